What follows belongs to an exercise in optimizing a design on an open flow for small area and a short achievable clock period; a production flow would make more cautious choices. At most, simulation tests tie the RTL to the original design; equivalence was not proved. The runs stand in the order in which they began. Some may have run side by side, so a run need not build on the results above it, and the first need not be the original design. Not every run is shown, and edits may drop behaviour that the tests do not exercise. No functional check of the RTL was part of run 11. Power and IR drop assume default switching activity.

### config.mk
export PLATFORM = sky130hd
export DESIGN_NAME = instr_fetch_mem
export DESIGN_NICKNAME = instr_fetch_mem
export VERILOG_FILES = /design/flow/design.v
export SDC_FILE = /design/flow/constraint.sdc
export NUM_CORES = 4
export LEC_CHECK = 0
export CAP_MARGIN = 20
export CORE_MARGIN = 2
export CORE_UTILIZATION = 40
export SLEW_MARGIN = 20
### constraint.sdc
create_clock -name core_clock -period 5.0 [get_ports {clk}]
set_input_delay 1.0000 -clock core_clock [delete_from_list [all_inputs] [get_ports {clk}]]
set_output_delay 1.0000 -clock core_clock [all_outputs]
set_load 0.01 [all_outputs]
### design.v
package imem_pkg;
    localparam int FAULT_W        = 2;
    localparam int FAULT_MISALIGN = 0;
    localparam int FAULT_RANGE    = 1;
    localparam logic [31:0] NOP_INSTR = 32'h0000_0013;
endpackage
module imem_array #(
    parameter int DATA_W = 32,
    parameter int DEPTH  = 64,
    parameter int IDX_W  = 6
) (
    input  logic              clk,
    input  logic              wr_en,
    input  logic [IDX_W-1:0]  wr_idx,
    input  logic [DATA_W-1:0] wr_data,
    input  logic              rd_en,
    input  logic [IDX_W-1:0]  rd_idx,
    output logic [DATA_W-1:0] rd_data
);
    logic [DATA_W-1:0] mem [DEPTH];
    always_ff @(posedge clk) begin
        if (wr_en && (32'(wr_idx) < 32'(DEPTH))) begin
            mem[wr_idx] <= wr_data;
        end
        if (rd_en) begin
            rd_data <= mem[rd_idx];
        end
    end
endmodule
module instr_fetch_mem #(
    parameter int                DATA_W    = 32,
    parameter int                ADDR_W    = 32,
    parameter int                DEPTH     = 64,
    parameter logic [ADDR_W-1:0] BASE_ADDR = '0,
    parameter logic [DATA_W-1:0] NOP_INSTR = imem_pkg::NOP_INSTR,
    localparam int               IDX_W     = (DEPTH > 1) ? $clog2(DEPTH) : 1
) (
    input  logic                         clk,
    input  logic                         reset,
    input  logic                         req_valid,
    output logic                         req_ready,
    input  logic [ADDR_W-1:0]            req_addr,
    output logic                         resp_valid,
    input  logic                         resp_ready,
    output logic [DATA_W-1:0]            resp_instr,
    output logic [ADDR_W-1:0]            resp_addr,
    output logic [imem_pkg::FAULT_W-1:0] resp_fault,
    input  logic                         load_en,
    input  logic [IDX_W-1:0]             load_idx,
    input  logic [DATA_W-1:0]            load_data
);
    localparam int FAULT_W        = imem_pkg::FAULT_W;
    localparam int FAULT_MISALIGN = imem_pkg::FAULT_MISALIGN;
    localparam int FAULT_RANGE    = imem_pkg::FAULT_RANGE;
    logic               accept;
    logic [ADDR_W-1:0]  off;
    logic [ADDR_W-1:0]  idx;
    logic [FAULT_W-1:0] fault;
    logic               instr_vld;
    logic [DATA_W-1:0]  rd_data;
    assign req_ready = !load_en && (!resp_valid || resp_ready);
    assign accept    = req_valid && req_ready;
    assign off = req_addr - BASE_ADDR;
    assign idx = off >> 2;
    always_comb begin
        fault                 = '0;
        fault[FAULT_MISALIGN] = (req_addr[1:0] != 2'b00);
        fault[FAULT_RANGE]    = (req_addr < BASE_ADDR) || (idx >= ADDR_W'(DEPTH));
    end
    imem_array #(
        .DATA_W (DATA_W),
        .DEPTH  (DEPTH),
        .IDX_W  (IDX_W)
    ) u_array (
        .clk     (clk),
        .wr_en   (load_en),
        .wr_idx  (load_idx),
        .wr_data (load_data),
        .rd_en   (accept && (fault == '0)),
        .rd_idx  (idx[IDX_W-1:0]),
        .rd_data (rd_data)
    );
    always_ff @(posedge clk or posedge reset) begin
        if (reset) begin
            resp_valid <= 1'b0;
            resp_addr  <= '0;
            resp_fault <= '0;
            instr_vld  <= 1'b0;
        end else if (accept) begin
            resp_valid <= 1'b1;
            resp_addr  <= req_addr;
            resp_fault <= fault;
            instr_vld  <= 1'b1;
        end else if (resp_ready) begin
            resp_valid <= 1'b0;
        end
    end
    assign resp_instr = (instr_vld && (resp_fault == '0)) ? rd_data : NOP_INSTR;
endmodule
### run.sh
#!/bin/bash
# synth_recipe.tcl (not shown) runs the flow's synth.tcl, then flattens the netlist and writes it again
# the make line also repeats each setting of config.mk as NAME=value (left out here)
make -C /OpenROAD-flow-scripts/flow DESIGN_CONFIG=/design/flow/config.mk WORK_HOME=/design/flow/orfs CLKGATE_MAP_FILE= SYNTH_SCRIPT=/design/flow/synth_recipe.tcl finish
==> reports/qor.yml, run 1 <==
swShare_pct: 21.4
cp_slowest_cell: "clkdlybuf4s50_1"
grt_max_degree: 86
max_freq_mhz: 259
hp-class: "reg -> reg"
hold_viol: 0
post_cts_buffers: 0
p_per_area_nw_per_um2: 398
p_int_mw: 29.3
yosysUniqueCellTypes: 56
p_comb_share_pct: 5.5
finalNetCount: 4060
slowest_delay_ps: 600
grt_pass1_wl_um: 301000
area_growth_pct: 15.4
final_area_um2: 93700
fillCellCount: 16600
clock-sinks: 2116
fin_skew_ps: 71.4
syn_inst: 3654
core_area_um2: 202000
p_seq_share_pct: 52.9
clkPwrFrac_pct: 41.7
ir_worst_vdd_v: 0.000389
clkLatencyLatePin_ps: 860
drv_slew: 0
clkTransAtPathRegs_ps: 60
critPathBufInv: 2
port_buffers: 142
arrival_ps: 2860
synthTopCellsByArea: "edfxtp_1, mux4_2, mux2i_1"
seq_area_frac_synth_pct: 78.0
synth.cell_area_um2: 81200
cts_tree: "done"
fin_crit_sh_pct: 77.1
path_cells: "nor3b_2 > buf_4 > and2_1 > clkdlybuf4s50_1"
rr_worst_depth: 5
cts_resized: 0
vias: 39700
antenna_found_initial: 11
ant_nets: 0
synth_edf_count: 2080
dieArea_um2: 207000
layout-drive-gt1-share_pct: 27.1
finalWirelength_um: 213000
fp.dieW_um: 455
firstDrtPassIters: 5
p_switching_mw: 7.96
startpoint_type: "register"
placed_area_um2: 86800
drv_cap: 0
setup_tns_ps: 0
h-tree-depth: 4
yosys.area.top_type: "edfxtp_1"
worst_slew_margin_rel_pct: 27.7
grt_setup_unrepaired: "no"
worst_pin_slew_ps: 1080
synth.avg_cell_area_um2: 22.2
min_path_cells: 1
gp_congestion: 0.816
vias_per_cell: 5.81
io_pins: 143
ys_seq_elements: 2116
p_leak_nw: 29.4
root_buffer: "clkbuf_16"
initial_core_util_pct: 40.2
ys.flop_type: "edfxtp_1"
drc: 0
grtUsageTotal_pct: 20.5
ctsHoldBuffers: 0
grt_pass1_vias: 39300
fp-row-count: 165
cp.required_ps: 4000
gr-total-overflow: 0
yosys.area.top_type_share_pct: 76.9
status: "timing/DRC/antenna clean"
path_delay_family: "buffers and inverters"
post-route-min-period_ps: 3860
cts_made_buffers: 210
clock_path_buffers: 3
hpwlAfterDp_um: 122000
die_h_um: 455
setup.worst_path.end_class: "primary output"
synthArstFlopShare_pct: 1.70
yosysWarnings: 2
drt_iter0_drc: 4925
final-setup-viol-count: 0
cp.depth: 4
path_class: "reg -> out"
avgRoutedWirePerCell_um: 31.1
crit_fanout: 32
[layout by cell type, fill, tap and decap left out, types with 26 or more instances in the layout]
cell type / count
mux4_2: 515
nor2_4: 62
and2_1: 31
buf_4: 166
a21oi_1: 61
clkinv_1: 49
buf_12: 27
mux2i_1: 116
edfxtp_1: 2080
clkbuf_1: 53
clkdlybuf4s50_1: 104
nor2_1: 35
dfrtp_1: 36
clkinv_2: 26
mux2_2: 41
clkbuf_16: 211
nand3_1: 68
o21ai_0: 26
nand2_1: 166
[layer usage]
layer,share of wire (%),GRT usage [%]
met4,2.0,4.59
met1,42,29.5
met3,7.7,4.08
met2,48,32.6
met5,0,0
[final timing paths]
kind,start,endpoint,slack (ps)
worst max-delay path,resp_fault[1]$_DFFE_PP0P_,resp_instr[13],1140
worst min-delay path,instr_vld$_DFFE_PP0P_,instr_vld$_DFFE_PP0P_,460
worst max register to register,resp_valid$_DFFE_PP0P_,u_array.rd_data[22]$_DFFE_PP_,2420
worst min register to register,instr_vld$_DFFE_PP0P_,instr_vld$_DFFE_PP0P_,460
max in group asynchronous,reset,resp_addr[11]$_DFFE_PP0P_,4100
min in group asynchronous,reset,resp_addr[19]$_DFFE_PP0P_,550
[registers in the layout, indices dropped and copies added, names as in the netlist]
name	cells
u_array.rd_data	32
instr_vld	1
resp_fault	2
resp_valid	1
resp_addr	32
u_array.mem	2048
[power groups by stage]
| stage | combinational, mW | sequential [mW] | clock (mW) |
|---|---|---|---|
| final | 2.03 | 19.7 | 15.5 |
| after global routing | 2.15 | 19.7 | 16.5 |
| after CTS | 2.04 | 19.7 | 15.8 |
| after detailed placement | 2.04 | 20.1 | 0 |
| after global placement | 2.01 | 20.1 | 0 |
| after floorplan | 1.04 | 20.1 | 0 |
[cells in the mapped netlist (26+ instances only)]
cell / n
mux4_2: 515
mux2_2: 41
a21oi_1: 61
nand2_1: 166
edfxtp_1: 2080
o21ai_0: 26
dfrtp_1: 36
nand3_1: 68
buf_4: 28
buf_2: 54
mux2i_1: 116
nor2_1: 97
clkbuf_1: 71
and2_1: 32
[logic make-up (layout without fill, tap and decap cells)]
logic type / count (synthesis) / count (layout) / synth area share (%)
compound gates: 217 / 217 / 1.80
other cells: 0 / 9 / 0
buf+inv: 208 / 711 / 1.39
simple gates: 441 / 441 / 2.48
mux: 672 / 672 / 16.3
flops: 2116 / 2116 / 78.0
[per-stage QoR]
step / utilization [%] / hold slack, ps / instances / setup slack (ps) / total power, mW
after floorplan: - / 425 / 3654 / 693 / 21.1
after global placement: 43.0 / 453 / 6444 / 851 / 22.1
after detailed placement: 43.0 / 451 / 6444 / 910 / 22.1
after CTS: 46.4 / 469 / 6828 / 1050 / 37.6
after global routing: 46.4 / 505 / 6831 / 1020 / 38.3
final: 46.4 / 463 / 6838 / 1140 / 37.3
[layout make-up]
cell class | count | area [µm²] | area share (%)
Tap cell | 2672 | 3340 | 3.57
Sequential cell | 2116 | 63400 | 67.6
Antenna cell | 9 | 22.5 | 0.0240
Clock inverter | 116 | 1260 | 1.34
Inverter | 9 | 41.3 | 0.0441
Timing Repair Buffer | 318 | 2960 | 3.16
Multi-Input combinational cell | 1330 | 17200 | 18.3
Clock buffer | 268 | 5530 | 5.91
==> inputs of run 2 (changes only) <==
==> design.v (replaced) <==
package imem_pkg;
    localparam int FAULT_W        = 2;
    localparam int FAULT_MISALIGN = 0;
    localparam int FAULT_RANGE    = 1;
    localparam logic [31:0] NOP_INSTR = 32'h0000_0013;
endpackage
module imem_hold #(
    parameter int W = 32
) (
    input  logic [W-1:0] q,
    input  logic [W-1:0] d,
    input  logic         keep,
    input  logic         load,
    output logic [W-1:0] nxt
);
    assign nxt = (q & {W{keep}}) | (d & {W{load}});
endmodule
module imem_aoi3 (
    input  logic [2:0] a,
    input  logic [2:0] s,
    output logic       y_n
);
    assign y_n = !(|(a & s));
endmodule
module imem_aoi2 (
    input  logic [1:0] a,
    input  logic [1:0] s,
    output logic       y_n
);
    assign y_n = !(|(a & s));
endmodule
module imem_nand_tree #(
    parameter int N = 22
) (
    input  logic [N-1:0] y_n,
    output logic         y
);
    assign y = !(&y_n);
endmodule
module imem_rd_bit #(
    parameter int  DEPTH = 64,
    parameter bit  NOP_B = 1'b0
) (
    input  logic [DEPTH-1:0] col,
    input  logic [DEPTH-1:0] sel,
    input  logic             q,
    input  logic             hold,
    input  logic             nop,
    output logic             nxt
);
    localparam int NT = DEPTH + 1 + (NOP_B ? 1 : 0);
    localparam int NG = (NT + 2) / 3;
    logic [3*NG-1:0] a;
    logic [3*NG-1:0] s;
    logic [NG-1:0]   g_n;
    always_comb begin
        a = '0;
        s = '0;
        a[DEPTH-1:0] = col;
        s[DEPTH-1:0] = sel;
        a[DEPTH]     = q;
        s[DEPTH]     = hold;
        if (NOP_B) begin
            a[DEPTH+1] = 1'b1;
            s[DEPTH+1] = nop;
        end
    end
    for (genvar g = 0; g < NG; g++) begin : g_grp
        if (3 * g + 3 <= NT) begin : g_3
            imem_aoi3 u_aoi (.a(a[3*g +: 3]), .s(s[3*g +: 3]), .y_n(g_n[g]));
        end else if (3 * g + 2 == NT) begin : g_2
            imem_aoi2 u_aoi (.a(a[3*g +: 2]), .s(s[3*g +: 2]), .y_n(g_n[g]));
        end else begin : g_1
            assign g_n[g] = !(a[3*g] && s[3*g]);
        end
    end
    imem_nand_tree #(.N(NG)) u_tree (.y_n(g_n), .y(nxt));
endmodule
module instr_fetch_mem #(
    parameter int                DATA_W    = 32,
    parameter int                ADDR_W    = 32,
    parameter int                DEPTH     = 64,
    parameter logic [ADDR_W-1:0] BASE_ADDR = '0,
    parameter logic [DATA_W-1:0] NOP_INSTR = imem_pkg::NOP_INSTR,
    localparam int               IDX_W     = (DEPTH > 1) ? $clog2(DEPTH) : 1
) (
    input  logic                         clk,
    input  logic                         reset,
    input  logic                         req_valid,
    output logic                         req_ready,
    input  logic [ADDR_W-1:0]            req_addr,
    output logic                         resp_valid,
    input  logic                         resp_ready,
    output logic [DATA_W-1:0]            resp_instr,
    output logic [ADDR_W-1:0]            resp_addr,
    output logic [imem_pkg::FAULT_W-1:0] resp_fault,
    input  logic                         load_en,
    input  logic [IDX_W-1:0]             load_idx,
    input  logic [DATA_W-1:0]            load_data
);
    localparam int FAULT_W        = imem_pkg::FAULT_W;
    localparam int FAULT_MISALIGN = imem_pkg::FAULT_MISALIGN;
    localparam int FAULT_RANGE    = imem_pkg::FAULT_RANGE;
    logic [ADDR_W-1:0]  off;
    logic [ADDR_W-1:0]  idx;
    logic [FAULT_W-1:0] fault;
    logic               bad;
    logic               take;
    logic               hold;
    logic               nop;
    logic [DEPTH-1:0]   sel;
    logic [DATA_W-1:0]  mem_q [DEPTH];
    logic [DATA_W-1:0]  instr_q;
    logic [DATA_W-1:0]  instr_d;
    logic [ADDR_W-1:0]  addr_d;
    logic [FAULT_W-1:0] fault_d;
    assign req_ready = !load_en && (!resp_valid || resp_ready);
    assign off = req_addr - BASE_ADDR;
    assign idx = off >> 2;
    always_comb begin
        fault                 = '0;
        fault[FAULT_MISALIGN] = (req_addr[1:0] != 2'b00);
        fault[FAULT_RANGE]    = (req_addr < BASE_ADDR) || (idx >= ADDR_W'(DEPTH));
    end
    assign bad = |fault;
    for (genvar w = 0; w < DEPTH; w++) begin : g_word
        logic              we;
        logic              keep;
        logic [DATA_W-1:0] d;
        assign we   = load_en && (load_idx == IDX_W'(w));
        assign keep = !we;
        imem_hold #(.W(DATA_W)) u_hold (
            .q    (mem_q[w]),
            .d    (load_data),
            .keep (keep),
            .load (we),
            .nxt  (d)
        );
        always_ff @(posedge clk) begin
            mem_q[w] <= d;
        end
    end
    assign take = req_ready && !bad;
    assign nop  = req_ready && bad;
    assign hold = !req_ready;
    for (genvar w = 0; w < DEPTH; w++) begin : g_sel
        assign sel[w] = take && (idx[IDX_W-1:0] == IDX_W'(w));
    end
    for (genvar b = 0; b < DATA_W; b++) begin : g_rd
        logic [DEPTH-1:0] col;
        for (genvar w = 0; w < DEPTH; w++) begin : g_col
            assign col[w] = mem_q[w][b];
        end
        imem_rd_bit #(.DEPTH(DEPTH), .NOP_B(NOP_INSTR[b])) u_rd (
            .col  (col),
            .sel  (sel),
            .q    (instr_q[b]),
            .hold (hold),
            .nop  (nop),
            .nxt  (instr_d[b])
        );
    end
    imem_hold #(.W(ADDR_W)) u_addr_hold (
        .q    (resp_addr),
        .d    (req_addr),
        .keep (hold),
        .load (req_ready),
        .nxt  (addr_d)
    );
    imem_hold #(.W(FAULT_W)) u_fault_hold (
        .q    (resp_fault),
        .d    (fault),
        .keep (hold),
        .load (req_ready),
        .nxt  (fault_d)
    );
    always_ff @(posedge clk) begin
        instr_q    <= instr_d;
        resp_addr  <= addr_d;
        resp_fault <= fault_d;
    end
    always_ff @(posedge clk or posedge reset) begin
        if (reset) begin
            resp_valid <= 1'b0;
        end else begin
            resp_valid <= (req_valid && req_ready) || (resp_valid && !resp_ready);
        end
    end
    assign resp_instr = instr_q;
endmodule
--- a/config.mk
+++ b/config.mk
@@ -7,5 +7,7 @@
 export LEC_CHECK = 0
 export CAP_MARGIN = 20
 export CORE_MARGIN = 2
-export CORE_UTILIZATION = 40
+export CORE_UTILIZATION = 60
 export SLEW_MARGIN = 20
+export SYNTH_HIERARCHICAL = 1
+export SYNTH_MINIMUM_KEEP_SIZE = 0
==> run 2 against run 1 <==
Against the previous run:
- critical path type is now in -> reg
- final cell count up 16%
- wire length grew 41%
- cell area down 9.4%
- critical path depth is 8 higher
- global-route usage rose by 25 points
- worst hold slack worse by 160 ps
- total power is 5.9% higher
==> reports/qor.yml, run 2 <==
antenna_found_initial: 24  # +13
cp_slowest_cell: "nand4_1"
biggestRegsByFlops: "mem_q: 2048 flops, instr_q: 32 flops, resp_addr: 32 flops"
reg2reg_from: "resp_valid$_DFF_PP0_"
cp.required_ps: 5670  # +1670 ps
max_freq_mhz: 236  # -8.9%
worst_slew_margin_rel_pct: 14.3  # -13 points
clkTransAtPathRegs_ps: 60  # about the same
p_leak_nw: 32.1  # +9.3%
avgRoutedWirePerCell_um: 38.0  # +22%
post_cts_buffers: 0  # unchanged
yosysMostFrequentCell: "dfxtp_1"
yosysUniqueCellTypes: 34  # -39%
synthArstFlopShare_pct: 0.0473  # -1.7 points
r2r_end: "instr_q[18]$_DFF_P_"
gp_congestion: 0.991  # +21%
layout-drive-gt1-share_pct: 15.4  # -12 points
finalPower_mw: 39.5  # +5.9%
port_buffers: 142  # unchanged
vias: 62700  # +58%
fp-row-count: 130  # -21%
clock_path_buffers: 3  # unchanged
finalWirelength_um: 301000  # +41%
dieArea_um2: 129000  # -38%
area_growth_pct: 12.6
yosys.area.top_type_share_pct: 56.1  # -21 points
startpoint_type: "input port"
yosysWarnings: 11  # +9
h-tree-depth: 4  # unchanged
fin_ws_ps: 769  # -375 ps
finalNetCount: 6170  # +52%
grt_pass1_wl_um: 424000  # +41%
cp.depth: 12  # +8
crit_fanout: 39  # +22%
fin_skew_ps: 30.3  # -41.1 ps
core_area_um2: 125000  # -38%
gr-total-overflow: 0  # unchanged
fp.dieW_um: 359  # -21%
p_per_area_nw_per_um2: 465  # +17%
ff2ff_setup_slack_ps: 1120  # -1300 ps
hp-class: "in -> async"
grt_pass1_vias: 57700  # +47%
cts_resized: 0  # unchanged
path_cells: "clkdlybuf4s50_1 > nor4_1 > nand4_1 > buf_12 > buf_4 > nor4_2 > buf_12 > a222oi_1 > nand4_1 > nor4_1 > buf_4 > nand4_1"
hpwlAfterDp_um: 174000  # +43%
grt_setup_unrepaired: "no"
clkLatencyLatePin_ps: 850  # about the same
hold_viol: 0  # unchanged
drv_cap: 0  # unchanged
largest_reg_flops: 2048  # unchanged
synth.avg_cell_area_um2: 12.9  # -42%
clock-sinks: 2115  # -0.047%
firstDrtPassIters: 13  # +8
status: "timing/DRC/antenna clean"
path_class: "in -> reg"
fillCellCount: 9408  # -43%
setup_tns_ps: 0  # unchanged
root_buffer: "clkbuf_16"
ir_worst_vdd_v: 0.000383  # -1.5%
top_register: "mem_q"
synthTopCellsByArea: "dfxtp_1, a22o_1, a222oi_1"
arrival_ps: 4900  # +2040 ps
cts_tree: "done"
post-route-min-period_ps: 4230  # +375 ps
syn_inst: 5847  # +60%
drt_iter0_drc: 12000  # +140%
drv_slew: 0  # unchanged
drc: 0  # unchanged
utilization_pct: 67.8  # +21 points
synth_common_cells: "dfxtp_1, a22o_1, a222oi_1"
layout_common_cells: "dfxtp_1, a22o_1, a222oi_1"
setup.worst_path.end_class: "register"
synth_edf_count: 0  # -100%
vias_per_cell: 7.92  # +36%
initial_core_util_pct: 60.2  # +20 points
place_ws_ps: 60.0  # -850 ps
ys.flop_type: "dfxtp_1"
cts_made_buffers: 202  # -3.8%
die_h_um: 359  # -21%
grt_max_degree: 67  # -22%
path_delay_family: "simple AND/OR/NAND/NOR gates"
worst_pin_slew_ps: 1280  # +208 ps
io_pins: 143  # unchanged
yosys.area.top_type: "dfxtp_1"
ant_nets: 0  # unchanged
rr_worst_depth: 12  # +7
slowest_delay_ps: 560  # -40 ps
seq_area_frac_synth_pct: 56.2  # -22 points
cp_common_cell: "nand4_1"
critPathBufInv: 5  # +3
cp-endpoint: "instr_q[18]$_DFF_P_"
grtUsageTotal_pct: 45.0  # +25 points
final-setup-viol-count: 0  # unchanged
ys_seq_elements: 2115  # -0.047%
layout_commonest_cell: "dfxtp_1"
startpoint: "req_addr[14]"
synth.cell_area_um2: 75400  # -7.1%
ctsHoldBuffers: 0  # unchanged
holdWs_ps: 305  # -158 ps
fin_crit_sh_pct: 84.6  # +7.5 points
## run 2: cell count changes in the layout (fill, tap and decap cells not counted), moves of 55 or more
cell	previous run	this run
nand2_1	166	83
nand3_1	68	13
mux2i_1	116	0
dfxtp_1	0	2114
a222oi_1	0	675
mux4_2	515	0
nand4_1	3	163
a22o_1	3	1952
a21oi_1	61	0
edfxtp_1	2080	0
buf_4	166	291
a22o_2	0	130
## run 2: how the worst min path moves through the flow
| stage | endpoint | slack, ps | cells past startpoint | start |
|---|---|---|---|---|
| after floorplan | instr_q[0]$_DFF_P_ | 460 | 2 | mem_q[31][0]$_DFF_P_ |
| after global placement | mem_q[6][14]$_DFF_P_ | 460 | 1 | mem_q[6][14]$_DFF_P_ |
| after detailed placement | resp_addr[19]$_DFF_P_ | 470 | 1 | resp_addr[19]$_DFF_P_ |
| after CTS | resp_valid$_DFF_PP0_ | 280 | 2 | reset |
| after global routing | resp_valid$_DFF_PP0_ | 300 | 2 | reset |
| final | resp_valid$_DFF_PP0_ | 300 | 2 | reset |
## run 2: cell type report
type	count	area [µm²]	area share [%]
sequential	2115	42300	49.9
multi-input combinational	3296	29100	34.3
clock buffer	314	6100	7.18
timing repair buffer	471	4530	5.34
tap	1650	2060	2.43
clock inverter	54	727	0.856
inverter	9	33.8	0.0398
antenna	8	20.0	0.0236
## run 2: power breakdown
part | internal, mW | switching, mW | leakage [nW] | total (mW)
Sequential | 19.2 | 1.31 | 17.4 | 20.5
Combinational | 2.01 | 1.15 | 11.3 | 3.16
Clock | 9.18 | 6.65 | 3.36 | 15.8
Total | 30.4 | 9.11 | 32.1 | 39.5
## run 2: stage by stage
stage	std cells	cell area, µm²
after floorplan	5847	75400
after global placement	7533	78000
after detailed placement	7540	78100
after CTS	7908	84900
after global routing	7911	84900
final	7917	84900
## run 2: cells by family after synthesis
kind of cell           after synthesis  share of synthesized area (%)
AO/OA/AOI/OAI                     2788                           33.9
buffers and inverters              436                           6.08
flip-flops                        2115                           56.2
other                                3                         0.0149
AND/OR/NAND/NOR                    505                           3.89
## run 2: per-module statistics from Yosys, one instance, submodules excluded, excerpt
module,cell area [µm²],flops+latches,cells inside,times used
instr_fetch_mem,44000,2115,2444,1
imem_aoi2,12.5,0,1,29
imem_aoi3,10.0,0,1,675
## run 2: layer usage
layer / up-vias / routed length [µm] / global-route usage (%)
met3: 878 / 45200 / 16.9
li1: 25500 / - / -
met5: - / 208 / 0
met2: 4961 / 120000 / 61.0
met1: 31300 / 116000 / 60.6
met4: 30 / 20000 / 27.3
==> inputs of run 3 (changes only) <==
==> design.v (replaced) <==
package imem_pkg;
    localparam int FAULT_W        = 2;
    localparam int FAULT_MISALIGN = 0;
    localparam int FAULT_RANGE    = 1;
    localparam logic [31:0] NOP_INSTR = 32'h0000_0013;
endpackage
module imem_hold (
    input  logic q,
    input  logic d,
    input  logic keep,
    input  logic load,
    output logic nxt
);
    assign nxt = (q & keep) | (d & load);
endmodule
module imem_aoi #(
    parameter int N = 3
) (
    input  logic [N-1:0] a,
    input  logic [N-1:0] s,
    output logic         y_n
);
    assign y_n = !(|(a & s));
endmodule
module imem_nand #(
    parameter int N = 4
) (
    input  logic [N-1:0] a,
    output logic         y_n
);
    assign y_n = !(&a);
endmodule
module imem_nor #(
    parameter int N = 3
) (
    input  logic [N-1:0] a,
    output logic         y_n
);
    assign y_n = !(|a);
endmodule
module imem_rd_fin #(
    parameter bit NOP_B = 1'b0
) (
    input  logic [1:0] m_n,
    input  logic       take,
    input  logic       q,
    input  logic       hold,
    input  logic       nop,
    output logic       nxt
);
    assign nxt = (!(&m_n) & take) | (q & hold) | (NOP_B & nop);
endmodule
module imem_ready (
    input  logic load_en,
    input  logic resp_valid,
    input  logic resp_ready,
    output logic req_ready
);
    assign req_ready = !load_en && (!resp_valid || resp_ready);
endmodule
module imem_rd_bit #(
    parameter int DEPTH = 64,
    parameter bit NOP_B = 1'b0
) (
    input  logic [DEPTH-1:0] col,
    input  logic [DEPTH-1:0] sel,
    input  logic             take,
    input  logic             q,
    input  logic             hold,
    input  logic             nop,
    output logic             nxt
);
    localparam int NG = (DEPTH + 2) / 3;       
    localparam int NH = (NG + 3) / 4;          
    localparam int NA = (NH + 1) / 2;          
    localparam int NB = NH - NA;               
    logic [NG-1:0] g_n;
    logic [NH-1:0] h;
    logic [1:0]    m_n;
    for (genvar g = 0; g < NG; g++) begin : g_grp
        localparam int LO = 3 * g;
        localparam int CNT = (DEPTH - LO >= 3) ? 3 : DEPTH - LO;
        imem_aoi #(.N(CNT)) u_aoi (
            .a   (col[LO +: CNT]),
            .s   (sel[LO +: CNT]),
            .y_n (g_n[g])
        );
    end
    for (genvar k = 0; k < NH; k++) begin : g_nand
        localparam int BASE = NG / NH;
        localparam int XTRA = NG % NH;
        localparam int LO   = k * BASE + ((k < XTRA) ? k : XTRA);
        localparam int CNT  = BASE + ((k < XTRA) ? 1 : 0);
        imem_nand #(.N(CNT)) u_nand (
            .a   (g_n[LO +: CNT]),
            .y_n (h[k])
        );
    end
    imem_nor #(.N(NA)) u_nor_a (.a(h[0 +: NA]), .y_n(m_n[0]));
    imem_nor #(.N(NB)) u_nor_b (.a(h[NA +: NB]), .y_n(m_n[1]));
    imem_rd_fin #(.NOP_B(NOP_B)) u_fin (
        .m_n  (m_n),
        .take (take),
        .q    (q),
        .hold (hold),
        .nop  (nop),
        .nxt  (nxt)
    );
endmodule
module instr_fetch_mem #(
    parameter int                DATA_W    = 32,
    parameter int                ADDR_W    = 32,
    parameter int                DEPTH     = 64,
    parameter logic [ADDR_W-1:0] BASE_ADDR = '0,
    parameter logic [DATA_W-1:0] NOP_INSTR = imem_pkg::NOP_INSTR,
    localparam int               IDX_W     = (DEPTH > 1) ? $clog2(DEPTH) : 1
) (
    input  logic                         clk,
    input  logic                         reset,
    input  logic                         req_valid,
    output logic                         req_ready,
    input  logic [ADDR_W-1:0]            req_addr,
    output logic                         resp_valid,
    input  logic                         resp_ready,
    output logic [DATA_W-1:0]            resp_instr,
    output logic [ADDR_W-1:0]            resp_addr,
    output logic [imem_pkg::FAULT_W-1:0] resp_fault,
    input  logic                         load_en,
    input  logic [IDX_W-1:0]             load_idx,
    input  logic [DATA_W-1:0]            load_data
);
    localparam int FAULT_W        = imem_pkg::FAULT_W;
    localparam int FAULT_MISALIGN = imem_pkg::FAULT_MISALIGN;
    localparam int FAULT_RANGE    = imem_pkg::FAULT_RANGE;
    logic [ADDR_W-1:0]  off;
    logic [ADDR_W-1:0]  idx;
    logic [FAULT_W-1:0] fault;
    logic               bad;
    logic               rdy;
    logic               take;
    logic               hold;
    logic               nop;
    logic [DEPTH-1:0]   sel;
    logic [DATA_W-1:0]  mem_q [DEPTH];
    logic [DATA_W-1:0]  instr_q;
    logic [DATA_W-1:0]  instr_d;
    logic [ADDR_W-1:0]  addr_d;
    logic [FAULT_W-1:0] fault_d;
    imem_ready u_ready (
        .load_en    (load_en),
        .resp_valid (resp_valid),
        .resp_ready (resp_ready),
        .req_ready  (req_ready)
    );
    assign rdy = !load_en && (!resp_valid || resp_ready);
    assign off = req_addr - BASE_ADDR;
    assign idx = off >> 2;
    always_comb begin
        fault                 = '0;
        fault[FAULT_MISALIGN] = (req_addr[1:0] != 2'b00);
        fault[FAULT_RANGE]    = (req_addr < BASE_ADDR) || (idx >= ADDR_W'(DEPTH));
    end
    assign bad = |fault;
    for (genvar w = 0; w < DEPTH; w++) begin : g_word
        logic              we;
        logic              keep;
        logic [DATA_W-1:0] d;
        assign we   = load_en && (load_idx == IDX_W'(w));
        assign keep = !we;
        for (genvar b = 0; b < DATA_W; b++) begin : g_bit
            imem_hold u_hold (
                .q    (mem_q[w][b]),
                .d    (load_data[b]),
                .keep (keep),
                .load (we),
                .nxt  (d[b])
            );
        end
        always_ff @(posedge clk) begin
            mem_q[w] <= d;
        end
    end
    assign take = rdy && !bad;
    assign nop  = rdy && bad;
    assign hold = !rdy;
    for (genvar w = 0; w < DEPTH; w++) begin : g_sel
        assign sel[w] = (idx[IDX_W-1:0] == IDX_W'(w));
    end
    for (genvar b = 0; b < DATA_W; b++) begin : g_rd
        logic [DEPTH-1:0] col;
        for (genvar w = 0; w < DEPTH; w++) begin : g_col
            assign col[w] = mem_q[w][b];
        end
        imem_rd_bit #(.DEPTH(DEPTH), .NOP_B(NOP_INSTR[b])) u_rd (
            .col  (col),
            .sel  (sel),
            .take (take),
            .q    (instr_q[b]),
            .hold (hold),
            .nop  (nop),
            .nxt  (instr_d[b])
        );
    end
    for (genvar b = 0; b < ADDR_W; b++) begin : g_addr
        imem_hold u_hold (
            .q    (resp_addr[b]),
            .d    (req_addr[b]),
            .keep (hold),
            .load (rdy),
            .nxt  (addr_d[b])
        );
    end
    for (genvar b = 0; b < FAULT_W; b++) begin : g_fault
        imem_hold u_hold (
            .q    (resp_fault[b]),
            .d    (fault[b]),
            .keep (hold),
            .load (rdy),
            .nxt  (fault_d[b])
        );
    end
    always_ff @(posedge clk) begin
        instr_q    <= instr_d;
        resp_addr  <= addr_d;
        resp_fault <= fault_d;
    end
    always_ff @(posedge clk or posedge reset) begin
        if (reset) begin
            resp_valid <= 1'b0;
        end else begin
            resp_valid <= (req_valid && rdy) || (resp_valid && !resp_ready);
        end
    end
    assign resp_instr = instr_q;
endmodule
--- a/config.mk
+++ b/config.mk
@@ -7,7 +7,8 @@
 export LEC_CHECK = 0
 export CAP_MARGIN = 20
 export CORE_MARGIN = 2
-export CORE_UTILIZATION = 60
+export CORE_UTILIZATION = 50
+export SETUP_SLACK_MARGIN = 2.5
 export SLEW_MARGIN = 20
 export SYNTH_HIERARCHICAL = 1
 export SYNTH_MINIMUM_KEEP_SIZE = 0
==> run 3 against run 2 <==
Against the previous run:
- still clean on timing, DRC and antenna
- utilization shrank 5.2 points
- non-clock buffer count up 238
- die area grew 13%
- area after synthesis is 5.9% lower
- total power up 0.99%
- synthesized cell count decreased by 5.3%
- cell area is 4.1% higher
- first-iteration DRC count increased by 3.0%
- global-route usage fell by 3.3 points
- combinational power grew 19%
- maximum frequency grew 32%
- sequential power hardly changed
- critical endpoint unchanged
- largest cell class unchanged
- largest power group unchanged
==> reports/qor.yml, run 3 <==
status: "timing/DRC/antenna clean"
drv_cap: 0  # unchanged
finalWirelength_um: 318000  # +5.8%
placed_area_um2: 78000  # about the same
utilization_pct: 62.6  # -5.2 points
crit_fanout: 16  # -59%
yosysWarnings: 9  # -2
yosys.area.top_type_share_pct: 59.7  # +3.5 points
path_cells: "buf_12 > buf_12 > buf_12 > nand3_4 > nor2_4 > buf_12 > buf_4 > a222oi_1 > nand4_1 > nor3_4 > nand2_1 > a22o_1"
vias_per_cell: 7.52  # -5.1%
clock_path_buffers: 3  # unchanged
fin_ws_ps: 1790  # +1020 ps
startpoint: "req_addr[5]"
root_buffer: "clkbuf_16"
avgRoutedWirePerCell_um: 37.4  # -1.6%
final_area_um2: 88400  # +4.1%
rr_worst_depth: 5  # -7
layout-drive-gt1-share_pct: 18.7  # +3.3 points
yosysUniqueCellTypes: 30  # -12%
gr-total-overflow: 0  # unchanged
yosys.area.top_type: "dfxtp_1"
p_per_area_nw_per_um2: 451  # -3.0%
grt_max_degree: 65  # -3.0%
grt_setup_unrepaired: "yes"
die_h_um: 381  # +6.2%
seq_area_frac_synth_pct: 59.7  # +3.5 points
holdWs_ps: 303  # -1.77 ps
drt_iter0_drc: 12300  # +3.0%
gp_congestion: 0.972  # -1.9%
ir_worst_vdd_v: 0.000339  # -12%
fillCellCount: 11200  # +19%
fin_crit_sh_pct: 64.3  # -20 points
ff2ff_setup_slack_ps: 2360  # +1240 ps
arrival_ps: 3930  # -970 ps
worst_slew_margin_rel_pct: 22.1  # +7.7 points
ys_seq_elements: 2115  # unchanged
cp.required_ps: 5710  # +40 ps
fp-row-count: 138  # +6.2%
largest_reg_flops: 2048  # unchanged
synth_edf_count: 0  # unchanged
setup_tns_ps: 0  # unchanged
clkTransAtPathRegs_ps: 60  # about the same
finalPower_mw: 39.9  # +0.99%
firstDrtPassIters: 10  # -3
final-setup-viol-count: 0  # unchanged
reg2reg_from: "mem_q[24][17]$_DFF_P_"
synth_common_cells: "dfxtp_1, a22o_1, a222oi_1"
dieArea_um2: 145000  # +13%
io_pins: 143  # unchanged
fp.dieW_um: 381  # +6.2%
grt_pass1_wl_um: 447000  # +5.3%
layout_common_cells: "a22o_1, dfxtp_1, a222oi_1"
h-tree-depth: 4  # unchanged
startpoint_type: "input port"
initial_core_util_pct: 50.2  # -10 points
post-place-cells: 7863  # +4.3%
cts_tree: "done"
drv_slew: 0  # unchanged
fin_skew_ps: 27.2  # -3.11 ps
top_register: "mem_q"
p_leak_nw: 34.5  # +7.4%
slowest_delay_ps: 690  # +130 ps
cts_made_buffers: 210  # +4.0%
drc: 0  # unchanged
port_buffers: 142  # unchanged
vias: 64000  # +2.1%
biggestRegsByFlops: "mem_q: 2048 flops, instr_q: 32 flops, resp_addr: 32 flops"
syn_inst: 5535  # -5.3%
layout_commonest_cell: "a22o_1"
synthTopCellsByArea: "dfxtp_1, a22o_1, a222oi_1"
antenna_found_initial: 7  # -71%
fin_cells: 8512  # +7.5%
cp-endpoint: "instr_q[18]$_DFF_P_"
yosysMostFrequentCell: "dfxtp_1"
grtUsageTotal_pct: 41.7  # -3.3 points
clkLatencyLatePin_ps: 840  # about the same
synthArstFlopShare_pct: 0.0473  # unchanged
clock-sinks: 2115  # unchanged
post-route-min-period_ps: 3210  # -1020 ps
setup.worst_path.end_class: "register"
finalNetCount: 6533  # +5.9%
place_ws_ps: -93.7  # -154 ps
hold_viol: 0  # unchanged
ctsHoldBuffers: 0  # unchanged
ys.flop_type: "dfxtp_1"
cp_common_cell: "buf_12"
r2r_end: "instr_q[17]$_DFF_P_"
synth.cell_area_um2: 70900  # -5.9%
ant_nets: 0  # unchanged
area_growth_pct: 24.7
path_class: "in -> reg"
cp_slowest_cell: "nand4_1"
core_area_um2: 141000  # +13%
hpwlAfterDp_um: 176000  # +1.1%
grt_pass1_vias: 59800  # +3.8%
max_freq_mhz: 311  # +32%
worst_pin_slew_ps: 1170  # -117 ps
synth.avg_cell_area_um2: 12.8  # -0.63%
hp-class: "in -> async"
## run 3: Yosys stat by module, one instance, submodules excluded, a selection
module / area, µm² / cells / flops+latches / times used
imem_ready: 12.5 / 2 / 0 / 1
imem_hold: 8.76 / 1 / 0 / 2082
instr_fetch_mem: 43700 / 2427 / 2115 / 1
## run 3: worst min path at each step
stage | cells past startpoint | endpoint | from
3_5_place_dp | 1 | resp_addr[27]$_DFF_P_ | resp_addr[27]$_DFF_P_
5_1_grt | 2 | resp_valid$_DFF_PP0_ | reset
6_report | 2 | resp_valid$_DFF_PP0_ | reset
3_3_place_gp | 1 | mem_q[39][11]$_DFF_P_ | mem_q[39][11]$_DFF_P_
4_1_cts | 2 | resp_valid$_DFF_PP0_ | reset
2_1_floorplan | 1 | mem_q[0][0]$_DFF_P_ | mem_q[0][0]$_DFF_P_
## run 3: timing repair
item	4_1_cts	5_1_grt
gates resized for setup	443	42
setup endpoints to repair	2096	40
gates cloned	36	8
setup buffers	178	51
pin swaps	170	121
## run 3: final cells by class
| class | instances | area, µm² | share of cell area [%] |
|---|---|---|---|
| diodes | 4 | 10.0 | 0.0113 |
| clock buffers | 330 | 6320 | 7.15 |
| clock inverters | 42 | 388 | 0.439 |
| inverters | 10 | 52.6 | 0.0594 |
| multi-input cells | 3409 | 30000 | 33.9 |
| flip-flops and latches | 2115 | 42400 | 48.0 |
| well taps | 1890 | 2360 | 2.67 |
| repair buffers | 709 | 6880 | 7.78 |
| repair inverters | 3 | 22.5 | 0.0255 |
## run 3: report_power, final
part	switching [mW]	leakage (nW)	internal, mW
combinational	1.58	13.7	2.19
clock	6.73	3.32	8.92
sequential	1.29	17.5	19.2
## run 3: kinds of logic after synthesis
group,after synthesis,synth area share (%)
AOI/OAI and AO/OA,2789,35.6
DFF,2115,59.7
buffers and inverters,33,0.203
and+or+nand+nor,598,4.48
## run 3: critical path: cells and delay by family
family,cells,cell delay [ps]
buffers and inverters,5,740
AND/OR/NAND/NOR,5,1690
AO/OA/AOI/OAI,2,440
## run 3: layer usage
layer / GRT usage [%] / share of wire [%] / up-vias
met2: 58.9 / 41 / 4726
met1: 56.7 / 39 / 32200
met3: 14.9 / 14 / 880
met4: 19.5 / 5.3 / 14
met5: 0 / 0.026 / -
li1: - / - / 26200
==> inputs of run 4 (changes only) <==
--- a/config.mk
+++ b/config.mk
@@ -5,10 +5,13 @@
 export SDC_FILE = /design/flow/constraint.sdc
 export NUM_CORES = 4
 export LEC_CHECK = 0
-export CAP_MARGIN = 20
+export CAP_MARGIN = 10
 export CORE_MARGIN = 2
 export CORE_UTILIZATION = 50
+export CTS_BUF_LIST = sky130_fd_sc_hd__clkbuf_8
+export CTS_CLUSTER_DIAMETER = 40
+export CTS_CLUSTER_SIZE = 14
 export SETUP_SLACK_MARGIN = 2.5
-export SLEW_MARGIN = 20
+export SLEW_MARGIN = 10
 export SYNTH_HIERARCHICAL = 1
 export SYNTH_MINIMUM_KEEP_SIZE = 0
==> run 4 against run 3 <==
Against the previous run:
- still clean on timing, DRC and antenna
- wire length is 1.6% lower
- clock-buffer cell count is 54 lower
- global-route usage is 0.80 points lower
- sequential power hardly changed
- critical path type unchanged
- critical endpoint is now instr_q[24]$_DFF_P_
==> reports/qor.yml, run 4 <==
clkTransAtPathRegs_ps: 80  # +20 ps
hpwlAfterDp_um: 176000  # unchanged
grt-busiest-layer: "met2"
yosys.area.top_type: "dfxtp_1"
drc: 0  # unchanged
yosysUniqueCellTypes: 30  # unchanged
vias_per_cell: 7.47  # -0.63%
yosys.area.top_type_share_pct: 59.7  # unchanged
p_comb_share_pct: 9.8  # +0.4 points
path_class: "in -> reg"
fin_skew_ps: 57.3  # +30.1 ps
path_cells: "buf_6 > nor2_4 > nand2_4 > buf_4 > nor2_4 > a222oi_1 > nand4_1 > nor3_2 > nand2_1 > a22o_1"
cts_made_buffers: 240  # +14%
synth.cell_area_um2: 70900  # unchanged
finalWirelength_um: 313000  # -1.6%
syn_inst: 5535  # unchanged
vias: 63600  # -0.66%
rr_worst_depth: 5  # unchanged
synth.avg_cell_area_um2: 12.8  # unchanged
fin_cells: 8509  # -0.035%
use_met1_pct: 56.9  # +0.19 points
r2r_end: "instr_q[11]$_DFF_P_"
port_buffers: 142  # unchanged
synthArstFlopShare_pct: 0.0473  # unchanged
layout_common_cells: "a22o_1, dfxtp_1, a222oi_1"
reg2reg_from: "mem_q[24][11]$_DFF_P_"
clock-sinks: 2115  # unchanged
seq_area_frac_synth_pct: 59.7  # unchanged
grtUsageTotal_pct: 40.9  # -0.80 points
die_h_um: 381  # unchanged
setup.worst_path.end_class: "register"
initial_core_util_pct: 50.2  # unchanged
core_area_um2: 141000  # unchanged
gr-total-overflow: 0  # unchanged
synth_edf_count: 0  # unchanged
ys.flop_type: "dfxtp_1"
p_switching_mw: 9.89  # +3.0%
drv_cap: 0  # unchanged
placed_area_um2: 78000  # unchanged
layout-drive-gt1-share_pct: 20.6  # +1.9 points
grt_use_met2_pct: 57.0  # -1.9 points
yosysMostFrequentCell: "dfxtp_1"
grt_pass1_wl_um: 439000  # -1.7%
ant_nets: 0  # unchanged
antenna_found_initial: 8  # +1
finalNetCount: 6481  # -0.80%
ff2ff_setup_slack_ps: 2340  # -20 ps
drt_iter0_drc: 12500  # +1.8%
crit_fanout: 16  # unchanged
synth_common_cells: "dfxtp_1, a22o_1, a222oi_1"
dieArea_um2: 145000  # unchanged
ir_worst_vdd_v: 0.000312  # -7.8%
root_buffer: "clkbuf_8"
drv_slew: 0  # unchanged
largest_reg_flops: 2048  # unchanged
top_register: "mem_q"
clock_path_buffers: 3  # unchanged
post-place-cells: 7863  # unchanged
grt_pass1_vias: 59300  # -0.93%
arrival_ps: 4040  # +110 ps
p_seq_share_pct: 53.6  # +2.3 points
final-setup-viol-count: 0  # unchanged
fp.dieW_um: 381  # unchanged
io_pins: 143  # unchanged
cp.required_ps: 5870  # +160 ps
startpoint_type: "input port"
p_per_area_nw_per_um2: 440  # -2.5%
biggestRegsByFlops: "mem_q: 2048 flops, instr_q: 32 flops, resp_addr: 32 flops"
ctsHoldBuffers: 0  # unchanged
hold_viol: 0  # unchanged
fp-row-count: 138  # unchanged
final_area_um2: 86800  # -1.9%
clkPwrFrac_pct: 36.7  # -2.5 points
firstDrtPassIters: 12  # +2
max_freq_mhz: 316  # +1.5%
ys_seq_elements: 2115  # unchanged
synthTopCellsByArea: "dfxtp_1, a22o_1, a222oi_1"
grtUsageMet3_pct: 13.5  # -1.4 points
h-tree-depth: 4  # unchanged
area_growth_pct: 22.3
grt_setup_unrepaired: "yes"
p_leak_nw: 33.7  # -2.4%
worst_pin_slew_ps: 1230  # +65.5 ps
swShare_pct: 25.9  # +1.9 points
hp-class: "in -> async"
finalPower_mw: 38.1  # -4.3%
yosysWarnings: 9  # unchanged
avgRoutedWirePerCell_um: 36.8  # -1.6%
slowest_delay_ps: 840  # +150 ps
status: "timing/DRC/antenna clean"
holdWs_ps: 136  # -167 ps
worst_slew_margin_rel_pct: 17.8  # -4.3 points
gp_congestion: 0.972  # unchanged
cp_common_cell: "nor2_4"
clkLatencyLatePin_ps: 1000  # +160 ps
layout_commonest_cell: "a22o_1"
cp_slowest_cell: "nand4_1"
fin_crit_sh_pct: 63.3  # -0.98 points
post-route-min-period_ps: 3170  # -48.8 ps
p_int_mw: 28.2  # -6.7%
cts_tree: "done"
grt_max_degree: 65  # unchanged
## run 4: cell count changes in the layout (fill, tap and decap cells not counted), moves of 29 or more
cell	change
clkbuf_1	-66
buf_4	-29
clkbuf_8	+229
inv_6	+29
buf_6	+30
clkbuf_16	-216
dlygate4sd2_1	-32
dfxtp_2	+34
dfxtp_1	-42
## run 4: cell families after synthesis
kind of cell           after synthesis  share of synthesized area [%]
AND/OR/NAND/NOR                    598                           4.48
AO/OA/AOI/OAI                     2789                           35.6
flip-flops                        2115                           59.7
buffers and inverters               33                          0.203
## run 4: layout make-up
| type | count | area (µm²) |
|---|---|---|
| Antenna cell | 5 | 12.5 |
| Tap cell | 1890 | 2360 |
| Clock inverter | 174 | 2030 |
| Clock buffer | 276 | 3800 |
| Sequential cell | 2115 | 42500 |
| Timing Repair inverter | 3 | 22.5 |
| Fill cell | 11400 | 54500 |
| Multi-Input combinational cell | 3403 | 29900 |
| Inverter | 10 | 52.6 |
| Timing Repair Buffer | 633 | 6120 |
## run 4: how the worst max path moves through the flow
stage	startpoint	to	slack, ps	cells after the start
2_1_floorplan	load_idx[5]	mem_q[32][0]$_DFF_P_	2100	6
3_3_place_gp	req_addr[2]	instr_q[18]$_DFF_P_	-160	10
3_5_place_dp	req_addr[2]	instr_q[18]$_DFF_P_	-90	10
4_1_cts	req_addr[5]	instr_q[17]$_DFF_P_	2200	10
5_1_grt	req_addr[5]	instr_q[18]$_DFF_P_	2010	12
6_report	req_addr[2]	instr_q[24]$_DFF_P_	1830	10
## run 4: timing repair
action,in CTS,in global routing
cloned,25,8
setup buffers,119,39
pin swaps,96,88
setup endpoints to repair,1373,868
gates resized for setup,588,67
## run 4: per-layer routing
| layer | vias up | share of wire (%) |
|---|---|---|
| met3 | 761 | 14 |
| li1 | 26100 | - |
| met2 | 4745 | 41 |
| met4 | 8 | 5.1 |
| met5 | - | 0.015 |
| met1 | 32000 | 40 |
## run 4: critical path, delay by kind of cell
kind | cells | cell delay [ps]
compound gates | 2 | 560
buf+inv | 2 | 510
simple gates | 6 | 1920
## run 4: through the flow
step	setup TNS, ps	utilization (%)	worst slack [ps]
after detailed placement	-158	55.2	-93.7
after floorplan	0	-	2100
after global placement	-275	55.2	-158
final	0	61.4	1830
after global routing	0	61.4	2010
after CTS	0	60.9	2200
## run 4: power by group through the flow
stage	Clock (mW)	Sequential, mW	Combinational [mW]
after detailed placement	0	20.7	3.50
after global routing	14.7	20.7	3.93
final	14.0	20.4	3.72
after CTS	14.0	20.4	3.61
after floorplan	0	20.4	2.40
after global placement	0	20.7	3.40
## run 4: per-module statistics from Yosys (local to each module, per instance), excerpt
module	area, µm²	cells inside	flops+latches
instr_fetch_mem	43700	2427	2115
imem_hold	8.76	1	0
imem_ready	12.5	2	0
==> inputs of run 5 (changes only) <==
--- a/config.mk
+++ b/config.mk
@@ -8,10 +8,11 @@
 export CAP_MARGIN = 10
 export CORE_MARGIN = 2
 export CORE_UTILIZATION = 50
-export CTS_BUF_LIST = sky130_fd_sc_hd__clkbuf_8
-export CTS_CLUSTER_DIAMETER = 40
-export CTS_CLUSTER_SIZE = 14
-export SETUP_SLACK_MARGIN = 2.5
+export CTS_BUF_LIST = sky130_fd_sc_hd__clkbuf_16
+export CTS_CLUSTER_DIAMETER = 50
+export CTS_CLUSTER_SIZE = 20
+export SETUP_SLACK_MARGIN = 2.6
 export SLEW_MARGIN = 10
 export SYNTH_HIERARCHICAL = 1
 export SYNTH_MINIMUM_KEEP_SIZE = 0
+export TNS_END_PERCENT = 5
==> run 5 against run 4 <==
Against the previous run:
- clock power grew 4%
- maximum frequency shrank 1.8%
- sequential cell count is the same
- synthesized cell count is the same
- first-iteration DRC count grew 7.3%
- largest power group unchanged
- worst setup slack lost 56 ps
- wire length grew 4.1%
- sequential share of layout area shrank 0.25 points
==> reports/qor.yml, run 5 <==
grt_setup_unrepaired: "yes"
p_comb_share_pct: 9.7  # about the same
syn_inst: 5535  # unchanged
vias_per_cell: 7.68  # +2.7%
gr-total-overflow: 0  # unchanged
hp-class: "in -> async"
ys.flop_type: "dfxtp_1"
avgRoutedWirePerCell_um: 38.8  # +5.3%
synthArstFlopShare_pct: 0.0473  # unchanged
seq_area_frac_synth_pct: 59.7  # unchanged
largest_reg_flops: 2048  # unchanged
swShare_pct: 26.0  # +0.050 points
top_register: "mem_q"
crit_fanout: 11  # -5
layout-drive-gt1-share_pct: 17.8  # -2.8 points
p_leak_nw: 33.7  # about the same
synth.cell_area_um2: 70900  # unchanged
fp-row-count: 138  # unchanged
ys_seq_elements: 2115  # unchanged
biggestRegsByFlops: "mem_q: 2048 flops, instr_q: 32 flops, resp_addr: 32 flops"
root_buffer: "clkbuf_16"
clock_path_buffers: 3  # unchanged
worst_pin_slew_ps: 1300  # +70.9 ps
post-place-cells: 7864  # +0.013%
fillCellCount: 11300  # -0.52%
p_seq_share_pct: 52.7  # -0.9 points
grt_pass1_vias: 58800  # -0.74%
slowest_delay_ps: 710  # -130 ps
drv_cap: 0  # unchanged
path_delay_family: "simple AND/OR/NAND/NOR gates"
vias: 64500  # +1.5%
h-tree-depth: 4  # unchanged
cp_slowest_cell: "nand4_1"
yosys.area.top_type_share_pct: 59.7  # unchanged
p_switching_mw: 10.1  # +1.8%
final-setup-viol-count: 0  # unchanged
post-route-min-period_ps: 3220  # +56.5 ps
initial_core_util_pct: 50.2  # unchanged
firstDrtPassIters: 13  # +1
critPathBufInv: 2  # unchanged
cts_made_buffers: 172  # -28%
p_int_mw: 28.7  # +1.6%
die_h_um: 381  # unchanged
grtUsageTotal_pct: 42.5  # +1.5 points
clkLatencyLatePin_ps: 850  # -150 ps
grt_max_degree: 65  # unchanged
path_cells: "buf_6 > nor2b_4 > nand2_4 > nor2_4 > buf_6 > a222oi_1 > nand4_1 > nor3_4 > nand2_1 > a22o_1"
yosysUniqueCellTypes: 30  # unchanged
clkPwrFrac_pct: 37.6  # +0.9 points
synth_edf_count: 0  # unchanged
synth_common_cells: "dfxtp_1, a22o_1, a222oi_1"
antenna_found_initial: 11  # +3
area_growth_pct: 22.7
drt_iter0_drc: 13500  # +7.3%
ir_worst_vdd_v: 0.000349  # +12%
drc: 0  # unchanged
drv_slew: 0  # unchanged
gp_congestion: 0.960  # -1.2%
cp_common_cell: "buf_6"
p_per_area_nw_per_um2: 445  # +1.3%
dieArea_um2: 145000  # unchanged
fin_skew_ps: 24.0  # -33.3 ps
cts_tree: "done"
layout_common_cells: "a22o_1, dfxtp_1, a222oi_1"
yosysWarnings: 9  # unchanged
fin_cells: 8406  # -1.2%
finalWirelength_um: 326000  # +4.1%
grt_pass1_wl_um: 451000  # +2.7%
synth.avg_cell_area_um2: 12.8  # unchanged
worst_slew_margin_rel_pct: 13.0  # -4.7 points
yosys.area.top_type: "dfxtp_1"
layout_commonest_cell: "a22o_1"
hold_viol: 0  # unchanged
clock-sinks: 2115  # unchanged
synthTopCellsByArea: "dfxtp_1, a22o_1, a222oi_1"
cp.required_ps: 5730  # -140 ps
ant_nets: 0  # unchanged
fp.dieW_um: 381  # unchanged
core_area_um2: 141000  # unchanged
port_buffers: 142  # unchanged
finalNetCount: 6441  # -0.62%
startpoint_type: "input port"
setup.worst_path.end_class: "register"
yosysMostFrequentCell: "dfxtp_1"
hpwlAfterDp_um: 181000  # +2.5%
status: "timing/DRC/antenna clean"
path_class: "in -> reg"
arrival_ps: 3960  # -80 ps
fin_crit_sh_pct: 64.4  # +1.1 points
max_freq_mhz: 310  # -1.8%
io_pins: 143  # unchanged
setup_tns_ps: 0  # unchanged
clkTransAtPathRegs_ps: 70  # about the same
## run 5: cell types whose count changed in the layout (fill, tap and decap cells not counted), sizes merged, moves of 7 or more
cell / previous run / this run
clkbuf: 285 / 184
clkdlybuf4s50: 29 / 77
buf: 588 / 559
inv: 65 / 87
clkinvlp: 36 / 16
bufinv: 31 / 12
clkinv: 55 / 45
nor2: 155 / 162
## run 5: per-module statistics from Yosys (local to each module, per instance), excerpt
| module | copies in the design | cells inside | cell area [µm²] |
|---|---|---|---|
| instr_fetch_mem | 1 | 2427 | 43700 |
| imem_ready | 1 | 2 | 12.5 |
| imem_hold | 2082 | 1 | 8.76 |
## run 5: power groups by stage
stage                     clock network [mW]  registers, mW  logic (mW)
after floorplan                            0           20.4        2.40
after global placement                     0           20.7        3.41
after detailed placement                   0           20.7        3.51
after CTS                               14.6           20.4        3.63
after global routing                    15.2           20.7        3.95
final                                   14.6           20.4        3.76
## run 5: area by class of cell
cell class	count	area (µm²)	share of cell area, %
antenna	2	5.00	0.00575
clock buffer	174	4350	5.00
clock inverter	148	1620	1.86
inverter	10	52.6	0.0604
multi-input combinational	3411	29900	34.3
sequential	2115	42400	48.7
tap	1890	2360	2.72
timing repair buffer	654	6360	7.30
timing repair inverter	2	15.0	0.0172
## run 5: cells by family (layout without fill, tap and decap cells)
group	Yosys count	after routing	synth area share, %
compound gates	2789	2789	35.6
flops	2115	2115	59.7
simple gates	598	622	4.48
buf+inv	33	988	0.203
other cells	0	2	0
## run 5: routing by layer
metal	vias up	GRT usage, %	wire (µm)	share of wire [%]
li1	26000	-	-	-
met1	32300	57.3	125000	38
met2	5214	59.5	133000	41
met3	994	16.0	51000	16
met4	12	20.2	17500	5.4
met5	-	0.562	76	0.023
## run 5: what timing repair did
| item | 4_1_cts | 5_1_grt |
|---|---|---|
| setup endpoints to repair | 2010 | 2162 |
| gates resized for setup | 347 | 64 |
| hold buffers | 0 | 0 |
| gates cloned | 32 | 9 |
| setup buffers | 96 | 81 |
| pin swaps | 148 | 91 |
## run 5: worst reg2reg max path: cells and delay by family (launching register included)
| family | cells | cell delay, ps |
|---|---|---|
| flops | 1 | 320 |
| compound gates | 2 | 690 |
| simple gates | 3 | 1410 |
## run 5: stage by stage
step | util [%] | hold WS, ps | cell area (µm²) | total power [mW] | setup WS, ps
2_1_floorplan | - | 455 | 71700 | 22.8 | 2120
3_3_place_gp | 55.1 | 465 | 77800 | 24.1 | 81.2
3_5_place_dp | 55.1 | 470 | 77800 | 24.2 | 97.0
4_1_cts | 60.9 | 278 | 86000 | 38.6 | 2000
5_1_grt | 61.6 | 295 | 87000 | 39.9 | 1830
6_report | 61.6 | 301 | 87000 | 38.8 | 1780
## run 5: path summary, 6_finish.rpt
path                            cells after the start                   from  slack, ps               endpoint
worst min-delay path                                2                  reset        300   resp_valid$_DFF_PP0_
worst min register to register                      1  mem_q[10][22]$_DFF_P_        490  mem_q[10][22]$_DFF_P_
min in group core_clock                             2            req_addr[4]        420   resp_addr[4]$_DFF_P_
max in group asynchronous                           2                  reset       4610   resp_valid$_DFF_PP0_
worst max-delay path                               10            req_addr[3]       1780    instr_q[25]$_DFF_P_
worst max register to register                      5    mem_q[6][4]$_DFF_P_       2470     instr_q[4]$_DFF_P_
==> inputs of run 6 (changes only) <==
==> flow/run.sh (new file) <==
#!/bin/bash
# Own layout flow: the standard flow (standard.sh, unchanged synthesis) with three
# layout choices passed to ORFS as make variables:
#  - ports are buffered with buf_4 instead of the default pick (a slow delay buffer),
#  - the clock tree uses clkbuf_8 leaves under a clkbuf_16 root, clusters of 14 sinks,
#    and no dummy loads.
# Each tool's full output stays in orfs/logs/ (ORFS writes one log per step); make's own
# output goes to flow_make.log in this folder.
set -euo pipefail
bash standard.sh \
  "BUFFER_PORTS_ARGS=-buffer_cell sky130_fd_sc_hd__buf_4" \
  "CTS_ARGS=-sink_clustering_enable -repair_clock_nets -dont_use_dummy_load -sink_clustering_size 14 -sink_clustering_max_diameter 40 -root_buf sky130_fd_sc_hd__clkbuf_16 -buf_list sky130_fd_sc_hd__clkbuf_8" \
  finish > flow_make.log 2>&1
==> standard.sh (new file) <==
#!/bin/bash
# synth_recipe.tcl (not shown) runs the flow's synth.tcl, then flattens the netlist and writes it again
# the make line also repeats each setting of config.mk as NAME=value (left out here)
make -C /OpenROAD-flow-scripts/flow DESIGN_CONFIG=/design/flow/config.mk WORK_HOME=/design/flow/orfs CLKGATE_MAP_FILE= SYNTH_SCRIPT=/design/flow/synth_recipe.tcl "${@:-finish}"
--- a/config.mk
+++ b/config.mk
@@ -8,9 +8,6 @@
 export CAP_MARGIN = 10
 export CORE_MARGIN = 2
 export CORE_UTILIZATION = 50
-export CTS_BUF_LIST = sky130_fd_sc_hd__clkbuf_16
-export CTS_CLUSTER_DIAMETER = 50
-export CTS_CLUSTER_SIZE = 20
 export SETUP_SLACK_MARGIN = 2.6
 export SLEW_MARGIN = 10
 export SYNTH_HIERARCHICAL = 1
removed: run.sh
==> run 6 against run 5 <==
Against the previous run:
- still clean on timing, DRC and antenna
- sequential power about the same
- sequential share of layout area up 2.7 points
- clock skew up 47 ps
- via count down 3.4%
- non-clock buffer count down 148
- first-iteration DRC count down 13%
==> reports/qor.yml, run 6 <==
avgRoutedWirePerCell_um: 37.7  # -2.7%
hold_viol: 0  # unchanged
worst_slew_margin_rel_pct: 6.34  # -6.7 points
placed_area_um2: 76800  # -1.3%
synthArstFlopShare_pct: 0.0473  # unchanged
grt_max_degree: 65  # unchanged
clkLatencyLatePin_ps: 860  # about the same
max_freq_mhz: 297  # -4.2%
cts_made_buffers: 241  # +40%
core_area_um2: 141000  # unchanged
path_class: "in -> reg"
p_seq_share_pct: 60.0  # +7.3 points
drt_iter0_drc: 11700  # -13%
dieArea_um2: 145000  # unchanged
setup_tns_ps: 0  # unchanged
biggestRegsByFlops: "mem_q: 2048 flops, instr_q: 32 flops, resp_addr: 32 flops"
initial_core_util_pct: 50.2  # unchanged
clock-sinks: 2115  # unchanged
port_buffers: 142  # unchanged
drc: 0  # unchanged
gp_congestion: 0.901  # -6.2%
drv_slew: 0  # unchanged
ys.flop_type: "dfxtp_1"
gr-total-overflow: 0  # unchanged
clock_path_buffers: 3  # unchanged
synth.avg_cell_area_um2: 12.8  # unchanged
cp.required_ps: 5720  # about the same
ir_worst_vdd_v: 0.000245  # -30%
p_switching_mw: 8.58  # -15%
grt_pass1_wl_um: 427000  # -5.4%
startpoint_type: "input port"
largest_reg_flops: 2048  # unchanged
area_growth_pct: 16.1
layout_common_cells: "dfxtp_1, a22o_1, a222oi_1"
synth.cell_area_um2: 70900  # unchanged
syn_inst: 5535  # unchanged
vias_per_cell: 7.62  # -0.69%
ant_nets: 0  # unchanged
grt_pass1_vias: 57900  # -1.7%
fin_crit_sh_pct: 67.3  # +2.8 points
arrival_ps: 4080  # +120 ps
drv_cap: 0  # unchanged
post-route-min-period_ps: 3360  # +141 ps
final_area_um2: 82400  # -5.4%
worst_pin_slew_ps: 1390  # +89.8 ps
die_h_um: 381  # unchanged
clkPwrFrac_pct: 29.3  # -8.3 points
grt_setup_unrepaired: "yes"
crit_fanout: 8  # -3
fp-row-count: 138  # unchanged
root_buffer: "clkbuf_16"
cp_slowest_cell: "nand4_1"
firstDrtPassIters: 14  # +1
rr_worst_depth: 5  # unchanged
finalWirelength_um: 309000  # -5.3%
yosys.area.top_type_share_pct: 59.7  # unchanged
final-setup-viol-count: 0  # unchanged
p_comb_share_pct: 10.7  # +1.0 points
yosysWarnings: 9  # unchanged
p_leak_nw: 31.6  # -6.1%
slowest_delay_ps: 690  # -20 ps
io_pins: 143  # unchanged
hp-class: "in -> reg"
yosys.area.top_type: "dfxtp_1"
ys_seq_elements: 2115  # unchanged
clkTransAtPathRegs_ps: 90  # +20 ps
fp.dieW_um: 381  # unchanged
finalNetCount: 6362  # -1.2%
top_register: "mem_q"
yosysMostFrequentCell: "dfxtp_1"
status: "timing/DRC/antenna clean"
cp_common_cell: "buf_12"
fin_skew_ps: 70.7  # +46.7 ps
path_cells: "buf_12 > nor2b_4 > nand2_4 > nor2_4 > buf_12 > buf_6 > a222oi_1 > nand4_1 > nor3_4 > nand2_2 > a22o_1"
vias: 62300  # -3.4%
yosysUniqueCellTypes: 30  # unchanged
synth_common_cells: "dfxtp_1, a22o_1, a222oi_1"
swShare_pct: 25.2  # -0.83 points
antenna_found_initial: 5  # -6
hpwlAfterDp_um: 170000  # -6.0%
h-tree-depth: 4  # unchanged
seq_area_frac_synth_pct: 59.7  # unchanged
layout-drive-gt1-share_pct: 16.3  # -1.6 points
synthTopCellsByArea: "dfxtp_1, a22o_1, a222oi_1"
p_int_mw: 25.5  # -11%
grtUsageTotal_pct: 39.7  # -2.7 points
min_path_cells: 2
layout_commonest_cell: "dfxtp_1"
synth_edf_count: 0  # unchanged
setup.worst_path.end_class: "register"
cts_tree: "done"
holdWs_ps: 376  # +75.5 ps
p_per_area_nw_per_um2: 414  # -7.0%
run 6: cell counts after synthesis:
Identical to the previous run, type by type.
run 6: final timing paths:
path                                       start                     to  slack [ps]
min reg2reg                mem_q[53][17]$_DFF_P_  mem_q[53][17]$_DFF_P_         480
max reg2reg                mem_q[21][15]$_DFF_P_    instr_q[15]$_DFF_P_        2290
min in group asynchronous                  reset   resp_valid$_DFF_PP0_         580
max                                  req_addr[4]    instr_q[14]$_DFF_P_        1640
min                                  req_addr[1]   resp_addr[1]$_DFF_P_         380
max in group asynchronous                  reset   resp_valid$_DFF_PP0_        4330
run 6: final cells by class:
cell class	count	area, µm²
diodes	4	10.0
clock buffers	241	3330
fillers	11700	58900
inverters	10	48.8
multi-input cells	3413	29900
flip-flops and latches	2115	42300
well taps	1890	2360
repair buffers	506	4380
run 6: stage by stage:
step           std cells  power [mW]  setup slack (ps)  utilization (%)
4_1_cts             8104        33.9              2000             57.6
2_1_floorplan       5535        22.8              2120                -
3_3_place_gp        7772        24.1               402             54.4
6_report            8179        34.1              1640             58.3
3_5_place_dp        7772        24.2               414             54.4
5_1_grt             8176        35.2              1860             58.3
run 6: modules after synthesis (local to each module, per instance), excerpt:
module,area (µm²),flip-flops and latches,cells
instr_fetch_mem,43700,2115,2427
imem_hold,8.76,0,1
imem_ready,12.5,0,2
run 6: worst max-delay path: cells and delay by family:
kind | cells | cell delay [ps]
buf+inv | 3 | 400
simple gates | 6 | 1870
compound gates | 2 | 790
run 6: cell families (layout without fill, tap and decap cells):
| logic type | after synthesis | in the layout | synth area share (%) |
|---|---|---|---|
| AO/OA/AOI/OAI | 2789 | 2789 | 35.6 |
| flip-flops | 2115 | 2115 | 59.7 |
| AND/OR/NAND/NOR | 598 | 624 | 4.48 |
| buffers and inverters | 33 | 757 | 0.203 |
| other | 0 | 4 | 0 |
run 6: layer usage:
layer / global-route usage [%] / routed length [µm] / vias up
met5: 0 / 135 / -
met3: 14.4 / 43500 / 787
met4: 16.9 / 14000 / 6
li1: - / - / 25600
met2: 57.2 / 129000 / 4454
met1: 53.6 / 122000 / 31500
run 6: what timing repair did:
item / in CTS / in global routing
setup buffers: 77 / 56
setup endpoints to repair: 265 / 656
resized for setup: 101 / 76
hold buffers: 1 / 0
cloned: 13 / 15
pin swaps: 79 / 121
endpoints found under the hold margin: 1 / 0
run 6: power groups by stage:
stage / Combinational [mW] / Clock (mW) / Sequential [mW]
after floorplan: 2.40 / 0 / 20.4
after global placement: 3.33 / 0 / 20.7
after detailed placement: 3.43 / 0 / 20.7
after CTS: 3.51 / 10.0 / 20.4
after global routing: 3.85 / 10.7 / 20.7
final: 3.64 / 10.0 / 20.5
==> inputs of run 7 (changes only) <==
--- a/flow/run.sh
+++ b/flow/run.sh
@@ -3,11 +3,13 @@
 # layout choices passed to ORFS as make variables:
 #  - ports are buffered with buf_4 instead of the default pick (a slow delay buffer),
 #  - the clock tree uses clkbuf_8 leaves under a clkbuf_16 root, clusters of 14 sinks,
-#    and no dummy loads.
+#    and no dummy loads,
+#  - timing repair may resize a cell to any footprint.
 # Each tool's full output stays in orfs/logs/ (ORFS writes one log per step); make's own
 # output goes to flow_make.log in this folder.
 set -euo pipefail
 bash standard.sh \
   "BUFFER_PORTS_ARGS=-buffer_cell sky130_fd_sc_hd__buf_4" \
   "CTS_ARGS=-sink_clustering_enable -repair_clock_nets -dont_use_dummy_load -sink_clustering_size 14 -sink_clustering_max_diameter 40 -root_buf sky130_fd_sc_hd__clkbuf_16 -buf_list sky130_fd_sc_hd__clkbuf_8" \
+  "MATCH_CELL_FOOTPRINT=0" \
   finish > flow_make.log 2>&1
==> run 7 against run 6 <==
Against the previous run:
- total power down 0.18%
- maximum frequency down 1.6%
- synthesized cell count unchanged
- utilization up 0.44 points
- worst hold slack better by 11 ps
- critical path depth up 1
- critical endpoint is now instr_q[12]$_DFF_P_
==> reports/qor.yml, run 7 <==
status: "timing/DRC/antenna clean"
hpwlAfterDp_um: 163000  # -4.2%
cts_made_buffers: 239  # -0.83%
layout_common_cells: "dfxtp_1, a22o_1, a222oi_1"
dieArea_um2: 145000  # unchanged
finalNetCount: 6386  # +0.38%
synth.cell_area_um2: 70900  # unchanged
clkLatencyLatePin_ps: 800  # -60 ps
synthTopCellsByArea: "dfxtp_1, a22o_1, a222oi_1"
clock-sinks: 2115  # unchanged
crit_fanout: 6  # -2
synth_edf_count: 0  # unchanged
gr-total-overflow: 0  # unchanged
root_buffer: "clkbuf_16"
layout-drive-gt1-share_pct: 16.5  # +0.19 points
min_path_cells: 2  # unchanged
path_cells: "buf_12 > buf_12 > nor2b_4 > nand3_2 > buf_8 > nor2_4 > buf_6 > a222oi_1 > nand4_1 > nor3_4 > nand2_1 > a22o_1"
grt_pass1_vias: 58200  # +0.63%
setup_tns_ps: 0  # unchanged
yosysMostFrequentCell: "dfxtp_1"
core_area_um2: 141000  # unchanged
grt_max_degree: 65  # unchanged
placed_area_um2: 76800  # -0.10%
ir_worst_vdd_v: 0.000271  # +11%
path_delay_family: "simple AND/OR/NAND/NOR gates"
hp-class: "in -> reg"
holdPathEnd: "resp_addr[25]$_DFF_P_"
hold_viol: 0  # unchanged
yosysWarnings: 9  # unchanged
grtUsageTotal_pct: 39.3  # -0.44 points
final_area_um2: 83000  # +0.75%
fin_ws_ps: 1580  # -55.6 ps
top_register: "mem_q"
reg2reg_from: "mem_q[27][12]$_DFF_P_"
h-tree-depth: 4  # unchanged
grt_pass1_wl_um: 424000  # -0.53%
drt_iter0_drc: 11400  # -2.2%
cp_common_cell: "buf_12"
post-route-min-period_ps: 3420  # +55.6 ps
fp.dieW_um: 381  # unchanged
critPathBufInv: 4  # +1
utilization_pct: 58.7  # +0.44 points
yosys.area.top_type_share_pct: 59.7  # unchanged
r2r_end: "instr_q[12]$_DFF_P_"
clkTransAtPathRegs_ps: 80  # about the same
cp.required_ps: 5690  # -30 ps
yosysUniqueCellTypes: 30  # unchanged
drv_cap: 0  # unchanged
setup.worst_path.end_class: "register"
fin_crit_sh_pct: 68.4  # +1.1 points
seq_area_frac_synth_pct: 59.7  # unchanged
worst_slew_margin_rel_pct: 12.3  # +6.0 points
fin_skew_ps: 68.1  # -2.66 ps
layout_commonest_cell: "dfxtp_1"
syn_inst: 5535  # unchanged
largest_reg_flops: 2048  # unchanged
p_leak_nw: 31.8  # +0.67%
firstDrtPassIters: 14  # unchanged
slowest_delay_ps: 1050  # +360 ps
antenna_found_initial: 10  # +5
area_growth_pct: 17.0
drv_slew: 0  # unchanged
fin_cells: 8205  # +0.32%
gp_congestion: 0.947  # +5.1%
synthArstFlopShare_pct: 0.0473  # unchanged
vias: 61900  # -0.75%
synth.avg_cell_area_um2: 12.8  # unchanged
port_buffers: 142  # unchanged
io_pins: 143  # unchanged
finalWirelength_um: 305000  # -1.3%
max_freq_mhz: 293  # -1.6%
biggestRegsByFlops: "mem_q: 2048 flops, instr_q: 32 flops, resp_addr: 32 flops"
synth_common_cells: "dfxtp_1, a22o_1, a222oi_1"
initial_core_util_pct: 50.2  # unchanged
worst_pin_slew_ps: 1310  # -79.1 ps
clock_path_buffers: 3  # unchanged
yosys.area.top_type: "dfxtp_1"
rr_worst_depth: 5  # unchanged
startpoint_type: "input port"
ff2ff_setup_slack_ps: 2140  # -150 ps
cts_tree: "done"
arrival_ps: 4110  # +30 ps
final-setup-viol-count: 0  # unchanged
fp-row-count: 138  # unchanged
die_h_um: 381  # unchanged
p_per_area_nw_per_um2: 410  # -0.92%
ant_nets: 0  # unchanged
post-place-cells: 7766  # -0.077%
holdCritStartpoint: "req_addr[25]"
place_ws_ps: 385  # -29.5 ps
path_class: "in -> reg"
avgRoutedWirePerCell_um: 37.1  # -1.6%
drc: 0  # unchanged
cp_slowest_cell: "a222oi_1"
grt_setup_unrepaired: "yes"
ys.flop_type: "dfxtp_1"
vias_per_cell: 7.54  # -1.1%
ys_seq_elements: 2115  # unchanged
-- run 7: cell counts after synthesis --
Identical to the previous run, type by type.
-- run 7: power breakdown --
part | internal, mW | switching, mW | total (mW)
combinational | 2.13 | 1.51 | 3.65
clock | 4.22 | 5.73 | 9.95
sequential | 19.2 | 1.28 | 20.4
total | 25.5 | 8.53 | 34.0
-- run 7: how the worst max path moves through the flow --
stage	from	endpoint	slack, ps	cells after the start
final	req_addr[3]	instr_q[12]$_DFF_P_	1580	12
after global routing	req_addr[3]	instr_q[12]$_DFF_P_	1900	12
after CTS	req_addr[3]	instr_q[15]$_DFF_P_	2140	10
after detailed placement	req_addr[7]	instr_q[15]$_DFF_P_	380	10
after global placement	req_addr[6]	instr_q[15]$_DFF_P_	400	10
after floorplan	load_idx[3]	mem_q[15][0]$_DFF_P_	2120	5
-- run 7: cells by family (layout without fill, tap and decap cells) --
logic type / after synthesis / after routing / synth area share, %
AOI/OAI and AO/OA: 2789 / 2789 / 35.6
buffers and inverters: 33 / 788 / 0.203
DFF: 2115 / 2115 / 59.7
other: 0 / 6 / 0
and+or+nand+nor: 598 / 617 / 4.48
-- run 7: per-module statistics from Yosys (local to each module, per instance), excerpt --
| module | flip-flops and latches | times used | cells | cell area (µm²) |
|---|---|---|---|---|
| imem_ready | 0 | 1 | 2 | 12.5 |
| imem_hold | 0 | 2082 | 1 | 8.76 |
| instr_fetch_mem | 2115 | 1 | 2427 | 43700 |
-- run 7: repair_timing --
item,CTS,global route
setup buffers,80,84
setup endpoints to repair,199,502
endpoints found under the hold margin,1,0
hold buffers,1,0
pin swaps,87,109
cloned,15,14
resized for setup,112,106
-- run 7: area by class of cell --
type | count | area [µm²]
Sequential cell | 2115 | 42300
Multi-Input combinational cell | 3406 | 29800
Timing Repair Buffer | 539 | 5110
Antenna cell | 6 | 15.0
Fill cell | 11600 | 58300
Clock buffer | 239 | 3300
Tap cell | 1890 | 2360
Inverter | 10 | 48.8
-- run 7: layer usage --
layer  vias to the layer above  global-route usage, %  share of wire (%)
met4                        14                   23.1                6.5
met3                       850                   11.3                 12
li1                      25600                      -                  -
met5                         -                      0              0.028
met1                     30900                   52.0                 39
met2                      4434                   57.1                 42
-- run 7: worst reg2reg max path, stage by stage (launching register included) --
cell and delay, ps:
dfxtp_1 320, a222oi_1 1100, nand4_1 510, nor3_4 490, nand2_1 130, a22o_1 210
-- run 7: through the flow --
stage | hold WS, ps | power [mW]
2_1_floorplan | 455 | 22.8
3_3_place_gp | 465 | 24.0
3_5_place_dp | 470 | 24.1
4_1_cts | 337 | 33.9
5_1_grt | 357 | 35.2
6_report | 387 | 34.0
==> inputs of run 8 (changes only) <==
--- a/config.mk
+++ b/config.mk
@@ -7,9 +7,9 @@
 export LEC_CHECK = 0
 export CAP_MARGIN = 10
 export CORE_MARGIN = 2
-export CORE_UTILIZATION = 50
+export CORE_UTILIZATION = 65
 export SETUP_SLACK_MARGIN = 2.6
 export SLEW_MARGIN = 10
 export SYNTH_HIERARCHICAL = 1
 export SYNTH_MINIMUM_KEEP_SIZE = 0
-export TNS_END_PERCENT = 5
+export TNS_END_PERCENT = 100
==> run 8 against run 7 <==
Against the previous run:
- clock power down 8.8%
- combinational power up 2%
- utilization up 17 points
- clock-buffer cell count down 37
- global-route usage up 8.3 points
- synthesized cell count unchanged
- sequential cell count unchanged
- sequential power about the same
==> reports/qor.yml, run 8 <==
p_per_area_nw_per_um2: 403  # -1.8%
cp.depth: 9  # -3
vias: 64600  # +4.4%
grt_max_degree: 65  # unchanged
root_buffer: "clkbuf_16"
seq_area_frac_synth_pct: 59.7  # unchanged
gp_congestion: 0.952  # +0.59%
fin_ws_ps: 1530  # -56.6 ps
setup_tns_ps: 0  # unchanged
io_pins: 143  # unchanged
place_ws_ps: 501  # +117 ps
fin_skew_ps: 63.9  # -4.23 ps
antenna_found_initial: 9  # -1
dieArea_um2: 112000  # -23%
drv_cap: 0  # unchanged
synth.avg_cell_area_um2: 12.8  # unchanged
ir_worst_vdd_v: 0.000356  # +31%
setup.worst_path.end_class: "register"
critPathBufInv: 1  # -3
hold_viol: 0  # unchanged
multi_input_area_um2: 30200  # +1.3%
placed_area_um2: 75800  # -1.3%
h-tree-depth: 4  # unchanged
regArea_um2: 42400  # about the same
synthArstFlopShare_pct: 0.0473  # unchanged
top_register: "mem_q"
ant_nets: 0  # unchanged
final_area_um2: 82500  # -0.52%
ys.flop_type: "dfxtp_1"
synth.cell_area_um2: 70900  # unchanged
finalNetCount: 6421  # +0.55%
ctsHoldBuffers: 0  # -1
final-setup-viol-count: 0  # unchanged
crit_fanout: 8  # +2
synthTopCellsByArea: "dfxtp_1, a22o_1, a222oi_1"
synth_common_cells: "dfxtp_1, a22o_1, a222oi_1"
port_buffers: 142  # unchanged
path_cells: "buf_16 > nor2b_4 > nand2_8 > nor2_4 > a222oi_1 > nand4_1 > nor3_4 > nand2_1 > a22o_1"
fp.dieW_um: 334  # -12%
worst_slew_margin_rel_pct: 11.9  # -0.46 points
core_area_um2: 109000  # -23%
synth_edf_count: 0  # unchanged
drc: 0  # unchanged
p_leak_nw: 31.8  # -0.20%
clock_path_buffers: 3  # unchanged
area_growth_pct: 16.4
fillCellCount: 7302  # -37%
layout_common_cells: "a22o_1, dfxtp_1, a222oi_1"
hpwlAfterDp_um: 151000  # -7.0%
path_delay_family: "simple AND/OR/NAND/NOR gates"
fp-row-count: 121  # -12%
max_freq_mhz: 288  # -1.6%
slowest_delay_ps: 760  # -290 ps
clock-sinks: 2115  # unchanged
cp.required_ps: 5660  # -30 ps
holdWs_ps: 48.1  # -339 ps
initial_core_util_pct: 65.3  # +15 points
firstDrtPassIters: 14  # unchanged
yosysMostFrequentCell: "dfxtp_1"
drv_slew: 0  # unchanged
avgRoutedWirePerCell_um: 37.8  # +1.9%
startpoint_type: "input port"
ys_seq_elements: 2115  # unchanged
clkTransAtPathRegs_ps: 90  # about the same
drt_iter0_drc: 14200  # +25%
yosysWarnings: 9  # unchanged
cts_made_buffers: 202  # -15%
cts_tree: "done"
rr_worst_depth: 5  # unchanged
post-route-min-period_ps: 3470  # +56.6 ps
grtUsageTotal_pct: 47.6  # +8.3 points
gr-total-overflow: 0  # unchanged
status: "timing/DRC/antenna clean"
largest_reg_flops: 2048  # unchanged
yosysUniqueCellTypes: 30  # unchanged
yosys.area.top_type_share_pct: 59.7  # unchanged
path_class: "in -> reg"
worst_pin_slew_ps: 1310  # -3.18 ps
biggestRegsByFlops: "mem_q: 2048 flops, instr_q: 32 flops, resp_addr: 32 flops"
clkLatencyLatePin_ps: 790  # about the same
die_h_um: 334  # -12%
finalPower_mw: 33.3  # -2.3%
fin_crit_sh_pct: 69.5  # +1.1 points
grt_setup_unrepaired: "yes"
grt_pass1_wl_um: 398000  # -6.2%
layout_commonest_cell: "a22o_1"
arrival_ps: 4140  # +30 ps
cp_slowest_cell: "nand4_1"
layout-drive-gt1-share_pct: 17.2  # +0.73 points
yosys.area.top_type: "dfxtp_1"
hp-class: "in -> async"
syn_inst: 5535  # unchanged
vias_per_cell: 8.31  # +10%
grt_pass1_vias: 58500  # +0.40%
finalWirelength_um: 294000  # -3.5%
-- run 8: cells by family after synthesis --
kind of cell / count (synthesis) / share of synthesized area [%]
simple gates: 598 / 4.48
flops: 2115 / 59.7
buf+inv: 33 / 0.203
compound gates: 2789 / 35.6
-- run 8: final cells by class --
type | instances | share of cell area, %
multi-input combinational | 3439 | 36.6
tap | 1414 | 2.14
clock buffer | 202 | 3.38
antenna | 12 | 0.0364
timing repair buffer | 577 | 6.45
timing repair inverter | 1 | 0.00909
sequential | 2115 | 51.3
inverter | 10 | 0.0591
-- run 8: modules after synthesis (local to each module, per instance), a selection --
module	times used	area (µm²)	cells
instr_fetch_mem	1	43700	2427
imem_ready	1	12.5	2
imem_hold	2082	8.76	1
-- run 8: layer usage --
metal  up-vias  share of wire (%)  track usage (%)
met5         -              0.013            0.521
met1     31400                 35             62.0
li1      25800                  -                -
met3      1396                 17             18.4
met4         4                7.7             28.7
met2      6056                 40             66.5
-- run 8: repair_timing --
item | 4_1_cts | 5_1_grt
resized for setup | 77 | 159
setup buffers | 33 | 224
pin swaps | 10 | 138
gates cloned | 27 | 31
endpoints found under the setup margin | 122 | 158
-- run 8: report_power, final --
part           internal (mW)  switching [mW]  leakage [nW]
Sequential              19.2            1.31          17.5
Combinational           2.15            1.58          12.9
Clock                   3.60            5.47          1.46
-- run 8: final timing paths --
check	endpoint	from	slack (ps)
worst min-delay path	resp_valid$_DFF_PP0_	reset	50
worst min register to register	mem_q[8][2]$_DFF_P_	mem_q[8][2]$_DFF_P_	490
max in group asynchronous	resp_valid$_DFF_PP0_	reset	4870
worst max-delay path	instr_q[25]$_DFF_P_	req_addr[3]	1530
worst max register to register	instr_q[25]$_DFF_P_	mem_q[18][25]$_DFF_P_	2000
min in group core_clock	resp_addr[0]$_DFF_P_	req_addr[0]	430
-- run 8: per-stage QoR --
stage	cells	util (%)
after detailed placement	7241	69.8
after global routing	7762	76.0
after CTS	7503	73.1
after global placement	7241	69.8
after floorplan	5535	-
final	7770	76.0
==> inputs of run 9 (changes only) <==
==> run.sh (new file) <==
#!/bin/bash
# synth_recipe.tcl (not shown) runs the flow's synth.tcl, then flattens the netlist and writes it again
# the make line also repeats each setting of config.mk as NAME=value (left out here)
make -C /OpenROAD-flow-scripts/flow DESIGN_CONFIG=/design/flow/config.mk WORK_HOME=/design/flow/orfs CLKGATE_MAP_FILE= SYNTH_SCRIPT=/design/flow/synth_recipe.tcl finish
--- a/config.mk
+++ b/config.mk
@@ -7,9 +7,12 @@
 export LEC_CHECK = 0
 export CAP_MARGIN = 10
 export CORE_MARGIN = 2
-export CORE_UTILIZATION = 65
+export CORE_UTILIZATION = 50
+export CTS_BUF_LIST = sky130_fd_sc_hd__clkbuf_8
+export CTS_CLUSTER_DIAMETER = 40
+export CTS_CLUSTER_SIZE = 14
 export SETUP_SLACK_MARGIN = 2.6
 export SLEW_MARGIN = 10
 export SYNTH_HIERARCHICAL = 1
 export SYNTH_MINIMUM_KEEP_SIZE = 0
-export TNS_END_PERCENT = 100
+export TNS_END_PERCENT = 5
removed: flow/run.sh
removed: standard.sh
==> run 9 against run 8 <==
Against the previous run:
- worst hold slack better by 78 ps
- total power up 17%
- still clean on timing, DRC and antenna
- area after synthesis stayed put
- highest routed layer unchanged
- critical path depth rose by 3
- cell area rose by 4.6%
- wire length up 11%
- utilization down 15 points
- critical endpoint is now instr_q[16]$_DFF_P_
- critical path type unchanged
- sequential share of layout area is 2.2 points lower
- combinational power about the same
==> reports/qor.yml, run 9 <==
worst_pin_slew_ps: 1300  # -8.28 ps
p_per_area_nw_per_um2: 449  # +11%
seq_area_frac_synth_pct: 59.7  # unchanged
ys_seq_elements: 2115  # unchanged
final-setup-viol-count: 0  # unchanged
gr-total-overflow: 0  # unchanged
fillCellCount: 11400  # +57%
setup_tns_ps: 0  # unchanged
placed_area_um2: 77800  # +2.7%
yosysUniqueCellTypes: 30  # unchanged
final_area_um2: 86400  # +4.6%
path_cells: "buf_12 > or2_4 > buf_12 > buf_6 > nor2_4 > buf_12 > buf_8 > a222oi_1 > nand4_1 > nor3_4 > nand2_1 > a22o_1"
slowest_delay_ps: 580  # -180 ps
vias: 64900  # +0.49%
synth_edf_count: 0  # unchanged
layout-drive-gt1-share_pct: 18.8  # +1.6 points
ctsHoldBuffers: 0  # unchanged
utilization_pct: 61.2  # -15 points
initial_core_util_pct: 50.2  # -15 points
drv_slew: 0  # unchanged
finalWirelength_um: 327000  # +11%
fp-row-count: 138  # +14%
grt_max_degree: 65  # unchanged
cts_made_buffers: 279  # +38%
yosys.area.top_type_share_pct: 59.7  # unchanged
p_leak_nw: 33.6  # +5.6%
drc: 0  # unchanged
avgRoutedWirePerCell_um: 38.5  # +1.7%
place_ws_ps: 97.0  # -404 ps
grt_setup_unrepaired: "yes"
hpwlAfterDp_um: 181000  # +19%
grtUsageTotal_pct: 42.8  # -4.8 points
path_class: "in -> reg"
ant_nets: 0  # unchanged
gp_congestion: 0.960  # +0.84%
synth.avg_cell_area_um2: 12.8  # unchanged
post-route-min-period_ps: 3000  # -479 ps
post-place-cells: 7864  # +8.6%
syn_inst: 5535  # unchanged
core_area_um2: 141000  # +30%
synth.cell_area_um2: 70900  # unchanged
synthArstFlopShare_pct: 0.0473  # unchanged
largest_reg_flops: 2048  # unchanged
h-tree-depth: 5  # +1
hp-class: "in -> async"
synthTopCellsByArea: "dfxtp_1, a22o_1, a222oi_1"
antenna_found_initial: 12  # +3
clkLatencyLatePin_ps: 1050  # +260 ps
fp.dieW_um: 381  # +14%
dieArea_um2: 145000  # +30%
drv_cap: 0  # unchanged
area_growth_pct: 21.8
synth_common_cells: "dfxtp_1, a22o_1, a222oi_1"
firstDrtPassIters: 11  # -3
hold_viol: 0  # unchanged
cp_slowest_cell: "nor3_4"
fin_ws_ps: 2000  # +479 ps
clock_path_buffers: 4  # +1
top_register: "mem_q"
cts_tree: "done"
biggestRegsByFlops: "mem_q: 2048 flops, instr_q: 32 flops, resp_addr: 32 flops"
die_h_um: 381  # +14%
layout_common_cells: "a22o_1, dfxtp_1, a222oi_1"
fin_cells: 8494  # +9.3%
clock-sinks: 2115  # unchanged
grt_pass1_wl_um: 455000  # +14%
clkTransAtPathRegs_ps: 80  # about the same
finalNetCount: 6479  # +0.90%
ys.flop_type: "dfxtp_1"
startpoint_type: "input port"
crit_fanout: 7  # -1
worst_slew_margin_rel_pct: 13.1  # +1.2 points
root_buffer: "clkbuf_8"
setup.worst_path.end_class: "register"
max_freq_mhz: 334  # +16%
cp_common_cell: "buf_12"
fin_skew_ps: 60.0  # -3.81 ps
holdWs_ps: 126  # +78.0 ps
ir_worst_vdd_v: 0.000321  # -9.8%
yosysMostFrequentCell: "dfxtp_1"
grt_pass1_vias: 59900  # +2.5%
vias_per_cell: 7.64  # -8.1%
arrival_ps: 3900  # -240 ps
yosysWarnings: 9  # unchanged
finalPower_mw: 38.8  # +17%
io_pins: 143  # unchanged
yosys.area.top_type: "dfxtp_1"
layout_commonest_cell: "a22o_1"
drt_iter0_drc: 12900  # -9.1%
status: "timing/DRC/antenna clean"
fin_crit_sh_pct: 59.9  # -9.6 points
port_buffers: 142  # unchanged
cp.required_ps: 5900  # +240 ps
[run 9: kinds of logic (layout without fill, tap and decap cells)]
group / after synthesis / in the layout / share of synthesized area [%]
AOI/OAI and AO/OA: 2789 / 2789 / 35.6
buffers and inverters: 33 / 1071 / 0.203
DFF: 2115 / 2115 / 59.7
other: 0 / 8 / 0
and+or+nand+nor: 598 / 621 / 4.48
[run 9: final cells by class]
type,instances,area (µm²),area share (%)
flip-flops and latches,2115,42400,49.1
multi-input cells,3410,29900,34.6
repair buffers,587,5510,6.38
clock buffers,312,4290,4.97
well taps,1890,2360,2.74
clock inverters,161,1830,2.12
inverters,10,48.8,0.0565
diodes,8,20.0,0.0232
repair inverters,1,7.51,0.00869
[run 9: timing repair]
| item | in CTS | in global routing |
|---|---|---|
| pin swaps | 140 | 61 |
| setup endpoints to repair | 978 | 2039 |
| cloned | 30 | 5 |
| setup buffers | 89 | 25 |
| gates resized for setup | 381 | 39 |
[run 9: Yosys stat by module, one instance, submodules excluded, excerpt]
module	flip-flops and latches	cells inside	times used	cell area, µm²
imem_hold	0	1	2082	8.76
imem_ready	0	2	1	12.5
instr_fetch_mem	2115	2427	1	43700
[run 9: routing by layer]
metal | share of wire, % | track usage (%) | routed length (µm) | up-vias
li1 | - | - | - | 26100
met4 | 5.8 | 22.5 | 18900 | 6
met2 | 41 | 59.5 | 133000 | 5296
met3 | 15 | 15.9 | 49200 | 1054
met1 | 39 | 57.5 | 126000 | 32500
met5 | 0.010 | 0 | 34 | -
[run 9: worst paths after layout]
kind	from	endpoint	cells past startpoint	slack, ps
min in group core_clock	req_addr[4]	resp_addr[4]$_DFF_P_	2	260
max in group asynchronous	reset	resp_valid$_DFF_PP0_	2	4780
setup / recovery	req_addr[7]	instr_q[16]$_DFF_P_	12	2000
hold reg to reg	resp_addr[22]$_DFF_P_	resp_addr[22]$_DFF_P_	1	490
hold / removal	reset	resp_valid$_DFF_PP0_	2	130
setup reg to reg	resp_valid$_DFF_PP0_	instr_q[4]$_DFF_P_	5	2450
[run 9: critical path: cells and delay by family]
family | cells | cell delay, ps
and+or+nand+nor | 5 | 1570
buffers and inverters | 5 | 740
AOI/OAI and AO/OA | 2 | 560
[run 9: power breakdown]
group / internal, mW / switching (mW) / total [mW]
Clock: 7.50 / 7.10 / 14.6
Combinational: 2.15 / 1.56 / 3.70
Sequential: 19.1 / 1.30 / 20.4
Total: 28.8 / 9.96 / 38.8
==> inputs of run 10 (changes only) <==
--- a/design.v
+++ b/design.v
@@ -49,6 +49,21 @@
     output logic       nxt
 );
     assign nxt = (!(&m_n) & take) | (q & hold) | (NOP_B & nop);
+endmodule
+module imem_dec_cell (
+    input  logic wr_hi,
+    input  logic wr_lo,
+    input  logic wr_hi_n,
+    input  logic wr_lo_n,
+    input  logic rd_hi_n,
+    input  logic rd_lo_n,
+    output logic we,
+    output logic keep,
+    output logic sel
+);
+    assign we   = !(wr_hi_n || wr_lo_n);
+    assign keep = !(wr_hi && wr_lo);
+    assign sel  = !(rd_hi_n || rd_lo_n);
 endmodule
 module imem_ready (
     input  logic load_en,
@@ -140,7 +155,6 @@
     logic               take;
     logic               hold;
     logic               nop;
-    logic [DEPTH-1:0]   sel;
     logic [DATA_W-1:0]  mem_q [DEPTH];
     logic [DATA_W-1:0]  instr_q;
     logic [DATA_W-1:0]  instr_d;
@@ -161,31 +175,62 @@
         fault[FAULT_RANGE]    = (req_addr < BASE_ADDR) || (idx >= ADDR_W'(DEPTH));
     end
     assign bad = |fault;
-    for (genvar w = 0; w < DEPTH; w++) begin : g_word
-        logic              we;
-        logic              keep;
-        logic [DATA_W-1:0] d;
-        assign we   = load_en && (load_idx == IDX_W'(w));
-        assign keep = !we;
-        for (genvar b = 0; b < DATA_W; b++) begin : g_bit
-            imem_hold u_hold (
-                .q    (mem_q[w][b]),
-                .d    (load_data[b]),
-                .keep (keep),
-                .load (we),
-                .nxt  (d[b])
+    localparam int LO_W    = IDX_W / 2;
+    localparam int HI_W    = IDX_W - LO_W;
+    localparam int NL      = 1 << LO_W;
+    localparam int NH      = 1 << HI_W;
+    localparam int SLICE_W = 8;
+    localparam int NSLICE  = DATA_W / SLICE_W;
+    logic [NH-1:0] wr_hi;
+    logic [NL-1:0] wr_lo;
+    logic [NH-1:0] rd_hi;
+    logic [NL-1:0] rd_lo;
+    logic [DEPTH-1:0] sel [NSLICE];
+    for (genvar h = 0; h < NH; h++) begin : g_hi
+        assign wr_hi[h] = load_en && (load_idx[IDX_W-1:LO_W] == HI_W'(h));
+        assign rd_hi[h] = (idx[IDX_W-1:LO_W] == HI_W'(h));
+    end
+    for (genvar l = 0; l < NL; l++) begin : g_lo
+        assign wr_lo[l] = (load_idx[LO_W-1:0] == LO_W'(l));
+        assign rd_lo[l] = (idx[LO_W-1:0] == LO_W'(l));
+    end
+    for (genvar k = 0; k < NSLICE; k++) begin : g_slice
+        logic [DEPTH-1:0] we;
+        logic [DEPTH-1:0] keep;
+        for (genvar w = 0; w < DEPTH; w++) begin : g_dec
+            imem_dec_cell u_dec (
+                .wr_hi   (wr_hi[w / NL]),
+                .wr_lo   (wr_lo[w % NL]),
+                .wr_hi_n (!wr_hi[w / NL]),
+                .wr_lo_n (!wr_lo[w % NL]),
+                .rd_hi_n (!rd_hi[w / NL]),
+                .rd_lo_n (!rd_lo[w % NL]),
+                .we      (we[w]),
+                .keep    (keep[w]),
+                .sel     (sel[k][w])
             );
         end
-        always_ff @(posedge clk) begin
-            mem_q[w] <= d;
+        for (genvar w = 0; w < DEPTH; w++) begin : g_word
+            for (genvar b = k * SLICE_W; b < (k + 1) * SLICE_W; b++) begin : g_bit
+                logic d;
+                logic q;
+                imem_hold u_hold (
+                    .q    (q),
+                    .d    (load_data[b]),
+                    .keep (keep[w]),
+                    .load (we[w]),
+                    .nxt  (d)
+                );
+                always_ff @(posedge clk) begin
+                    q <= d;
+                end
+                assign mem_q[w][b] = q;
+            end
         end
     end
     assign take = rdy && !bad;
     assign nop  = rdy && bad;
     assign hold = !rdy;
-    for (genvar w = 0; w < DEPTH; w++) begin : g_sel
-        assign sel[w] = (idx[IDX_W-1:0] == IDX_W'(w));
-    end
     for (genvar b = 0; b < DATA_W; b++) begin : g_rd
         logic [DEPTH-1:0] col;
         for (genvar w = 0; w < DEPTH; w++) begin : g_col
@@ -193,7 +238,7 @@
         end
         imem_rd_bit #(.DEPTH(DEPTH), .NOP_B(NOP_INSTR[b])) u_rd (
             .col  (col),
-            .sel  (sel),
+            .sel  (sel[b / SLICE_W]),
             .take (take),
             .q    (instr_q[b]),
             .hold (hold),
==> flow/run.sh (new file) <==
#!/bin/bash
# Own layout flow: the standard flow (standard.sh, unchanged synthesis) with three
# layout choices passed to ORFS as make variables:
#  - ports are buffered with buf_4 instead of the default pick (a slow delay buffer),
#  - the clock tree uses clkbuf_8 leaves under a clkbuf_16 root, clusters of 14 sinks,
#    and no dummy loads,
#  - timing repair may resize a cell to any footprint.
# Each tool's full output stays in orfs/logs/ (ORFS writes one log per step); make's own
# output goes to flow_make.log in this folder.
set -euo pipefail
bash standard.sh \
  "BUFFER_PORTS_ARGS=-buffer_cell sky130_fd_sc_hd__buf_4" \
  "CTS_ARGS=-sink_clustering_enable -repair_clock_nets -dont_use_dummy_load -sink_clustering_size 14 -sink_clustering_max_diameter 40 -root_buf sky130_fd_sc_hd__clkbuf_16 -buf_list sky130_fd_sc_hd__clkbuf_8" \
  "MATCH_CELL_FOOTPRINT=0" \
  finish > flow_make.log 2>&1
==> standard.sh (new file) <==
#!/bin/bash
# synth_recipe.tcl (not shown) runs the flow's synth.tcl, then flattens the netlist and writes it again
# the make line also repeats each setting of config.mk as NAME=value (left out here)
make -C /OpenROAD-flow-scripts/flow DESIGN_CONFIG=/design/flow/config.mk WORK_HOME=/design/flow/orfs CLKGATE_MAP_FILE= SYNTH_SCRIPT=/design/flow/synth_recipe.tcl "${@:-finish}"
==> config.mk (replaced) <==
export PLATFORM = sky130hd
export DESIGN_NAME = instr_fetch_mem
export DESIGN_NICKNAME = instr_fetch_mem
export VERILOG_FILES = /design/flow/design.v
export SDC_FILE = /design/flow/constraint.sdc
export NUM_CORES = 4
export LEC_CHECK = 0
export CAP_MARGIN = 20
export CORE_MARGIN = 2
export CORE_UTILIZATION = 50
export SETUP_SLACK_MARGIN = 2.6
export SLEW_MARGIN = 20
export SYNTH_HIERARCHICAL = 1
export SYNTH_MINIMUM_KEEP_SIZE = 0
export TNS_END_PERCENT = 100
removed: run.sh
==> run 10 against run 9 <==
Against the previous run:
- area after synthesis up 2.8%
- combinational power rose by 5.9%
- clock skew up 13 ps
- synthesized cell count rose by 9.6%
- critical path type unchanged
- wire length fell by 12%
- worst hold slack better by 270 ps
==> reports/qor.yml, run 10 <==
layout-drive-gt1-share_pct: 15.2  # -3.6 points
top_register: "g_slice.g_word.g_bit.q"
setup.worst_path.end_class: "register"
port_buffers: 142  # unchanged
p_per_area_nw_per_um2: 423  # -5.8%
clkTransAtPathRegs_ps: 80  # about the same
layout_commonest_cell: "a22o_1"
synthSimpleGateAreaFrac_pct: 7.18  # +2.7 points
seq_area_frac_synth_pct: 58.1  # -1.6 points
synth.cell_area_um2: 72900  # +2.8%
cp.required_ps: 5700  # -200 ps
core_area_um2: 145000  # +2.8%
worst_slew_margin_rel_pct: 21.5  # +8.4 points
muxShareOfSynthArea_pct: 0  # unchanged
vias: 63800  # -1.7%
biggestRegsByFlops: "g_slice.g_word.g_bit.q: 2048 flops, instr_q: 32 flops, resp_addr: 32 flops"
grtUsageTotal_pct: 36.8  # -6.0 points
reg2reg_from: "resp_valid$_DFF_PP0_"
h-tree-depth: 5  # unchanged
yosysUniqueCellTypes: 23  # -23%
firstDrtPassIters: 14  # +3
synth_common_cells: "dfxtp_1, a22o_1, a222oi_1"
root_buffer: "clkbuf_16"
synth_adder_area_share_pct: 0  # unchanged
rr_worst_depth: 4  # -1
drc: 0  # unchanged
max_freq_mhz: 373  # +12%
finalWirelength_um: 289000  # -12%
fin_cells: 8683  # +2.2%
io_pins: 143  # unchanged
min_path_cells: 2
synthTopCellsByArea: "dfxtp_1, a22o_1, a222oi_1"
fillCellCount: 11900  # +4.4%
grt_pass1_wl_um: 409000  # -10%
layout_common_cells: "a22o_1, dfxtp_1, a222oi_1"
area_growth_pct: 17.4
ys.flop_type: "dfxtp_1"
holdCritStartpoint: "req_addr[12]"
p_leak_nw: 32.7  # -2.6%
gr-total-overflow: 0  # unchanged
multi_input_area_um2: 31700  # +6.1%
synth_xor_area_share_pct: 0  # unchanged
grt_pass1_vias: 57900  # -3.3%
r2r_end: "resp_addr[31]$_DFF_P_"
yosysWarnings: 10  # +1
holdPathEnd: "resp_addr[12]$_DFF_P_"
yosys.area.top_type: "dfxtp_1"
drt_iter0_drc: 10100  # -21%
clkLatencyLatePin_ps: 850  # -200 ps
path_class: "in -> reg"
hold_viol: 0  # unchanged
vias_per_cell: 7.35  # -3.8%
grt_max_degree: 65  # unchanged
fin_skew_ps: 73.4  # +13.4 ps
antenna_found_initial: 9  # -3
synth_edf_count: 0  # unchanged
dieArea_um2: 149000  # +2.8%
clock-sinks: 2115  # unchanged
arrival_ps: 3390  # -510 ps
ant_nets: 0  # unchanged
ys_seq_elements: 2115  # unchanged
gp_congestion: 0.911  # -5.1%
fin_crit_sh_pct: 53.7  # -6.2 points
worst_pin_slew_ps: 1180  # -126 ps
initial_core_util_pct: 50.2  # about the same
grt_setup_unrepaired: "yes"
crit_fanout: 7  # unchanged
post-route-min-period_ps: 2680  # -312 ps
status: "timing/DRC/antenna clean"
syn_inst: 6065  # +9.6%
synthArstFlopShare_pct: 0.0473  # unchanged
startpoint_type: "input port"
cts_made_buffers: 283  # +1.4%
post-place-cells: 8190  # +4.1%
synth.avg_cell_area_um2: 12.0  # -6.2%
yosys.area.top_type_share_pct: 58.0  # -1.6 points
fp-row-count: 140  # +1.4%
drv_cap: 0  # unchanged
cts_tree: "done"
yosysMostFrequentCell: "dfxtp_1"
finalNetCount: 6837  # +5.5%
die_h_um: 386  # +1.4%
synth_compound_area_share_pct: 34.7  # -0.97 points
synth_comb_area_leader: "compound AO/OA/AOI/OAI gates"
startpoint: "req_addr[4]"
avgRoutedWirePerCell_um: 33.3  # -14%
hp-class: "in -> reg"
ir_worst_vdd_v: 0.000278  # -14%
hpwlAfterDp_um: 159000  # -12%
final-setup-viol-count: 0  # unchanged
ff2ff_setup_slack_ps: 2610  # +160 ps
clock_path_buffers: 4  # unchanged
drv_slew: 0  # unchanged
setup_tns_ps: 0  # unchanged
regArea_um2: 42400  # -0.12%
fp.dieW_um: 386  # +1.4%
largest_reg_flops: 2048  # unchanged
## run 10: changes by cell type after synthesis, sizes merged, moves of 3 or more
| cell | delta |
|---|---|
| nor2 | +377 |
| nand2 | +180 |
| clkbuf | -12 |
| buf | -11 |
| inv | +10 |
| nand3b | +7 |
| nand2b | -6 |
| nand3 | -6 |
| nor3 | -6 |
| or3b | +5 |
| nor2b | -4 |
| or3 | +3 |
## run 10: per-layer routing
layer	vias to the layer above	GRT usage (%)	part of all wire, %
li1	27300	-	-
met3	784	8.11	12
met5	-	0	0.012
met1	31300	53.2	42
met2	4407	52.5	41
met4	6	16.0	4.9
## run 10: worst max-delay path by stage
stage	slack (ps)	cells after the start	endpoint
floorplan	1990	4	g_slice[0].g_word[56].g_bit[0].q$_DFF_P_
global placement	990	8	instr_q[6]$_DFF_P_
global route	2390	11	instr_q[10]$_DFF_P_
CTS	2380	8	g_slice[0].g_word[8].g_bit[6].q$_DFF_P_
finish	2320	11	instr_q[14]$_DFF_P_
detailed placement	1010	10	instr_q[6]$_DFF_P_
## run 10: final cells by class
type                            count  share of cell area, %
Antenna cell                        6                 0.0175
Clock buffer                      283                   4.98
Sequential cell                  2115                   49.5
Timing Repair Buffer              407                   5.46
Timing Repair inverter              4                 0.0322
Multi-Input combinational cell   3931                   37.0
Tap cell                         1917                   2.80
Inverter                           20                  0.162
## run 10: per-module statistics from Yosys, one instance, submodules excluded, a selection
module	times used	flip-flops and latches	area, µm²	cells
instr_fetch_mem	1	2115	42800	2189
imem_dec_cell	256	0	11.3	3
imem_ready	1	0	12.5	2
imem_hold	2082	0	8.76	1
## run 10: critical path, stage by stage
cell and delay, ps:
buf_12 90, nand3b_1 170, buf_4 140, clkbuf_16 170
buf_12 140, nor2_4 50, a222oi_1 690, nand4_1 340
nor3_4 290, nand2_1 80, a22o_1 190
## run 10: report_power, final
| group | internal [mW] | switching, mW |
|---|---|---|
| registers | 19.2 | 1.48 |
| clock network | 5.62 | 6.00 |
| logic | 2.22 | 1.70 |
| total | 27.0 | 9.18 |
## run 10: repair_timing
item / 4_1_cts / 5_1_grt
setup buffers: 139 / 40
endpoints found under the setup margin: 1236 / 548
pin swaps: 219 / 160
hold buffers: 1 / 0
cloned: 22 / 2
gates resized for setup: 234 / 115
hold endpoints to repair: 1 / 0
## run 10: cells by family (layout without fill, tap and decap cells)
group                  Yosys count  count (layout)
AO/OA/AOI/OAI                 2789            2789
buffers and inverters           20             714
flip-flops                    2115            2115
other                            0               6
AND/OR/NAND/NOR               1141            1142
## run 10: stage by stage
step / power (mW) / util (%) / worst slack (ps) / area, µm² / hold WS [ps]
2_1_floorplan: 22.8 / - / 1990 / 73500 / 455
3_3_place_gp: 24.4 / 53.4 / 986 / 77600 / 466
3_5_place_dp: 24.5 / 53.5 / 1010 / 77700 / 470
4_1_cts: 36.1 / 58.4 / 2380 / 84800 / 349
5_1_grt: 37.3 / 58.9 / 2390 / 85600 / 371
6_report: 36.2 / 58.9 / 2320 / 85600 / 397
==> inputs of run 11 (changes only) <==
--- a/design.v
+++ b/design.v
@@ -42,13 +42,14 @@
     parameter bit NOP_B = 1'b0
 ) (
     input  logic [1:0] m_n,
-    input  logic       take,
-    input  logic       q,
-    input  logic       hold,
-    input  logic       nop,
+    input  logic       frc,
     output logic       nxt
 );
-    assign nxt = (!(&m_n) & take) | (q & hold) | (NOP_B & nop);
+    if (NOP_B) begin : g_one
+        assign nxt = !(&m_n && frc);
+    end else begin : g_zero
+        assign nxt = !(&m_n || frc);
+    end
 endmodule
 module imem_dec_cell (
     input  logic wr_hi,
@@ -79,25 +80,27 @@
 ) (
     input  logic [DEPTH-1:0] col,
     input  logic [DEPTH-1:0] sel,
-    input  logic             take,
     input  logic             q,
     input  logic             hold,
-    input  logic             nop,
+    input  logic             frc,
     output logic             nxt
 );
-    localparam int NG = (DEPTH + 2) / 3;       
+    localparam int NT = DEPTH + 1;             
+    localparam int NG = (NT + 2) / 3;          
     localparam int NH = (NG + 3) / 4;          
     localparam int NA = (NH + 1) / 2;          
     localparam int NB = NH - NA;               
+    logic [3*NG-1:0] a;
+    logic [3*NG-1:0] s;
     logic [NG-1:0] g_n;
     logic [NH-1:0] h;
     logic [1:0]    m_n;
+    assign a = (3*NG)'({q, col});
+    assign s = (3*NG)'({hold, sel});
     for (genvar g = 0; g < NG; g++) begin : g_grp
-        localparam int LO = 3 * g;
-        localparam int CNT = (DEPTH - LO >= 3) ? 3 : DEPTH - LO;
-        imem_aoi #(.N(CNT)) u_aoi (
-            .a   (col[LO +: CNT]),
-            .s   (sel[LO +: CNT]),
+        imem_aoi #(.N(3)) u_aoi (
+            .a   (a[3*g +: 3]),
+            .s   (s[3*g +: 3]),
             .y_n (g_n[g])
         );
     end
@@ -114,12 +117,9 @@
     imem_nor #(.N(NA)) u_nor_a (.a(h[0 +: NA]), .y_n(m_n[0]));
     imem_nor #(.N(NB)) u_nor_b (.a(h[NA +: NB]), .y_n(m_n[1]));
     imem_rd_fin #(.NOP_B(NOP_B)) u_fin (
-        .m_n  (m_n),
-        .take (take),
-        .q    (q),
-        .hold (hold),
-        .nop  (nop),
-        .nxt  (nxt)
+        .m_n     (m_n),
+        .frc     (frc),
+        .nxt     (nxt)
     );
 endmodule
 module instr_fetch_mem #(
@@ -152,9 +152,9 @@
     logic [FAULT_W-1:0] fault;
     logic               bad;
     logic               rdy;
-    logic               take;
     logic               hold;
-    logic               nop;
+    logic               force_p;
+    logic               force_n;
     logic [DATA_W-1:0]  mem_q [DEPTH];
     logic [DATA_W-1:0]  instr_q;
     logic [DATA_W-1:0]  instr_d;
@@ -188,7 +188,7 @@
     logic [DEPTH-1:0] sel [NSLICE];
     for (genvar h = 0; h < NH; h++) begin : g_hi
         assign wr_hi[h] = load_en && (load_idx[IDX_W-1:LO_W] == HI_W'(h));
-        assign rd_hi[h] = (idx[IDX_W-1:LO_W] == HI_W'(h));
+        assign rd_hi[h] = rdy && (idx[IDX_W-1:LO_W] == HI_W'(h));
     end
     for (genvar l = 0; l < NL; l++) begin : g_lo
         assign wr_lo[l] = (load_idx[LO_W-1:0] == LO_W'(l));
@@ -228,22 +228,21 @@
             end
         end
     end
-    assign take = rdy && !bad;
-    assign nop  = rdy && bad;
-    assign hold = !rdy;
+    assign hold  = !rdy;
+    assign force_p = rdy && bad;
+    assign force_n = !(rdy && bad);
     for (genvar b = 0; b < DATA_W; b++) begin : g_rd
         logic [DEPTH-1:0] col;
         for (genvar w = 0; w < DEPTH; w++) begin : g_col
             assign col[w] = mem_q[w][b];
         end
         imem_rd_bit #(.DEPTH(DEPTH), .NOP_B(NOP_INSTR[b])) u_rd (
-            .col  (col),
-            .sel  (sel[b / SLICE_W]),
-            .take (take),
-            .q    (instr_q[b]),
-            .hold (hold),
-            .nop  (nop),
-            .nxt  (instr_d[b])
+            .col     (col),
+            .sel     (sel[b / SLICE_W]),
+            .q       (instr_q[b]),
+            .hold    (hold),
+            .frc     (NOP_INSTR[b] ? force_n : force_p),
+            .nxt     (instr_d[b])
         );
     end
     for (genvar b = 0; b < ADDR_W; b++) begin : g_addr
==> run 11 against run 10 <==
Against the previous run:
- synthesized cell count about the same
- final cell count shrank 1.0%
- critical path type is now reg -> reg
- worst hold slack improved by 11 ps
- via count is 0.60% lower
- largest cell class unchanged
- global-route usage decreased by 0.91 points
==> reports/qor.yml, run 11 <==
status: "timing/DRC/antenna clean"
grtUsageTotal_pct: 35.9  # -0.91 points
yosysMostFrequentCell: "dfxtp_1"
hold_viol: 0  # unchanged
avgRoutedWirePerCell_um: 32.8  # -1.5%
p_per_area_nw_per_um2: 430  # +1.7%
drv_cap: 0  # unchanged
reg2reg_from: "resp_valid$_DFF_PP0_"
vias_per_cell: 7.38  # +0.42%
initial_core_util_pct: 50.3  # +0.081 points
yosysUniqueCellTypes: 27  # +17%
area_growth_pct: 14.8
ys_seq_elements: 2115  # unchanged
synth_edf_count: 0  # unchanged
syn_inst: 6071  # +0.099%
port_buffers: 142  # unchanged
die_h_um: 386  # +0.14%
max_freq_mhz: 348  # -6.7%
worst_pin_slew_ps: 1180  # -1.60 ps
clock-sinks: 2115  # unchanged
startpoint_type: "register"
cp.required_ps: 5670  # -30 ps
clkTransAtPathRegs_ps: 80  # about the same
worst_slew_margin_rel_pct: 21.6  # +0.11 points
cts_made_buffers: 283  # unchanged
fp-row-count: 140  # unchanged
holdWs_ps: 408  # +10.8 ps
finalWirelength_um: 282000  # -2.5%
synth.cell_area_um2: 73100  # +0.28%
seq_area_frac_synth_pct: 57.9  # -0.16 points
ys.flop_type: "dfxtp_1"
clock_path_buffers: 4  # unchanged
antenna_found_initial: 7  # -2
grt_use_met2_pct: 51.4  # -1.1 points
largest_reg_flops: 2048  # unchanged
cts_tree: "done"
ir_worst_vdd_v: 0.000322  # +16%
fin_ws_ps: 2120  # -193 ps
synthArstFlopShare_pct: 0.0473  # unchanged
post-route-min-period_ps: 2880  # +193 ps
hpwlAfterDp_um: 165000  # +3.8%
hp-class: "in -> reg"
yosys.area.top_type: "dfxtp_1"
p_leak_nw: 31.9  # -2.6%
gp_congestion: 0.926  # +1.7%
yosysWarnings: 10  # unchanged
synth.avg_cell_area_um2: 12.0  # +0.18%
dieArea_um2: 149000  # +0.28%
grt_max_degree: 67  # +3.1%
h-tree-depth: 5  # unchanged
fp.dieW_um: 386  # +0.14%
drt_iter0_drc: 11400  # +13%
grt-busiest-layer: "met2"
setup_tns_ps: 0  # unchanged
grt_setup_unrepaired: "yes"
startpoint: "resp_valid$_DFF_PP0_"
biggestRegsByFlops: "g_slice.g_word.g_bit.q: 2048 flops, instr_q: 32 flops, resp_addr: 32 flops"
final-setup-viol-count: 0  # unchanged
layout-drive-gt1-share_pct: 13.3  # -1.8 points
fin_skew_ps: 53.9  # -19.5 ps
grtUsageMet3_pct: 8.69  # +0.58 points
core_area_um2: 145000  # +0.12%
drv_slew: 0  # unchanged
fin_crit_sh_pct: 57.5  # +3.9 points
ant_nets: 0  # unchanged
grt_pass1_wl_um: 408000  # -0.20%
crit_fanout: 32  # +25
root_buffer: "clkbuf_16"
layout_common_cells: "a22o_1, dfxtp_1, a222oi_1"
io_pins: 143  # unchanged
yosys.area.top_type_share_pct: 57.9  # -0.16 points
use_met1_pct: 50.8  # -2.4 points
setup.worst_path.end_class: "register"
clkLatencyLatePin_ps: 810  # -40 ps
fillCellCount: 12100  # +1.6%
place_ws_ps: 759  # -247 ps
firstDrtPassIters: 14  # unchanged
grt_pass1_vias: 59200  # +2.1%
holdCritStartpoint: "req_valid"
synthTopCellsByArea: "dfxtp_1, a22o_1, a222oi_1"
drc: 0  # unchanged
finalNetCount: 6752  # -1.2%
vias: 63400  # -0.60%
gr-total-overflow: 0  # unchanged
arrival_ps: 3550  # +160 ps
synth_common_cells: "dfxtp_1, a22o_1, a222oi_1"
top_register: "g_slice.g_word.g_bit.q"
path_class: "reg -> reg"
## run 11: where the power goes
part / internal, mW / switching [mW]
combinational: 2.13 / 1.61
clock: 5.63 / 5.97
sequential: 19.2 / 1.57
## run 11: cells by family after synthesis
| family | count (synthesis) | synth area share [%] |
|---|---|---|
| and+or+nand+nor | 1084 | 6.86 |
| other | 32 | 0.164 |
| buffers and inverters | 21 | 0.109 |
| DFF | 2115 | 57.9 |
| AOI/OAI and AO/OA | 2819 | 35.0 |
## run 11: per-layer routing
metal / share of wire [%] / routed length, µm / vias up
met2: 41 / 116000 / 4353
li1: - / - / 27100
met4: 4.9 / 13800 / 6
met1: 42 / 117000 / 31100
met3: 12 / 34100 / 874
met5: 0.013 / 38 / -
## run 11: area by class of cell
class | count | area, µm² | share of cell area, %
Antenna cell | 2 | 5.00 | 0.00596
Clock buffer | 283 | 4270 | 5.08
Inverter | 20 | 114 | 0.136
Multi-Input combinational cell | 3970 | 31900 | 38.0
Sequential cell | 2115 | 42400 | 50.6
Tap cell | 1917 | 2400 | 2.86
Timing Repair Buffer | 286 | 2780 | 3.31
Timing Repair inverter | 1 | 7.51 | 0.00894
## run 11: path summary, 6_finish.rpt
kind / end / slack (ps) / cells past startpoint
worst max register to register: instr_q[27]$_DFF_P_ / 2120 / 10
worst min register to register: g_slice[0].g_word[61].g_bit[6].q$_DFF_P_ / 480 / 1
worst min-delay path: resp_valid$_DFF_PP0_ / 410 / 2
min in group asynchronous: resp_valid$_DFF_PP0_ / 590 / 3
worst max-delay path: instr_q[27]$_DFF_P_ / 2120 / 10
max in group asynchronous: resp_valid$_DFF_PP0_ / 4320 / 3
## run 11: metrics by stage
step / instances / util (%) / area [µm²] / power [mW]
6_report: 8594 / 57.7 / 83900 / 36.1
3_3_place_gp: 8230 / 53.6 / 78000 / 24.5
3_5_place_dp: 8231 / 53.7 / 78000 / 24.6
4_1_cts: 8569 / 57.4 / 83500 / 36.1
2_1_floorplan: 6103 / - / 73700 / 22.9
5_1_grt: 8592 / 57.7 / 83900 / 37.3
## run 11: repair_timing
item / in CTS / in global routing
setup buffers: 45 / 21
hold buffers: 1 / 0
gates cloned: 9 / 2
setup endpoints to repair: 417 / 493
hold endpoints to repair: 1 / 0
gates resized for setup: 162 / 60
pin swaps: 113 / 105
## run 11: critical path: stages (launching register included)
cell	delay, ps
dfrtp_1	360
nor2b_4	230
nor2_4	70
buf_12	130
nand3_2	80
buf_12	270
nor2_1	190
a222oi_1	460
nand4_1	400
nor3_4	450
a21oi_2	80
## run 11: modules after synthesis (local to each module, per instance), excerpt
module / copies in the design / area [µm²] / cells inside / flops+latches
imem_dec_cell: 256 / 11.3 / 3 / 0
imem_hold: 2082 / 8.76 / 1 / 0
imem_ready: 1 / 12.5 / 2 / 0
instr_fetch_mem: 1 / 42800 / 2195 / 2115
==> inputs of run 12 (changes only) <==
--- a/design.v
+++ b/design.v
@@ -90,17 +90,19 @@
     localparam int NH = (NG + 3) / 4;          
     localparam int NA = (NH + 1) / 2;          
     localparam int NB = NH - NA;               
-    logic [3*NG-1:0] a;
-    logic [3*NG-1:0] s;
+    logic [NT-1:0] a;
+    logic [NT-1:0] s;
     logic [NG-1:0] g_n;
     logic [NH-1:0] h;
     logic [1:0]    m_n;
-    assign a = (3*NG)'({q, col});
-    assign s = (3*NG)'({hold, sel});
+    assign a = {q, col};
+    assign s = {hold, sel};
     for (genvar g = 0; g < NG; g++) begin : g_grp
-        imem_aoi #(.N(3)) u_aoi (
-            .a   (a[3*g +: 3]),
-            .s   (s[3*g +: 3]),
+        localparam int LO  = 3 * g;
+        localparam int CNT = (NT - LO >= 3) ? 3 : NT - LO;
+        imem_aoi #(.N(CNT)) u_aoi (
+            .a   (a[LO +: CNT]),
+            .s   (s[LO +: CNT]),
             .y_n (g_n[g])
         );
     end
==> flow/run.sh (replaced) <==
#!/bin/bash
# Own layout flow: the standard flow (standard.sh, unchanged synthesis) with these
# layout choices passed to ORFS as make variables:
#  - ports are buffered with buf_4 instead of the default pick (a slow delay buffer),
#  - the clock tree uses clkbuf_8 under a clkbuf_16 root, clusters of up to 20 sinks
#    within 50 um, and no dummy loads,
#  - timing repair may resize a cell to any footprint,
#  - the floorplan step repairs timing without the extra setup margin (before placement
#    its estimates only upsize cells blindly); later steps use config.mk's margin.
# Each tool's full output stays in orfs/logs/ (ORFS writes one log per step); make's own
# output goes to flow_make_1.log and flow_make_2.log in this folder.
set -euo pipefail
ARGS=(
  "BUFFER_PORTS_ARGS=-buffer_cell sky130_fd_sc_hd__buf_4"
  "CTS_ARGS=-sink_clustering_enable -repair_clock_nets -dont_use_dummy_load -sink_clustering_size 20 -sink_clustering_max_diameter 50 -root_buf sky130_fd_sc_hd__clkbuf_16 -buf_list sky130_fd_sc_hd__clkbuf_8"
  "MATCH_CELL_FOOTPRINT=0"
)
bash standard.sh "${ARGS[@]}" "SETUP_SLACK_MARGIN=0" floorplan > flow_make_1.log 2>&1
bash standard.sh "${ARGS[@]}" finish > flow_make_2.log 2>&1
==> run 12 against run 11 <==
Against the previous run:
- still clean
- clock power decreased by 27%
- die area hardly changed
- first-iteration DRC count shrank 1.4%
- cell area shrank 2.8%
- global-route usage increased by 0.20 points
- worst setup slack gained 120 ps
- critical path depth is 2 lower
- highest routed layer unchanged
- sequential power hardly changed
- combinational power shrank 1%
==> reports/qor.yml, run 12 <==
root_buffer: "clkbuf_16"
port_buffers: 142  # unchanged
gr-total-overflow: 0  # unchanged
status: "timing/DRC/antenna clean"
h-tree-depth: 4  # -1
synthTopCellsByArea: "dfxtp_1, a22o_1, a222oi_1"
grt_setup_unrepaired: "yes"
syn_inst: 6039  # -0.53%
layout-drive-gt1-share_pct: 12.1  # -1.2 points
vias: 62400  # -1.6%
synth_common_cells: "dfxtp_1, a22o_1, a222oi_1"
yosys.area.top_type_share_pct: 57.9  # about the same
layout_commonest_cell: "dfxtp_1"
p_per_area_nw_per_um2: 404  # -6.1%
synth.cell_area_um2: 73100  # about the same
grt_pass1_vias: 56500  # -4.5%
fin_crit_sh_pct: 55.2  # -2.4 points
layout_common_cells: "dfxtp_1, a22o_1, a222oi_1"
firstDrtPassIters: 15  # +1
drv_cap: 0  # unchanged
finalPower_mw: 32.9  # -8.8%
placed_area_um2: 77400  # -0.79%
die_h_um: 386  # about the same
ys.flop_type: "dfxtp_1"
yosys.area.top_type: "dfxtp_1"
slowest_delay_ps: 660  # +200 ps
startpoint_type: "input port"
clock-sinks: 2115  # unchanged
synth_edf_count: 0  # unchanged
cts_made_buffers: 172  # -39%
antenna_found_initial: 25  # +18
hold_viol: 0  # unchanged
dieArea_um2: 149000  # about the same
arrival_ps: 3410  # -140 ps
cts_tree: "done"
cp_slowest_cell: "a222oi_1"
finalWirelength_um: 283000  # +0.44%
initial_core_util_pct: 50.3  # about the same
fp.dieW_um: 386  # about the same
final-setup-viol-count: 0  # unchanged
max_freq_mhz: 363  # +4.3%
setup_tns_ps: 0  # unchanged
io_pins: 143  # unchanged
area_growth_pct: 11.6
grt_pass1_wl_um: 403000  # -1.3%
fin_skew_ps: 74.4  # +20.5 ps
fin_ws_ps: 2240  # +120 ps
ys_seq_elements: 2115  # unchanged
drc: 0  # unchanged
drv_slew: 0  # unchanged
top_register: "g_slice.g_word.g_bit.q"
clkLatencyLatePin_ps: 800  # about the same
crit_fanout: 11  # -66%
seq_area_frac_synth_pct: 57.9  # about the same
avgRoutedWirePerCell_um: 33.6  # +2.4%
grtUsageTotal_pct: 36.1  # +0.20 points
drt_iter0_drc: 11300  # -1.4%
final_area_um2: 81600  # -2.8%
gp_congestion: 0.946  # +2.2%
post-route-min-period_ps: 2760  # -120 ps
ant_nets: 0  # unchanged
biggestRegsByFlops: "g_slice.g_word.g_bit.q: 2048 flops, instr_q: 32 flops, resp_addr: 32 flops"
path_class: "in -> reg"
hp-class: "in -> async"
fp-row-count: 140  # unchanged
cp.required_ps: 5660  # about the same
ir_worst_vdd_v: 0.000318  # -1.4%
clock_path_buffers: 3  # -1
synthArstFlopShare_pct: 0.0473  # unchanged
finalNetCount: 6581  # -2.5%
worst_pin_slew_ps: 1230  # +50.4 ps
yosysWarnings: 10  # unchanged
setup.worst_path.end_class: "register"
worst_slew_margin_rel_pct: 18.2  # -3.4 points
largest_reg_flops: 2048  # unchanged
ctsHoldBuffers: 0  # -1
synth.avg_cell_area_um2: 12.1  # +0.47%
clkTransAtPathRegs_ps: 80  # about the same
hpwlAfterDp_um: 167000  # +1.5%
core_area_um2: 145000  # unchanged
grt_max_degree: 65  # -3.0%
p_leak_nw: 30.2  # -5.3%
yosysMostFrequentCell: "dfxtp_1"
vias_per_cell: 7.40  # +0.32%
place_ws_ps: 866  # +107 ps
yosysUniqueCellTypes: 27  # unchanged
path_cells: "buf_4 > or3_2 > buf_6 > nor2_1 > a222oi_1 > nand4_1 > nor3_2 > nand3_1"
run 12: cell count changes in the layout (fill, tap and decap cells not counted), sizes merged, moves of 3 or more:
| cell | before | now |
|---|---|---|
| conb | 64 | 0 |
| clkbuf | 289 | 183 |
| a22oi | 0 | 32 |
| a222oi | 704 | 672 |
| diode | 2 | 7 |
| inv | 11 | 14 |
| buf | 279 | 283 |
| clkinv | 1 | 5 |
| clkinvlp | 9 | 1 |
run 12: modules after synthesis (local to each module, per instance), excerpt:
module,cell area (µm²),flops+latches,times used
imem_hold,8.76,0,2082
imem_dec_cell,11.3,0,256
imem_ready,12.5,0,1
instr_fetch_mem,42800,2115,1
run 12: timing repair:
action                                  CTS  global route
endpoints found under the setup margin  514           271
resized for setup                       160            98
cloned                                    9             3
pin swaps                               106            74
setup buffers                            60             4
run 12: logic make-up (layout without fill, tap and decap cells):
logic type      after synthesis  count (layout)  share of synthesized area (%)
other cells                   0               7                              0
compound gates             2819            2819                           35.1
flops                      2115            2115                           57.9
buf+inv                      21             486                          0.110
simple gates               1084            1084                           6.86
run 12: routing by layer:
| metal | GRT usage [%] | vias up | routed length [µm] |
|---|---|---|---|
| li1 | - | 26800 | - |
| met1 | 52.3 | 30700 | 120000 |
| met2 | 51.1 | 4181 | 116000 |
| met3 | 9.21 | 689 | 34900 |
| met4 | 14.3 | 24 | 12200 |
| met5 | 0 | - | 162 |
run 12: report_power, final:
group	internal (mW)	switching [mW]
Clock	3.09	5.39
Sequential	19.2	1.57
Combinational	2.12	1.58
run 12: final cells by class:
cell class | instances | area (µm²)
antenna | 7 | 17.5
clock buffer | 172 | 2380
fill | 12400 | 63800
inverter | 20 | 95.1
multi-input combinational | 3903 | 31300
sequential | 2115 | 42400
tap | 1917 | 2400
timing repair buffer | 294 | 2930
run 12: critical path: cells and delay by family:
family | cells | cell delay (ps)
and+or+nand+nor | 5 | 1290
AOI/OAI and AO/OA | 1 | 660
buffers and inverters | 2 | 440
run 12: per-stage QoR:
step                      utilization, %  cells  hold slack [ps]
after detailed placement            53.2   8173              470
after global routing                56.1   8421             56.3
after floorplan                        -   6039              455
after global placement              53.2   8173              465
final                               56.1   8428             91.4
after CTS                           55.8   8414             41.6
run 12: final timing paths:
path                            slack [ps]  cells after the start             startpoint                    end
worst min-delay path                    90                      2                  reset   resp_valid$_DFF_PP0_
worst max-delay path                  2240                      8            req_addr[4]     instr_q[1]$_DFF_P_
worst max register to register        2270                      9   resp_valid$_DFF_PP0_     instr_q[1]$_DFF_P_
worst min register to register         490                      1  resp_addr[21]$_DFF_P_  resp_addr[21]$_DFF_P_
max in group asynchronous             4820                      2                  reset   resp_valid$_DFF_PP0_
min in group core_clock                420                      2           req_addr[15]  resp_addr[15]$_DFF_P_
==> inputs of run 13 (changes only) <==
==> flow/run.sh (replaced) <==
#!/bin/bash
# Own layout flow: the standard flow (standard.sh, unchanged synthesis) with these
# layout choices passed to ORFS as make variables:
#  - ports are buffered with buf_4 instead of the default pick (a slow delay buffer),
#  - the clock tree uses clkbuf_8 under a clkbuf_16 root, clusters of up to 16 sinks
#    within 45 um, and no dummy loads,
#  - timing repair may resize a cell to any footprint,
#  - the floorplan step repairs timing without the extra setup margin (before placement
#    its estimates only upsize cells blindly); later steps use config.mk's margin.
# Each tool's full output stays in orfs/logs/ (ORFS writes one log per step); make's own
# output goes to flow_make_1.log and flow_make_2.log in this folder.
set -euo pipefail
ARGS=(
  "BUFFER_PORTS_ARGS=-buffer_cell sky130_fd_sc_hd__buf_4"
  "CTS_ARGS=-sink_clustering_enable -repair_clock_nets -dont_use_dummy_load -sink_clustering_size 16 -sink_clustering_max_diameter 45 -root_buf sky130_fd_sc_hd__clkbuf_16 -buf_list sky130_fd_sc_hd__clkbuf_8"
  "MATCH_CELL_FOOTPRINT=0"
)
bash standard.sh "${ARGS[@]}" "SETUP_SLACK_MARGIN=0" floorplan > flow_make_1.log 2>&1
bash standard.sh "${ARGS[@]}" finish > flow_make_2.log 2>&1
==> run 13 against run 12 <==
Against the previous run:
- cell area rose by 0.47%
- critical endpoint unchanged
- utilization rose by 0.26 points
- via count rose by 0.25%
- combinational power barely moved
- area after synthesis did not move
- maximum frequency fell by 1.3%
==> reports/qor.yml, run 13 <==
firstDrtPassIters: 15  # unchanged
hold_viol: 0  # unchanged
hp-class: "in -> async"
largest_reg_flops: 2048  # unchanged
gp_congestion: 0.946  # unchanged
path_class: "reg -> reg"
seq_area_frac_synth_pct: 57.9  # unchanged
yosysUniqueCellTypes: 27  # unchanged
clock_path_buffers: 3  # unchanged
post-route-min-period_ps: 2790  # +35.5 ps
fillCellCount: 12400  # -0.16%
top_register: "g_slice.g_word.g_bit.q"
worst_slew_margin_rel_pct: 17.7  # -0.56 points
ant_nets: 0  # unchanged
fp.dieW_um: 386  # unchanged
dieArea_um2: 149000  # unchanged
ys.flop_type: "dfxtp_1"
root_buffer: "clkbuf_16"
drc: 0  # unchanged
finalPower_mw: 33.7  # +2.1%
worst_pin_slew_ps: 1230  # +8.35 ps
area_growth_pct: 12.1
synthSimpleGateAreaFrac_pct: 6.86  # unchanged
drt_iter0_drc: 10400  # -7.8%
multi_input_area_um2: 31300  # -0.24%
die_h_um: 386  # unchanged
hpwlAfterDp_um: 167000  # unchanged
synth_compound_area_share_pct: 35.1  # unchanged
synth_common_cells: "dfxtp_1, a22o_1, a222oi_1"
fin_crit_sh_pct: 55.9  # +0.71 points
cts_tree: "done"
initial_core_util_pct: 50.3  # unchanged
vias: 62500  # +0.25%
regArea_um2: 42400  # about the same
synthArstFlopShare_pct: 0.0473  # unchanged
yosys.area.top_type_share_pct: 57.9  # unchanged
p_per_area_nw_per_um2: 411  # +1.7%
avgRoutedWirePerCell_um: 33.7  # +0.21%
biggestRegsByFlops: "g_slice.g_word.g_bit.q: 2048 flops, instr_q: 32 flops, resp_addr: 32 flops"
fin_skew_ps: 71.6  # -2.78 ps
core_area_um2: 145000  # unchanged
muxShareOfSynthArea_pct: 0  # unchanged
status: "timing/DRC/antenna clean"
layout-drive-gt1-share_pct: 12.2  # +0.080 points
io_pins: 143  # unchanged
finalWirelength_um: 285000  # +0.61%
synthTopCellsByArea: "dfxtp_1, a22o_1, a222oi_1"
gr-total-overflow: 0  # unchanged
layout_common_cells: "dfxtp_1, a22o_1, a222oi_1"
grt_pass1_wl_um: 407000  # +0.87%
cts_made_buffers: 204  # +19%
final-setup-viol-count: 0  # unchanged
yosys.area.top_type: "dfxtp_1"
max_freq_mhz: 358  # -1.3%
layout_commonest_cell: "dfxtp_1"
port_buffers: 142  # unchanged
synth_edf_count: 0  # unchanged
synth_comb_area_leader: "compound AO/OA/AOI/OAI gates"
fp-row-count: 140  # unchanged
synth_adder_area_share_pct: 0  # unchanged
finalNetCount: 6612  # +0.47%
h-tree-depth: 4  # unchanged
grt_pass1_vias: 57000  # +0.78%
p_leak_nw: 30.4  # +0.69%
clock-sinks: 2115  # unchanged
drv_slew: 0  # unchanged
ys_seq_elements: 2115  # unchanged
synth_xor_area_share_pct: 0  # unchanged
vias_per_cell: 7.39  # -0.15%
antenna_found_initial: 22  # -12%
yosysMostFrequentCell: "dfxtp_1"
cp.required_ps: 5680  # +20 ps
crit_fanout: 8  # -3
grt_setup_unrepaired: "yes"
grt_max_degree: 65  # unchanged
yosysWarnings: 10  # unchanged
clkTransAtPathRegs_ps: 80  # about the same
clkLatencyLatePin_ps: 820  # +20 ps
setup.worst_path.end_class: "register"
ir_worst_vdd_v: 0.000282  # -11%
drv_cap: 0  # unchanged
startpoint_type: "register"
synth.avg_cell_area_um2: 12.1  # unchanged
syn_inst: 6039  # unchanged
setup_tns_ps: 0  # unchanged
arrival_ps: 3470  # +60 ps
grtUsageTotal_pct: 36.5  # +0.36 points
synth.cell_area_um2: 73100  # unchanged
run 13: cell counts after synthesis:
No cell type changed its count.
run 13: worst max-delay path, stage by stage, from the launching register on:
cell	delay, ps
dfrtp_1	350
nor2b_4	240
nor3_4	100
nand2_2	150
buf_12	180
nor2_2	100
a222oi_1	670
nand4_1	450
nor3_2	330
nand3_1	110
run 13: final timing paths:
path                                                           start                                   endpoint  slack (ps)  cells after the start
max reg2reg                                     resp_valid$_DFF_PP0_                         instr_q[1]$_DFF_P_        2210                      9
min reg2reg                g_slice[3].g_word[50].g_bit[28].q$_DFF_P_  g_slice[3].g_word[50].g_bit[28].q$_DFF_P_         480                      1
max in group asynchronous                                      reset                       resp_valid$_DFF_PP0_        4850                      2
min in group core_clock                                 req_addr[15]                      resp_addr[15]$_DFF_P_         420                      2
max                                             resp_valid$_DFF_PP0_                         instr_q[1]$_DFF_P_        2210                      9
min                                                            reset                       resp_valid$_DFF_PP0_          60                      2
run 13: cell families after synthesis:
| family | count (synthesis) |
|---|---|
| AO/OA/AOI/OAI | 2819 |
| flip-flops | 2115 |
| AND/OR/NAND/NOR | 1084 |
| buffers and inverters | 21 |
run 13: report_power, final:
group | internal, mW | leakage [nW] | switching, mW
sequential | 19.2 | 17.5 | 1.57
combinational | 2.13 | 11.4 | 1.59
clock | 3.63 | 1.47 | 5.55
total | 24.9 | 30.4 | 8.71
run 13: modules after synthesis, one instance, submodules excluded, a selection:
module,cells,flip-flops and latches,area (µm²),times used
imem_hold,1,0,8.76,2082
instr_fetch_mem,2195,2115,42800,1
imem_dec_cell,3,0,11.3,256
imem_ready,2,0,12.5,1
run 13: stage by stage:
step	hold WS [ps]	instances	cell area (µm²)	utilization (%)	setup slack (ps)
floorplan	455	6039	73100	-	373
global placement	465	8173	77400	53.2	822
finish	62.8	8462	81900	56.4	2210
CTS	6.53	8446	81700	56.2	2400
global route	19.0	8456	81900	56.3	2220
detailed placement	470	8173	77400	53.2	866
run 13: area by class of cell:
cell class / count / share of cell area, %
sequential: 2115 / 51.8
clock buffer: 204 / 3.44
multi-input combinational: 3903 / 38.1
timing repair buffer: 293 / 3.58
inverter: 20 / 0.111
tap: 1917 / 2.93
antenna: 10 / 0.0305
run 13: metal layers:
| metal | share of wire, % | track usage (%) | vias to the layer above |
|---|---|---|---|
| li1 | - | - | 26800 |
| met1 | 42 | 53.1 | 30800 |
| met2 | 41 | 51.5 | 4202 |
| met3 | 13 | 9.28 | 697 |
| met4 | 4.2 | 13.9 | 24 |
| met5 | 0.057 | 0 | - |
run 13: timing repair:
action | CTS | global route
gates cloned | 13 | 0
hold buffers | 0 | 0
pin swaps | 133 | 65
resized for setup | 177 | 63
setup buffers | 56 | 6
setup endpoints to repair | 467 | 248
==> inputs of run 14 (changes only) <==
==> design.v: back to that of run 10 <==
==> run 14 against run 13 <==
Against the previous run:
- still clean
- sequential power hardly changed
- clock-buffer cell count decreased by 2
- via count increased by 0.21%
- area after synthesis decreased by 0.23%
- utilization grew 0.69 points
==> reports/qor.yml, run 14 <==
drc: 0  # unchanged
h-tree-depth: 4  # unchanged
drt_iter0_drc: 10200  # -2.2%
gr-total-overflow: 0  # unchanged
yosysWarnings: 10  # unchanged
fp.dieW_um: 386  # -0.11%
crit_fanout: 8  # unchanged
io_pins: 143  # unchanged
p_comb_share_pct: 11.4  # +0.4 points
synthArstFlopShare_pct: 0.0473  # unchanged
core_area_um2: 145000  # -0.12%
slowest_delay_ps: 670  # about the same
synth_edf_count: 0  # unchanged
antenna_found_initial: 7  # -68%
synth.cell_area_um2: 72900  # -0.23%
r2r_end: "instr_q[26]$_DFF_P_"
gp_congestion: 0.946  # about the same
grt_setup_unrepaired: "yes"
status: "timing/DRC/antenna clean"
top_register: "g_slice.g_word.g_bit.q"
fillCellCount: 12300  # -0.78%
finalNetCount: 6708  # +1.5%
fp-row-count: 140  # unchanged
p_per_area_nw_per_um2: 406  # -1.2%
vias_per_cell: 7.33  # -0.85%
seq_area_frac_synth_pct: 58.1  # +0.13 points
p_switching_mw: 8.69  # -0.19%
grt_max_degree: 65  # unchanged
final_area_um2: 82800  # +1.1%
grt_pass1_vias: 58000  # +1.8%
ff2ff_setup_slack_ps: 2570  # +360 ps
cts_made_buffers: 202  # -0.98%
yosysUniqueCellTypes: 23  # -15%
setup.worst_path.end_class: "register"
post-route-min-period_ps: 2680  # -117 ps
cp-endpoint: "instr_q[23]$_DFF_P_"
largest_reg_flops: 2048  # unchanged
cp_common_cell: "clkbuf_16"
vias: 62700  # +0.21%
cp.required_ps: 5670  # about the same
fin_skew_ps: 67.9  # -3.72 ps
yosys.area.top_type: "dfxtp_1"
path_class: "in -> reg"
area_growth_pct: 13.6
syn_inst: 6065  # +0.43%
p_int_mw: 24.9  # about the same
placed_area_um2: 77200  # -0.23%
clkTransAtPathRegs_ps: 90  # about the same
yosys.area.top_type_share_pct: 58.0  # +0.13 points
clock_path_buffers: 3  # unchanged
initial_core_util_pct: 50.2  # -0.053 points
drv_slew: 0  # unchanged
rr_worst_depth: 7  # -2
grt_pass1_wl_um: 406000  # -0.10%
startpoint: "req_addr[4]"
synthTopCellsByArea: "dfxtp_1, a22o_1, a222oi_1"
ys.flop_type: "dfxtp_1"
ys_seq_elements: 2115  # unchanged
clkPwrFrac_pct: 27.1  # -0.2 points
dieArea_um2: 149000  # -0.23%
firstDrtPassIters: 15  # unchanged
yosysMostFrequentCell: "dfxtp_1"
holdWs_ps: 76.7  # +13.9 ps
ir_worst_vdd_v: 0.000320  # +13%
path_cells: "clkbuf_16 > nand3b_1 > buf_12 > clkbuf_16 > nor2_4 > a222oi_1 > nand4_1 > nor3_2 > nand2_1 > a22o_1"
root_buffer: "clkbuf_16"
hp-class: "in -> async"
finalPower_mw: 33.6  # about the same
cp_slowest_cell: "a222oi_1"
avgRoutedWirePerCell_um: 33.2  # -1.4%
hold_viol: 0  # unchanged
synth.avg_cell_area_um2: 12.0  # -0.65%
drv_cap: 0  # unchanged
hpwlAfterDp_um: 166000  # -1.0%
max_freq_mhz: 374  # +4.4%
worst_pin_slew_ps: 1180  # -54.4 ps
synth_common_cells: "dfxtp_1, a22o_1, a222oi_1"
die_h_um: 386  # -0.11%
final-setup-viol-count: 0  # unchanged
ant_nets: 0  # unchanged
grtUsageTotal_pct: 36.4  # -0.12 points
utilization_pct: 57.1  # +0.69 points
clock-sinks: 2115  # unchanged
layout-drive-gt1-share_pct: 12.1  # -0.12 points
layout_commonest_cell: "a22o_1"
worst_slew_margin_rel_pct: 21.3  # +3.6 points
port_buffers: 142  # unchanged
layout_common_cells: "a22o_1, dfxtp_1, a222oi_1"
swShare_pct: 25.8  # -0.031 points
startpoint_type: "input port"
finalWirelength_um: 284000  # -0.34%
setup_tns_ps: 0  # unchanged
biggestRegsByFlops: "g_slice.g_word.g_bit.q: 2048 flops, instr_q: 32 flops, resp_addr: 32 flops"
reg2reg_from: "resp_valid$_DFF_PP0_"
fin_crit_sh_pct: 53.5  # -2.3 points
cts_tree: "done"
p_leak_nw: 31.2  # +2.7%
p_seq_share_pct: 61.5  # -0.2 points
arrival_ps: 3350  # -120 ps
clkLatencyLatePin_ps: 810  # about the same
-- run 14: cell types whose count changed after synthesis, sizes merged, moves of 2 or more --
cell and change:
nand3 -5, a22o +29, nor2b -2, a21oi -29
a221o +3, nor2 -3, nor3 -2, a22oi -32
nand2 +65, nand3b +3
-- run 14: power by group through the flow --
stage / logic (mW) / registers [mW] / clock network [mW]
after floorplan: 2.42 / 20.4 / 0
after global placement: 3.44 / 21.0 / 0
after detailed placement: 3.55 / 20.9 / 0
after CTS: 3.72 / 20.6 / 9.23
after global routing: 4.03 / 20.9 / 9.87
final: 3.82 / 20.7 / 9.13
-- run 14: area by class of cell --
class,count,area (µm²),area share [%]
Sequential cell,2115,42400,51.1
Inverter,20,95.1,0.115
Multi-Input combinational cell,3932,31300,37.7
Tap cell,1917,2400,2.90
Timing Repair Buffer,362,3920,4.74
Clock buffer,202,2790,3.37
Antenna cell,4,10.0,0.0121
-- run 14: routing by layer --
layer  vias up  share of wire [%]  global-route usage (%)
met4         2                5.0                    16.1
met1     30900                 42                    51.5
met3       719                 11                    7.37
li1      27000                  -                       -
met5         -             0.0039                       0
met2      4045                 42                    53.4
-- run 14: through the flow --
stage,worst slack [ps],std cells
final,2320,8552
after global routing,2400,8552
after CTS,2490,8519
after detailed placement,968,8201
after global placement,969,8201
after floorplan,935,6065
-- run 14: per-module statistics from Yosys, one instance, submodules excluded, excerpt --
module,cells,copies in the design
imem_ready,2,1
imem_dec_cell,3,256
imem_hold,1,2082
instr_fetch_mem,2189,1
-- run 14: worst min-delay path by stage --
stage | slack [ps] | cells after the start | to | from
floorplan | 460 | 1 | g_slice[0].g_word[0].g_bit[0].q$_DFF_P_ | g_slice[0].g_word[0].g_bit[0].q$_DFF_P_
global placement | 470 | 1 | g_slice[3].g_word[48].g_bit[29].q$_DFF_P_ | g_slice[3].g_word[48].g_bit[29].q$_DFF_P_
detailed placement | 470 | 1 | g_slice[3].g_word[48].g_bit[24].q$_DFF_P_ | g_slice[3].g_word[48].g_bit[24].q$_DFF_P_
CTS | 30 | 2 | resp_valid$_DFF_PP0_ | reset
global route | 50 | 2 | resp_valid$_DFF_PP0_ | reset
finish | 80 | 2 | resp_valid$_DFF_PP0_ | reset
-- run 14: kinds of logic after synthesis --
family / Yosys count / share of synthesized area (%)
AND/OR/NAND/NOR: 1141 / 7.18
flip-flops: 2115 / 58.1
AO/OA/AOI/OAI: 2789 / 34.7
buffers and inverters: 20 / 0.103
-- run 14: worst max-delay path, delay by kind of cell --
family                 cells  cell delay [ps]
and+or+nand+nor            5              910
AOI/OAI and AO/OA          2              870
buffers and inverters      3              530
-- run 14: timing repair --
item | in CTS | in global routing
setup buffers | 100 | 28
cloned | 16 | 1
setup endpoints to repair | 862 | 560
resized for setup | 223 | 98
hold buffers | 0 | 0
pin swaps | 172 | 172
==> inputs of run 15 (changes only) <==
--- a/design.v
+++ b/design.v
@@ -179,7 +179,7 @@
     localparam int HI_W    = IDX_W - LO_W;
     localparam int NL      = 1 << LO_W;
     localparam int NH      = 1 << HI_W;
-    localparam int SLICE_W = 8;
+    localparam int SLICE_W = 4;
     localparam int NSLICE  = DATA_W / SLICE_W;
     logic [NH-1:0] wr_hi;
     logic [NL-1:0] wr_lo;
==> run 15 against run 14 <==
Against the previous run:
- cell area grew 5.9%
- via count rose by 12%
- area after synthesis rose by 4.0%
- sequential share of layout area fell by 2.8 points
- critical endpoint is now instr_q[18]$_DFF_P_
==> reports/qor.yml, run 15 <==
synthArstFlopShare_pct: 0.0473  # unchanged
finalNetCount: 7585  # +13%
p_leak_nw: 32.7  # +4.8%
setup.worst_path.end_class: "register"
cp_slowest_cell: "a222oi_1"
ys_seq_elements: 2115  # unchanged
h-tree-depth: 4  # unchanged
largest_reg_flops: 2048  # unchanged
max_freq_mhz: 385  # +3.0%
slowest_delay_ps: 520  # -150 ps
ff2ff_setup_slack_ps: 2700  # +130 ps
reg2reg_from: "resp_valid$_DFF_PP0_"
worst_pin_slew_ps: 1100  # -77.9 ps
drc: 0  # unchanged
synth.cell_area_um2: 75800  # +4.0%
gp_congestion: 0.870  # -8.0%
root_buffer: "clkbuf_16"
drt_iter0_drc: 11600  # +14%
grtUsageTotal_pct: 38.0  # +1.7 points
synth_edf_count: 0  # unchanged
seq_area_frac_synth_pct: 55.9  # -2.2 points
fin_crit_sh_pct: 52.0  # -1.6 points
hp-class: "in -> reg"
yosys.area.top_type_share_pct: 55.8  # -2.2 points
fillCellCount: 12500  # +1.7%
finalWirelength_um: 320000  # +13%
synth_common_cells: "dfxtp_1, a22o_1, nor2_1"
crit_fanout: 12  # +4
utilization_pct: 58.4  # +1.4 points
path_class: "in -> reg"
gr-total-overflow: 0  # unchanged
drv_cap: 0  # unchanged
holdCritStartpoint: "req_addr[15]"
fp.dieW_um: 393  # +1.9%
top_register: "g_slice.g_word.g_bit.q"
core_area_um2: 150000  # +3.4%
yosysUniqueCellTypes: 23  # unchanged
arrival_ps: 3270  # -80 ps
fin_skew_ps: 76.1  # +8.23 ps
setup_tns_ps: 0  # unchanged
firstDrtPassIters: 14  # -1
synth.avg_cell_area_um2: 11.1  # -7.7%
grt_max_degree: 65  # unchanged
clock_path_buffers: 3  # unchanged
worst_slew_margin_rel_pct: 26.5  # +5.2 points
die_h_um: 393  # +1.9%
fp-row-count: 142  # +1.4%
drv_slew: 0  # unchanged
hold_viol: 0  # unchanged
p_per_area_nw_per_um2: 392  # -3.5%
initial_core_util_pct: 50.5  # +0.28 points
post-route-min-period_ps: 2600  # -78.4 ps
ys.flop_type: "dfxtp_1"
startpoint_type: "input port"
cts_tree: "done"
yosysWarnings: 10  # unchanged
startpoint: "req_addr[3]"
layout-drive-gt1-share_pct: 11.4  # -0.72 points
clkTransAtPathRegs_ps: 90  # about the same
cts_made_buffers: 211  # +4.5%
clock-sinks: 2115  # unchanged
vias: 70100  # +12%
synthTopCellsByArea: "dfxtp_1, a22o_1, a222oi_1"
area_growth_pct: 15.7
port_buffers: 142  # unchanged
layout_common_cells: "a22o_1, dfxtp_1, nor2_1"
status: "timing/DRC/antenna clean"
clkLatencyLatePin_ps: 830  # +20 ps
hpwlAfterDp_um: 161000  # -3.0%
grt_pass1_wl_um: 446000  # +9.7%
layout_commonest_cell: "a22o_1"
avgRoutedWirePerCell_um: 33.6  # +1.3%
ant_nets: 0  # unchanged
biggestRegsByFlops: "g_slice.g_word.g_bit.q: 2048 flops, instr_q: 32 flops, resp_addr: 32 flops"
grt_setup_unrepaired: "yes"
yosysMostFrequentCell: "dfxtp_1"
ir_worst_vdd_v: 0.000338  # +5.5%
path_delay_family: "simple AND/OR/NAND/NOR gates"
io_pins: 143  # unchanged
grt_pass1_vias: 66000  # +14%
dieArea_um2: 155000  # +3.9%
antenna_found_initial: 13  # +6
critPathBufInv: 4  # +1
cp.required_ps: 5670  # about the same
yosys.area.top_type: "dfxtp_1"
vias_per_cell: 7.36  # +0.42%
syn_inst: 6833  # +13%
path_cells: "clkbuf_16 > nand3b_1 > buf_4 > clkbuf_16 > buf_4 > nor2_1 > a222oi_1 > nand4_1 > nor3_2 > nand2_1 > a22o_1"
final-setup-viol-count: 0  # unchanged
run 15: worst paths after layout:
kind	endpoint	cells past startpoint
setup / recovery	instr_q[18]$_DFF_P_	11
max in group asynchronous	resp_valid$_DFF_PP0_	3
hold reg to reg	g_slice[3].g_word[8].g_bit[14].q$_DFF_P_	1
min in group asynchronous	resp_valid$_DFF_PP0_	3
hold / removal	resp_addr[15]$_DFF_P_	2
setup reg to reg	instr_q[4]$_DFF_P_	6
run 15: layer usage:
layer / part of all wire, % / vias to the layer above / global-route usage [%]
li1: - / 29700 / -
met1: 38 / 34400 / 50.3
met2: 43 / 5063 / 57.8
met3: 13 / 994 / 8.13
met4: 6.4 / 8 / 21.2
met5: 0.018 / - / 0
run 15: cell type report:
cell class,instances,area (µm²),area share (%)
Sequential cell,2115,42400,48.3
Multi-Input combinational cell,4704,33900,38.7
Timing Repair Buffer,458,5810,6.62
Clock buffer,211,2920,3.32
Tap cell,2016,2520,2.88
Inverter,20,140,0.160
Antenna cell,6,15.0,0.0171
run 15: power by group:
part	switching (mW)	internal (mW)
clock	5.69	3.75
sequential	1.49	19.2
combinational	1.97	2.31
total	9.14	25.2
run 15: stage by stage:
| step | total power, mW | std cells | hold slack [ps] | cell area (µm²) | setup WS, ps |
|---|---|---|---|---|---|
| floorplan | 22.9 | 6833 | 455 | 75800 | 488 |
| global placement | 24.6 | 9086 | 467 | 80700 | 1210 |
| detailed placement | 24.7 | 9087 | 470 | 80700 | 1210 |
| CTS | 34.1 | 9436 | 372 | 85900 | 2480 |
| global route | 35.4 | 9525 | 392 | 87700 | 2400 |
| finish | 34.4 | 9530 | 398 | 87700 | 2400 |
run 15: logic make-up (layout without fill, tap and decap cells):
| logic type | count (synthesis) | after routing | synth area share (%) |
|---|---|---|---|
| AOI/OAI and AO/OA | 2789 | 2789 | 33.3 |
| DFF | 2115 | 2115 | 55.9 |
| and+or+nand+nor | 1909 | 1915 | 10.7 |
| buffers and inverters | 20 | 689 | 0.0990 |
| other | 0 | 6 | 0 |
run 15: timing repair:
item,in CTS,in global routing
setup buffers,102,69
pin swaps,59,203
gates cloned,35,19
hold endpoints to repair,1,0
gates resized for setup,145,151
endpoints found under the setup margin,1338,580
hold buffers,1,0
run 15: modules after synthesis, one instance, submodules excluded, a selection:
module	flip-flops and latches	cells	cell area [µm²]	times used
instr_fetch_mem	2115	2189	42800	1
imem_ready	0	2	12.5	1
imem_dec_cell	0	3	11.3	512
imem_hold	0	1	8.76	2082
==> inputs of run 16 (changes only) <==
--- a/design.v
+++ b/design.v
@@ -179,7 +179,7 @@
     localparam int HI_W    = IDX_W - LO_W;
     localparam int NL      = 1 << LO_W;
     localparam int NH      = 1 << HI_W;
-    localparam int SLICE_W = 4;
+    localparam int SLICE_W = 8;
     localparam int NSLICE  = DATA_W / SLICE_W;
     logic [NH-1:0] wr_hi;
     logic [NL-1:0] wr_lo;
--- a/config.mk
+++ b/config.mk
@@ -7,8 +7,8 @@
 export LEC_CHECK = 0
 export CAP_MARGIN = 20
 export CORE_MARGIN = 2
-export CORE_UTILIZATION = 50
-export SETUP_SLACK_MARGIN = 2.6
+export CORE_UTILIZATION = 58
+export SETUP_SLACK_MARGIN = 2.7
 export SLEW_MARGIN = 20
 export SYNTH_HIERARCHICAL = 1
 export SYNTH_MINIMUM_KEEP_SIZE = 0
==> run 16 against run 15 <==
Against the previous run:
- largest cell class unchanged
- die area is 17% lower
- still clean on timing, DRC and antenna
- sequential share of layout area is 3.3 points higher
- worst setup slack worse by 110 ps
- critical path depth is 1 lower
- non-clock buffer count is 116 lower
- first-iteration DRC count is 8.8% higher
- area after synthesis is 3.8% lower
- cell area is 6.3% lower
- sequential cell count stayed put
==> reports/qor.yml, run 16 <==
firstDrtPassIters: 20  # +6
synth_adder_area_share_pct: 0  # unchanged
wl_met3_um: 36500  # -9.4%
vias_per_cell: 7.66  # +4.1%
drt_iter0_drc: 12600  # +8.8%
layout-drive-gt1-share_pct: 11.8  # +0.42 points
grt_pass1_vias: 57400  # -13%
io_pins: 143  # unchanged
holdWs_ps: 52.5  # -345 ps
gp_congestion: 0.985  # +13%
ys_seq_elements: 2115  # unchanged
wl_met2_um: 111000  # -19%
largest_reg_flops: 2048  # unchanged
initial_core_util_pct: 58.2  # +7.7 points
hp-class: "in -> async"
max_freq_mhz: 370  # -3.9%
r2r_end: "instr_q[29]$_DFF_P_"
die_h_um: 359  # -8.8%
core_area_um2: 125000  # -17%
grt_pass1_wl_um: 387000  # -13%
cp_common_cell: "buf_12"
ant_nets: 0  # unchanged
clkTransAtPathRegs_ps: 100  # about the same
grt_setup_unrepaired: "yes"
arrival_ps: 3390  # +120 ps
drv_slew: 0  # unchanged
muxShareOfSynthArea_pct: 0  # unchanged
syn_inst: 6065  # -11%
cp.required_ps: 5690  # +20 ps
grt_max_degree: 65  # unchanged
fp-row-count: 130  # -8.5%
slowest_delay_ps: 570  # +50 ps
status: "timing/DRC/antenna clean"
seq_area_frac_synth_pct: 58.1  # +2.2 points
fin_crit_sh_pct: 54.1  # +2.1 points
area_growth_pct: 12.7
ff2ff_setup_slack_ps: 2910  # +210 ps
setup.worst_path.end_class: "register"
ir_worst_vdd_v: 0.000411  # +22%
synthSimpleGateAreaFrac_pct: 7.18  # -3.5 points
layout_commonest_cell: "a22o_1"
topRoutingLayerUsed: "met5"
grtUsageTotal_pct: 39.8  # +1.8 points
port_buffers: 142  # unchanged
clkLatencyLatePin_ps: 810  # -20 ps
p_leak_nw: 30.9  # -5.5%
synth_common_cells: "dfxtp_1, a22o_1, a222oi_1"
ctsHoldBuffers: 0  # -1
fin_skew_ps: 63.6  # -12.6 ps
hold_viol: 0  # unchanged
path_cells: "clkbuf_16 > or3_4 > buf_12 > buf_12 > nor2_1 > a222oi_1 > nand4_1 > nor3_4 > nand2_1 > a22o_1"
setup_tns_ps: 0  # unchanged
hpwlAfterDp_um: 158000  # -1.4%
clock_path_buffers: 3  # unchanged
clock-sinks: 2115  # unchanged
path_class: "in -> reg"
synth.avg_cell_area_um2: 12.0  # +8.4%
final-setup-viol-count: 0  # unchanged
drt-met1-wl_um: 109000  # -12%
yosysWarnings: 10  # unchanged
synthTopCellsByArea: "dfxtp_1, a22o_1, a222oi_1"
root_buffer: "clkbuf_16"
top_register: "g_slice.g_word.g_bit.q"
rr_worst_depth: 5  # -1
synth_edf_count: 0  # unchanged
avgRoutedWirePerCell_um: 32.6  # -3.1%
drc: 0  # unchanged
reg2reg_from: "resp_valid$_DFF_PP0_"
fp.dieW_um: 359  # -8.8%
gr-total-overflow: 0  # unchanged
finalNetCount: 6672  # -12%
synth_compound_area_share_pct: 34.7  # +1.3 points
finalPower_mw: 33.2  # -3.5%
synth_xor_area_share_pct: 0  # unchanged
p_per_area_nw_per_um2: 404  # +3.1%
vias: 63200  # -9.9%
antenna_found_initial: 4  # -9
finalWirelength_um: 269000  # -16%
yosys.area.top_type: "dfxtp_1"
worst_pin_slew_ps: 1140  # +40.7 ps
post-route-min-period_ps: 2700  # +105 ps
h-tree-depth: 4  # unchanged
worst_slew_margin_rel_pct: 23.8  # -2.7 points
synth_comb_area_leader: "compound AO/OA/AOI/OAI gates"
layout_common_cells: "a22o_1, dfxtp_1, a222oi_1"
cp_slowest_cell: "a222oi_1"
cts_tree: "done"
yosysMostFrequentCell: "dfxtp_1"
synth.cell_area_um2: 72900  # -3.8%
synthArstFlopShare_pct: 0.0473  # unchanged
ys.flop_type: "dfxtp_1"
crit_fanout: 10  # -2
startpoint_type: "input port"
biggestRegsByFlops: "g_slice.g_word.g_bit.q: 2048 flops, instr_q: 32 flops, resp_addr: 32 flops"
cts_made_buffers: 187  # -11%
yosysUniqueCellTypes: 23  # unchanged
dieArea_um2: 129000  # -17%
yosys.area.top_type_share_pct: 58.0  # +2.2 points
drv_cap: 0  # unchanged
## run 16: changes by cell type in the layout (fill, tap and decap cells not counted), moves of 7 or more
cell | before | now
clkbuf_8 | 210 | 187
buf_6 | 30 | 55
buf_4 | 270 | 205
buf_12 | 87 | 50
clkbuf_16 | 35 | 11
nor2_2 | 28 | 64
nand2_1 | 578 | 323
nor2_1 | 976 | 415
dfxtp_4 | 4 | 16
dfxtp_1 | 2099 | 2081
buf_16 | 24 | 5
nand3_2 | 0 | 7
nor2_4 | 24 | 37
## run 16: metal layers
layer | up-vias | track usage [%]
li1 | 26900 | -
met1 | 30900 | 56.7
met2 | 4630 | 56.4
met3 | 825 | 11.0
met4 | 2 | 17.7
met5 | - | 0
## run 16: worst max-delay path: cells and delay by family
family | cells | cell delay (ps)
compound gates | 2 | 770
buf+inv | 3 | 440
simple gates | 5 | 1150
## run 16: final cells by class
| type | count | area [µm²] |
|---|---|---|
| antenna | 5 | 12.5 |
| clock buffer | 187 | 2580 |
| fill | 9628 | 43100 |
| inverter | 20 | 104 |
| multi-input combinational | 3930 | 31200 |
| sequential | 2115 | 42400 |
| tap | 1650 | 2060 |
| timing repair buffer | 342 | 3800 |
| timing repair inverter | 1 | 7.51 |
## run 16: what timing repair did
item / 4_1_cts / 5_1_grt
pin swaps: 190 / 98
cloned: 13 / 1
setup endpoints to repair: 1133 / 736
resized for setup: 301 / 75
setup buffers: 101 / 11
## run 16: kinds of logic after synthesis
group / after synthesis
flops: 2115
compound gates: 2789
buf+inv: 20
simple gates: 1141
## run 16: modules after synthesis (local to each module, per instance), a selection
module,area (µm²),flops+latches,copies in the design,cells
imem_dec_cell,11.3,0,256,3
instr_fetch_mem,42800,2115,1,2189
imem_ready,12.5,0,1,2
imem_hold,8.76,0,2082,1
## run 16: power by group
| part | total, mW | switching [mW] | internal, mW |
|---|---|---|---|
| clock | 8.71 | 5.37 | 3.34 |
| sequential | 20.7 | 1.53 | 19.2 |
| combinational | 3.77 | 1.60 | 2.16 |
| total | 33.2 | 8.50 | 24.7 |
## run 16: worst max-delay path by stage
| stage | start | end | slack (ps) | cells after the start |
|---|---|---|---|---|
| after CTS | req_addr[2] | instr_q[11]$_DFF_P_ | 2490 | 11 |
| after detailed placement | req_addr[5] | instr_q[9]$_DFF_P_ | 930 | 8 |
| after global placement | req_addr[5] | instr_q[9]$_DFF_P_ | 1030 | 8 |
| final | req_addr[4] | instr_q[9]$_DFF_P_ | 2300 | 10 |
| after floorplan | resp_ready | instr_q[0]$_DFF_P_ | 930 | 4 |
| after global routing | req_addr[2] | instr_q[9]$_DFF_P_ | 2400 | 12 |
## run 16: stage by stage
| step | worst slack, ps | util, % | cells | instance area [µm²] |
|---|---|---|---|---|
| after CTS | 2490 | 65.3 | 8233 | 81800 |
| final | 2300 | 65.6 | 8250 | 82200 |
| after detailed placement | 931 | 61.3 | 7932 | 76800 |
| after global placement | 1030 | 61.3 | 7932 | 76800 |
| after global routing | 2400 | 65.6 | 8245 | 82100 |
| after floorplan | 935 | - | 6065 | 72900 |
==> inputs of run 17 (changes only) <==
--- a/config.mk
+++ b/config.mk
@@ -7,8 +7,8 @@
 export LEC_CHECK = 0
 export CAP_MARGIN = 20
 export CORE_MARGIN = 2
-export CORE_UTILIZATION = 58
-export SETUP_SLACK_MARGIN = 2.7
+export CORE_UTILIZATION = 50
+export SETUP_SLACK_MARGIN = 2.4
 export SLEW_MARGIN = 20
 export SYNTH_HIERARCHICAL = 1
 export SYNTH_MINIMUM_KEEP_SIZE = 0
==> run 17 against run 16 <==
Against the previous run:
- via count fell by 1.4%
- clock skew rose by 5.5 ps
- wire length rose by 5.1%
- non-clock buffer count fell by 34
- utilization fell by 9.3 points
- sequential power barely moved
==> reports/qor.yml, run 17 <==
status: "timing/DRC/antenna clean"
largest_reg_flops: 2048  # unchanged
layout_common_cells: "dfxtp_1, a22o_1, a222oi_1"
yosys.area.top_type_share_pct: 58.0  # unchanged
p_comb_share_pct: 11.2  # -0.2 points
port_buffers: 142  # unchanged
place_ws_ps: 968  # +37.5 ps
hp-class: "in -> async"
grt_setup_unrepaired: "yes"
gr-total-overflow: 0  # unchanged
ys.flop_type: "dfxtp_1"
finalNetCount: 6653  # -0.28%
slowest_delay_ps: 570  # about the same
h-tree-depth: 4  # unchanged
fin_crit_sh_pct: 53.8  # -0.24 points
yosysUniqueCellTypes: 23  # unchanged
avgRoutedWirePerCell_um: 33.2  # +2.1%
p_leak_nw: 30.7  # -0.50%
dieArea_um2: 149000  # +16%
layout_commonest_cell: "dfxtp_1"
post-route-min-period_ps: 2690  # -12.0 ps
p_switching_mw: 8.66  # +1.9%
synthTopCellsByArea: "dfxtp_1, a22o_1, a222oi_1"
gp_congestion: 0.946  # -4.0%
fp.dieW_um: 386  # +7.6%
initial_core_util_pct: 50.2  # -8.0 points
fp-row-count: 140  # +7.7%
ir_worst_vdd_v: 0.000321  # -22%
setup_tns_ps: 0  # unchanged
grt_pass1_vias: 57900  # +0.78%
crit_fanout: 9  # -1
arrival_ps: 3360  # -30 ps
hpwlAfterDp_um: 166000  # +4.6%
cp.depth: 11  # +1
regArea_um2: 42300  # -0.19%
io_pins: 143  # unchanged
vias: 62300  # -1.4%
seq_area_frac_synth_pct: 58.1  # unchanged
rr_worst_depth: 5  # unchanged
path_class: "in -> reg"
syn_inst: 6065  # unchanged
vias_per_cell: 7.34  # -4.3%
drv_slew: 0  # unchanged
path_cells: "buf_6 > nand3b_1 > buf_12 > buf_12 > buf_12 > nor2_1 > a222oi_1 > nand4_1 > nor3_4 > nand2_1 > a22o_1"
area_growth_pct: 12.1
grt_max_degree: 65  # unchanged
synth.cell_area_um2: 72900  # unchanged
path_delay_family: "simple AND/OR/NAND/NOR gates"
startpoint_type: "input port"
root_buffer: "clkbuf_16"
clkTransAtPathRegs_ps: 70  # -30 ps
hold_viol: 0  # unchanged
core_area_um2: 145000  # +16%
yosysWarnings: 10  # unchanged
swShare_pct: 25.8  # +0.18 points
top_register: "g_slice.g_word.g_bit.q"
synth.avg_cell_area_um2: 12.0  # unchanged
ant_nets: 0  # unchanged
ys_seq_elements: 2115  # unchanged
worst_pin_slew_ps: 1160  # +15.0 ps
clock-sinks: 2115  # unchanged
worst_slew_margin_rel_pct: 22.8  # -1.0 points
cts_made_buffers: 202  # +8.0%
cts_tree: "done"
utilization_pct: 56.3  # -9.3 points
drv_cap: 0  # unchanged
critPathBufInv: 4  # +1
fin_skew_ps: 69.1  # +5.53 ps
die_h_um: 386  # +7.6%
p_seq_share_pct: 61.6  # -0.8 points
synthArstFlopShare_pct: 0.0473  # unchanged
clock_path_buffers: 3  # unchanged
synth_edf_count: 0  # unchanged
firstDrtPassIters: 15  # -25%
setup.worst_path.end_class: "register"
p_int_mw: 24.9  # +0.95%
finalWirelength_um: 282000  # +5.1%
synth_common_cells: "dfxtp_1, a22o_1, a222oi_1"
yosysMostFrequentCell: "dfxtp_1"
antenna_found_initial: 6  # +2
layout-drive-gt1-share_pct: 10.3  # -1.5 points
post-place-cells: 8201  # +3.4%
final-setup-viol-count: 0  # unchanged
drc: 0  # unchanged
fillCellCount: 12300  # +28%
grt_pass1_wl_um: 400000  # +3.2%
clkLatencyLatePin_ps: 810  # about the same
fin_cells: 8497  # +3.0%
ctsHoldBuffers: 0  # unchanged
yosys.area.top_type: "dfxtp_1"
p_per_area_nw_per_um2: 411  # +1.7%
biggestRegsByFlops: "g_slice.g_word.g_bit.q: 2048 flops, instr_q: 32 flops, resp_addr: 32 flops"
grtUsageTotal_pct: 35.7  # -4.2 points
max_freq_mhz: 371  # +0.44%
drt_iter0_drc: 10300  # -19%
fin_ws_ps: 2310  # +12.0 ps
cp_slowest_cell: "a222oi_1"
cp_common_cell: "buf_12"
multi_input_area_um2: 30900  # -0.76%
cp.required_ps: 5670  # -20 ps
clkPwrFrac_pct: 27.2  # +0.9 points
==> run 17: cell counts after synthesis <==
Identical to the previous run, type by type.
==> run 17: per-module statistics from Yosys (local to each module, per instance), a selection <==
module	area, µm²	cells inside	copies in the design	flops+latches
instr_fetch_mem	42800	2189	1	2115
imem_ready	12.5	2	1	0
imem_dec_cell	11.3	3	256	0
imem_hold	8.76	1	2082	0
==> run 17: power groups by stage <==
stage,logic (mW),registers [mW],clock network (mW)
floorplan,2.42,20.4,0
global placement,3.44,21.0,0
detailed placement,3.55,20.9,0
CTS,3.62,20.6,9.23
global route,3.95,20.9,9.87
finish,3.75,20.7,9.12
==> run 17: stage by stage <==
stage	power, mW	hold WS [ps]	instance area [µm²]
4_1_cts	33.4	30.1	80900
2_1_floorplan	22.8	455	72900
3_3_place_gp	24.4	466	77200
5_1_grt	34.7	38.2	81700
3_5_place_dp	24.5	470	77200
6_report	33.6	77.5	81700
==> run 17: layout make-up <==
class / instances / area share [%]
diodes: 4 / 0.0122
clock buffers: 202 / 3.42
inverters: 20 / 0.0995
multi-input cells: 3931 / 37.8
flip-flops and latches: 2115 / 51.8
well taps: 1917 / 2.93
repair buffers: 308 / 3.91
==> run 17: final timing paths <==
path,to,slack [ps],startpoint
min in group core_clock,resp_addr[25]$_DFF_P_,430,req_addr[25]
hold / removal,resp_valid$_DFF_PP0_,80,reset
max in group asynchronous,resp_valid$_DFF_PP0_,4830,reset
setup / recovery,instr_q[8]$_DFF_P_,2310,req_addr[7]
setup reg to reg,instr_q[30]$_DFF_P_,2860,resp_valid$_DFF_PP0_
hold reg to reg,g_slice[1].g_word[24].g_bit[8].q$_DFF_P_,480,g_slice[1].g_word[24].g_bit[8].q$_DFF_P_
==> run 17: cells by family after synthesis <==
family                 count (synthesis)  synth area share, %
AO/OA/AOI/OAI                       2789                 34.7
flip-flops                          2115                 58.1
AND/OR/NAND/NOR                     1141                 7.18
buffers and inverters                 20                0.103
==> run 17: layer usage <==
metal	routed length (µm)	part of all wire [%]	global-route usage, %
met1	118000	42	50.8
met2	119000	42	52.7
met5	12	0.0042	0
met3	31500	11	6.97
met4	13200	4.7	14.8
==> run 17: repair_timing <==
item	in CTS	in global routing
endpoints found under the setup margin	57	303
setup buffers	49	29
pin swaps	36	110
gates cloned	4	8
resized for setup	52	106
==> run 17: worst register-to-register path: stages (launching register included) <==
cell and delay [ps]:
dfrtp_1 410, nand2b_1 140, nand2b_4 300, nor4_4 360, buf_4 580, a22o_1 300
==> inputs of run 18 (changes only) <==
==> design.v: back to that of run 12 <==
==> run 18 against run 17 <==
Against the previous run:
- first-iteration DRC count increased by 6.2%
- sequential cell count did not move
- maximum frequency is 3.6% lower
- total power up 0.28%
- critical path depth fell by 3
- still clean on timing, DRC and antenna
- clock power rose by 0.9%
- global-route usage is 0.59 points higher
- synthesized cell count shrank 0.43%
- cell area about the same
- worst setup slack worse by 100 ps
- largest power group unchanged
==> reports/qor.yml, run 18 <==
layout_common_cells: "dfxtp_1, a22o_1, a222oi_1"
yosysWarnings: 10  # unchanged
yosysMostFrequentCell: "dfxtp_1"
antenna_found_initial: 18  # +12
avgRoutedWirePerCell_um: 33.6  # +1.1%
fp-row-count: 140  # unchanged
grt_max_degree: 65  # unchanged
cts_tree: "done"
synthArstFlopShare_pct: 0.0473  # unchanged
fin_crit_sh_pct: 55.8  # +2.0 points
fillCellCount: 12400  # +0.26%
clkTransAtPathRegs_ps: 80  # about the same
vias: 62500  # +0.28%
startpoint_type: "input port"
yosys.area.top_type: "dfxtp_1"
vias_per_cell: 7.40  # +0.83%
finalWirelength_um: 284000  # +0.54%
status: "timing/DRC/antenna clean"
drt_iter0_drc: 10900  # +6.2%
r2r_end: "instr_q[1]$_DFF_P_"
drc: 0  # unchanged
worst_pin_slew_ps: 1250  # +95.9 ps
regArea_um2: 42300  # about the same
post-route-min-period_ps: 2790  # +100 ps
core_area_um2: 145000  # +0.12%
dieArea_um2: 149000  # +0.23%
fin_skew_ps: 71.0  # +1.89 ps
setup_tns_ps: 0  # unchanged
finalNetCount: 6605  # -0.72%
clock-sinks: 2115  # unchanged
ir_worst_vdd_v: 0.000283  # -12%
fin_cells: 8451  # -0.54%
syn_inst: 6039  # -0.43%
crit_fanout: 11  # +2
ff2ff_setup_slack_ps: 2250  # -610 ps
cp.required_ps: 5680  # about the same
reg2reg_from: "resp_valid$_DFF_PP0_"
hold_viol: 0  # unchanged
io_pins: 143  # unchanged
hpwlAfterDp_um: 167000  # +1.0%
yosysUniqueCellTypes: 27  # +17%
synth.avg_cell_area_um2: 12.1  # +0.66%
biggestRegsByFlops: "g_slice.g_word.g_bit.q: 2048 flops, instr_q: 32 flops, resp_addr: 32 flops"
p_per_area_nw_per_um2: 412  # +0.35%
path_class: "in -> reg"
cp-endpoint: "instr_q[1]$_DFF_P_"
top_register: "g_slice.g_word.g_bit.q"
hp-class: "in -> async"
finalPower_mw: 33.6  # +0.28%
max_freq_mhz: 358  # -3.6%
synthTopCellsByArea: "dfxtp_1, a22o_1, a222oi_1"
layout_commonest_cell: "dfxtp_1"
worst_slew_margin_rel_pct: 16.4  # -6.4 points
grtUsageTotal_pct: 36.2  # +0.59 points
synth_edf_count: 0  # unchanged
grt_pass1_wl_um: 405000  # +1.3%
h-tree-depth: 4  # unchanged
ys_seq_elements: 2115  # unchanged
synth.cell_area_um2: 73100  # +0.23%
fp.dieW_um: 386  # +0.11%
clkLatencyLatePin_ps: 830  # +20 ps
clock_path_buffers: 3  # unchanged
drv_cap: 0  # unchanged
grt_setup_unrepaired: "yes"
holdWs_ps: 56.0  # -21.5 ps
post-place-cells: 8173  # -0.34%
initial_core_util_pct: 50.3  # +0.053 points
area_growth_pct: 11.8
setup.worst_path.end_class: "register"
p_leak_nw: 30.3  # -1.4%
seq_area_frac_synth_pct: 57.9  # -0.13 points
multi_input_area_um2: 31200  # +0.92%
gr-total-overflow: 0  # unchanged
final-setup-viol-count: 0  # unchanged
firstDrtPassIters: 15  # unchanged
root_buffer: "clkbuf_16"
ant_nets: 0  # unchanged
die_h_um: 386  # +0.11%
grt_pass1_vias: 56900  # -1.6%
port_buffers: 142  # unchanged
cts_made_buffers: 204  # +0.99%
rr_worst_depth: 9  # +4
startpoint: "req_addr[4]"
ys.flop_type: "dfxtp_1"
gp_congestion: 0.946  # about the same
arrival_ps: 3480  # +120 ps
layout-drive-gt1-share_pct: 11.4  # +1.1 points
synth_common_cells: "dfxtp_1, a22o_1, a222oi_1"
yosys.area.top_type_share_pct: 57.9  # -0.13 points
drv_slew: 0  # unchanged
largest_reg_flops: 2048  # unchanged
[run 18: cell count changes in the layout (fill, tap and decap cells not counted), sizes merged, moves of 3 or more]
cell and delta:
buf -22, a22o -29, a21oi +29, nand2 -66
nor2 +3, a221o -3, nand3 +5, a22oi +32
nand3b -3
[run 18: layer usage]
metal  global-route usage (%)  vias up  wire length [µm]
li1                         -    26800                 -
met1                     52.7    30900            120000
met2                     51.2     4162            117000
met3                     9.42      703             35700
met4                     13.7       20             11300
met5                        0        -               171
[run 18: what timing repair did]
| action | in CTS | in global routing |
|---|---|---|
| cloned | 8 | 2 |
| endpoints found under the setup margin | 289 | 168 |
| gates resized for setup | 92 | 62 |
| setup buffers | 47 | 11 |
| hold buffers | 0 | 0 |
| pin swaps | 87 | 82 |
[run 18: worst min path at each step]
stage | start | end | slack [ps] | cells past startpoint
floorplan | g_slice[0].g_word[0].g_bit[0].q$_DFF_P_ | g_slice[0].g_word[0].g_bit[0].q$_DFF_P_ | 460 | 1
global placement | g_slice[0].g_word[18].g_bit[5].q$_DFF_P_ | g_slice[0].g_word[18].g_bit[5].q$_DFF_P_ | 470 | 1
detailed placement | g_slice[1].g_word[9].g_bit[13].q$_DFF_P_ | g_slice[1].g_word[9].g_bit[13].q$_DFF_P_ | 470 | 1
CTS | reset | resp_valid$_DFF_PP0_ | 7 | 2
global route | reset | resp_valid$_DFF_PP0_ | 20 | 2
finish | reset | resp_valid$_DFF_PP0_ | 60 | 2
[run 18: critical path: stages]
cell and delay (ps):
buf_4 150, or3_2 210, buf_4 380, nor2_2 160
a222oi_1 670, nand4_1 430, nor3_2 320, nand3_1 120
[run 18: cell type report]
| cell class | count | area share (%) |
|---|---|---|
| Sequential cell | 2115 | 51.8 |
| Inverter | 20 | 0.103 |
| Timing Repair Buffer | 286 | 3.45 |
| Clock buffer | 204 | 3.45 |
| Multi-Input combinational cell | 3903 | 38.2 |
| Antenna cell | 6 | 0.0184 |
| Tap cell | 1917 | 2.94 |
[run 18: where the power goes]
| group | switching (mW) | leakage (nW) | internal, mW |
|---|---|---|---|
| Combinational | 1.58 | 11.4 | 2.12 |
| Clock | 5.57 | 1.47 | 3.63 |
| Sequential | 1.57 | 17.4 | 19.2 |
| Total | 8.72 | 30.3 | 24.9 |
[run 18: Yosys stat by module (local to each module, per instance), excerpt]
module           cell area, µm²  flip-flops and latches  times used  cells inside
imem_dec_cell              11.3                       0         256             3
imem_hold                  8.76                       0        2082             1
imem_ready                 12.5                       0           1             2
instr_fetch_mem           42800                    2115           1          2195
[run 18: cell families (layout without fill, tap and decap cells)]
kind of cell,count (synthesis),count (layout),synth area share (%)
buffers and inverters,21,510,0.110
other,0,6,0
AND/OR/NAND/NOR,1084,1084,6.86
flip-flops,2115,2115,57.9
AO/OA/AOI/OAI,2819,2819,35.1
[run 18: metrics by stage]
stage,util [%],setup WS [ps],instance area [µm²]
after detailed placement,53.2,866,77400
final,56.2,2210,81700
after CTS,55.9,2350,81300
after global placement,53.2,822,77400
after floorplan,-,373,73100
after global routing,56.2,2200,81700
==> inputs of run 19 (changes only) <==
--- a/config.mk
+++ b/config.mk
@@ -7,8 +7,8 @@
 export LEC_CHECK = 0
 export CAP_MARGIN = 20
 export CORE_MARGIN = 2
-export CORE_UTILIZATION = 50
-export SETUP_SLACK_MARGIN = 2.4
+export CORE_UTILIZATION = 58
+export SETUP_SLACK_MARGIN = 2.7
 export SLEW_MARGIN = 20
 export SYNTH_HIERARCHICAL = 1
 export SYNTH_MINIMUM_KEEP_SIZE = 0
==> run 19 against run 18 <==
Against the previous run:
- first-iteration DRC count increased by 12%
- worst hold slack got worse by 18 ps
- still clean
- area after synthesis did not move
- synthesized cell count unchanged
==> reports/qor.yml, run 19 <==
synth_edf_count: 0  # unchanged
port_buffers: 142  # unchanged
yosys.area.top_type: "dfxtp_1"
fin_skew_ps: 74.9  # +3.90 ps
ys_seq_elements: 2115  # unchanged
layout_commonest_cell: "a22o_1"
finalPower_mw: 33.4  # -0.80%
io_pins: 143  # unchanged
synth_common_cells: "dfxtp_1, a22o_1, a222oi_1"
cts_made_buffers: 189  # -7.4%
synth_compound_area_share_pct: 35.1  # unchanged
layout_common_cells: "a22o_1, dfxtp_1, a222oi_1"
hpwlAfterDp_um: 159000  # -4.8%
seq_area_frac_synth_pct: 57.9  # unchanged
cts_tree: "done"
fin_cells: 8207  # -2.9%
clock-sinks: 2115  # unchanged
reg2reg_from: "resp_valid$_DFF_PP0_"
cp_slowest_cell: "a222oi_1"
vias: 63500  # +1.7%
synth.avg_cell_area_um2: 12.1  # unchanged
grt_setup_unrepaired: "yes"
synthSimpleGateAreaFrac_pct: 6.86  # unchanged
drc: 0  # unchanged
placed_area_um2: 77000  # -0.54%
cp.required_ps: 5650  # -30 ps
max_freq_mhz: 363  # +1.5%
synthArstFlopShare_pct: 0.0473  # unchanged
biggestRegsByFlops: "g_slice.g_word.g_bit.q: 2048 flops, instr_q: 32 flops, resp_addr: 32 flops"
muxShareOfSynthArea_pct: 0  # unchanged
grt_max_degree: 65  # unchanged
grt_pass1_vias: 59400  # +4.3%
p_per_area_nw_per_um2: 406  # -1.6%
ant_nets: 0  # unchanged
synth_comb_area_leader: "compound AO/OA/AOI/OAI gates"
drv_slew: 0  # unchanged
arrival_ps: 3400  # -80 ps
startpoint: "req_addr[3]"
die_h_um: 359  # -7.1%
setup.worst_path.end_class: "register"
core_area_um2: 125000  # -14%
cp_common_cell: "buf_4"
h-tree-depth: 4  # unchanged
final_area_um2: 82300  # +0.77%
fp.dieW_um: 359  # -7.1%
setup_tns_ps: 0  # unchanged
synth_adder_area_share_pct: 0  # unchanged
gp_congestion: 0.982  # +3.8%
place_ws_ps: 882  # +15.5 ps
fin_crit_sh_pct: 55.0  # -0.81 points
yosysUniqueCellTypes: 27  # unchanged
dieArea_um2: 129000  # -14%
hp-class: "in -> async"
clock_path_buffers: 3  # unchanged
avgRoutedWirePerCell_um: 33.7  # +0.23%
slowest_delay_ps: 600  # -70 ps
area_growth_pct: 12.6
drt_iter0_drc: 12200  # +12%
final-setup-viol-count: 0  # unchanged
drv_cap: 0  # unchanged
largest_reg_flops: 2048  # unchanged
status: "timing/DRC/antenna clean"
root_buffer: "clkbuf_16"
hold_viol: 0  # unchanged
post-route-min-period_ps: 2750  # -40.6 ps
clkTransAtPathRegs_ps: 100  # +20 ps
grtUsageTotal_pct: 40.7  # +4.5 points
finalWirelength_um: 276000  # -2.7%
antenna_found_initial: 9  # -9
yosys.area.top_type_share_pct: 57.9  # unchanged
fillCellCount: 9837  # -21%
path_cells: "buf_4 > nand3b_1 > buf_4 > buf_6 > nor2_4 > a222oi_1 > nand4_1 > nor3_4 > nand3_1"
syn_inst: 6039  # unchanged
synth_xor_area_share_pct: 0  # unchanged
utilization_pct: 65.6  # +9.5 points
holdWs_ps: 38.3  # -17.6 ps
path_class: "in -> reg"
p_leak_nw: 30.5  # +0.65%
yosysMostFrequentCell: "dfxtp_1"
clkLatencyLatePin_ps: 820  # about the same
fin_ws_ps: 2250  # +40.6 ps
worst_slew_margin_rel_pct: 23.4  # +7.1 points
crit_fanout: 11  # unchanged
gr-total-overflow: 0  # unchanged
grt_pass1_wl_um: 400000  # -1.2%
initial_core_util_pct: 58.3  # +8.0 points
post-place-cells: 7901  # -3.3%
startpoint_type: "input port"
top_register: "g_slice.g_word.g_bit.q"
ir_worst_vdd_v: 0.000358  # +27%
vias_per_cell: 7.74  # +4.7%
yosysWarnings: 10  # unchanged
fp-row-count: 130  # -7.1%
ys.flop_type: "dfxtp_1"
firstDrtPassIters: 17  # +2
layout-drive-gt1-share_pct: 13.5  # +2.1 points
synthTopCellsByArea: "dfxtp_1, a22o_1, a222oi_1"
rr_worst_depth: 9  # unchanged
worst_pin_slew_ps: 1150  # -106 ps
finalNetCount: 6632  # +0.41%
synth.cell_area_um2: 73100  # unchanged
==> run 19: cell counts after synthesis <==
Identical to the previous run, type by type.
==> run 19: power by group <==
part	switching, mW	internal [mW]
clock	5.41	3.38
combinational	1.61	2.17
sequential	1.62	19.2
==> run 19: critical path: cells and delay by family <==
kind            cells  cell delay (ps)
simple gates        5             1130
compound gates      1              600
buf+inv             3              640
==> run 19: repair_timing <==
action	4_1_cts	5_1_grt
endpoints found under the setup margin	902	865
resized for setup	348	74
hold buffers	0	0
cloned	15	1
hold endpoints to repair	0	0
setup buffers	89	10
pin swaps	179	124
==> run 19: kinds of logic (layout without fill, tap and decap cells) <==
logic type | Yosys count | in the layout
compound gates | 2819 | 2819
buf+inv | 21 | 535
simple gates | 1084 | 1086
other cells | 0 | 2
flops | 2115 | 2115
==> run 19: final cells by class <==
cell class | count | area, µm² | area share (%)
Multi-Input combinational cell | 3905 | 31600 | 38.4
Antenna cell | 2 | 5.00 | 0.00608
Tap cell | 1650 | 2060 | 2.51
Sequential cell | 2115 | 42500 | 51.6
Timing Repair Buffer | 326 | 3440 | 4.18
Inverter | 20 | 125 | 0.152
Clock buffer | 189 | 2610 | 3.17
==> run 19: per-layer routing <==
metal  global-route usage [%]  routed length, µm
met3                     11.8              38300
met1                     54.5             106000
met4                     22.1              16700
met2                     59.5             115000
met5                        0                 74
==> run 19: worst paths after layout <==
check	slack [ps]	to
worst max-delay path	2250	instr_q[4]$_DFF_P_
worst min-delay path	40	resp_valid$_DFF_PP0_
worst max register to register	2290	instr_q[4]$_DFF_P_
worst min register to register	490	g_slice[3].g_word[21].g_bit[30].q$_DFF_P_
max in group asynchronous	4870	resp_valid$_DFF_PP0_
min in group core_clock	410	resp_valid$_DFF_PP0_
==> run 19: modules after synthesis, one instance, submodules excluded, a selection <==
module	flip-flops and latches	cell area, µm²	times used
imem_dec_cell	0	11.3	256
imem_hold	0	8.76	2082
imem_ready	0	12.5	1
instr_fetch_mem	2115	42800	1
==> inputs of run 20 (changes only) <==
==> design.v: back to that of run 10 <==
--- a/config.mk
+++ b/config.mk
@@ -8,7 +8,7 @@
 export CAP_MARGIN = 20
 export CORE_MARGIN = 2
 export CORE_UTILIZATION = 58
-export SETUP_SLACK_MARGIN = 2.7
+export SETUP_SLACK_MARGIN = 2.4
 export SLEW_MARGIN = 20
 export SYNTH_HIERARCHICAL = 1
 export SYNTH_MINIMUM_KEEP_SIZE = 0
==> run 20 against run 19 <==
Against the previous run:
- critical endpoint unchanged
- maximum frequency up 2.2%
- still clean
- utilization down 1.2 points
- largest power group unchanged
- synthesized cell count up 0.43%
- via count fell by 1.3%
- register-to-register slack better by 640 ps
- critical path type unchanged
- clock power shrank 0.8%
- worst setup slack better by 58 ps
- cell area is 2.0% lower
- first-iteration DRC count grew 4.1%
- non-clock buffer count fell by 35
- highest routed layer unchanged
- combinational power down 3%
- worst hold slack improved by 19 ps
==> reports/qor.yml, run 20 <==
cp_slowest_cell: "a222oi_1"
grt_setup_unrepaired: "yes"
place_ws_ps: 931  # +48.9 ps
multi_input_area_um2: 30800  # -2.5%
cp.required_ps: 5630  # -20 ps
fin_crit_sh_pct: 53.9  # -1.2 points
clock-sinks: 2115  # unchanged
ff2ff_setup_slack_ps: 2930  # +640 ps
avgRoutedWirePerCell_um: 32.4  # -3.9%
synth_common_cells: "dfxtp_1, a22o_1, a222oi_1"
worst_pin_slew_ps: 1160  # +10.4 ps
final-setup-viol-count: 0  # unchanged
yosys.area.top_type_share_pct: 58.0  # +0.13 points
gp_congestion: 0.985  # +0.24%
synth.cell_area_um2: 72900  # -0.23%
layout_commonest_cell: "dfxtp_1"
p_leak_nw: 30.4  # -0.46%
setup.worst_path.end_class: "register"
gr-total-overflow: 0  # unchanged
hp-class: "in -> async"
max_freq_mhz: 371  # +2.2%
cts_tree: "done"
clock_path_buffers: 3  # unchanged
port_buffers: 142  # unchanged
largest_reg_flops: 2048  # unchanged
crit_fanout: 9  # -2
layout-drive-gt1-share_pct: 9.55  # -3.9 points
setup_tns_ps: 0  # unchanged
drt_iter0_drc: 12700  # +4.1%
drv_cap: 0  # unchanged
ctsHoldBuffers: 0  # unchanged
finalPower_mw: 33.1  # -0.91%
hold_viol: 0  # unchanged
grt_pass1_vias: 56700  # -4.5%
grt_pass1_wl_um: 381000  # -4.6%
path_class: "in -> reg"
muxShareOfSynthArea_pct: 0  # unchanged
die_h_um: 359  # -0.11%
post-route-min-period_ps: 2690  # -58.4 ps
vias_per_cell: 7.65  # -1.2%
hpwlAfterDp_um: 158000  # -0.54%
status: "timing/DRC/antenna clean"
clkLatencyLatePin_ps: 820  # about the same
ys.flop_type: "dfxtp_1"
fin_ws_ps: 2310  # +58.4 ps
firstDrtPassIters: 17  # unchanged
grtUsageTotal_pct: 39.1  # -1.6 points
synth_edf_count: 0  # unchanged
layout_common_cells: "dfxtp_1, a22o_1, a222oi_1"
initial_core_util_pct: 58.2  # about the same
ir_worst_vdd_v: 0.000412  # +15%
arrival_ps: 3320  # -80 ps
synthSimpleGateAreaFrac_pct: 7.18  # +0.32 points
fp-row-count: 130  # unchanged
finalWirelength_um: 265000  # -4.0%
yosys.area.top_type: "dfxtp_1"
syn_inst: 6065  # +0.43%
cp_common_cell: "buf_6"
fin_skew_ps: 75.6  # +0.696 ps
area_growth_pct: 10.6
path_delay_family: "simple AND/OR/NAND/NOR gates"
synthArstFlopShare_pct: 0.0473  # unchanged
vias: 62700  # -1.3%
drc: 0  # unchanged
utilization_pct: 64.4  # -1.2 points
critPathBufInv: 3  # unchanged
synth_comb_area_leader: "compound AO/OA/AOI/OAI gates"
io_pins: 143  # unchanged
worst_slew_margin_rel_pct: 22.8  # -0.69 points
synthTopCellsByArea: "dfxtp_1, a22o_1, a222oi_1"
yosysMostFrequentCell: "dfxtp_1"
reg2reg_from: "resp_valid$_DFF_PP0_"
r2r_end: "instr_q[4]$_DFF_P_"
clkTransAtPathRegs_ps: 80  # -20 ps
drv_slew: 0  # unchanged
synth.avg_cell_area_um2: 12.0  # -0.65%
rr_worst_depth: 5  # -4
core_area_um2: 125000  # -0.13%
yosysWarnings: 10  # unchanged
fp.dieW_um: 359  # -0.11%
ys_seq_elements: 2115  # unchanged
biggestRegsByFlops: "g_slice.g_word.g_bit.q: 2048 flops, instr_q: 32 flops, resp_addr: 32 flops"
path_cells: "buf_6 > or3_4 > buf_12 > buf_6 > nor2_1 > a222oi_1 > nand3_1 > nor3_2 > nand2_1 > a221o_1"
slowest_delay_ps: 530  # -70 ps
synth_xor_area_share_pct: 0  # unchanged
synth_compound_area_share_pct: 34.7  # -0.44 points
cts_made_buffers: 187  # -1.1%
finalNetCount: 6620  # -0.18%
startpoint_type: "input port"
grt_max_degree: 65  # unchanged
regArea_um2: 42300  # -0.30%
ant_nets: 0  # unchanged
root_buffer: "clkbuf_16"
p_per_area_nw_per_um2: 410  # +1.1%
antenna_found_initial: 6  # -3
dieArea_um2: 129000  # -0.23%
yosysUniqueCellTypes: 23  # -15%
h-tree-depth: 4  # unchanged
synth_adder_area_share_pct: 0  # unchanged
top_register: "g_slice.g_word.g_bit.q"
fillCellCount: 9815  # -0.22%
seq_area_frac_synth_pct: 58.1  # +0.13 points
## run 20: cell count changes after synthesis, moves of 2 or more
cell      change
nand3b_1      +3
a22oi_2      -32
nor2_1        -2
a21oi_2      -29
nand3_1       -5
nor3_1        -2
a22o_1       +29
nor2b_1       -2
nand2_1      +65
a221o_1       +3
## run 20: how the worst max path moves through the flow
stage                start                 end  slack (ps)  cells after the start
2_1_floorplan   resp_ready  instr_q[0]$_DFF_P_         930                      4
3_3_place_gp   req_addr[5]  instr_q[9]$_DFF_P_        1030                      8
3_5_place_dp   req_addr[5]  instr_q[9]$_DFF_P_         930                      8
4_1_cts        req_addr[2]  instr_q[9]$_DFF_P_        2340                      9
5_1_grt        req_addr[3]  instr_q[6]$_DFF_P_        2350                     10
6_report       req_addr[4]  instr_q[4]$_DFF_P_        2310                     10
## run 20: logic make-up (layout without fill, tap and decap cells)
logic type,after synthesis,after routing
AO/OA/AOI/OAI,2789,2789
AND/OR/NAND/NOR,1141,1141
buffers and inverters,20,498
flip-flops,2115,2115
other,0,4
## run 20: repair_timing
action | 4_1_cts | 5_1_grt
setup buffers | 38 | 30
gates cloned | 3 | 3
pin swaps | 41 | 89
endpoints found under the setup margin | 85 | 397
gates resized for setup | 42 | 80
## run 20: power by group
group	internal, mW	switching [mW]
clock	3.34	5.38
combinational	2.11	1.57
sequential	19.2	1.52
## run 20: through the flow
| step | instances | hold slack, ps | cell area [µm²] |
|---|---|---|---|
| 5_1_grt | 8193 | 29.2 | 80700 |
| 6_report | 8197 | 57.8 | 80700 |
| 2_1_floorplan | 6065 | 455 | 72900 |
| 3_5_place_dp | 7932 | 470 | 76800 |
| 3_3_place_gp | 7932 | 465 | 76800 |
| 4_1_cts | 8160 | 12.1 | 80000 |
## run 20: area by class of cell
type | instances | area share [%]
antenna | 4 | 0.0124
multi-input combinational | 3930 | 38.2
inverter | 20 | 0.113
clock buffer | 187 | 3.20
sequential | 2115 | 52.5
timing repair buffer | 291 | 3.46
tap | 1650 | 2.56
## run 20: metal layers
metal / track usage [%] / share of wire (%) / wire (µm) / vias up
met1: 56.2 / 41 / 108000 / 30600
met2: 55.3 / 41 / 108000 / 4532
met4: 17.2 / 4.9 / 12900 / 2
met3: 10.2 / 14 / 36300 / 781
li1: - / - / - / 26800
met5: 0 / 0.0049 / 13 / -
## run 20: Yosys stat by module (local to each module, per instance), excerpt
module	copies in the design	flops+latches	area (µm²)	cells
imem_ready	1	0	12.5	2
imem_hold	2082	0	8.76	1
instr_fetch_mem	1	2115	42800	2189
imem_dec_cell	256	0	11.3	3

separate check: timing with driven ports:
In the flow no input, the clock included, has a driving cell. The finished layouts below were timed again as built, in two steps.
Step 1 (the two cells are an assumption about what drives the block):
set clk [get_ports {clk}]
set_driving_cell -lib_cell sky130_fd_sc_hd__clkbuf_16 $clk
set_driving_cell -lib_cell sky130_fd_sc_hd__buf_2 [delete_from_list [all_inputs] $clk]
Step 2 also shifts input and output timing later by t, the mid clock arrival at the registers, as if the neighbouring blocks saw the same clock.
Three values: ideal ports, drivers, drivers and shift; two values: the first two.
run | t (ns) | setup slack, ns | hold WS [ns] | worst setup path at the end | latest minus earliest clock arrival (ns)
run 1 | 0.913 | 1.144 / 1.058 / 0.813 | 0.463 / 0.463 / 0.463 | input to register | 0.078 / 0.078
run 2 | 0.917 | 0.769 / 0.826 / -0.092 | 0.305 / 0.242 / 0.485 | input to register | 0.035 / 0.035
run 3 | 0.906 | 1.786 / 1.803 / 0.897 | 0.303 / 0.248 / 0.480 | input to register | 0.031 / 0.030
run 4 | 1.062 | 1.835 / 1.863 / 0.800 | 0.136 / 0.075 / 0.476 | input to register | 0.063 / 0.063
run 5 | 0.915 | 1.778 / 1.776 / 0.860 | 0.301 / 0.248 / 0.486 | input to register | 0.028 / 0.029
run 6 | 0.895 | 1.637 / 1.672 / 0.776 | 0.376 / 0.329 / 0.484 | input to register | 0.106 / 0.107
run 7 | 0.869 | 1.582 / 1.447 / 0.579 | 0.387 / 0.330 / 0.482 | input to register | 0.101 / 0.101
run 8 | 0.839 | 1.525 / 1.505 / 0.666 | 0.048 / -0.011 / 0.486 | input to register | 0.076 / 0.076
run 9 | 1.085 | 2.004 / 2.011 / 0.926 | 0.126 / 0.075 / 0.486 | input to register | 0.076 / 0.076
run 10 | 0.895 | 2.316 / 2.291 / 1.396 | 0.397 / 0.350 / 0.480 | input to register | 0.074 / 0.074
run 11 | 0.884 | 2.123 / 2.123 / 1.323 | 0.408 / 0.359 / 0.483 | input to register | 0.073 / 0.074
run 12 | 0.845 | 2.242 / 2.273 / 1.436 | 0.091 / 0.042 / 0.488 | input to register | 0.090 / 0.091
run 13 | 0.859 | 2.207 / 2.207 / 1.405 | 0.063 / 0.012 / 0.483 | input to register | 0.087 / 0.088
run 14 | 0.863 | 2.323 / 2.287 / 1.424 | 0.077 / 0.017 / 0.484 | input to register | 0.081 / 0.081
run 15 | 0.881 | 2.402 / 2.342 / 1.461 | 0.398 / 0.341 / 0.486 | input to register | 0.092 / 0.092
run 16 | 0.859 | 2.296 / 2.250 / 1.391 | 0.053 / -0.002 / 0.483 | input to register | 0.081 / 0.081
run 17 | 0.864 | 2.308 / 2.327 / 1.463 | 0.077 / 0.011 / 0.484 | input to register | 0.074 / 0.074
run 18 | 0.862 | 2.208 / 2.245 / 1.385 | 0.056 / 0.006 / 0.484 | input to register | 0.083 / 0.084
run 19 | 0.859 | 2.249 / 2.279 / 1.420 | 0.038 / -0.008 / 0.486 | input to register | 0.076 / 0.077
run 20 | 0.861 | 2.307 / 2.299 / 1.438 | 0.058 / 0.004 / 0.482 | input to register | 0.093 / 0.093
Met with ideal ports but missed after step 2: setup timing in run 2. For run 9, which loses most, drivers alone change the setup slack by +0.007 ns; drivers and shift together by -1.078 ns.
